Background: an optimization exercise with open tools, aiming at small area. Do not read the settings as production practice.
RTL that was checked went through simulation tests only; none was proved equivalent to the original.
Order is by start time. A run may have started before the one above it ended, and the first run may already hold edits.
Some runs may be left out. An edit can pass the tests and still lose a function that they never use.
For runs 3 to 6, 12 to 15, 17, 18, 23 and 24, only the layout was checked, not whether the RTL still works.
The flow treats the clock pin as an ideal source, which a real chip does not have.

===== flow/design.v =====
package imem_loader_pkg;
   localparam logic [31:0] NOP_INSTR = 32'h0000_0013;   
   localparam int unsigned HDR_BYTES = 2;
   typedef enum logic [2:0] {
      HDR_LO,
      HDR_HI,
      DATA,
      RUN,
      ERROR
   } load_state_t;
endpackage
module imem_array #(
   parameter int DEPTH = 64,
   parameter int AW    = $clog2(DEPTH)
) (
   input  logic          clk,
   input  logic          we,
   input  logic [AW-1:0] waddr,
   input  logic [31:0]   wdata,
   input  logic [AW-1:0] raddr,
   output logic [31:0]   rdata
);
   logic [31:0] mem [DEPTH];
   always_ff @(posedge clk) begin
      if (we) mem[waddr] <= wdata;
   end
   assign rdata = mem[raddr];
endmodule
module imem_loader #(
   parameter int DEPTH = 64,
   parameter int AW    = $clog2(DEPTH)
) (
   input  logic          clk,
   input  logic          reset,
   input  logic [7:0]    rx_data,
   input  logic          rx_valid,
   output logic          rx_ready,
   input  logic [31:0]   PC,
   output logic [31:0]   Instr,
   output logic          cpu_reset,
   output logic          load_done,
   output logic          load_err,
   output logic [AW:0]   words_loaded
);
   imem_loader_pkg::load_state_t state;
   logic [15:0]   cnt;
   logic [AW:0]   widx;
   logic [1:0]    bsel;
   logic [23:0]   wbuf;
   logic          xfer;
   logic [15:0]   hdr_cnt;
   logic          last_word;
   logic          we;
   logic [31:0]   wdata;
   logic [AW-1:0] ridx;
   logic [31:0]   rdata;
   logic          in_range;
   logic          unused_pc;
   assign rx_ready  = (state == imem_loader_pkg::HDR_LO) || (state == imem_loader_pkg::HDR_HI) || (state == imem_loader_pkg::DATA);
   assign xfer      = rx_valid && rx_ready;
   assign hdr_cnt   = {rx_data, cnt[7:0]};
   assign last_word = (17'(widx) + 17'd1) == {1'b0, cnt};
   assign we        = xfer && (state == imem_loader_pkg::DATA) && (bsel == 2'd3);
   assign wdata     = {rx_data, wbuf};
   always_ff @(posedge clk or posedge reset) begin
      if (reset) begin
         state     <= imem_loader_pkg::HDR_LO;
         cnt       <= '0;
         widx      <= '0;
         bsel      <= '0;
         wbuf      <= '0;
         cpu_reset <= 1'b1;
         load_done <= 1'b0;
         load_err  <= 1'b0;
      end else if (xfer) begin
         case (state)
            imem_loader_pkg::HDR_LO: begin
               cnt[7:0] <= rx_data;
               state    <= imem_loader_pkg::HDR_HI;
            end
            imem_loader_pkg::HDR_HI: begin
               cnt[15:8] <= rx_data;
               if (hdr_cnt == 16'd0) begin
                  state     <= imem_loader_pkg::RUN;
                  cpu_reset <= 1'b0;
                  load_done <= 1'b1;
               end else if (17'(hdr_cnt) > 17'(DEPTH)) begin
                  state    <= imem_loader_pkg::ERROR;
                  load_err <= 1'b1;
               end else begin
                  state <= imem_loader_pkg::DATA;
               end
            end
            imem_loader_pkg::DATA: begin
               bsel <= bsel + 2'd1;
               if (bsel != 2'd3) begin
                  wbuf[{bsel, 3'b000} +: 8] <= rx_data;
               end else begin
                  widx <= widx + 1'b1;
                  if (last_word) begin
                     state     <= imem_loader_pkg::RUN;
                     cpu_reset <= 1'b0;
                     load_done <= 1'b1;
                  end
               end
            end
            default: ;
         endcase
      end
   end
   imem_array #(.DEPTH(DEPTH), .AW(AW)) u_array (
      .clk   (clk),
      .we    (we),
      .waddr (widx[AW-1:0]),
      .wdata (wdata),
      .raddr (ridx),
      .rdata (rdata)
   );
   assign ridx      = PC[AW+1:2];
   assign in_range  = (PC[31:AW+2] == '0) && (17'(ridx) < {1'b0, cnt});
   assign Instr     = ((state == imem_loader_pkg::RUN) && in_range) ? rdata : imem_loader_pkg::NOP_INSTR;
   assign unused_pc = &{1'b0, PC[1:0]};
   assign words_loaded = widx;
endmodule

===== flow/run.sh =====
#!/bin/bash
# synth_recipe.tcl (not shown) runs the flow's synth.tcl, then flattens the netlist and writes it again
# the make line also repeats each setting of config.mk as NAME=value (left out here)
make -C /OpenROAD-flow-scripts/flow DESIGN_CONFIG=/design/flow/config.mk WORK_HOME=/design/flow/orfs CLKGATE_MAP_FILE= SYNTH_SCRIPT=/design/flow/synth_recipe.tcl finish

===== flow/config.mk =====
export PLATFORM = sky130hd
export DESIGN_NAME = imem_loader
export DESIGN_NICKNAME = imem_loader
export VERILOG_FILES = /design/flow/design.v
export SDC_FILE = /design/flow/constraint.sdc
export NUM_CORES = 4
export LEC_CHECK = 0
export CAP_MARGIN = 20
export CORE_MARGIN = 2
export CORE_UTILIZATION = 50
export SLEW_MARGIN = 20

===== flow/constraint.sdc =====
create_clock -name core_clock -period 8.0 [get_ports {clk}]
set_input_delay 1.6000 -clock core_clock [delete_from_list [all_inputs] [get_ports {clk}]]
set_output_delay 1.6000 -clock core_clock [all_outputs]
set_load 0.01 [all_outputs]

==> results.cfg, run 1 <==
[routing]
wire_per_inst_um = 34.74
drc = 0
routed_wl_um = 223000
first_iter_violations = 5443
via_per_inst = 6.370
firstDrtPassIters = 6
vias = 40890
ant_nets = 0

[placement]
finalWeightedCongestion = 0.7961
place.detailed.hpwl_um = 123800
io_buffers = 83

[logic_synthesis]
ys_seq_elements = 2103
synth_top_cell_by_area = edfxtp_1
syn_area_um2 = 81830
synth_area_leaders = edfxtp_1 75%, mux4_2 11%, mux2i_1 2.1%
ys_async_sr_fraction = 0.02615
synth.avg_cell_area_um2 = 21.46
synth_cell_types = 70
dominantRegCellSynth = edfxtp_1
synth_edf_count = 2048
yosysTopAreaCellShare = 0.7515
yosysSeqAreaShare = 0.7683
ys_warn_count = 2
syn-instance-count = 3814

[clock_tree]
clock_sinks = 2103
cts.htree.levels = 4
postCtsSetupBuffers = 0
clkTransAtPathRegs_ns = 0.06
root_buffer = clkbuf_16
cts-resized-gates = 0
cts_hold_buf = 0
clock_path_buffers = 3
cts_tree = done
cts_buffers = 210
clk_latency_ns = 0.85

[sta]
finalHoldViolCount = 0
setup_tns_ns = 0
fmax_mhz = 147.1
maxSlewHeadroom = 0.2265
final-setup-viol-count = 0
grt_setup_unrepaired = no
worst_pin_slew_ns = 1.160
min_period_over_period = 0.8496
fin_skew_ns = 0.03035
final.min_clock_period_ns = 6.797
finalMaxSlewViolations = 0

[grt]
globalRouteTotalUtil = 0.2679
overflow = 0
grt_max_degree = 91
antenna_found_initial = 5
grt_pass1_vias = 40590
grt_first_pass_wirelength_um = 313300

[flow_run]
maxCapViolations = 0

[worst_hold_path]
min_to = load_done
worstHoldStart = load_done
holdPathStages = 1
min-delay-path-class = reg2reg

[outcome]
status = no timing/DRC/antenna violations

[setup_path]
crit_chain = buf_8 > buf_4 > mux4_1 > mux4_2 > o21ai_0 > nor3_1 > clkdlybuf4s50_1
worstSetupPathType = in2out
cp-start-kind = input port
critPathRequiredTime_ns = 6.40
crit_family = buffers and inverters
reg2reg_depth = 5
rrSetupSlack_ns = 4.03
crit_arrival_ns = 5.20
cp_max_fo = 56
critPathSlowestCell = o21ai_0
end_kind = output pin
reg2reg_from = bsel[0]
critical_path.startpoint = PC[2]
reg2reg_to = u_array.mem[0][22]
critPathMaxStageDelay_ns = 0.67
path_buf_inv = 3

[die]
ios = 86
die_h_um = 408.6
die_x_um = 408.6
core-area_um2 = 162600
dieArea_um2 = 166900
rows = 148
start_util = 0.5033

[layout]
fin_nets = 4112
areaGrowthSynthToFinish_pct = 12.93
drive_gt1_frac = 0.2399
-- synthesized netlist by cell type (13+ instances only) --
master,count
edfxtp_1,2048
o21ai_0,64
clkbuf_1,75
a22o_1,27
a211oi_1,33
nor2b_1,20
nor3_1,36
o22ai_1,16
buf_12,13
buf_4,19
mux4_2,412
mux4_1,35
buf_6,22
a221oi_1,47
xnor2_1,16
a21oi_1,66
mux2i_1,173
nand3_1,17
mux2_2,23
buf_2,46
nor2_1,111
nand2_1,106
a22oi_1,98
buf_8,20
dfrtp_1,54
nor3b_1,15
-- per-stage QoR --
step                      instance area, um^2  utilization  hold WS (ns)  std cells  setup WS, ns
after detailed placement                85880       0.5282        0.4584       6021         1.197
after floorplan                         81830            -        0.4811       3814         3.029
final                                   92410       0.5684        0.4756       6419         1.203
after global routing                    92410       0.5684        0.5004       6418        0.9923
after CTS                               92350       0.5680        0.4852       6417         1.198
after global placement                  85760       0.5275        0.4577       6016         1.190
-- sequential cells by signal, summed over array words and instances, names as in the netlist --
signal	cells
bsel	2
cnt	16
cpu_reset	1
load_done	1
load_err	1
state	3
u_array.mem	2048
wbuf	24
widx	7
-- area by class of cell --
| type | instances | area [um^2] |
|---|---|---|
| antenna | 1 | 2.502 |
| sequential | 2103 | 62950 |
| clock buffer | 273 | 5522 |
| multi-input combinational | 1481 | 17860 |
| clock inverter | 123 | 945.9 |
| fill | 12160 | 70170 |
| timing repair buffer | 250 | 2364 |
| tap | 2175 | 2721 |
| inverter | 13 | 48.80 |
-- layout by cell type (no fill, tap or decap), types with 12 or more instances in the layout --
master,n
dfrtp_1,31
clkinv_1,60
o21ai_0,64
clkinv_2,35
edfxtp_1,2048
mux4_1,35
mux2_2,23
a21oi_1,66
clkdlybuf4s50_1,69
a211oi_1,33
dfrtp_4,17
buf_4,145
nor2_4,66
o22ai_1,16
buf_12,20
nand2_1,106
clkbuf_16,210
nor2_1,44
mux4_2,412
nand2b_1,12
a22o_1,27
nand3_1,17
nor3_1,36
a22oi_1,98
nor2b_1,14
nor3b_1,15
a221oi_1,47
mux2i_1,173
clkbuf_1,60
xnor2_1,16
-- worst register-to-register path: cells and delay by family (launching register included) --
kind	cells	cell delay [ns]
simple gates	3	2.19
buf+inv	1	0.60
flops	1	0.45
fa+ha+maj	1	0.35
-- worst max path at each step --
stage | endpoint | slack (ns) | depth (start not counted)
2_1_floorplan | Instr[28] | 3.03 | 9
4_1_cts | Instr[27] | 1.20 | 9
3_5_place_dp | Instr[27] | 1.20 | 9
6_report | Instr[14] | 1.20 | 7
3_3_place_gp | Instr[27] | 1.19 | 9
5_1_grt | Instr[27] | 0.99 | 9
-- cell families after synthesis --
kind of cell | count (synthesis) | share of synthesized area
DFF | 2103 | 0.7683
buffers and inverters | 230 | 0.02009
muxes | 643 | 0.1490
adders and majority gates | 10 | 0.001529
and+or+nand+nor | 383 | 0.02246
xor gates and xnor gates | 19 | 0.002034
AOI/OAI and AO/OA | 426 | 0.03659
-- layer usage --
| metal | wire [um] | global-route usage | share of wire |
|---|---|---|---|
| met1 | 90240 | 0.3763 | 0.40 |
| met2 | 110100 | 0.4380 | 0.49 |
| met3 | 17340 | 0.04722 | 0.078 |
| met4 | 5308 | 0.06992 | 0.024 |
| met5 | 21 | 0 | 0.000094 |
Power of run 1 is not shown: the default activity estimate is doubtful for this run.
==> inputs of run 2 (changes only) <==
==> flow/design.v (replaced) <==
package imem_loader_pkg;
   localparam logic [31:0] NOP_INSTR = 32'h0000_0013;   
   localparam int unsigned HDR_BYTES = 2;
endpackage
module imem_array (
   input  logic        clk,
   input  logic [3:0]  c,           
   input  logic [3:0]  t,           
   input  logic [1:0]  u,           
   input  logic        q15,         
   input  logic        q16,         
   input  logic [3:0]  lane_got,    
   input  logic [15:0] p_we,        
   input  logic [7:0]  wbyte,
   input  logic [5:0]  ridx,        
   input  logic        from_p,      
   input  logic        rd_en,       
   output logic [31:0] rdata
);
   logic [7:0]   p    [16];
   logic [119:0] ring [16];
   logic         t_lo, t_hi;
   logic [4:0]   psum;
   logic [3:0]   pos;
   assign t_lo = (t == 4'd0);
   assign t_hi = (t == 4'd14);
   assign psum = {1'b0, ridx[5:2]} + {1'b0, c};
   assign pos  = (psum >= 5'd15) ? 4'(psum - 5'd15) : psum[3:0];
   genvar j, r;
   generate
      for (j = 0; j < 4; j++) begin : g_lane
         for (r = 0; r < 4; r++) begin : g_cls
            localparam int K = j * 4 + r;
            logic older;   
            logic wr;
            assign older = ({1'b0, u} + {2'b0, lane_got[j]}) <= 3'(r);
            assign wr    = (older ? t_lo : t_hi) & ~(q16 | (q15 & ~older));
            always_ff @(posedge clk) begin
               if (p_we[K]) p[K] <= wbyte;
               ring[K] <= {ring[K][111:0], wr ? p[K] : ring[K][119:112]};
            end
         end
         always_comb begin
            rdata[8*j +: 8] = '0;
            if (rd_en) begin
               if (from_p) rdata[8*j +: 8] = p[j*4 + ridx[1:0]];
               else        rdata[8*j +: 8] = ring[j*4 + ridx[1:0]][8*pos +: 8];
            end
         end
      end
   endgenerate
endmodule
module imem_loader #(
   parameter int DEPTH = 64,
   parameter int AW    = $clog2(DEPTH)
) (
   input  logic          clk,
   input  logic          reset,
   input  logic [7:0]    rx_data,
   input  logic          rx_valid,
   output logic          rx_ready,
   input  logic [31:0]   PC,
   output logic [31:0]   Instr,
   output logic          cpu_reset,
   output logic          load_done,
   output logic          load_err,
   output logic [AW:0]   words_loaded
);
   logic        hi, dat, done, err;
   logic [7:0]  lo;
   logic [6:0]  widx;
   logic [1:0]  bsel;
   logic [3:0]  c, t;
   logic        xfer, wcomp, inc_q;
   logic [15:0] hdr;
   logic [15:0] p_we;
   logic [3:0]  lane_got;
   logic [5:0]  ridx;
   logic        in_range, from_p;
   logic [31:0] rdata;
   logic        unused_pc;
   assign rx_ready  = ~(done | err);
   assign cpu_reset = ~done;
   assign load_done = done;
   assign load_err  = err;
   assign words_loaded = widx;
   assign xfer  = rx_valid & rx_ready;
   assign hdr   = {rx_data, lo};
   assign wcomp = xfer & dat & (bsel == 2'd3);
   assign inc_q = wcomp & (widx[1:0] == 2'd3);
   always_comb begin
      for (int k = 0; k < 16; k++)
         p_we[k] = xfer & dat & (bsel == 2'(k / 4)) & (widx[1:0] == 2'(k % 4));
      for (int k = 0; k < 4; k++)
         lane_got[k] = (bsel > 2'(k));
   end
   always_ff @(posedge clk or posedge reset) begin
      if (reset) begin
         hi   <= 1'b0;
         dat  <= 1'b0;
         done <= 1'b0;
         err  <= 1'b0;
         lo   <= '0;
         widx <= '0;
         bsel <= '0;
         c    <= '0;
         t    <= '0;
      end else begin
         c <= (c == 4'd14) ? 4'd0 : c + 4'd1;
         if (inc_q) t <= (t >= 4'd13) ? t - 4'd13 : t + 4'd2;
         else       t <= (t == 4'd14) ? 4'd0 : t + 4'd1;
         if (xfer) begin
            if (!hi && !dat) begin
               if (!done && !err) begin
                  lo <= rx_data;
                  hi <= 1'b1;
               end
            end else if (hi) begin
               hi <= 1'b0;
               if (hdr == 16'd0)          done <= 1'b1;
               else if (hdr > 16'(DEPTH)) err  <= 1'b1;
               else                       dat  <= 1'b1;
            end else begin
               bsel <= bsel + 2'd1;
               if (bsel == 2'd3) begin
                  widx <= widx + 7'd1;
                  if (widx + 7'd1 == lo[6:0]) begin
                     dat  <= 1'b0;
                     done <= 1'b1;
                  end
               end
            end
         end
      end
   end
   assign ridx     = PC[AW+1:2];
   assign in_range = (PC[31:AW+2] == '0) && ({1'b0, ridx} < widx);
   assign from_p   = ({1'b0, ridx} + 7'd4) >= widx;   
   imem_array u_array (
      .clk      (clk),
      .c        (c),
      .t        (t),
      .u        (widx[1:0]),
      .q15      (widx[6:2] == 5'd15),
      .q16      (widx[6]),
      .lane_got (lane_got),
      .p_we     (p_we),
      .wbyte    (rx_data),
      .ridx     (ridx),
      .from_p   (from_p),
      .rd_en    (done & in_range),
      .rdata    (rdata)
   );
   assign Instr     = (done && in_range) ? rdata : imem_loader_pkg::NOP_INSTR;
   assign unused_pc = &{1'b0, PC[1:0]};
endmodule
==> run 2 against run 1 <==
Clock-buffer cell count increased by 18. Clock skew is 0.0077 ns lower. Cell count decreased by 7.4%. Global-route usage shrank 4.9 points. Hold slack got worse by 0.14 ns. Sequential share of layout area down 9.4 points. First-iteration DRC count fell by 62%. Fmax is 13% lower. Highest routed layer is now met4.
==> results.cfg, run 2 <==
[logic_synthesis]
synth_edf_count = 128
synth.avg_cell_area_um2 = 16.09
yosys.cell_count.top_type = dfxtp_1
ys_async_sr_fraction = 0.01396
syn-instance-count = 3944
synth_area_leaders = dfxtp_1 61%, mux4_2 18%, edfxtp_1 6.1%
ys_seq_elements = 2077
yosysSeqAreaShare = 0.6776
synth_top_cell_by_area = dfxtp_1
dominantRegCellSynth = dfxtp_1
syn_area_um2 = 63460
ys_warn_count = 4
yosysTopAreaCellShare = 0.6056
synth_cell_types = 68
ys_top_cells_by_count = 1920 x dfxtp_1, 512 x mux4_2, 282 x nand2_1

[layout]
fin_nets = 4214
largest_registers = u_array.ring (1920), u_array.p (128), lo (8)
drive_gt1_frac = 0.2679
largest-register = u_array.ring
largest_reg_flops = 1920
areaGrowthSynthToFinish_pct = 15.40
layout_common_cells = 1920 x dfxtp_1, 512 x mux4_2, 282 x nand2_1, 203 x clkbuf_16, 168 x mux2_2
antenna-diode-count = 0
final_common_cell = dfxtp_1
nFillCells = 9657
final_cells = 5946

[sta]
setup_tns_ns = 0
maxSlewHeadroom = 0.3095
whs_ns = 0.3312
finalMaxSlewViolations = 0
fin_skew_ns = 0.02265
final.min_clock_period_ns = 7.844
worst_pin_slew_ns = 1.035
fmax_mhz = 127.5
finalHoldViolCount = 0
final-setup-viol-count = 0
min_period_over_period = 0.9805
finalWorstSetupSlack_ns = 0.1560
grt_setup_unrepaired = no

[clock_tree]
cts.htree.levels = 4
cts_buffers = 197
root_buffer = clkbuf_16
clock_path_buffers = 3
clkTransAtPathRegs_ns = 0.06
clk_latency_ns = 0.81
cts_tree = done
postCtsSetupBuffers = 0
clock_sinks = 2077

[grt]
globalRouteTotalUtil = 0.2188
antenna_found_initial = 1
top_usage_layer = met2
overflow = 0
grt_pass1_vias = 34900
met2_usage = 0.3616
grt_max_degree = 122
grt_first_pass_wirelength_um = 215600
grt_use_met1 = 0.2977
use_met3 = 0.03709

[setup_path]
rrSetupSlack_ns = 4.87
cp-start-kind = input port
end_kind = output pin
critPathMaxStageDelay_ns = 0.56
critPathSlowestCell = clkdlybuf4s50_1
reg2reg_from = widx[1]
cp_max_fo = 37
crit_family = buffers and inverters
worstSetupPathType = in2out
crit_arrival_ns = 6.24
worst-path-stages = 16
reg2reg_to = u_array.ring[5][3]
crit_chain = clkdlybuf4s50_1 > ha_1 > fa_1 > ha_1 > and4b_1 > mux2i_1 > nand4b_1 > o21ai_4 > buf_12 > buf_12 > mux2_2 > a221o_1 > nand3_1 > a311oi_1 > buf_4 > clkdlybuf4s50_1
reg2reg_depth = 7
path_buf_inv = 5
critPathRequiredTime_ns = 6.40

[outcome]
status = no timing/DRC/antenna violations

[worst_hold_path]
holdPathStages = 0
min_to = u_array.ring[1][56]
worstHoldStart = u_array.ring[1][48]
min-delay-path-class = reg2reg

[routing]
via_per_inst = 5.479
ant_nets = 0
routed_wl_um = 140600
vias = 32580
firstDrtPassIters = 5
wire_per_inst_um = 23.64
drc = 0
first_iter_violations = 2070

[placement]
place_ws_ns = 0.06316
io_buffers = 83
finalWeightedCongestion = 0.7702
dp_cells = 5578
place.detailed.hpwl_um = 85410

[flow_run]
maxCapViolations = 0

[die]
die_x_um = 360.3
dieArea_um2 = 129800
core-area_um2 = 125700
ios = 86
rows = 130
die_h_um = 360.3
start_util = 0.5048
[run 2: cell count changes after synthesis, sizes merged, moves of 65 or more]
cell / previous run / this run
dfxtp: 0 / 1920
edfxtp: 2048 / 128
nand3: 17 / 152
mux2i: 173 / 74
nand2: 106 / 283
mux2: 23 / 168
a22oi: 98 / 4
mux4: 447 / 512
[run 2: what timing repair did]
item	4_1_cts	5_1_grt
endpoints found under the setup margin	0	4
resized for setup	0	4
hold buffers	0	0
[run 2: cells by family after synthesis]
logic type / Yosys count / share of synthesized area
xor+xnor: 25 / 0.003568
compound gates: 223 / 0.02798
fa+ha+maj: 44 / 0.008793
buf+inv: 235 / 0.01770
simple gates: 586 / 0.04115
mux: 754 / 0.2232
flops: 2077 / 0.6776
[run 2: worst reg2reg max path, stage by stage (launching register included)]
cell     delay [ns]
dfrtp_1        0.61
inv_1          0.34
ha_1           0.42
nor2_1         0.05
a22oi_1        0.23
a21oi_1        0.12
nor2_2         0.80
mux2_2         0.45
[run 2: how the worst max path moves through the flow]
| stage | from | to | slack [ns] |
|---|---|---|---|
| after global routing | PC[4] | Instr[16] | 0.00009 |
| after global placement | PC[4] | Instr[25] | 0.18 |
| after detailed placement | PC[4] | Instr[31] | 0.06 |
| final | PC[4] | Instr[11] | 0.16 |
| after CTS | PC[4] | Instr[31] | 0.04 |
| after floorplan | PC[2] | Instr[5] | 1.32 |
[run 2: through the flow]
| stage | instance area (um^2) | utilization |
|---|---|---|
| after floorplan | 63460 | - |
| after global placement | 66560 | 0.5294 |
| after detailed placement | 66560 | 0.5294 |
| after CTS | 73220 | 0.5823 |
| after global routing | 73240 | 0.5825 |
| final | 73240 | 0.5825 |
[run 2: final cells by class]
class                   instances  area [um^2]  share of cell area
repair buffers                194         1981             0.02704
well taps                    1650         2064             0.02819
flip-flops and latches       2077        43010              0.5872
multi-input cells            1632        19440              0.2654
clock buffers                 291         5851             0.07989
inverters                      25        93.84            0.001281
clock inverters                77        805.8             0.01100
[run 2: metal layers]
| metal | up-vias | routed length [um] | share of wire |
|---|---|---|---|
| met5 | - | 0 | 0 |
| met4 | 0 | 3073 | 0.022 |
| met3 | 223 | 5979 | 0.043 |
| met2 | 663 | 68250 | 0.49 |
| li1 | 14960 | - | - |
| met1 | 16730 | 63270 | 0.45 |
Power of run 2 is not shown: the default activity estimate is doubtful for this run.
==> inputs of run 3 (changes only) <==
--- a/flow/design.v
+++ b/flow/design.v
@@ -15,7 +15,7 @@
    input  logic [5:0]  ridx,        
    input  logic        from_p,      
    input  logic        rd_en,       
-   output logic [31:0] rdata
+   output logic [31:0] rdata   
 );
    logic [7:0]   p    [16];
    logic [119:0] ring [16];
@@ -26,6 +26,13 @@
    assign t_hi = (t == 4'd14);
    assign psum = {1'b0, ridx[5:2]} + {1'b0, c};
    assign pos  = (psum >= 5'd15) ? 4'(psum - 5'd15) : psum[3:0];
+   logic [3:0]  slot;
+   logic [63:0] sn;
+   assign slot = from_p ? 4'd15 : pos;
+   always_comb begin
+      for (int k = 0; k < 64; k++)
+         sn[k] = ~(rd_en & (ridx[1:0] == 2'(k / 16)) & (slot == 4'(k % 16)));
+   end
    genvar j, r;
    generate
       for (j = 0; j < 4; j++) begin : g_lane
@@ -40,15 +47,61 @@
                ring[K] <= {ring[K][111:0], wr ? p[K] : ring[K][119:112]};
             end
          end
-         always_comb begin
-            rdata[8*j +: 8] = '0;
-            if (rd_en) begin
-               if (from_p) rdata[8*j +: 8] = p[j*4 + ridx[1:0]];
-               else        rdata[8*j +: 8] = ring[j*4 + ridx[1:0]][8*pos +: 8];
+         for (genvar b = 0; b < 8; b++) begin : g_bit
+            logic [63:0] d;
+            for (genvar k = 0; k < 64; k++) begin : g_d
+               if (k % 16 == 15) assign d[k] = p[j*4 + k/16][b];
+               else              assign d[k] = ring[j*4 + k/16][8*(k%16) + b];
+            end
+            if ((8*j + b) == 0 || (8*j + b) == 1 || (8*j + b) == 4) begin : g_one
+               imem_rd_bit #(.EN(1'b0)) u_rd (.sn(sn), .d(d), .en(1'b1), .y(rdata[8*j + b]));
+            end else begin : g_zero
+               imem_rd_bit #(.EN(1'b1)) u_rd (.sn(sn), .d(d), .en(rd_en), .y(rdata[8*j + b]));
             end
          end
       end
    endgenerate
+endmodule
+module imem_rd_bit #(
+   parameter bit EN = 1'b0
+) (
+   input  logic [63:0] sn,
+   input  logic [63:0] d,
+   input  logic        en,
+   output logic        y
+);
+   logic [31:0] l1;   
+   logic [7:0]  l2;   
+   logic [1:0]  l3;   
+   for (genvar k = 0; k < 32; k++) begin : g_l1
+      imem_o22ai u (.a1(sn[2*k]), .a2(d[2*k]), .b1(sn[2*k+1]), .b2(d[2*k+1]), .y(l1[k]));
+   end
+   for (genvar k = 0; k < 8; k++) begin : g_l2
+      imem_nor4 u (.a(l1[4*k]), .b(l1[4*k+1]), .c(l1[4*k+2]), .d(l1[4*k+3]), .y(l2[k]));
+   end
+   for (genvar k = 0; k < 2; k++) begin : g_l3
+      imem_nand4 u (.a(l2[4*k]), .b(l2[4*k+1]), .c(l2[4*k+2]), .d(l2[4*k+3]), .y(l3[k]));
+   end
+   if (EN) begin : g_en
+      imem_nor3 u (.a(l3[0]), .b(l3[1]), .c(~en), .y(y));
+   end else begin : g_one
+      imem_nor2 u (.a(l3[0]), .b(l3[1]), .y(y));
+   end
+endmodule
+module imem_o22ai (input logic a1, a2, b1, b2, output logic y);
+   assign y = ~((a1 | a2) & (b1 | b2));
+endmodule
+module imem_nor4 (input logic a, b, c, d, output logic y);
+   assign y = ~(a | b | c | d);
+endmodule
+module imem_nand4 (input logic a, b, c, d, output logic y);
+   assign y = ~(a & b & c & d);
+endmodule
+module imem_nor3 (input logic a, b, c, output logic y);
+   assign y = ~(a | b | c);
+endmodule
+module imem_nor2 (input logic a, b, output logic y);
+   assign y = ~(a | b);
 endmodule
 module imem_loader #(
    parameter int DEPTH = 64,
@@ -151,6 +204,6 @@
       .rd_en    (done & in_range),
       .rdata    (rdata)
    );
-   assign Instr     = (done && in_range) ? rdata : imem_loader_pkg::NOP_INSTR;
+   assign Instr     = rdata;   
    assign unused_pc = &{1'b0, PC[1:0]};
 endmodule
--- a/flow/config.mk
+++ b/flow/config.mk
@@ -9,3 +9,5 @@
 export CORE_MARGIN = 2
 export CORE_UTILIZATION = 50
 export SLEW_MARGIN = 20
+export SYNTH_HIERARCHICAL = 1
+export SYNTH_MINIMUM_KEEP_SIZE = 0
==> run 3 against run 2 <==
Cell count grew 6.5%. Die area fell by 8.7%. Critical path depth up 2. Area after synthesis shrank 8.8%. Largest cell class unchanged. Non-clock buffer count rose by 237. Still clean. Clock skew up 0.0054 ns. First-iteration DRC count is 37% higher. Fmax is 0.17% lower.
==> results.cfg, run 3 <==
[outcome]
status = no timing/DRC/antenna violations

[setup_path]
end_kind = output pin
critPathSlowestCell = or3_2
crit_arrival_ns = 6.26
critical_path.startpoint = PC[7]
worstSetupPathType = in2out
crit_chain = clkdlybuf4s50_1 > ha_1 > nor2b_2 > a2111oi_1 > nand3_1 > buf_4 > a311oi_4 > buf_4 > or3b_4 > or3_2 > buf_4 > buf_4 > o22ai_1 > nor4_2 > nand4_1 > buf_4 > nor3_2 > clkdlybuf4s50_1
critPathRequiredTime_ns = 6.40
reg2reg_from = widx[6]
worst_path_most_repeated_cell = buf_4
cp_max_fo = 17
critPathMaxStageDelay_ns = 0.51
rrSetupSlack_ns = 4.82
cp-start-kind = input port

[sta]
min_period_over_period = 0.9822
finalHoldViolCount = 0
finalWorstSetupSlack_ns = 0.1425
fmax_mhz = 127.3
final.min_clock_period_ns = 7.857
fin_skew_ns = 0.02800
maxSlewHeadroom = 0.3535
worst_pin_slew_ns = 0.9625
setup_tns_ns = 0
finalMaxSlewViolations = 0
final-setup-viol-count = 0

[clock_tree]
clock_path_buffers = 3
clk_latency_ns = 0.80
clkTransAtPathRegs_ns = 0.06
clock_sinks = 2077
cts_tree = done
cts_hold_buf = 0
cts_buffers = 192
cts.htree.levels = 4
root_buffer = clkbuf_16

[layout]
finalInstanceArea_um2 = 71170
final_cells = 6331
ff_latch_area_um2 = 43010
largest_reg_flops = 1920
fin_nets = 4740
largest_registers = u_array.ring (1920), u_array.p (128), lo (8)
final_common_cell = dfxtp_1
drive_gt1_frac = 0.2441
multi_input_area_um2 = 15000
nFillCells = 8781
largest-register = u_array.ring
layout_common_cells = 1920 x dfxtp_1, 1023 x o22ai_1, 258 x nor4_2, 237 x buf_4, 200 x clkbuf_16
areaGrowthSynthToFinish_pct = 22.91

[routing]
via_per_inst = 5.819
vias = 36840
drc = 0
ant_nets = 0
dr_wl_met2_um = 74540
first_iter_violations = 2826
highest-signal-layer = met4
wl_met3_um = 9964
met1Wirelength_um = 75350
wire_per_inst_um = 25.88
routed_wl_um = 163800
firstDrtPassIters = 5

[placement]
place_ws_ns = -0.2645
finalWeightedCongestion = 0.8177
place.detailed.hpwl_um = 102600
dp_cells = 5944
io_buffers = 83
place_area_um2 = 64380

[grt]
globalRouteTotalUtil = 0.2722
grt_first_pass_wirelength_um = 238600
antenna_found_initial = 3
grt_max_degree = 33
overflow = 0
grt_pass1_vias = 36450

[die]
ios = 86
die_x_um = 344.3
core-area_um2 = 114700
die_h_um = 344.3
start_util = 0.5051
dieArea_um2 = 118600
rows = 124

[logic_synthesis]
syn_area_um2 = 57910
synth.avg_cell_area_um2 = 14.33
ys_warn_count = 10
syn-instance-count = 4041

[worst_hold_path]
worstHoldStart = u_array.ring[15][29]
min-delay-path-class = reg2reg

[flow_run]
maxCapViolations = 0
run 3: through the flow:
stage | util | hold WS [ns]
floorplan | - | 0.3311
global placement | 0.5613 | 0.3318
detailed placement | 0.5615 | 0.3351
CTS | 0.6173 | 0.3343
global route | 0.6207 | 0.3382
finish | 0.6208 | 0.3399
run 3: timing repair:
item | CTS | global route
gates resized for setup | 11 | 38
gates cloned | 0 | 2
pin swaps | 9 | 20
setup buffers | 4 | 17
endpoints found under the setup margin | 32 | 32
run 3: final timing paths:
kind	endpoint	cells after the start
setup / recovery	Instr[29]	18
hold / removal	u_array.ring[15][37]	0
setup reg to reg	u_array.ring[0][4]	7
hold reg to reg	u_array.ring[15][37]	0
max in group asynchronous	t[2]	3
min in group asynchronous	c[2]	3
run 3: cell type report:
| type | count | share of cell area |
|---|---|---|
| Antenna cell | 2 | 0.00007032 |
| Timing Repair Buffer | 431 | 0.06666 |
| Tap cell | 1512 | 0.02658 |
| Sequential cell | 2077 | 0.6042 |
| Multi-Input combinational cell | 1891 | 0.2108 |
| Clock buffer | 305 | 0.08006 |
| Clock inverter | 57 | 0.008631 |
| Inverter | 56 | 0.002953 |
run 3: critical path: cells and delay by family:
family | cells | cell delay (ns)
buf+inv | 7 | 1.96
simple gates | 7 | 1.54
compound gates | 3 | 0.80
fa+ha+maj | 1 | 0.33
run 3: metal layers:
layer / track usage / vias up
met2: 0.4303 / 1165
met3: 0.04360 / 235
met5: 0 / -
met1: 0.3866 / 18470
li1: - / 16970
met4: 0.08053 / 0
Power of run 3 is not shown: the default activity estimate is doubtful for this run.
==> inputs of run 4 (changes only) <==
--- a/flow/design.v
+++ b/flow/design.v
@@ -20,18 +20,23 @@
    logic [7:0]   p    [16];
    logic [119:0] ring [16];
    logic         t_lo, t_hi;
-   logic [4:0]   psum;
-   logic [3:0]   pos;
    assign t_lo = (t == 4'd0);
    assign t_hi = (t == 4'd14);
-   assign psum = {1'b0, ridx[5:2]} + {1'b0, c};
-   assign pos  = (psum >= 5'd15) ? 4'(psum - 5'd15) : psum[3:0];
-   logic [3:0]  slot;
-   logic [63:0] sn;
-   assign slot = from_p ? 4'd15 : pos;
+   logic [3:0]  kq [15];
+   logic [14:0] posq;
+   logic [3:0]  cls;
+   logic [63:0] sn;      
    always_comb begin
-      for (int k = 0; k < 64; k++)
-         sn[k] = ~(rd_en & (ridx[1:0] == 2'(k / 16)) & (slot == 4'(k % 16)));
+      for (int q = 0; q < 15; q++) begin
+         kq[q]   = (4'(q) >= c) ? 4'(q) - c : 4'(q + 15) - c;
+         posq[q] = (ridx[5:2] == kq[q]);
+      end
+      for (int k = 0; k < 4; k++)
+         cls[k] = (ridx[1:0] == 2'(k));
+      for (int k = 0; k < 64; k++) begin
+         if (k % 16 == 15) sn[k] = ~(cls[k / 16] & from_p);
+         else              sn[k] = ~(cls[k / 16] & posq[k % 16] & ~from_p);
+      end
    end
    genvar j, r;
    generate
@@ -54,7 +59,7 @@
                else              assign d[k] = ring[j*4 + k/16][8*(k%16) + b];
             end
             if ((8*j + b) == 0 || (8*j + b) == 1 || (8*j + b) == 4) begin : g_one
-               imem_rd_bit #(.EN(1'b0)) u_rd (.sn(sn), .d(d), .en(1'b1), .y(rdata[8*j + b]));
+               imem_rd_bit #(.EN(1'b0)) u_rd (.sn(sn), .d(d), .en(rd_en), .y(rdata[8*j + b]));
             end else begin : g_zero
                imem_rd_bit #(.EN(1'b1)) u_rd (.sn(sn), .d(d), .en(rd_en), .y(rdata[8*j + b]));
             end
@@ -85,7 +90,7 @@
    if (EN) begin : g_en
       imem_nor3 u (.a(l3[0]), .b(l3[1]), .c(~en), .y(y));
    end else begin : g_one
-      imem_nor2 u (.a(l3[0]), .b(l3[1]), .y(y));
+      imem_o21ai u (.a1(l3[0]), .a2(l3[1]), .b1(en), .y(y));
    end
 endmodule
 module imem_o22ai (input logic a1, a2, b1, b2, output logic y);
@@ -100,8 +105,8 @@
 module imem_nor3 (input logic a, b, c, output logic y);
    assign y = ~(a | b | c);
 endmodule
-module imem_nor2 (input logic a, b, output logic y);
-   assign y = ~(a | b);
+module imem_o21ai (input logic a1, a2, b1, output logic y);
+   assign y = ~((a1 | a2) & b1);
 endmodule
 module imem_loader #(
    parameter int DEPTH = 64,
==> flow/flow/run.sh (new file) <==
#!/bin/bash
# Own layout flow: the standard ORFS flow (standard.sh) with a few options
# changed through make variables. Each tool's full log stays under orfs/logs/;
# make's own output goes to standard.log here.
set -uo pipefail
cd "$(dirname "$0")/.."
bash standard.sh \
  BUFFER_PORTS_ARGS="-buffer_cell sky130_fd_sc_hd__buf_1" \
  CTS_ARGS="-sink_clustering_enable -repair_clock_nets -dont_use_dummy_load" \
  RECOVER_POWER=100 \
  finish > standard.log 2>&1
==> flow/standard.sh (new file) <==
#!/bin/bash
# synth_recipe.tcl (not shown) runs the flow's synth.tcl, then flattens the netlist and writes it again
# the make line also repeats each setting of config.mk as NAME=value (left out here)
make -C /OpenROAD-flow-scripts/flow DESIGN_CONFIG=/design/flow/config.mk WORK_HOME=/design/flow/orfs CLKGATE_MAP_FILE= SYNTH_SCRIPT=/design/flow/synth_recipe.tcl "${@:-finish}"
removed: flow/run.sh
==> run 4 against run 3 <==
Now fails the layout checks on max-capacitance violations, max-slew violations. Critical path depth fell by 2. Fmax rose by 0.94%. Via count rose by 0.27%. Hold slack got worse by 0.033 ns. Register-to-register slack got worse by 1.4 ns. Sequential share of layout area rose by 3.3 points. Non-clock buffer count fell by 220. Global-route usage fell by 0.36 points. Worst setup slack improved by 0.073 ns. Clock skew rose by 0.032 ns. Cell count fell by 3.3%. Area after synthesis rose by 2.0%.
==> results.cfg, run 4 <==
[die]
rows = 126
core-area_um2 = 117600
die_x_um = 347.7
die_h_um = 347.7
dieArea_um2 = 120900
start_util = 0.5022
ios = 86

[sta]
fin_skew_ns = 0.05987
setup_tns_ns = 0
maxSlewHeadroom = -0.9256
worst_pin_slew_ns = 2.888
fmax_mhz = 128.5
finalMaxSlewViolations = 201
finalHoldViolCount = 0
grt_setup_unrepaired = no
min_period_over_period = 0.9730
final.min_clock_period_ns = 7.784
final-setup-viol-count = 0

[logic_synthesis]
ys_top_cells_by_count = 1920 x dfxtp_1, 1024 x o22ai_1, 258 x nor4_2
syn_area_um2 = 59070
yosysSeqAreaShare = 0.7281
ys_async_sr_fraction = 0.01396
synth_top_cell_by_area = dfxtp_1
synth_cell_types = 70
dominantRegCellSynth = dfxtp_1
ys_warn_count = 11
synth_area_leaders = dfxtp_1 65%, o22ai_1 11%, edfxtp_1 6.5%
synth_edf_count = 128
syn-instance-count = 4210
synth.avg_cell_area_um2 = 14.03
ys_seq_elements = 2077
yosys.cell_count.top_type = dfxtp_1
yosysTopAreaCellShare = 0.6508

[routing]
via_per_inst = 6.035
drc = 0
wire_per_inst_um = 26.98
highest-signal-layer = met4
vias = 36940
wl_met3_um = 9400
routed_wl_um = 165200
met1Wirelength_um = 73630
dr_wl_met2_um = 77550
ant_nets = 0
firstDrtPassIters = 8
first_iter_violations = 2845

[setup_path]
end_kind = output pin
worstSetupPathType = in2out
reg2reg_depth = 4
cp-start-kind = input port
cp_max_fo = 15
crit_arrival_ns = 6.18
critPathRequiredTime_ns = 6.40

[layout]
largest_registers = u_array.ring (1920), u_array.p (128), lo (8)
ff_latch_area_um2 = 43010
multi_input_area_um2 = 15680
layout_common_cells = 1920 x dfxtp_1, 1024 x o22ai_1, 253 x nor4_2, 192 x clkbuf_16, 131 x mux2_2
nFillCells = 9523
drive_gt1_frac = 0.1654
areaGrowthSynthToFinish_pct = 14.27
largest-register = u_array.ring
final_common_cell = dfxtp_1
fin_nets = 4686
largest_reg_flops = 1920

[outcome]
so.violations = max-capacitance violations, max-slew violations
status = complete, but fails checks

[clock_tree]
clock_path_buffers = 3
clk_latency_ns = 0.79
cts_tree = done
root_buffer = clkbuf_16
clock_sinks = 2077
cts_hold_buf = 0
cts-resized-gates = 0
postCtsSetupBuffers = 0
cts_buffers = 192
cts.htree.levels = 4
clkTransAtPathRegs_ns = 0.06

[worst_hold_path]
holdPathStages = 0
min-delay-path-class = reg2reg

[grt]
antenna_found_initial = 5
grt_first_pass_wirelength_um = 240300
overflow = 0
grt_pass1_vias = 36530
globalRouteTotalUtil = 0.2687
grt_max_degree = 33

[flow_run]
maxCapViolations = 10

[placement]
finalWeightedCongestion = 0.8717
io_buffers = 83
place.detailed.hpwl_um = 96050
## run 4: path summary, 6_finish.rpt
path                                     start  slack [ns]                   end
max reg2reg                               t[3]        3.43    u_array.ring[8][4]
max                                      PC[4]        0.22             Instr[25]
min                        u_array.ring[2][99]        0.31  u_array.ring[2][107]
max in group asynchronous                reset        5.26                  t[2]
min reg2reg                u_array.ring[2][99]        0.31  u_array.ring[2][107]
min in group asynchronous                reset        1.54                  c[1]
## run 4: metal layers
metal,track usage,up-vias
met5,0,-
met4,0.09179,0
met3,0.03954,325
met2,0.4434,1134
met1,0.3622,18530
li1,-,16960
## run 4: cells by family (layout without fill, tap and decap cells)
kind of cell / count (synthesis) / after routing / synth area share
compound gates: 1136 / 1136 / 0.1207
simple gates: 610 / 610 / 0.09086
fa+ha+maj: 58 / 58 / 0.01229
buf+inv: 95 / 468 / 0.006376
mux: 166 / 166 / 0.03125
other cells: 1 / 4 / 0.00006349
flops: 2077 / 2077 / 0.7281
xor+xnor: 67 / 67 / 0.01038
## run 4: Yosys stat by module (local to each module, per instance), a selection
module / times used / area (um^2) / flops+latches / cells inside
imem_o22ai: 1024 / 6.256 / 0 / 1
imem_nand4: 64 / 6.256 / 0 / 1
imem_nor3: 29 / 10.01 / 0 / 1
imem_o21ai: 3 / 5.005 / 0 / 1
imem_nor4: 256 / 12.51 / 0 / 1
imem_array: 1 / 46490 / 2048 / 2575
imem_loader: 1 / 2151 / 29 / 230
## run 4: stage by stage
stage	hold slack (ns)	setup WS, ns	cells	utilization	instance area (um^2)
3_5_place_dp	0.3350	0.4028	5927	0.5349	62910
3_3_place_gp	0.3321	0.4342	5927	0.5349	62900
4_1_cts	0.3007	0.3845	6119	0.5758	67720
5_1_grt	0.3093	0.1032	6119	0.5738	67490
2_1_floorplan	0.3311	1.548	4210	-	59070
6_report	0.3072	0.2159	6122	0.5739	67490
## run 4: area by class of cell
type                       count  share of cell area
antenna                        3           0.0001112
clock buffer                 192             0.07118
inverter                      65            0.003615
multi-input combinational   2038              0.2324
sequential                  2077              0.6372
tap                         1536             0.02847
timing repair buffer         211             0.02707
## run 4: worst max-delay path, stage by stage
cell	delay, ns
clkbuf_1	0.40
ha_1	0.27
xor2_1	0.07
ha_1	0.30
nand2_1	0.05
o21ai_0	0.17
a31o_2	0.30
nor3b_1	0.09
buf_4	0.23
nand4_1	0.62
clkbuf_1	0.53
o22ai_1	0.18
nor4_2	0.26
nand4_1	0.50
nor3_2	0.39
buf_1	0.18
Power of run 4 is not shown: the default activity estimate is doubtful for this run.
==> inputs of run 5 (changes only) <==
==> flow/run.sh (new file) <==
#!/bin/bash
# synth_recipe.tcl (not shown) runs the flow's synth.tcl, then flattens the netlist and writes it again
# the make line also repeats each setting of config.mk as NAME=value (left out here)
make -C /OpenROAD-flow-scripts/flow DESIGN_CONFIG=/design/flow/config.mk WORK_HOME=/design/flow/orfs CLKGATE_MAP_FILE= SYNTH_SCRIPT=/design/flow/synth_recipe.tcl finish
removed: flow/flow/run.sh
removed: flow/standard.sh
==> run 5 against run 4 <==
Clock skew decreased by 0.032 ns. Largest cell class unchanged. Cell count up 3.0%. Synthesized cell count did not move. First-iteration DRC count is 8.3% higher. Non-clock buffer count rose by 12. Fmax is 1.5% lower. Register-to-register slack better by 1.4 ns. Via count increased by 1.3%. Design area rose by 4.3%. Core utilization increased by 2.5 points. The run now finishes clean. Area after synthesis unchanged.
==> results.cfg, run 5 <==
[layout]
final_common_cell = dfxtp_1
ff_latch_area_um2 = 43010
nFillCells = 9261
drive_gt1_frac = 0.2014
fin_nets = 4699
multi_input_area_um2 = 15890
largest_registers = u_array.ring (1920), u_array.p (128), lo (8)
layout_common_cells = 1920 x dfxtp_1, 1024 x o22ai_1, 257 x nor4_2, 200 x clkbuf_16, 137 x mux2_2
largest_reg_flops = 1920
areaGrowthSynthToFinish_pct = 19.19
largest-register = u_array.ring

[clock_tree]
clkTransAtPathRegs_ns = 0.06
clock_path_buffers = 3
postCtsSetupBuffers = 0
cts.htree.levels = 4
root_buffer = clkbuf_16
cts_buffers = 193
cts_tree = done
clock_sinks = 2077
clk_latency_ns = 0.81

[routing]
via_per_inst = 5.931
ant_nets = 0
routed_wl_um = 166200
vias = 37410
first_iter_violations = 3081
drc = 0
firstDrtPassIters = 5
wire_per_inst_um = 26.34

[logic_synthesis]
yosys.cell_count.top_type = dfxtp_1
ys_seq_elements = 2077
synth_area_leaders = dfxtp_1 65%, o22ai_1 11%, edfxtp_1 6.5%
syn-instance-count = 4210
synth_edf_count = 128
dominantRegCellSynth = dfxtp_1
synth_cell_types = 70
ys_top_cells_by_count = 1920 x dfxtp_1, 1024 x o22ai_1, 258 x nor4_2
ys_async_sr_fraction = 0.01396
syn_area_um2 = 59070
ys_warn_count = 11
synth.avg_cell_area_um2 = 14.03
yosysSeqAreaShare = 0.7281
yosysTopAreaCellShare = 0.6508
synth_top_cell_by_area = dfxtp_1

[placement]
io_buffers = 83
place.detailed.hpwl_um = 96340
finalWeightedCongestion = 0.8733

[die]
dieArea_um2 = 120900
die_h_um = 347.7
rows = 126
die_x_um = 347.7
ios = 86
core-area_um2 = 117600
start_util = 0.5022

[grt]
overflow = 0
antenna_found_initial = 4
grt_max_degree = 33
grt_first_pass_wirelength_um = 241500
grt_pass1_vias = 36970
globalRouteTotalUtil = 0.2700

[worst_hold_path]
min-delay-path-class = reg2reg

[sta]
fmax_mhz = 126.5
grt_setup_unrepaired = no
worst_pin_slew_ns = 0.9050
finalHoldViolCount = 0
fin_skew_ns = 0.02835
min_period_over_period = 0.9883
finalMaxSlewViolations = 0
final-setup-viol-count = 0
setup_tns_ns = 0
maxSlewHeadroom = 0.3960
final.min_clock_period_ns = 7.906

[setup_path]
end_kind = output pin
critPathRequiredTime_ns = 6.40
critPathMaxStageDelay_ns = 0.60
crit_arrival_ns = 6.31
crit_chain = clkdlybuf4s50_1 > ha_1 > xor2_1 > ha_1 > nand2_1 > o21ai_0 > a31o_2 > and3b_1 > nor2b_1 > nand4_1 > buf_12 > o22ai_1 > nor4_2 > nand4_1 > nor3_2 > clkdlybuf4s50_1
worstSetupPathType = in2out
crit_family = simple AND/OR/NAND/NOR gates
cp_max_fo = 32
critPathSlowestCell = clkdlybuf4s50_1
path_buf_inv = 3
cp-start-kind = input port

[flow_run]
maxCapViolations = 0

[outcome]
status = no timing/DRC/antenna violations
-- run 5: per-layer routing --
layer | GRT usage | vias up | wire length (um)
li1 | - | 17110 | -
met1 | 0.3771 | 18750 | 75500
met2 | 0.4175 | 1222 | 74530
met3 | 0.05039 | 322 | 10690
met4 | 0.1026 | 0 | 5451
met5 | 0 | - | 0
-- run 5: repair_timing --
item / in CTS / in global routing
setup endpoints to repair: 0 / 6
hold buffers: 0 / 0
endpoints found under the hold margin: 0 / 0
resized for setup: 0 / 7
-- run 5: final timing paths --
kind / from / endpoint / slack, ns / depth (start not counted)
max in group asynchronous: reset / t[2] / 6.46 / 3
hold / removal: u_array.ring[10][27] / u_array.ring[10][35] / 0.33 / 0
min in group asynchronous: reset / widx[6] / 1.20 / 3
hold reg to reg: u_array.ring[10][27] / u_array.ring[10][35] / 0.33 / 0
setup / recovery: PC[4] / Instr[28] / 0.09 / 16
setup reg to reg: widx[3] / u_array.ring[8][4] / 4.84 / 8
-- run 5: cells by family (layout without fill, tap and decap cells) --
kind of cell               count (synthesis)  count (layout)  synth area share
DFF                                     2077            2077            0.7281
AOI/OAI and AO/OA                       1136            1136            0.1207
and+or+nand+nor                          610             610           0.09086
muxes                                    166             166           0.03125
buffers and inverters                     95             656          0.006376
xor gates and xnor gates                  67              67           0.01038
adders and majority gates                 58              58           0.01229
other                                      1               2        0.00006349
-- run 5: per-module statistics from Yosys (local to each module, per instance), a selection --
module       copies in the design  area [um^2]  flops+latches  cells
imem_o21ai                      3        5.005              0      1
imem_nand4                     64        6.256              0      1
imem_nor3                      29        10.01              0      1
imem_loader                     1         2151             29    230
imem_array                      1        46490           2048   2575
imem_nor4                     256        12.51              0      1
imem_o22ai                   1024        6.256              0      1
-- run 5: through the flow --
| step | cell area (um^2) | util | std cells | hold slack, ns | worst slack, ns |
|---|---|---|---|---|---|
| after global routing | 70400 | 0.5986 | 6307 | 0.3336 | 0.01393 |
| after detailed placement | 63600 | 0.5408 | 5939 | 0.3350 | 0.1126 |
| after CTS | 70340 | 0.5981 | 6307 | 0.3228 | 0.08391 |
| after floorplan | 59070 | - | 4210 | 0.3311 | 1.548 |
| final | 70400 | 0.5986 | 6308 | 0.3262 | 0.09373 |
| after global placement | 63590 | 0.5407 | 5939 | 0.3323 | 0.1162 |
-- run 5: final cells by class --
cell class | instances | area share
sequential | 2077 | 0.6109
tap | 1536 | 0.02730
clock inverter | 73 | 0.01177
antenna | 1 | 0.00003554
timing repair buffer | 223 | 0.03690
multi-input combinational | 2038 | 0.2257
clock buffer | 295 | 0.08397
inverter | 65 | 0.003466
Power of run 5 is not shown: the default activity estimate is doubtful for this run.
==> inputs of run 6 (changes only) <==
--- a/flow/design.v
+++ b/flow/design.v
@@ -4,7 +4,8 @@
 endpackage
 module imem_array (
    input  logic        clk,
-   input  logic [3:0]  c,           
+   input  logic [2:0]  c3,          
+   input  logic [4:0]  c5,          
    input  logic [3:0]  t,           
    input  logic [1:0]  u,           
    input  logic        q15,         
@@ -22,15 +23,24 @@
    logic         t_lo, t_hi;
    assign t_lo = (t == 4'd0);
    assign t_hi = (t == 4'd14);
-   logic [3:0]  kq [15];
+   logic [2:0]  m3, p3;
+   logic [4:0]  m5, p5;
    logic [14:0] posq;
    logic [3:0]  cls;
    logic [63:0] sn;      
    always_comb begin
-      for (int q = 0; q < 15; q++) begin
-         kq[q]   = (4'(q) >= c) ? 4'(q) - c : 4'(q + 15) - c;
-         posq[q] = (ridx[5:2] == kq[q]);
-      end
+      for (int i = 0; i < 3; i++) m3[i] = (ridx[5:2] % 3 == i);
+      for (int i = 0; i < 5; i++) m5[i] = (ridx[5:2] % 5 == i);
+      for (int i = 0; i < 3; i++) begin
+         p3[i] = 1'b0;
+         for (int k = 0; k < 3; k++) p3[i] = p3[i] | (m3[k] & c3[(i - k + 3) % 3]);
+      end
+      for (int i = 0; i < 5; i++) begin
+         p5[i] = 1'b0;
+         for (int k = 0; k < 5; k++) p5[i] = p5[i] | (m5[k] & c5[(i - k + 5) % 5]);
+      end
+      for (int q = 0; q < 15; q++)
+         posq[q] = p3[q % 3] & p5[q % 5];
       for (int k = 0; k < 4; k++)
          cls[k] = (ridx[1:0] == 2'(k));
       for (int k = 0; k < 64; k++) begin
@@ -128,7 +138,9 @@
    logic [7:0]  lo;
    logic [6:0]  widx;
    logic [1:0]  bsel;
-   logic [3:0]  c, t;
+   logic [2:0]  c3;
+   logic [4:0]  c5;
+   logic [3:0]  t;
    logic        xfer, wcomp, inc_q;
    logic [15:0] hdr;
    logic [15:0] p_we;
@@ -161,10 +173,12 @@
          lo   <= '0;
          widx <= '0;
          bsel <= '0;
-         c    <= '0;
+         c3   <= 3'b001;
+         c5   <= 5'b00001;
          t    <= '0;
       end else begin
-         c <= (c == 4'd14) ? 4'd0 : c + 4'd1;
+         c3 <= {c3[1:0], c3[2]};
+         c5 <= {c5[3:0], c5[4]};
          if (inc_q) t <= (t >= 4'd13) ? t - 4'd13 : t + 4'd2;
          else       t <= (t == 4'd14) ? 4'd0 : t + 4'd1;
          if (xfer) begin
@@ -196,7 +210,8 @@
    assign from_p   = ({1'b0, ridx} + 7'd4) >= widx;   
    imem_array u_array (
       .clk      (clk),
-      .c        (c),
+      .c3       (c3),
+      .c5       (c5),
       .t        (t),
       .u        (widx[1:0]),
       .q15      (widx[6:2] == 5'd15),
==> flow/flow/run.sh (new file) <==
#!/bin/bash
# Own layout flow: the standard ORFS flow (standard.sh) with a few options
# changed through make variables. Each tool's full log stays under orfs/logs/;
# make's own output goes to standard.log here.
set -uo pipefail
cd "$(dirname "$0")/.."
bash standard.sh \
  BUFFER_PORTS_ARGS="-buffer_cell sky130_fd_sc_hd__buf_1" \
  CTS_ARGS="-sink_clustering_enable -repair_clock_nets -dont_use_dummy_load -sink_clustering_size 30 -sink_clustering_max_diameter 120 -buf_list sky130_fd_sc_hd__clkbuf_16" \
  finish > standard.log 2>&1
==> flow/standard.sh (new file) <==
#!/bin/bash
# synth_recipe.tcl (not shown) runs the flow's synth.tcl, then flattens the netlist and writes it again
# the make line also repeats each setting of config.mk as NAME=value (left out here)
make -C /OpenROAD-flow-scripts/flow DESIGN_CONFIG=/design/flow/config.mk WORK_HOME=/design/flow/orfs CLKGATE_MAP_FILE= SYNTH_SCRIPT=/design/flow/synth_recipe.tcl "${@:-finish}"
removed: flow/run.sh
==> run 6 against run 5 <==
Sequential cell count increased by 4. Via count decreased by 3.7%. Sequential share of layout area rose by 3.8 points. Core utilization shrank 2.7 points. Fmax up 0.73%. Hold slack got worse by 0.012 ns. Critical path type unchanged. First-iteration DRC count rose by 8.5%. Clock skew up 0.022 ns. Register-to-register slack better by 0.42 ns. Global-route usage fell by 1.3 points. Highest routed layer unchanged. Area after synthesis is 0.77% lower. Largest cell class unchanged. Design area decreased by 5.6%.
==> results.cfg, run 6 <==
[routing]
vias = 36030
drc = 0
first_iter_violations = 3343
via_per_inst = 5.905
firstDrtPassIters = 5
routed_wl_um = 162700
ant_nets = 0
wire_per_inst_um = 26.67

[sta]
fmax_mhz = 127.4
maxSlewHeadroom = 0.4628
grt_setup_unrepaired = yes
final-setup-viol-count = 0
whs_ns = 0.3141
final.min_clock_period_ns = 7.849
fin_skew_ns = 0.05036
finalHoldViolCount = 0
worst_pin_slew_ns = 0.8058
min_period_over_period = 0.9812
finalMaxSlewViolations = 0

[grt]
overflow = 0
grt_max_degree = 34
globalRouteTotalUtil = 0.2573
grt_first_pass_wirelength_um = 231300
grt_pass1_vias = 35260
antenna_found_initial = 5

[logic_synthesis]
dominantRegCellSynth = dfxtp_1
yosysSeqAreaShare = 0.7355
ys_top_cells_by_count = 1920 x dfxtp_1, 1033 x o22ai_1, 257 x nor4_2
ys_seq_elements = 2081
synth_area_leaders = dfxtp_1 66%, o22ai_1 11%, edfxtp_1 6.6%
synth_compound_area_frac = 0.1236
synth_top_cell_by_area = dfxtp_1
ys_async_sr_fraction = 0.01586
yosys.cell_count.top_type = dfxtp_1
muxShareOfSynthArea = 0.03224
ys_warn_count = 10
synth.avg_cell_area_um2 = 14.10
synth_cell_types = 78
syn-instance-count = 4158
synth_xor_area_frac = 0.003138
synth_fa_ha_area_frac = 0.01131
synth-simple-area-share = 0.08725
yosysTopAreaCellShare = 0.6558
synth_edf_count = 128
synth_comb_area_leader = compound AO/OA/AOI/OAI gates
syn_area_um2 = 58610

[flow_run]
maxCapViolations = 0

[placement]
dp_cells = 5990
io_buffers = 83
place.detailed.hpwl_um = 98800
finalWeightedCongestion = 0.8114

[layout]
final_cells = 6102
areaGrowthSynthToFinish_pct = 13.41
ff_latch_area_um2 = 43110
largest_reg_flops = 1920
final_common_cell = dfxtp_1
largest-register = u_array.ring
drive_gt1_frac = 0.1962
largest_registers = u_array.ring (1920), u_array.p (128), lo (8)
nFillCells = 9482
multi_input_area_um2 = 15380
layout_common_cells = 1920 x dfxtp_1, 1030 x o22ai_1, 254 x nor4_2, 188 x buf_4, 142 x mux2_2
fin_nets = 4674

[die]
start_util = 0.5044
core-area_um2 = 116200
die_h_um = 346.4
ios = 86
die_x_um = 346.4
rows = 125
dieArea_um2 = 120000

[clock_tree]
root_buffer = clkbuf_16
clk_latency_ns = 0.71
cts.htree.levels = 3
cts_buffers = 79
clock_sinks = 2081
clock_path_buffers = 3
cts_tree = done
clkTransAtPathRegs_ns = 0.11

[outcome]
status = no timing/DRC/antenna violations

[setup_path]
cp_max_fo = 17
critPathRequiredTime_ns = 6.40
cp-start-kind = input port
worstSetupPathType = in2out
end_kind = output pin
crit_arrival_ns = 6.25

[worst_hold_path]
min-delay-path-class = reg2reg
## run 6: changes by cell type after synthesis, moves of 10 or more
| cell | change |
|---|---|
| xor2_1 | -10 |
| nor2_1 | +23 |
| nor2_2 | -16 |
| nand2_1 | +41 |
| nand3_1 | -17 |
| or2_2 | +19 |
| xnor2_1 | -34 |
| nand4_1 | -29 |
| nor3_1 | -11 |
## run 6: per-stage QoR
step           instance area [um^2]    util  setup slack, ns    TNS, ns
2_1_floorplan                 58610       -           0.5287          0
3_3_place_gp                  63760  0.5487         -0.01008   -0.01008
3_5_place_dp                  63760  0.5487        -0.008005  -0.008005
4_1_cts                       65750  0.5658          0.02036          0
5_1_grt                       66460  0.5719         -0.02320    -0.1539
6_report                      66470  0.5720           0.1508          0
## run 6: repair_timing
item | in CTS | in global routing
hold endpoints to repair | 0 | 0
resized for setup | 2 | 50
endpoints found under the setup margin | 4 | 32
cloned | 0 | 11
hold buffers | 0 | 0
setup buffers | 0 | 20
pin swaps | 3 | 48
## run 6: area by class of cell
class                      count  area share
clock buffer                  79     0.02974
inverter                      65    0.003671
timing repair buffer         374     0.05792
multi-input combinational   1977      0.2313
antenna                        2  0.00007530
sequential                  2081      0.6486
tap                         1524     0.02869
## run 6: path summary, 6_finish.rpt
kind | start | end | slack, ns | cells after the start
worst max-delay path | PC[5] | Instr[5] | 0.15 | 23
worst min-delay path | u_array.ring[4][55] | u_array.ring[4][63] | 0.31 | 0
worst max register to register | widx[1] | u_array.ring[4][5] | 5.26 | 6
worst min register to register | u_array.ring[4][55] | u_array.ring[4][63] | 0.31 | 0
max in group asynchronous | reset | c3[0] | 6.63 | 3
min in group asynchronous | reset | c3[2] | 0.99 | 3
## run 6: worst max-delay path, cell delays in order
cell and delay, ns:
clkbuf_2 0.12, inv_1 0.06, ha_1 0.20, or2_2 0.34, ha_4 0.29, a21boi_2 0.06
a211oi_2 0.30, buf_4 0.17, mux2_2 0.35, xor2_1 0.21, o31ai_1 0.09, a32oi_1 0.19
buf_4 0.17, o22ai_2 0.14, buf_4 0.20, nand2_1 0.17, buf_12 0.20, o22ai_1 0.10
nor4_2 0.47, nand4_1 0.15, buf_4 0.20, nor3_4 0.23, buf_1 0.18
## run 6: metal layers
metal	part of all wire	up-vias	global-route usage
li1	-	16730	-
met1	0.46	18060	0.3698
met2	0.45	1051	0.4108
met3	0.060	184	0.03395
met4	0.025	0	0.06568
met5	0	-	0
## run 6: cell families (layout without fill, tap and decap cells)
group / after synthesis / after routing
compound gates: 1138 / 1138
xor+xnor: 21 / 21
fa+ha+maj: 53 / 53
buf+inv: 100 / 518
flops: 2081 / 2081
mux: 170 / 170
other cells: 1 / 3
simple gates: 594 / 594
## run 6: per-module statistics from Yosys, one instance, submodules excluded, a selection
module       times used  cells inside  cell area (um^2)  flip-flops and latches
imem_array            1          2531             45990                    2048
imem_loader           1           222              2197                      33
imem_nand4           64             1             6.256                       0
imem_nor3            29             1             10.01                       0
imem_nor4           256             1             12.51                       0
imem_o21ai            3             1             5.005                       0
imem_o22ai         1024             1             6.256                       0
Power of run 6 is not shown: the default activity estimate is doubtful for this run.
==> inputs of run 7 (changes only) <==
--- a/flow/design.v
+++ b/flow/design.v
@@ -29,8 +29,14 @@
    logic [3:0]  cls;
    logic [63:0] sn;      
    always_comb begin
-      for (int i = 0; i < 3; i++) m3[i] = (ridx[5:2] % 3 == i);
-      for (int i = 0; i < 5; i++) m5[i] = (ridx[5:2] % 5 == i);
+      m3 = '0;
+      m5 = '0;
+      for (int v = 0; v < 16; v++) begin
+         if (ridx[5:2] == 4'(v)) begin
+            m3[v % 3] = 1'b1;
+            m5[v % 5] = 1'b1;
+         end
+      end
       for (int i = 0; i < 3; i++) begin
          p3[i] = 1'b0;
          for (int k = 0; k < 3; k++) p3[i] = p3[i] | (m3[k] & c3[(i - k + 3) % 3]);
@@ -55,7 +61,7 @@
             localparam int K = j * 4 + r;
             logic older;   
             logic wr;
-            assign older = ({1'b0, u} + {2'b0, lane_got[j]}) <= 3'(r);
+            assign older = lane_got[j] ? (u < 2'(r)) : (u <= 2'(r));   
             assign wr    = (older ? t_lo : t_hi) & ~(q16 | (q15 & ~older));
             always_ff @(posedge clk) begin
                if (p_we[K]) p[K] <= wbyte;
==> flow/flow/run.sh (replaced) <==
#!/bin/bash
# Own layout flow: the standard ORFS flow (standard.sh) with a few options
# changed through make variables. Each tool's full log stays under orfs/logs/;
# make's own output goes to standard.log here.
set -uo pipefail
cd "$(dirname "$0")/.."
F=$(pwd)/flow
bash standard.sh \
  BUFFER_PORTS_ARGS="-buffer_cell sky130_fd_sc_hd__buf_1" \
  CTS_ARGS="-sink_clustering_enable -repair_clock_nets -dont_use_dummy_load -sink_clustering_size 25 -sink_clustering_max_diameter 100 -buf_list sky130_fd_sc_hd__clkbuf_16" \
  POST_CTS_TCL=$F/post_cts.tcl \
  finish > standard.log 2>&1
==> flow/flow/post_cts.tcl (new file) <==
# Area recovery: downsize cells off the critical paths (repair_timing's power
# recovery), then legalize again. Global routing's repair steps follow.
log_cmd estimate_parasitics -placement
log_cmd repair_timing -recover_power 100 -verbose
log_cmd detailed_placement
check_placement -verbose
==> run 7 against run 6 <==
Fmax is 0.46% higher. Global-route usage hardly changed. Area after synthesis fell by 0.51%. Core utilization decreased by 1.6 points. Non-clock buffer count is 157 lower. Via count is 2.9% lower. Critical path depth decreased by 10. Wire length down 3.3%. First-iteration DRC count shrank 12%. Clock-buffer cell count up 14. Cell count down 3.5%. Critical endpoint unchanged. Highest routed layer is now met5.
==> results.cfg, run 7 <==
[grt]
overflow = 0
globalRouteTotalUtil = 0.2570
antenna_found_initial = 11
grt_first_pass_wirelength_um = 229600
grt_pass1_vias = 34360
grt_max_degree = 38

[placement]
io_buffers = 83
finalWeightedCongestion = 0.8098
place.detailed.hpwl_um = 95190

[setup_path]
critPathMaxStageDelay_ns = 0.75
setup.worst_path.end = Instr[5]
end_kind = output pin
critical_path.startpoint = PC[6]
rrSetupSlack_ns = 4.57
crit_arrival_ns = 6.21
cp-start-kind = input port
reg2reg_to = u_array.ring[0][1]
crit_chain = clkbuf_2 > buf_2 > mux2_2 > nor2_1 > a221oi_1 > a21o_1 > o211ai_1 > buf_12 > o22ai_1 > nor4_2 > nand4_1 > nor3_1 > buf_1
crit_family = compound AO/OA/AOI/OAI gates
reg2reg_depth = 8
path_buf_inv = 4
critPathRequiredTime_ns = 6.40
worstSetupPathType = in2out
cp_max_fo = 36
worst-path-stages = 13
reg2reg_from = widx[6]
critPathSlowestCell = o211ai_1

[die]
die_h_um = 345.5
core-area_um2 = 115900
dieArea_um2 = 119400
rows = 125
die_x_um = 345.5
ios = 86
start_util = 0.5031

[sta]
worst_pin_slew_ns = 1.155
fmax_mhz = 128.0
setup_tns_ns = 0
finalMaxSlewViolations = 0
fin_skew_ns = 0.05978
min_period_over_period = 0.9767
final-setup-viol-count = 0
finalHoldViolCount = 0
grt_setup_unrepaired = no
maxSlewHeadroom = 0.2272
final.min_clock_period_ns = 7.814

[layout]
drive_gt1_frac = 0.1604
largest_registers = u_array.ring (1920), u_array.p (128), lo (8)
fin_nets = 4435
final_common_cell = dfxtp_1
largest-register = u_array.ring
areaGrowthSynthToFinish_pct = 10.59
largest_reg_flops = 1920
layout_common_cells = 1920 x dfxtp_1, 1027 x o22ai_1, 253 x nor4_2, 128 x edfxtp_1, 126 x mux2_2

[clock_tree]
clk_latency_ns = 0.71
clkTransAtPathRegs_ns = 0.09
clock_sinks = 2081
cts_tree = done

[routing]
via_per_inst = 5.942
firstDrtPassIters = 5
vias = 34990
wire_per_inst_um = 26.72
first_iter_violations = 2939
ant_nets = 0
drc = 0
routed_wl_um = 157300

[logic_synthesis]
synth_top_cell_by_area = dfxtp_1
syn-instance-count = 4087
synth_area_leaders = dfxtp_1 66%, o22ai_1 11%, edfxtp_1 6.6%
ys_warn_count = 10
ys_top_cells_by_count = 1920 x dfxtp_1, 1028 x o22ai_1, 256 x nor4_2
yosys.cell_count.top_type = dfxtp_1
synth_edf_count = 128
syn_area_um2 = 58310
yosysTopAreaCellShare = 0.6592
yosysSeqAreaShare = 0.7393
synth_cell_types = 75
synth.avg_cell_area_um2 = 14.27
dominantRegCellSynth = dfxtp_1
ys_seq_elements = 2081
ys_async_sr_fraction = 0.01586

[outcome]
status = no timing/DRC/antenna violations

[worst_hold_path]
min-delay-path-class = reg2reg

[flow_run]
maxCapViolations = 0
[run 7: stage by stage]
step / instance area [um^2] / hold slack (ns) / utilization / std cells / setup slack, ns
after floorplan: 58320 / 0.3311 / - / 4090 / 1.296
after global placement: 62070 / 0.3318 / 0.5356 / 5782 / 0.4548
after detailed placement: 62070 / 0.3350 / 0.5356 / 5782 / 0.4305
after global routing: 64480 / 0.3300 / 0.5564 / 5888 / 0.01223
final: 64480 / 0.3200 / 0.5564 / 5889 / 0.1864
[run 7: final cells by class]
cell class | count | area, um^2
fill | 9530 | 51410
timing repair buffer | 217 | 2038
clock buffer | 93 | 2327
antenna | 1 | 2.502
tap | 1524 | 1907
inverter | 54 | 202.7
sequential | 2081 | 43110
multi-input combinational | 1919 | 14900
[run 7: cells by family (layout without fill, tap and decap cells)]
group,after synthesis,in the layout,share of synthesized area
buffers and inverters,90,364,0.006952
flip-flops,2081,2081,0.7393
AO/OA/AOI/OAI,1128,1128,0.1232
AND/OR/NAND/NOR,570,570,0.08888
other,1,5,0.00006431
multiplexers,170,170,0.03217
XOR/XNOR,21,21,0.003798
adder cells (fa/ha/maj),26,26,0.005579
[run 7: layer usage]
layer  GRT usage  vias to the layer above  part of all wire
met1      0.3687                    17620              0.46
met4     0.05988                        2             0.017
met2      0.4162                      914              0.46
met5           0                        -          0.000083
li1            -                    16290                 -
met3     0.03152                      166             0.054
[run 7: modules after synthesis, one instance, submodules excluded, a selection]
module / flops+latches / cell area [um^2]
imem_array: 2048 / 45650
imem_loader: 33 / 2237
imem_nand4: 0 / 6.256
imem_nor3: 0 / 10.01
imem_nor4: 0 / 12.51
imem_o21ai: 0 / 5.005
imem_o22ai: 0 / 6.256
[run 7: how the worst min path moves through the flow]
stage	startpoint	to	slack, ns	depth (start not counted)
2_1_floorplan	u_array.ring[0][96]	u_array.ring[0][104]	0.33	0
3_3_place_gp	u_array.ring[0][34]	u_array.ring[0][42]	0.33	0
3_5_place_dp	u_array.ring[7][20]	u_array.ring[7][28]	0.33	0
5_1_grt	u_array.ring[15][38]	u_array.ring[15][46]	0.33	0
6_report	u_array.ring[15][38]	u_array.ring[15][46]	0.32	0
Power of run 7 is not shown: the default activity estimate is doubtful for this run.
==> inputs of run 8 (changes only) <==
--- a/flow/flow/run.sh
+++ b/flow/flow/run.sh
@@ -8,5 +8,4 @@
 bash standard.sh \
   BUFFER_PORTS_ARGS="-buffer_cell sky130_fd_sc_hd__buf_1" \
   CTS_ARGS="-sink_clustering_enable -repair_clock_nets -dont_use_dummy_load -sink_clustering_size 25 -sink_clustering_max_diameter 100 -buf_list sky130_fd_sc_hd__clkbuf_16" \
-  POST_CTS_TCL=$F/post_cts.tcl \
   finish > standard.log 2>&1
removed: flow/flow/post_cts.tcl
==> run 8 against run 7 <==
Largest cell class unchanged. Clock skew about the same. Global-route usage about the same. Fmax increased by 2.9%. Register-to-register slack improved by 0.84 ns. Highest routed layer unchanged. Still clean. Critical endpoint is now Instr[1]. Synthesized cell count unchanged.
==> results.cfg, run 8 <==
[layout]
drive_gt1_frac = 0.1701
fin_nets = 4422
utilization = 0.5557
largest_reg_flops = 1920
largest_registers = u_array.ring (1920), u_array.p (128), lo (8)
layout_common_cells = 1920 x dfxtp_1, 1027 x o22ai_1, 256 x nor4_2, 139 x mux2_2, 128 x edfxtp_1
antenna-diode-count = 0
areaGrowthSynthToFinish_pct = 10.45
finalInstanceArea_um2 = 64400
largest-register = u_array.ring
nFillCells = 9511
final_common_cell = dfxtp_1

[sta]
finalHoldViolCount = 0
finalMaxSlewViolations = 0
fmax_mhz = 131.7
finalWorstSetupSlack_ns = 0.4046
fin_skew_ns = 0.05943
maxSlewHeadroom = 0.2551
min_period_over_period = 0.9494
worst_pin_slew_ns = 1.113
final-setup-viol-count = 0
setup_tns_ns = 0
grt_setup_unrepaired = no
final.min_clock_period_ns = 7.595

[logic_synthesis]
ys_async_sr_fraction = 0.01586
synth.avg_cell_area_um2 = 14.27
syn-instance-count = 4087
synth_edf_count = 128
yosysTopAreaCellShare = 0.6592
synth_top_cell_by_area = dfxtp_1
yosys.cell_count.top_type = dfxtp_1
yosysSeqAreaShare = 0.7393
ys_seq_elements = 2081
ys_top_cells_by_count = 1920 x dfxtp_1, 1028 x o22ai_1, 256 x nor4_2
synth_cell_types = 75
synth_area_leaders = dfxtp_1 66%, o22ai_1 11%, edfxtp_1 6.6%
ys_warn_count = 10
syn_area_um2 = 58310
dominantRegCellSynth = dfxtp_1

[setup_path]
end_kind = output pin
crit_arrival_ns = 6.00
reg2reg_depth = 7
critPathRequiredTime_ns = 6.40
cp_max_fo = 16
reg2reg_to = u_array.ring[4][3]
worstSetupPathType = in2out
cp-start-kind = input port
reg2reg_from = widx[6]
rrSetupSlack_ns = 5.41

[grt]
overflow = 0
grt_first_pass_wirelength_um = 229400
globalRouteTotalUtil = 0.2569
grt_pass1_vias = 34320
antenna_found_initial = 8
grt_max_degree = 38

[clock_tree]
clock_path_buffers = 3
cts_tree = done
cts.htree.levels = 3
root_buffer = clkbuf_16
postCtsSetupBuffers = 0
clock_sinks = 2081
clkTransAtPathRegs_ns = 0.09
cts_hold_buf = 0
cts-resized-gates = 0
clk_latency_ns = 0.71
cts_buffers = 93

[placement]
io_buffers = 83
place_ws_ns = 0.4305
finalWeightedCongestion = 0.8098
place.detailed.hpwl_um = 95190
place_area_um2 = 62070

[routing]
ant_nets = 0
drc = 0
vias = 35030
via_per_inst = 5.962
wire_per_inst_um = 26.72
first_iter_violations = 2824
routed_wl_um = 157000
firstDrtPassIters = 6

[worst_hold_path]
min_to = u_array.ring[15][62]
worstHoldStart = u_array.ring[15][54]
holdPathStages = 0
min-delay-path-class = reg2reg

[die]
die_h_um = 345.5
core-area_um2 = 115900
die_x_um = 345.5
ios = 86
dieArea_um2 = 119400
rows = 125
start_util = 0.5031

[outcome]
status = no timing/DRC/antenna violations

[flow_run]
maxCapViolations = 0
## run 8: how the worst max path moves through the flow
stage	startpoint	endpoint	cells past startpoint
2_1_floorplan	PC[6]	Instr[10]	11
3_3_place_gp	PC[2]	Instr[1]	18
3_5_place_dp	PC[2]	Instr[1]	18
4_1_cts	PC[2]	Instr[1]	18
5_1_grt	PC[2]	Instr[1]	18
6_report	PC[2]	Instr[1]	18
## run 8: modules after synthesis (local to each module, per instance), excerpt
module       copies in the design  flops+latches  cells inside  area (um^2)
imem_nor4                     256              0             1        12.51
imem_o22ai                   1024              0             1        6.256
imem_nand4                     64              0             1        6.256
imem_o21ai                      3              0             1        5.005
imem_nor3                      29              0             1        10.01
imem_loader                     1             33           227         2237
## run 8: kinds of logic after synthesis
kind of cell / after synthesis / synth area share
buffers and inverters: 90 / 0.006952
adders and majority gates: 26 / 0.005579
xor gates and xnor gates: 21 / 0.003798
other: 1 / 0.00006431
AOI/OAI and AO/OA: 1128 / 0.1232
muxes: 170 / 0.03217
and+or+nand+nor: 570 / 0.08888
DFF: 2081 / 0.7393
## run 8: per-stage QoR
step,hold WS (ns),std cells
2_1_floorplan,0.3311,4090
3_3_place_gp,0.3318,5782
3_5_place_dp,0.3350,5782
4_1_cts,0.3212,5875
5_1_grt,0.3300,5875
6_report,0.3196,5875
## run 8: worst max-delay path, cell delays in order
cell and delay, ns:
buf_1 0.17, inv_1 0.07, ha_1 0.28, nand2b_1 0.14, a21o_1 0.17, a21o_1 0.17
a211oi_1 0.25, o31ai_1 0.20, nor3_1 0.75, nor2b_2 0.49, o21ai_4 0.29, buf_12 0.28
buf_4 0.16, o22ai_1 0.18, nor4_2 0.07, nand4_1 0.31, o21ai_1 0.17, buf_1 0.19
## run 8: layer usage
metal  GRT usage  vias to the layer above  wire length, um  part of all wire
met5           0                        -               13          0.000083
met4     0.05890                        2             3010             0.019
met3     0.03093                      178             8417             0.054
met2      0.4165                      992            72590              0.46
met1      0.3689                    17590            72970              0.46
li1            -                    16260                -                 -
## run 8: layout make-up
type | instances | area (um^2) | share of cell area
clock buffer | 93 | 2327 | 0.03614
inverter | 54 | 202.7 | 0.003147
multi-input combinational | 1919 | 15020 | 0.2333
sequential | 2081 | 43110 | 0.6694
tap | 1524 | 1907 | 0.02961
timing repair buffer | 204 | 1833 | 0.02846
Power of run 8 is not shown: the default activity estimate is doubtful for this run.
==> inputs of run 9 (changes only) <==
--- a/flow/flow/run.sh
+++ b/flow/flow/run.sh
@@ -6,6 +6,7 @@
 cd "$(dirname "$0")/.."
 F=$(pwd)/flow
 bash standard.sh \
+  POST_SYNTH_TCL=$F/downsize_nor.tcl \
   BUFFER_PORTS_ARGS="-buffer_cell sky130_fd_sc_hd__buf_1" \
   CTS_ARGS="-sink_clustering_enable -repair_clock_nets -dont_use_dummy_load -sink_clustering_size 25 -sink_clustering_max_diameter 100 -buf_list sky130_fd_sc_hd__clkbuf_16" \
   finish > standard.log 2>&1
==> flow/flow/downsize_nor.tcl (new file) <==
# Synthesis gives the read tree's 4- and 3-input NORs double drive strength;
# start them at the smallest size and let the repair steps size up where needed.
set ndown 0
foreach inst [[ord::get_db_block] getInsts] {
  set m [[$inst getMaster] getName]
  if {[regexp {^(sky130_fd_sc_hd__nor[34])_2$} $m -> base]} {
    replace_cell [$inst getName] ${base}_1
    incr ndown
  }
}
puts "downsize_nor.tcl: $ndown cells downsized"
==> run 9 against run 8 <==
Design area decreased by 1.8%. Global-route usage increased by 0.97 points. Highest routed layer is now met4. Critical path depth decreased by 1. Critical endpoint is now Instr[25]. Critical path type unchanged.
==> results.cfg, run 9 <==
[routing]
firstDrtPassIters = 6
via_per_inst = 6.056
vias = 35990
first_iter_violations = 3474
drc = 0
ant_nets = 0
routed_wl_um = 157600
wire_per_inst_um = 26.52

[setup_path]
crit_chain = clkbuf_2 > nand3_1 > xnor2_1 > ha_1 > nand2_1 > o31ai_1 > buf_4 > buf_4 > nor2_1 > nand2_1 > nor2_2 > nand2_2 > o22ai_1 > nor4_1 > nand4_1 > nor3_1 > buf_1
critPathMaxStageDelay_ns = 0.72
cp_max_fo = 19
cp-start-kind = input port
critPathRequiredTime_ns = 6.40
reg2reg_depth = 8
path_buf_inv = 4
critPathSlowestCell = nor4_1
worst-path-stages = 17
worstSetupPathType = in2out
crit_arrival_ns = 6.15
crit_family = simple AND/OR/NAND/NOR gates
end_kind = output pin

[logic_synthesis]
ys_warn_count = 10
syn_area_um2 = 56560
syn-instance-count = 4087
synth.avg_cell_area_um2 = 13.84

[die]
die_h_um = 340.3
die_x_um = 340.3
dieArea_um2 = 115800
ios = 86
rows = 123
core-area_um2 = 112300
start_util = 0.5035

[outcome]
status = no timing/DRC/antenna violations

[worst_hold_path]
min-delay-path-class = reg2reg
holdPathStages = 0

[layout]
largest_registers = u_array.ring (1920), u_array.p (128), lo (8)
fin_nets = 4512
drive_gt1_frac = 0.1238
largest-register = u_array.ring
areaGrowthSynthToFinish_pct = 11.81
layout_common_cells = 1920 x dfxtp_1, 1027 x o22ai_1, 263 x nor4_1, 170 x buf_4, 139 x mux2_2
nFillCells = 9325
largest_reg_flops = 1920
final_common_cell = dfxtp_1

[sta]
maxSlewHeadroom = 0.1970
finalHoldViolCount = 0
finalMaxSlewViolations = 0
worst_pin_slew_ns = 1.195
final-setup-viol-count = 0
min_period_over_period = 0.9693
setup_tns_ns = 0
fmax_mhz = 129.0
final.min_clock_period_ns = 7.755
fin_skew_ns = 0.03648
grt_setup_unrepaired = no

[clock_tree]
cts_tree = done
clkTransAtPathRegs_ns = 0.09
cts_hold_buf = 0
cts-resized-gates = 0
clock_sinks = 2081
cts.htree.levels = 3
clock_path_buffers = 3
postCtsSetupBuffers = 0
cts_buffers = 93
clk_latency_ns = 0.69
root_buffer = clkbuf_16

[placement]
finalWeightedCongestion = 0.8456
place.detailed.hpwl_um = 98680
io_buffers = 83

[grt]
overflow = 0
grt_first_pass_wirelength_um = 231300
grt_max_degree = 41
antenna_found_initial = 8
globalRouteTotalUtil = 0.2665
grt_pass1_vias = 35010

[flow_run]
maxCapViolations = 0
run 9: final timing paths:
kind	slack (ns)	to	from
max	0.25	Instr[25]	PC[6]
min	0.32	u_array.ring[15][83]	u_array.ring[15][75]
max reg2reg	5.28	u_array.ring[13][6]	widx[3]
min reg2reg	0.32	u_array.ring[15][83]	u_array.ring[15][75]
max in group asynchronous	6.63	c5[0]	reset
min in group asynchronous	0.98	t[1]	reset
run 9: metrics by stage:
step | utilization | instance area (um^2) | hold slack [ns] | instances | worst slack [ns]
CTS | 0.5627 | 63210 | 0.3177 | 5940 | 0.3118
global route | 0.5629 | 63240 | 0.3238 | 5941 | 0.1461
floorplan | - | 56570 | 0.3311 | 4090 | 1.269
global placement | 0.5418 | 60870 | 0.3319 | 5846 | 0.3999
finish | 0.5629 | 63240 | 0.3204 | 5942 | 0.2454
detailed placement | 0.5419 | 60880 | 0.3351 | 5847 | 0.3205
run 9: cell type report:
class                   count  area [um^2]  share of cell area
diodes                      1        2.502          0.00003957
flip-flops and latches   2081        43110              0.6816
multi-input cells        1919        13300              0.2102
inverters                  54        202.7            0.003205
clock buffers              93         2327             0.03680
repair buffers            294         2427             0.03838
well taps                1500         1877             0.02968
run 9: per-layer routing:
layer	part of all wire	wire length (um)	vias up	global-route usage
met5	0	0	-	0
met4	0.029	4508	0	0.07517
met3	0.065	10230	225	0.03653
met2	0.43	67990	1287	0.3996
met1	0.48	74860	18050	0.4032
li1	-	-	16430	-
run 9: worst register-to-register path, cell delays in order (launching register included):
cell	delay, ns
dfrtp_1	0.52
and3_1	0.27
nand2_1	0.10
nor2_1	0.05
nor2_1	0.11
buf_4	0.27
mux2i_1	0.15
nor2_2	0.68
mux2_2	0.46
Power of run 9 is not shown: the default activity estimate is doubtful for this run.
==> inputs of run 10 (changes only) <==
--- a/flow/config.mk
+++ b/flow/config.mk
@@ -7,7 +7,7 @@
 export LEC_CHECK = 0
 export CAP_MARGIN = 20
 export CORE_MARGIN = 2
-export CORE_UTILIZATION = 50
+export CORE_UTILIZATION = 70
 export SLEW_MARGIN = 20
 export SYNTH_HIERARCHICAL = 1
 export SYNTH_MINIMUM_KEEP_SIZE = 0
==> run 10 against run 9 <==
Clock skew grew 0.027 ns. Area after synthesis is the same. Sequential cell count is the same. Hold slack lost 0.028 ns. Sequential share of layout area grew 1.0 points. Non-clock buffer count shrank 39. Cell count shrank 8.0%. Design area shrank 1.5%. Critical path depth grew 1. Fmax is essentially flat. Critical endpoint is now Instr[12].
==> results.cfg, run 10 <==
[outcome]
status = no timing/DRC/antenna violations

[clock_tree]
cts_buffers = 93
postCtsSetupBuffers = 0
clkTransAtPathRegs_ns = 0.09
clock_sinks = 2081
cts_tree = done
cts_hold_buf = 0
clock_path_buffers = 3
root_buffer = clkbuf_16
cts-resized-gates = 0
cts.htree.levels = 3
clk_latency_ns = 0.69

[logic_synthesis]
syn-instance-count = 4087
ys_warn_count = 10
synth.avg_cell_area_um2 = 13.84
syn_area_um2 = 56560

[routing]
ant_nets = 0
drc = 0
via_per_inst = 6.701
vias = 36610
routed_wl_um = 152300
wire_per_inst_um = 27.87
first_iter_violations = 3691
firstDrtPassIters = 6

[worst_hold_path]
worstHoldStart = u_array.ring[15][70]
min-delay-path-class = reg2reg
holdPathStages = 0
min_to = u_array.ring[15][78]

[die]
core-area_um2 = 80290
ios = 86
rows = 104
start_util = 0.7045
die_x_um = 288.3
dieArea_um2 = 83090
die_h_um = 288.3

[sta]
min_period_over_period = 0.9697
fin_skew_ns = 0.06329
grt_setup_unrepaired = no
fmax_mhz = 128.9
finalMaxSlewViolations = 0
maxSlewHeadroom = 0.2755
worst_pin_slew_ns = 1.079
setup_tns_ns = 0
final-setup-viol-count = 0
finalHoldViolCount = 0
final.min_clock_period_ns = 7.758

[placement]
io_buffers = 83
finalWeightedCongestion = 0.8826
place.detailed.hpwl_um = 91340

[setup_path]
end_kind = output pin
rrSetupSlack_ns = 5.14
cp_max_fo = 16
reg2reg_from = t[1]
reg2reg_depth = 4
reg2reg_to = u_array.ring[10][5]
cp-start-kind = input port
critical_path.startpoint = PC[2]
worstSetupPathType = in2out
critPathRequiredTime_ns = 6.40
crit_arrival_ns = 6.16

[layout]
largest_registers = u_array.ring (1920), u_array.p (128), lo (8)
largest_reg_flops = 1920
areaGrowthSynthToFinish_pct = 10.18
fin_nets = 4473
layout_common_cells = 1920 x dfxtp_1, 1028 x o22ai_1, 263 x nor4_1, 139 x mux2_2, 134 x buf_4
largest-register = u_array.ring
drive_gt1_frac = 0.1129
final_common_cell = dfxtp_1
nFillCells = 4950

[flow_run]
maxCapViolations = 0

[grt]
grt_first_pass_wirelength_um = 222300
overflow = 0
antenna_found_initial = 5
grt_pass1_vias = 35540
globalRouteTotalUtil = 0.3595
grt_max_degree = 34
-- run 10: cell count changes in the layout (fill, tap and decap cells not counted), sizes merged --
cell	previous run	this run
buf	285	246
diode	1	2
-- run 10: layout make-up --
class | count | area, um^2 | share of cell area
diodes | 2 | 5.005 | 0.00008031
clock buffers | 93 | 2327 | 0.03734
well taps | 1060 | 1326 | 0.02128
inverters | 54 | 202.7 | 0.003253
flip-flops and latches | 2081 | 43110 | 0.6918
repair buffers | 255 | 2090 | 0.03353
multi-input cells | 1919 | 13260 | 0.2127
-- run 10: layer usage --
| layer | up-vias | global-route usage | share of wire |
|---|---|---|---|
| li1 | 16330 | - | - |
| met1 | 18150 | 0.5165 | 0.43 |
| met2 | 1852 | 0.5487 | 0.44 |
| met3 | 273 | 0.06848 | 0.093 |
| met4 | 6 | 0.1321 | 0.033 |
| met5 | - | 0 | 0.00030 |
-- run 10: how the worst max path moves through the flow --
stage                 to  slack, ns
6_report       Instr[12]       0.24
3_3_place_gp   Instr[17]       0.44
3_5_place_dp   Instr[12]       0.39
5_1_grt        Instr[12]        0.1
4_1_cts        Instr[12]       0.36
2_1_floorplan  Instr[10]       1.27
-- run 10: metrics by stage --
step | setup slack, ns | area, um^2 | hold WS, ns | instances | util
after floorplan | 1.269 | 56570 | 0.3311 | 4090 | -
after CTS | 0.3631 | 62310 | 0.2949 | 5462 | 0.7761
final | 0.2421 | 62320 | 0.2927 | 5464 | 0.7762
after global routing | 0.09766 | 62310 | 0.2924 | 5462 | 0.7761
after detailed placement | 0.3864 | 59990 | 0.3350 | 5369 | 0.7471
after global placement | 0.4407 | 59970 | 0.3316 | 5368 | 0.7470
-- run 10: critical path, cell delays in order --
cell and delay [ns]:
buf_1 0.42, inv_1 0.09, ha_1 0.30, nand2b_1 0.14
a21o_1 0.17, a21o_1 0.17, a211oi_1 0.26, o31ai_1 0.13
buf_4 0.19, nor3_1 0.54, buf_4 0.24, nand3_2 0.64
buf_4 0.44, o22ai_1 0.18, nor4_1 0.08, nand4_1 0.25
nor3_1 0.15, buf_1 0.15
Power of run 10 is not shown: the default activity estimate is doubtful for this run.
==> inputs of run 11 (changes only) <==
--- a/flow/flow/run.sh
+++ b/flow/flow/run.sh
@@ -8,5 +8,5 @@
 bash standard.sh \
   POST_SYNTH_TCL=$F/downsize_nor.tcl \
   BUFFER_PORTS_ARGS="-buffer_cell sky130_fd_sc_hd__buf_1" \
-  CTS_ARGS="-sink_clustering_enable -repair_clock_nets -dont_use_dummy_load -sink_clustering_size 25 -sink_clustering_max_diameter 100 -buf_list sky130_fd_sc_hd__clkbuf_16" \
+  CTS_ARGS="-sink_clustering_enable -repair_clock_nets -dont_use_dummy_load -sink_clustering_size 30 -sink_clustering_max_diameter 100 -buf_list sky130_fd_sc_hd__clkbuf_16" \
   finish > standard.log 2>&1
--- a/flow/config.mk
+++ b/flow/config.mk
@@ -7,7 +7,7 @@
 export LEC_CHECK = 0
 export CAP_MARGIN = 20
 export CORE_MARGIN = 2
-export CORE_UTILIZATION = 70
+export CORE_UTILIZATION = 50
 export SLEW_MARGIN = 20
 export SYNTH_HIERARCHICAL = 1
 export SYNTH_MINIMUM_KEEP_SIZE = 0
==> run 11 against run 10 <==
Still clean on timing, DRC and antenna. Sequential share of layout area fell by 0.66 points. Critical path depth down 2. Design area is 0.96% higher. Area after synthesis did not move. Sequential cell count unchanged. Cell count increased by 8.5%. Die area up 39%. Worst setup slack worse by 0.0091 ns. Largest cell class unchanged.
==> results.cfg, run 11 <==
[layout]
utilization = 0.5600
drive_gt1_frac = 0.1213
finalInstanceArea_um2 = 62920
largest_registers = u_array.ring (1920), u_array.p (128), lo (8)
fin_nets = 4499
areaGrowthSynthToFinish_pct = 11.24
largest_reg_flops = 1920
layout_common_cells = 1920 x dfxtp_1, 1027 x o22ai_1, 263 x nor4_1, 170 x buf_4, 139 x mux2_2
final_common_cell = dfxtp_1
largest-register = u_array.ring

[logic_synthesis]
ys_warn_count = 10
syn-instance-count = 4087
synth.avg_cell_area_um2 = 13.84
syn_area_um2 = 56560

[flow_run]
maxCapViolations = 0

[sta]
finalMaxSlewViolations = 0
min_period_over_period = 0.9709
fmax_mhz = 128.8
worst_pin_slew_ns = 1.159
setup_tns_ns = 0
finalHoldViolCount = 0
final.min_clock_period_ns = 7.767
maxSlewHeadroom = 0.2216
fin_skew_ns = 0.07710
final-setup-viol-count = 0
grt_setup_unrepaired = no

[clock_tree]
clkTransAtPathRegs_ns = 0.11
postCtsSetupBuffers = 0
cts.htree.levels = 3
clk_latency_ns = 0.70
clock_sinks = 2081
cts_tree = done
root_buffer = clkbuf_16
clock_path_buffers = 3
cts_buffers = 80
cts_hold_buf = 0
cts-resized-gates = 0

[grt]
grt_first_pass_wirelength_um = 230300
globalRouteTotalUtil = 0.2659
antenna_found_initial = 6
overflow = 0
grt_pass1_vias = 34930
grt_max_degree = 41

[setup_path]
cp-start-kind = input port
reg2reg_from = widx[3]
reg2reg_to = u_array.ring[13][6]
rrSetupSlack_ns = 5.31
critPathRequiredTime_ns = 6.40
worstSetupPathType = in2out
crit_arrival_ns = 6.17
end_kind = output pin
reg2reg_depth = 8
cp_max_fo = 19

[routing]
firstDrtPassIters = 6
routed_wl_um = 157200
wire_per_inst_um = 26.51
drc = 0
ant_nets = 0
via_per_inst = 6.028
vias = 35740
first_iter_violations = 3444

[die]
core-area_um2 = 112300
dieArea_um2 = 115800
rows = 123
start_util = 0.5035
die_h_um = 340.3
die_x_um = 340.3
ios = 86

[worst_hold_path]
min-delay-path-class = reg2reg
holdPathStages = 0
worstHoldStart = u_array.ring[2][16]
min_to = u_array.ring[2][24]

[placement]
finalWeightedCongestion = 0.8456
io_buffers = 83
place.detailed.hpwl_um = 98680
place_area_um2 = 60880

[outcome]
status = no timing/DRC/antenna violations
[run 11: layout make-up]
class	count	area, um^2
multi-input cells	1919	13300
flip-flops and latches	2081	43110
repair buffers	294	2427
clock buffers	80	2002
inverters	54	202.7
well taps	1500	1877
fillers	9355	49430
diodes	1	2.502
[run 11: stage by stage]
stage                     cells  setup WS, ns  hold slack [ns]
after detailed placement   5847        0.3205           0.3351
after global routing       5928        0.1332           0.2880
after CTS                  5927        0.3100           0.2700
final                      5929        0.2330           0.2713
after floorplan            4090         1.269           0.3311
after global placement     5846        0.3999           0.3319
[run 11: worst max-delay path, cell delays in order]
cell	delay, ns
clkbuf_2	0.46
nand3_1	0.17
xnor2_1	0.17
ha_1	0.30
nand2_1	0.05
o31ai_1	0.28
buf_4	0.19
buf_4	0.17
nor2_1	0.07
and2_1	0.25
nand3_2	0.42
o22ai_1	0.17
nor4_1	0.77
nand4_1	0.49
nor3_1	0.40
buf_1	0.20
[run 11: worst max path at each step]
stage	from	endpoint	slack [ns]	depth (start not counted)
global route	PC[6]	Instr[16]	0.13	18
CTS	PC[6]	Instr[25]	0.31	16
floorplan	PC[6]	Instr[10]	1.27	11
finish	PC[6]	Instr[25]	0.23	16
global placement	PC[6]	Instr[25]	0.40	12
detailed placement	PC[6]	Instr[25]	0.32	16
[run 11: layer usage]
metal,track usage,share of wire,up-vias
met5,0,0,-
met4,0.08012,0.027,0
met3,0.03759,0.071,198
met2,0.3974,0.43,1272
met1,0.4006,0.47,17880
li1,-,-,16390
Power of run 11 is not shown: the default activity estimate is doubtful for this run.
==> inputs of run 12 (changes only) <==
--- a/flow/design.v
+++ b/flow/design.v
@@ -14,7 +14,7 @@
    input  logic [15:0] p_we,        
    input  logic [7:0]  wbyte,
    input  logic [5:0]  ridx,        
-   input  logic        from_p,      
+   input  logic [15:0] lq,          
    input  logic        rd_en,       
    output logic [31:0] rdata   
 );
@@ -27,6 +27,7 @@
    logic [4:0]  m5, p5;
    logic [14:0] posq;
    logic [3:0]  cls;
+   logic [3:0]  latest;   
    logic [63:0] sn;      
    always_comb begin
       m3 = '0;
@@ -47,11 +48,13 @@
       end
       for (int q = 0; q < 15; q++)
          posq[q] = p3[q % 3] & p5[q % 5];
-      for (int k = 0; k < 4; k++)
-         cls[k] = (ridx[1:0] == 2'(k));
+      for (int k = 0; k < 4; k++) begin
+         cls[k]    = (ridx[1:0] == 2'(k));
+         latest[k] = (ridx[5:2] == lq[4*k +: 4]);
+      end
       for (int k = 0; k < 64; k++) begin
-         if (k % 16 == 15) sn[k] = ~(cls[k / 16] & from_p);
-         else              sn[k] = ~(cls[k / 16] & posq[k % 16] & ~from_p);
+         if (k % 16 == 15) sn[k] = ~(cls[k / 16] & latest[k / 16]);
+         else              sn[k] = ~(cls[k / 16] & posq[k % 16] & ~latest[k / 16]);
       end
    end
    genvar j, r;
@@ -152,7 +155,8 @@
    logic [15:0] p_we;
    logic [3:0]  lane_got;
    logic [5:0]  ridx;
-   logic        in_range, from_p;
+   logic        in_range;
+   logic [15:0] lq;
    logic [31:0] rdata;
    logic        unused_pc;
    assign rx_ready  = ~(done | err);
@@ -213,7 +217,10 @@
    end
    assign ridx     = PC[AW+1:2];
    assign in_range = (PC[31:AW+2] == '0) && ({1'b0, ridx} < widx);
-   assign from_p   = ({1'b0, ridx} + 7'd4) >= widx;   
+   always_comb begin
+      for (int k = 0; k < 4; k++)
+         lq[4*k +: 4] = (2'(k) < widx[1:0]) ? widx[5:2] : widx[5:2] - 4'd1;
+   end
    imem_array u_array (
       .clk      (clk),
       .c3       (c3),
@@ -226,7 +233,7 @@
       .p_we     (p_we),
       .wbyte    (rx_data),
       .ridx     (ridx),
-      .from_p   (from_p),
+      .lq       (lq),
       .rd_en    (done & in_range),
       .rdata    (rdata)
    );
--- a/flow/flow/run.sh
+++ b/flow/flow/run.sh
@@ -8,5 +8,5 @@
 bash standard.sh \
   POST_SYNTH_TCL=$F/downsize_nor.tcl \
   BUFFER_PORTS_ARGS="-buffer_cell sky130_fd_sc_hd__buf_1" \
-  CTS_ARGS="-sink_clustering_enable -repair_clock_nets -dont_use_dummy_load -sink_clustering_size 30 -sink_clustering_max_diameter 100 -buf_list sky130_fd_sc_hd__clkbuf_16" \
+  CTS_ARGS="-sink_clustering_enable -repair_clock_nets -dont_use_dummy_load -sink_clustering_size 25 -sink_clustering_max_diameter 100 -buf_list sky130_fd_sc_hd__clkbuf_16" \
   finish > standard.log 2>&1
--- a/flow/config.mk
+++ b/flow/config.mk
@@ -7,7 +7,7 @@
 export LEC_CHECK = 0
 export CAP_MARGIN = 20
 export CORE_MARGIN = 2
-export CORE_UTILIZATION = 50
+export CORE_UTILIZATION = 70
 export SLEW_MARGIN = 20
 export SYNTH_HIERARCHICAL = 1
 export SYNTH_MINIMUM_KEEP_SIZE = 0
==> run 12 against run 11 <==
Synthesized cell count rose by 0.93%. Hold slack improved by 0.046 ns. Core utilization rose by 22 points. Area after synthesis rose by 0.64%. Design area fell by 0.68%. Fmax rose by 0.20%. Wire length fell by 1.7%. Register-to-register slack got worse by 0.37 ns. Critical path depth fell by 4. Cell count fell by 7.6%. Critical path type unchanged. First-iteration DRC count rose by 13%. Sequential cell count did not move.
==> results.cfg, run 12 <==
[outcome]
status = no timing/DRC/antenna violations

[sta]
setup_tns_ns = 0
fmax_mhz = 129.0
finalMaxSlewViolations = 0
final.min_clock_period_ns = 7.751
finalHoldViolCount = 0
finalWorstSetupSlack_ns = 0.2487
maxSlewHeadroom = 0.2023
final-setup-viol-count = 0
fin_skew_ns = 0.03129
min_period_over_period = 0.9689
worst_pin_slew_ns = 1.192
grt_setup_unrepaired = no

[logic_synthesis]
syn_area_um2 = 56920
syn-instance-count = 4125
synth.avg_cell_area_um2 = 13.80
ys_warn_count = 10

[routing]
ant_nets = 0
drc = 0
first_iter_violations = 3899
firstDrtPassIters = 6
vias = 36760
via_per_inst = 6.707
wire_per_inst_um = 28.20
routed_wl_um = 154600

[die]
core-area_um2 = 80550
dieArea_um2 = 83620
ios = 86
start_util = 0.7067
die_h_um = 289.2
rows = 104
die_x_um = 289.2

[setup_path]
end_kind = output pin
crit_arrival_ns = 6.15
critPathSlowestCell = o21ai_4
reg2reg_from = widx[2]
cp_max_fo = 29
worstSetupPathType = in2out
rrSetupSlack_ns = 4.94
critPathMaxStageDelay_ns = 0.96
crit_chain = clkbuf_2 > nand2b_1 > nor2_1 > a21oi_1 > o221ai_2 > buf_4 > o21ai_4 > o22ai_1 > nor4_1 > nand4_1 > nor3_1 > buf_1
path_buf_inv = 3
cp-start-kind = input port
critical_path.startpoint = PC[6]
critPathRequiredTime_ns = 6.40
crit_family = simple AND/OR/NAND/NOR gates

[placement]
place.detailed.hpwl_um = 93210
place_ws_ns = 0.4344
io_buffers = 83
finalWeightedCongestion = 0.8900
dp_cells = 5388

[grt]
globalRouteTotalUtil = 0.3630
antenna_found_initial = 7
grt_use_met1 = 0.5206
met2_usage = 0.5526
use_met3 = 0.06244
grt_max_degree = 34
overflow = 0
grt_pass1_vias = 35770
top_usage_layer = met2
grt_first_pass_wirelength_um = 224600

[worst_hold_path]
worstHoldStart = u_array.ring[3][79]
min-delay-path-class = reg2reg

[layout]
ff_latch_area_um2 = 43110
multi_input_area_um2 = 13650
largest-register = u_array.ring
nFillCells = 4976
largest_reg_flops = 1920
fin_nets = 4488
areaGrowthSynthToFinish_pct = 9.779
final_cells = 5481
final_common_cell = dfxtp_1
layout_common_cells = 1920 x dfxtp_1, 1028 x o22ai_1, 270 x nor4_1, 137 x mux2_2, 128 x edfxtp_1
largest_registers = u_array.ring (1920), u_array.p (128), lo (8)
drive_gt1_frac = 0.1093
utilization = 0.7758
antenna-diode-count = 0

[clock_tree]
cts_tree = done
clkTransAtPathRegs_ns = 0.09
cts_buffers = 93
clk_latency_ns = 0.68
postCtsSetupBuffers = 0
clock_sinks = 2081
cts_hold_buf = 0
cts-resized-gates = 0
root_buffer = clkbuf_16
cts.htree.levels = 3
clock_path_buffers = 3

[flow_run]
maxCapViolations = 0
==> run 12: per-stage QoR <==
step,instance area (um^2),hold WS [ns]
6_report,62490,0.3172
3_3_place_gp,60090,0.3319
4_1_cts,62490,0.3226
2_1_floorplan,56930,0.3311
5_1_grt,62490,0.3227
3_5_place_dp,60160,0.3351
==> run 12: worst register-to-register path, cell delays in order (launching register included) <==
cell and delay (ns):
dfrtp_1 0.57, ha_1 0.33, and3_1 0.22, and2_1 0.16
nor2_1 0.09, buf_4 0.26, mux2i_1 0.14, nor2_2 0.75
mux2_2 0.42
==> run 12: path summary, 6_finish.rpt <==
check / endpoint / cells after the start
max: Instr[12] / 12
min reg2reg: u_array.ring[3][87] / 0
max reg2reg: u_array.ring[4][3] / 8
max in group asynchronous: c5[0] / 3
min: u_array.ring[3][87] / 0
min in group asynchronous: widx[5] / 3
==> run 12: layer usage <==
metal  part of all wire  wire length, um
met5                  0                0
met3              0.097            14960
met4              0.043             6655
met1               0.42            65180
met2               0.44            67790
==> run 12: cell type report <==
class	count	share of cell area
Sequential cell	2081	0.6899
Multi-Input combinational cell	1955	0.2184
Clock buffer	93	0.03724
Timing Repair Buffer	239	0.03011
Tap cell	1060	0.02122
Inverter	53	0.003184
Power of run 12 is not shown: the default activity estimate is doubtful for this run.
==> inputs of run 13 (changes only) <==
--- a/flow/flow/run.sh
+++ b/flow/flow/run.sh
@@ -8,5 +8,5 @@
 bash standard.sh \
   POST_SYNTH_TCL=$F/downsize_nor.tcl \
   BUFFER_PORTS_ARGS="-buffer_cell sky130_fd_sc_hd__buf_1" \
-  CTS_ARGS="-sink_clustering_enable -repair_clock_nets -dont_use_dummy_load -sink_clustering_size 25 -sink_clustering_max_diameter 100 -buf_list sky130_fd_sc_hd__clkbuf_16" \
+  CTS_ARGS="-sink_clustering_enable -repair_clock_nets -dont_use_dummy_load -sink_clustering_size 30 -sink_clustering_max_diameter 100 -buf_list sky130_fd_sc_hd__clkbuf_16" \
   finish > standard.log 2>&1
--- a/flow/config.mk
+++ b/flow/config.mk
@@ -7,7 +7,7 @@
 export LEC_CHECK = 0
 export CAP_MARGIN = 20
 export CORE_MARGIN = 2
-export CORE_UTILIZATION = 70
+export CORE_UTILIZATION = 80
 export SLEW_MARGIN = 20
 export SYNTH_HIERARCHICAL = 1
 export SYNTH_MINIMUM_KEEP_SIZE = 0
==> run 13 against run 12 <==
Critical path depth rose by 1. Worst setup slack got worse by 0.040 ns. Area after synthesis unchanged. First-iteration DRC count is 32% higher. Synthesized cell count unchanged. Design area down 0.96%. Still clean. Critical path type unchanged. Non-clock buffer count down 28. Die area is 12% lower. Cell count decreased by 2.9%. Via count is 5.7% higher. Sequential share of layout area is 0.67 points higher.
==> results.cfg, run 13 <==
[setup_path]
reg2reg_from = widx[6]
crit_chain = buf_1 > buf_4 > nand2b_1 > nor2_1 > a21oi_1 > o221ai_2 > buf_4 > o21ai_4 > o22ai_1 > nor4_1 > nand4_1 > nor3_1 > buf_1
crit_arrival_ns = 6.19
rrSetupSlack_ns = 4.93
reg2reg_to = u_array.ring[4][4]
cp_max_fo = 24
end_kind = output pin
critPathRequiredTime_ns = 6.40
critPathMaxStageDelay_ns = 0.93
worstSetupPathType = in2out
critPathSlowestCell = o21ai_4
reg2reg_depth = 7
cp-start-kind = input port
critical_path.startpoint = PC[4]

[logic_synthesis]
ys_warn_count = 10
syn_area_um2 = 56920
synth.avg_cell_area_um2 = 13.80
syn-instance-count = 4125

[clock_tree]
cts_tree = done
cts_buffers = 79
postCtsSetupBuffers = 0
cts-resized-gates = 0
clock_path_buffers = 3
clock_sinks = 2081
root_buffer = clkbuf_16
clkTransAtPathRegs_ns = 0.10
cts.htree.levels = 3
cts_hold_buf = 0
clk_latency_ns = 0.69

[sta]
setup_tns_ns = 0
fmax_mhz = 128.3
grt_setup_unrepaired = no
finalMaxSlewViolations = 0
fin_skew_ns = 0.07324
whs_ns = 0.3358
worst_pin_slew_ns = 1.192
finalHoldViolCount = 0
final-setup-viol-count = 0
final.min_clock_period_ns = 7.792
maxSlewHeadroom = 0.2025
min_period_over_period = 0.9740

[worst_hold_path]
worstHoldStart = u_array.ring[3][16]
min-delay-path-class = reg2reg
min_to = u_array.ring[3][24]
holdPathStages = 0

[routing]
ant_nets = 0
routed_wl_um = 162800
via_per_inst = 7.303
first_iter_violations = 5148
firstDrtPassIters = 8
wire_per_inst_um = 30.60
drc = 0
vias = 38870

[die]
rows = 97
core-area_um2 = 70270
start_util = 0.8101
die_x_um = 270.7
die_h_um = 270.7
dieArea_um2 = 73300
ios = 86

[placement]
finalWeightedCongestion = 0.9343
place.detailed.hpwl_um = 93770
io_buffers = 83

[grt]
grt_max_degree = 34
globalRouteTotalUtil = 0.4353
grt_first_pass_wirelength_um = 239700
grt_pass1_vias = 38590
overflow = 0
antenna_found_initial = 1

[layout]
largest_reg_flops = 1920
nFillCells = 2996
fin_nets = 4446
final_common_cell = dfxtp_1
areaGrowthSynthToFinish_pct = 8.722
utilization = 0.8807
largest_registers = u_array.ring (1920), u_array.p (128), lo (8)
layout_common_cells = 1920 x dfxtp_1, 1028 x o22ai_1, 270 x nor4_1, 137 x mux2_2, 128 x edfxtp_1
drive_gt1_frac = 0.1007
largest-register = u_array.ring

[outcome]
status = no timing/DRC/antenna violations

[flow_run]
maxCapViolations = 0
-- run 13: cell count changes in the layout (fill, tap and decap cells not counted) --
| cell | change |
|---|---|
| diode_2 | +3 |
| clkbuf_16 | -14 |
| buf_4 | -37 |
| buf_6 | +1 |
| buf_12 | +10 |
| buf_8 | -1 |
| buf_16 | -1 |
-- run 13: cell type report --
cell class,count,area [um^2],area share
Timing Repair Buffer,211,1773,0.02865
Clock buffer,79,1977,0.03194
Antenna cell,3,7.507,0.0001213
Inverter,53,198.9,0.003215
Sequential cell,2081,43110,0.6966
Tap cell,940,1176,0.01900
Multi-Input combinational cell,1955,13650,0.2205
-- run 13: worst max-delay path, delay by kind of cell --
kind            cells  cell delay (ns)
compound gates      4             1.49
simple gates        5             2.01
buf+inv             4             1.06
-- run 13: worst max-delay path by stage --
stage,endpoint
2_1_floorplan,Instr[10]
3_3_place_gp,Instr[26]
3_5_place_dp,Instr[20]
4_1_cts,Instr[25]
5_1_grt,Instr[26]
6_report,Instr[28]
-- run 13: routing by layer --
metal / routed length, um / global-route usage
met5: 0 / 0
met4: 9281 / 0.2354
met1: 61200 / 0.5877
met2: 72630 / 0.6644
met3: 19730 / 0.09559
-- run 13: metrics by stage --
step / worst slack (ns) / std cells / area [um^2]
after global placement: 0.5631 / 5238 / 59860
after global routing: 0.09786 / 5319 / 61880
final: 0.2083 / 5322 / 61890
after floorplan: 1.123 / 4128 / 56930
after detailed placement: 0.5443 / 5238 / 59860
after CTS: 0.4889 / 5317 / 61840
Power of run 13 is not shown: the default activity estimate is doubtful for this run.
==> inputs of run 14 (changes only) <==
--- a/flow/design.v
+++ b/flow/design.v
@@ -66,9 +66,13 @@
             logic wr;
             assign older = lane_got[j] ? (u < 2'(r)) : (u <= 2'(r));   
             assign wr    = (older ? t_lo : t_hi) & ~(q16 | (q15 & ~older));
+            logic [7:0] ring_in;   
+            for (genvar b = 0; b < 8; b++) begin : g_wr
+               imem_a22o u_wr (.a1(wr), .a2(p[K][b]), .b1(~wr), .b2(ring[K][112 + b]), .y(ring_in[b]));
+            end
             always_ff @(posedge clk) begin
                if (p_we[K]) p[K] <= wbyte;
-               ring[K] <= {ring[K][111:0], wr ? p[K] : ring[K][119:112]};
+               ring[K] <= {ring[K][111:0], ring_in};
             end
          end
          for (genvar b = 0; b < 8; b++) begin : g_bit
@@ -111,6 +115,9 @@
    end else begin : g_one
       imem_o21ai u (.a1(l3[0]), .a2(l3[1]), .b1(en), .y(y));
    end
+endmodule
+module imem_a22o (input logic a1, a2, b1, b2, output logic y);
+   assign y = (a1 & a2) | (b1 & b2);
 endmodule
 module imem_o22ai (input logic a1, a2, b1, b2, output logic y);
    assign y = ~((a1 | a2) & (b1 | b2));
--- a/flow/flow/run.sh
+++ b/flow/flow/run.sh
@@ -8,5 +8,5 @@
 bash standard.sh \
   POST_SYNTH_TCL=$F/downsize_nor.tcl \
   BUFFER_PORTS_ARGS="-buffer_cell sky130_fd_sc_hd__buf_1" \
-  CTS_ARGS="-sink_clustering_enable -repair_clock_nets -dont_use_dummy_load -sink_clustering_size 30 -sink_clustering_max_diameter 100 -buf_list sky130_fd_sc_hd__clkbuf_16" \
+  CTS_ARGS="-sink_clustering_enable -repair_clock_nets -dont_use_dummy_load -sink_clustering_size 25 -sink_clustering_max_diameter 100 -buf_list sky130_fd_sc_hd__clkbuf_16" \
   finish > standard.log 2>&1
--- a/flow/config.mk
+++ b/flow/config.mk
@@ -7,7 +7,7 @@
 export LEC_CHECK = 0
 export CAP_MARGIN = 20
 export CORE_MARGIN = 2
-export CORE_UTILIZATION = 80
+export CORE_UTILIZATION = 70
 export SLEW_MARGIN = 20
 export SYNTH_HIERARCHICAL = 1
 export SYNTH_MINIMUM_KEEP_SIZE = 0
==> run 14 against run 13 <==
Still clean on timing, DRC and antenna. First-iteration DRC count is 23% lower. Sequential cell count unchanged. Via count decreased by 5.1%. Hold slack got worse by 0.047 ns. Core utilization down 11 points. Global-route usage down 7.6 points. Worst setup slack better by 0.048 ns. Wire length is 6.4% lower.
==> results.cfg, run 14 <==
[sta]
finalMaxSlewViolations = 0
final-setup-viol-count = 0
min_period_over_period = 0.9680
finalHoldViolCount = 0
setup_tns_ns = 0
whs_ns = 0.2891
final.min_clock_period_ns = 7.744
worst_pin_slew_ns = 1.118
fin_skew_ns = 0.07333
maxSlewHeadroom = 0.2521
fmax_mhz = 129.1
grt_setup_unrepaired = no

[routing]
firstDrtPassIters = 7
via_per_inst = 6.748
routed_wl_um = 152400
drc = 0
wire_per_inst_um = 27.88
vias = 36900
first_iter_violations = 3947
ant_nets = 0

[outcome]
status = no timing/DRC/antenna violations

[die]
core-area_um2 = 80290
die_x_um = 288.2
start_util = 0.7044
ios = 86
dieArea_um2 = 83090
die_h_um = 288.2
rows = 104

[layout]
largest_registers = u_array.ring (1920), u_array.p (128), lo (8)
fin_nets = 4474
final_common_cell = dfxtp_1
largest_reg_flops = 1920
final_cells = 5468
multi_input_area_um2 = 13090
layout_common_cells = 1920 x dfxtp_1, 1029 x o22ai_1, 270 x nor4_1, 129 x a22o_1, 128 x edfxtp_1
nFillCells = 4999
ff_latch_area_um2 = 43110
drive_gt1_frac = 0.07261
largest-register = u_array.ring
areaGrowthSynthToFinish_pct = 9.789

[setup_path]
critPathRequiredTime_ns = 6.40
worstSetupPathType = in2out
cp_max_fo = 16
crit_arrival_ns = 6.14
cp-start-kind = input port
end_kind = output pin

[placement]
place.detailed.hpwl_um = 88010
io_buffers = 83
finalWeightedCongestion = 0.8478
dp_cells = 5372

[clock_tree]
cts_hold_buf = 0
clock_sinks = 2081
cts_buffers = 93
clock_path_buffers = 3
postCtsSetupBuffers = 0
cts.htree.levels = 3
clkTransAtPathRegs_ns = 0.09
cts_tree = done
root_buffer = clkbuf_16
cts-resized-gates = 0
clk_latency_ns = 0.69

[grt]
globalRouteTotalUtil = 0.3597
grt_first_pass_wirelength_um = 222900
grt_pass1_vias = 35860
grt_max_degree = 44
overflow = 0
antenna_found_initial = 6

[logic_synthesis]
ys_warn_count = 12
syn_area_um2 = 56560
syn-instance-count = 4132
synth.avg_cell_area_um2 = 13.69

[worst_hold_path]
min-delay-path-class = reg2reg

[flow_run]
maxCapViolations = 0
run 14: stage by stage:
stage / setup WS (ns) / util / area (um^2)
floorplan: 1.148 / - / 56570
global placement: 0.5189 / 0.7441 / 59740
detailed placement: 0.5014 / 0.7441 / 59740
CTS: 0.4879 / 0.7731 / 62070
global route: 0.2125 / 0.7734 / 62090
finish: 0.2563 / 0.7734 / 62090
run 14: per-layer routing:
| metal | GRT usage | up-vias | wire length (um) |
|---|---|---|---|
| met2 | 0.5422 | 2001 | 66490 |
| met4 | 0.1565 | 0 | 6617 |
| met5 | 0 | - | 0 |
| met1 | 0.5106 | 18040 | 64300 |
| li1 | - | 16500 | - |
| met3 | 0.07133 | 354 | 15020 |
run 14: critical path, stage by stage:
cell	delay, ns
clkbuf_2	0.24
mux2i_1	0.37
nor2_1	0.08
o31ai_1	0.44
o311ai_4	0.39
buf_4	0.30
o21ai_4	0.71
buf_4	0.38
o22ai_1	0.11
nor4_1	0.25
nand4_1	0.27
nor3_1	0.74
buf_1	0.22
run 14: worst paths after layout:
| kind | start | end | slack (ns) | cells after the start |
|---|---|---|---|---|
| setup reg to reg | widx[6] | u_array.ring[10][5] | 5.21 | 7 |
| setup / recovery | PC[7] | Instr[15] | 0.26 | 13 |
| hold reg to reg | u_array.ring[14][53] | u_array.ring[14][61] | 0.29 | 0 |
| min in group asynchronous | reset | err | 0.98 | 3 |
| hold / removal | u_array.ring[14][53] | u_array.ring[14][61] | 0.29 | 0 |
| max in group asynchronous | reset | c3[0] | 6.59 | 3 |
run 14: cell type report:
class	instances	area share
antenna	1	0.00004030
clock buffer	93	0.03748
inverter	69	0.004171
multi-input combinational	1945	0.2109
sequential	2081	0.6943
tap	1060	0.02136
timing repair buffer	219	0.03182
Power of run 14 is not shown: the default activity estimate is doubtful for this run.
==> inputs of run 15 (changes only) <==
--- a/flow/flow/run.sh
+++ b/flow/flow/run.sh
@@ -8,5 +8,5 @@
 bash standard.sh \
   POST_SYNTH_TCL=$F/downsize_nor.tcl \
   BUFFER_PORTS_ARGS="-buffer_cell sky130_fd_sc_hd__buf_1" \
-  CTS_ARGS="-sink_clustering_enable -repair_clock_nets -dont_use_dummy_load -sink_clustering_size 25 -sink_clustering_max_diameter 100 -buf_list sky130_fd_sc_hd__clkbuf_16" \
+  CTS_ARGS="-sink_clustering_enable -repair_clock_nets -dont_use_dummy_load -sink_clustering_size 30 -sink_clustering_max_diameter 100 -buf_list sky130_fd_sc_hd__clkbuf_16" \
   finish > standard.log 2>&1
--- a/flow/config.mk
+++ b/flow/config.mk
@@ -7,7 +7,7 @@
 export LEC_CHECK = 0
 export CAP_MARGIN = 20
 export CORE_MARGIN = 2
-export CORE_UTILIZATION = 70
+export CORE_UTILIZATION = 80
 export SLEW_MARGIN = 20
 export SYNTH_HIERARCHICAL = 1
 export SYNTH_MINIMUM_KEEP_SIZE = 0
==> run 15 against run 14 <==
Area after synthesis stayed put. Cell count decreased by 2.7%. Clock-buffer cell count fell by 14. Non-clock buffer count shrank 18. First-iteration DRC count rose by 22%. Highest routed layer is now met5. Critical endpoint is now Instr[20]. Sequential share of layout area grew 0.75 points. Design area fell by 1.1%. Hold slack better by 0.021 ns. Via count rose by 6.3%. Wire length increased by 6.9%. Still clean on timing, DRC and antenna. Worst setup slack gained 0.11 ns. Clock skew fell by 0.024 ns.
==> results.cfg, run 15 <==
[clock_tree]
cts-resized-gates = 0
clock_path_buffers = 3
postCtsSetupBuffers = 0
cts_buffers = 79
cts_tree = done
cts_hold_buf = 0
cts.htree.levels = 3
clkTransAtPathRegs_ns = 0.10
clk_latency_ns = 0.66
clock_sinks = 2081
root_buffer = clkbuf_16

[die]
die_x_um = 269.9
start_util = 0.8076
dieArea_um2 = 72840
rows = 97
die_h_um = 269.9
ios = 86
core-area_um2 = 70030

[placement]
place_ws_ns = 0.6676
finalWeightedCongestion = 0.8779
place_area_um2 = 59440
io_buffers = 83
place.detailed.hpwl_um = 90840

[routing]
ant_nets = 0
first_iter_violations = 4820
via_per_inst = 7.370
vias = 39220
firstDrtPassIters = 8
wire_per_inst_um = 30.62
drc = 0
routed_wl_um = 162900

[setup_path]
cp-start-kind = input port
end_kind = output pin
worstSetupPathType = in2out
reg2reg_from = widx[6]
rrSetupSlack_ns = 5.12
crit_arrival_ns = 6.03
reg2reg_to = u_array.ring[1][3]
critPathRequiredTime_ns = 6.40
cp_max_fo = 33
reg2reg_depth = 7

[logic_synthesis]
synth.avg_cell_area_um2 = 13.69
syn_area_um2 = 56560
ys_warn_count = 12
syn-instance-count = 4132

[layout]
fin_nets = 4442
largest-register = u_array.ring
final_common_cell = dfxtp_1
layout_common_cells = 1920 x dfxtp_1, 1029 x o22ai_1, 270 x nor4_1, 129 x a22o_1, 128 x edfxtp_1
largest_registers = u_array.ring (1920), u_array.p (128), lo (8)
drive_gt1_frac = 0.06560
finalInstanceArea_um2 = 61430
largest_reg_flops = 1920
areaGrowthSynthToFinish_pct = 8.617

[sta]
finalWorstSetupSlack_ns = 0.3687
finalMaxSlewViolations = 0
final-setup-viol-count = 0
finalHoldViolCount = 0
min_period_over_period = 0.9539
worst_pin_slew_ns = 1.187
maxSlewHeadroom = 0.2085
fin_skew_ns = 0.04924
final.min_clock_period_ns = 7.631
fmax_mhz = 131.0
setup_tns_ns = 0
grt_setup_unrepaired = no

[worst_hold_path]
min-delay-path-class = reg2reg
worstHoldStart = u_array.ring[15][62]
min_to = u_array.ring[15][70]
holdPathStages = 0

[grt]
grt_first_pass_wirelength_um = 239400
grt_pass1_vias = 39160
antenna_found_initial = 2
grt_max_degree = 34
overflow = 0
globalRouteTotalUtil = 0.4362

[flow_run]
maxCapViolations = 0

[outcome]
status = no timing/DRC/antenna violations
-- run 15: worst max path at each step --
stage | depth (start not counted) | slack [ns] | startpoint | endpoint
6_report | 12 | 0.37 | PC[5] | Instr[20]
5_1_grt | 13 | 0.29 | PC[6] | Instr[20]
4_1_cts | 14 | 0.63 | PC[5] | Instr[9]
3_5_place_dp | 13 | 0.67 | PC[6] | Instr[20]
3_3_place_gp | 12 | 0.76 | PC[6] | Instr[12]
2_1_floorplan | 11 | 1.15 | PC[4] | Instr[10]
-- run 15: critical path: stages --
cell      delay [ns]
clkbuf_2        0.50
nand2b_1        0.34
nor2_1          0.09
o31ai_1         0.42
o311ai_4        0.32
buf_6           0.25
o21ai_4         0.63
o22ai_1         0.21
nor4_1          0.59
nand4_1         0.45
nor3_1          0.42
buf_1           0.19
-- run 15: layout make-up --
cell class	count	area, um^2
Sequential cell	2081	43110
Tap cell	940	1176
Timing Repair Buffer	201	1828
Multi-Input combinational cell	1945	13070
Clock buffer	79	1977
Antenna cell	6	15.01
Fill cell	3165	8598
Inverter	69	259.0
-- run 15: per-layer routing --
metal / vias up / wire (um) / global-route usage
met1: 19050 / 60660 / 0.5734
met5: - / 15 / 0
met3: 676 / 19510 / 0.1036
li1: 16430 / - / -
met4: 2 / 10380 / 0.2563
met2: 3060 / 72350 / 0.6681
-- run 15: per-stage QoR --
stage	hold slack, ns	instances	util
final	0.3102	5321	0.8772
after global routing	0.3062	5317	0.8771
after CTS	0.3156	5315	0.8770
after detailed placement	0.3350	5236	0.8488
after global placement	0.3321	5234	0.8485
after floorplan	0.3311	4135	-
Power of run 15 is not shown: the default activity estimate is doubtful for this run.
==> inputs of run 16 (changes only) <==
--- a/flow/design.v
+++ b/flow/design.v
@@ -28,7 +28,6 @@
    logic [14:0] posq;
    logic [3:0]  cls;
    logic [3:0]  latest;   
-   logic [63:0] sn;      
    always_comb begin
       m3 = '0;
       m5 = '0;
@@ -52,14 +51,12 @@
          cls[k]    = (ridx[1:0] == 2'(k));
          latest[k] = (ridx[5:2] == lq[4*k +: 4]);
       end
-      for (int k = 0; k < 64; k++) begin
-         if (k % 16 == 15) sn[k] = ~(cls[k / 16] & latest[k / 16]);
-         else              sn[k] = ~(cls[k / 16] & posq[k % 16] & ~latest[k / 16]);
-      end
    end
    genvar j, r;
    generate
       for (j = 0; j < 4; j++) begin : g_lane
+         logic [63:0] sn;
+         imem_rd_sel u_sel (.cls(cls), .posq(posq), .latest(latest), .sn(sn));
          for (r = 0; r < 4; r++) begin : g_cls
             localparam int K = j * 4 + r;
             logic older;   
@@ -115,6 +112,26 @@
    end else begin : g_one
       imem_o21ai u (.a1(l3[0]), .a2(l3[1]), .b1(en), .y(y));
    end
+endmodule
+module imem_rd_sel (
+   input  logic [3:0]  cls,
+   input  logic [14:0] posq,
+   input  logic [3:0]  latest,
+   output logic [63:0] sn
+);
+   for (genvar k = 0; k < 64; k++) begin : g_sn
+      if (k % 16 == 15) begin : g_p
+         imem_nand2 u (.a(cls[k / 16]), .b(latest[k / 16]), .y(sn[k]));
+      end else begin : g_ring
+         imem_nand3 u (.a(cls[k / 16]), .b(posq[k % 16]), .c(~latest[k / 16]), .y(sn[k]));
+      end
+   end
+endmodule
+module imem_nand2 (input logic a, b, output logic y);
+   assign y = ~(a & b);
+endmodule
+module imem_nand3 (input logic a, b, c, output logic y);
+   assign y = ~(a & b & c);
 endmodule
 module imem_a22o (input logic a1, a2, b1, b2, output logic y);
    assign y = (a1 & a2) | (b1 & b2);
==> run 16 against run 15 <==
Die area increased by 1.2%. Sequential cell count is the same. Via count grew 2.0%. Highest routed layer unchanged. Register-to-register slack got worse by 0.09 ns. Clock skew is 0.025 ns higher. Critical endpoint unchanged. Area after synthesis is 1.3% higher. Wire length down 3.3%. Clock-buffer cell count unchanged.
==> results.cfg, run 16 <==
[setup_path]
critPathRequiredTime_ns = 6.40
cp_max_fo = 15
crit_chain = buf_1 > buf_4 > xor2_1 > nor4_2 > inv_1 > nand3_1 > o22ai_1 > nor4_1 > nand4_1 > nor3_1 > buf_1
critPathSlowestCell = nor4_2
critPathMaxStageDelay_ns = 0.80
worstSetupPathType = in2out
end_kind = output pin
worst_path_most_repeated_cell = buf_1
crit_family = simple AND/OR/NAND/NOR gates
cp-start-kind = input port
crit_arrival_ns = 6.23
path_buf_inv = 4

[sta]
worst_pin_slew_ns = 1.188
finalHoldViolCount = 0
fin_skew_ns = 0.07408
grt_setup_unrepaired = no
finalMaxSlewViolations = 0
whs_ns = 0.3105
min_period_over_period = 0.9790
final.min_clock_period_ns = 7.832
final-setup-viol-count = 0
setup_tns_ns = 0
fmax_mhz = 127.7
maxSlewHeadroom = 0.2083

[outcome]
status = no timing/DRC/antenna violations

[logic_synthesis]
syn_area_um2 = 57270
syn-instance-count = 4320
ys_warn_count = 12
synth.avg_cell_area_um2 = 13.26

[clock_tree]
cts_tree = done
cts_buffers = 79
cts.htree.levels = 3
clkTransAtPathRegs_ns = 0.10
clock_sinks = 2081
postCtsSetupBuffers = 0
cts-resized-gates = 0
clock_path_buffers = 3
root_buffer = clkbuf_16
clk_latency_ns = 0.68
cts_hold_buf = 0

[layout]
layout_common_cells = 1920 x dfxtp_1, 1028 x o22ai_1, 265 x nor4_1, 253 x nand3_1, 129 x a22o_1
largest_reg_flops = 1920
drive_gt1_frac = 0.04690
areaGrowthSynthToFinish_pct = 6.827
final_common_cell = dfxtp_1
fin_nets = 4587
largest_registers = u_array.ring (1920), u_array.p (128), lo (8)
largest-register = u_array.ring
utilization = 0.8588

[grt]
overflow = 0
grt_first_pass_wirelength_um = 235200
globalRouteTotalUtil = 0.4179
grt_max_degree = 49
grt_pass1_vias = 38840
antenna_found_initial = 13

[placement]
finalWeightedCongestion = 0.9208
place.detailed.hpwl_um = 98990
io_buffers = 83

[routing]
first_iter_violations = 5815
wl_met3_um = 18440
routed_wl_um = 157600
dr_wl_met2_um = 70040
met1Wirelength_um = 60850
ant_nets = 0
drc = 0
firstDrtPassIters = 8
highest-signal-layer = met5
via_per_inst = 7.307
vias = 40000
wire_per_inst_um = 28.79

[worst_hold_path]
min-delay-path-class = reg2reg

[die]
start_util = 0.8039
dieArea_um2 = 73740
rows = 98
die_h_um = 271.6
core-area_um2 = 71240
die_x_um = 271.6
ios = 86

[flow_run]
maxCapViolations = 0
## run 16: path summary, 6_finish.rpt
kind	start	end	slack, ns	cells past startpoint
worst max-delay path	PC[4]	Instr[20]	0.17	11
worst min-delay path	u_array.ring[9][111]	u_array.ring[9][119]	0.31	0
worst max register to register	widx[2]	u_array.ring[5][2]	5.03	8
worst min register to register	u_array.ring[9][111]	u_array.ring[9][119]	0.31	0
max in group asynchronous	reset	c3[0]	6.65	3
min in group asynchronous	reset	lo[2]	1.00	3
## run 16: per-stage QoR
step	std cells	setup slack, ns	instance area (um^2)
floorplan	4323	1.504	57280
finish	5474	0.1678	61180
detailed placement	5391	0.5516	59190
global route	5472	0.1350	61180
global placement	5391	0.6418	59190
CTS	5470	0.5262	61170
## run 16: area by class of cell
| cell class | count | area [um^2] |
|---|---|---|
| clock buffer | 79 | 1977 |
| tap | 950 | 1189 |
| fill | 3536 | 10060 |
| timing repair buffer | 147 | 817.0 |
| sequential | 2081 | 43110 |
| multi-input combinational | 2126 | 13750 |
| inverter | 87 | 326.6 |
| antenna | 4 | 10.01 |
## run 16: routing by layer
metal  global-route usage  up-vias
li1                     -    17100
met1               0.5801    19490
met2               0.6372     2849
met3              0.09314      553
met4               0.1891        6
met5                    0        -
Power of run 16 is not shown: the default activity estimate is doubtful for this run.
==> inputs of run 17 (changes only) <==
--- a/flow/design.v
+++ b/flow/design.v
@@ -14,7 +14,7 @@
    input  logic [15:0] p_we,        
    input  logic [7:0]  wbyte,
    input  logic [5:0]  ridx,        
-   input  logic [15:0] lq,          
+   input  logic [3:0]  latest,      
    input  logic        rd_en,       
    output logic [31:0] rdata   
 );
@@ -27,7 +27,6 @@
    logic [4:0]  m5, p5;
    logic [14:0] posq;
    logic [3:0]  cls;
-   logic [3:0]  latest;   
    always_comb begin
       m3 = '0;
       m5 = '0;
@@ -49,14 +48,17 @@
          posq[q] = p3[q % 3] & p5[q % 5];
       for (int k = 0; k < 4; k++) begin
          cls[k]    = (ridx[1:0] == 2'(k));
-         latest[k] = (ridx[5:2] == lq[4*k +: 4]);
       end
    end
    genvar j, r;
    generate
       for (j = 0; j < 4; j++) begin : g_lane
          logic [63:0] sn;
-         imem_rd_sel u_sel (.cls(cls), .posq(posq), .latest(latest), .sn(sn));
+         if (j % 2 == 0) begin : g_sel
+            imem_rd_sel u_sel (.cls(cls), .posq(posq), .latest(latest), .sn(sn));
+         end else begin : g_share
+            assign sn = g_lane[j - 1].sn;
+         end
          for (r = 0; r < 4; r++) begin : g_cls
             localparam int K = j * 4 + r;
             logic older;   
@@ -180,7 +182,8 @@
    logic [3:0]  lane_got;
    logic [5:0]  ridx;
    logic        in_range;
-   logic [15:0] lq;
+   logic        lat_hi, lat_lo;
+   logic [3:0]  latest;
    logic [31:0] rdata;
    logic        unused_pc;
    assign rx_ready  = ~(done | err);
@@ -204,7 +207,6 @@
          dat  <= 1'b0;
          done <= 1'b0;
          err  <= 1'b0;
-         lo   <= '0;
          widx <= '0;
          bsel <= '0;
          c3   <= 3'b001;
@@ -217,10 +219,7 @@
          else       t <= (t == 4'd14) ? 4'd0 : t + 4'd1;
          if (xfer) begin
             if (!hi && !dat) begin
-               if (!done && !err) begin
-                  lo <= rx_data;
-                  hi <= 1'b1;
-               end
+               if (!done && !err) hi <= 1'b1;
             end else if (hi) begin
                hi <= 1'b0;
                if (hdr == 16'd0)          done <= 1'b1;
@@ -239,11 +238,16 @@
          end
       end
    end
+   always_ff @(posedge clk) begin
+      if (xfer && !hi && !dat && !done && !err) lo <= rx_data;
+   end
    assign ridx     = PC[AW+1:2];
    assign in_range = (PC[31:AW+2] == '0) && ({1'b0, ridx} < widx);
+   assign lat_hi = (ridx[5:2] == widx[5:2]);
+   assign lat_lo = (ridx[5:2] == widx[5:2] - 4'd1);
    always_comb begin
       for (int k = 0; k < 4; k++)
-         lq[4*k +: 4] = (2'(k) < widx[1:0]) ? widx[5:2] : widx[5:2] - 4'd1;
+         latest[k] = (2'(k) < widx[1:0]) ? lat_hi : lat_lo;
    end
    imem_array u_array (
       .clk      (clk),
@@ -257,7 +261,7 @@
       .p_we     (p_we),
       .wbyte    (rx_data),
       .ridx     (ridx),
-      .lq       (lq),
+      .latest   (latest),
       .rd_en    (done & in_range),
       .rdata    (rdata)
    );
==> run 17 against run 16 <==
The layout now fails its checks (negative setup slack). Wire length grew 2.3%. Area after synthesis shrank 1.9%. Cell count shrank 0.47%. Synthesized cell count shrank 4.4%. Via count shrank 0.19%. Sequential share of layout area shrank 0.23 points. Clock skew shrank 0.034 ns. Worst setup slack lost 0.23 ns. Hold slack gained 0.0096 ns. First-iteration DRC count shrank 6.7%. Clock-buffer cell count is the same.
==> results.cfg, run 17 <==
[setup_path]
cp_max_fo = 15
worstSetupPathType = in2out
critPathMaxStageDelay_ns = 0.65
critPathSlowestCell = nor4_1
crit_chain = buf_1 > xnor2_1 > xnor2_1 > or4_4 > o21ai_1 > inv_1 > nand3_1 > buf_4 > o22ai_1 > nor4_1 > nand4_1 > nor3_1 > buf_1
end_kind = output pin
critPathRequiredTime_ns = 6.40
cp-start-kind = input port
path_buf_inv = 4
crit_family = simple AND/OR/NAND/NOR gates
crit_arrival_ns = 6.46

[logic_synthesis]
synth.avg_cell_area_um2 = 13.61
syn-instance-count = 4128
syn_area_um2 = 56160
ys_warn_count = 12

[placement]
place_area_um2 = 59420
place.detailed.hpwl_um = 99590
io_buffers = 83
place_ws_ns = 0.3955
finalWeightedCongestion = 0.9316
dp_cells = 5366

[sta]
min_period_over_period = 1.008
fin_skew_ns = 0.04045
finalWorstSetupSlack_ns = -0.06396
worst_pin_slew_ns = 1.396
whs_ns = 0.3200
final-setup-viol-count = 1
maxSlewHeadroom = 0.06571
grt_setup_unrepaired = no
finalHoldViolCount = 0
fmax_mhz = 124.0
final.min_clock_period_ns = 8.064
finalMaxSlewViolations = 0

[die]
ios = 86
die_x_um = 269.0
dieArea_um2 = 72340
rows = 97
start_util = 0.8048
core-area_um2 = 69790
die_h_um = 269.0

[clock_tree]
postCtsSetupBuffers = 0
clock_sinks = 2081
clock_path_buffers = 3
root_buffer = clkbuf_16
cts-resized-gates = 0
clkTransAtPathRegs_ns = 0.11
cts.htree.levels = 3
cts_hold_buf = 0
clk_latency_ns = 0.67
cts_tree = done
cts_buffers = 79

[layout]
final_cells = 5448
drive_gt1_frac = 0.08191
areaGrowthSynthToFinish_pct = 9.390
final_common_cell = dfxtp_1
fin_nets = 4572
layout_common_cells = 1920 x dfxtp_1, 1027 x o22ai_1, 262 x nor4_1, 229 x buf_4, 136 x edfxtp_1
largest-register = u_array.ring
largest_reg_flops = 1920
largest_registers = u_array.ring (1920), u_array.p (128), lo (8)
finalInstanceArea_um2 = 61440

[routing]
first_iter_violations = 5428
via_per_inst = 7.328
vias = 39920
wire_per_inst_um = 29.58
firstDrtPassIters = 7
ant_nets = 0
routed_wl_um = 161100
drc = 0

[outcome]
status = complete, but fails checks
so.violations = negative setup slack

[grt]
grt_first_pass_wirelength_um = 234300
overflow = 0
globalRouteTotalUtil = 0.4349
grt_pass1_vias = 38500
grt_max_degree = 33
antenna_found_initial = 10

[flow_run]
maxCapViolations = 0

[worst_hold_path]
min-delay-path-class = reg2reg
-- run 17: final cells by class --
type                    count  area (um^2)
flip-flops and latches   2081        43150
multi-input cells        1954        12720
fillers                  3015         8349
repair buffers            317         2132
clock buffers              79         1977
well taps                 940         1176
inverters                  74        277.8
diodes                      3        7.507
-- run 17: worst reg2reg max path: cells and delay by family (launching register included) --
kind            cells  cell delay, ns
fa+ha+maj           1            0.32
mux                 1            0.24
buf+inv             2            0.53
simple gates        4            1.11
flops               1            0.57
compound gates      1            0.33
-- run 17: per-layer routing --
layer	wire length, um	GRT usage	up-vias
met4	8241	0.2051	16
met5	94	0	-
li1	-	-	16750
met3	19460	0.1047	648
met1	61520	0.5886	19460
met2	71810	0.6695	3058
-- run 17: worst paths after layout --
kind / from / to / slack, ns / depth (start not counted)
worst min-delay path: u_array.ring[1][88] / u_array.ring[1][96] / 0.32 / 0
min in group asynchronous: reset / t[2] / 1.14 / 2
worst min register to register: u_array.ring[1][88] / u_array.ring[1][96] / 0.32 / 0
worst max-delay path: PC[7] / Instr[17] / -0.06 / 13
max in group asynchronous: reset / err / 6.44 / 2
worst max register to register: widx[2] / u_array.ring[1][5] / 4.78 / 9
-- run 17: stage by stage --
step           setup TNS (ns)  utilization
4_1_cts                     0       0.8797
3_3_place_gp                0       0.8514
3_5_place_dp                0       0.8514
5_1_grt                     0       0.8803
6_report             -0.06396       0.8804
2_1_floorplan               0            -
Power of run 17 is not shown: the default activity estimate is doubtful for this run.
==> inputs of run 18 (changes only) <==
--- a/flow/design.v
+++ b/flow/design.v
@@ -54,11 +54,7 @@
    generate
       for (j = 0; j < 4; j++) begin : g_lane
          logic [63:0] sn;
-         if (j % 2 == 0) begin : g_sel
-            imem_rd_sel u_sel (.cls(cls), .posq(posq), .latest(latest), .sn(sn));
-         end else begin : g_share
-            assign sn = g_lane[j - 1].sn;
-         end
+         imem_rd_sel u_sel (.cls_ring(cls & ~latest), .cls_p(cls & latest), .posq(posq), .sn(sn));
          for (r = 0; r < 4; r++) begin : g_cls
             localparam int K = j * 4 + r;
             logic older;   
@@ -116,24 +112,21 @@
    end
 endmodule
 module imem_rd_sel (
-   input  logic [3:0]  cls,
+   input  logic [3:0]  cls_ring,   
+   input  logic [3:0]  cls_p,      
    input  logic [14:0] posq,
-   input  logic [3:0]  latest,
    output logic [63:0] sn
 );
    for (genvar k = 0; k < 64; k++) begin : g_sn
       if (k % 16 == 15) begin : g_p
-         imem_nand2 u (.a(cls[k / 16]), .b(latest[k / 16]), .y(sn[k]));
+         assign sn[k] = ~cls_p[k / 16];
       end else begin : g_ring
-         imem_nand3 u (.a(cls[k / 16]), .b(posq[k % 16]), .c(~latest[k / 16]), .y(sn[k]));
+         imem_nand2 u (.a(cls_ring[k / 16]), .b(posq[k % 16]), .y(sn[k]));
       end
    end
 endmodule
 module imem_nand2 (input logic a, b, output logic y);
    assign y = ~(a & b);
-endmodule
-module imem_nand3 (input logic a, b, c, output logic y);
-   assign y = ~(a & b & c);
 endmodule
 module imem_a22o (input logic a1, a2, b1, b2, output logic y);
    assign y = (a1 & a2) | (b1 & b2);
==> flow/flow/run.sh (replaced) <==
#!/bin/bash
# Own layout flow: the standard ORFS flow (standard.sh) with a few options
# changed through make variables and step hooks. Each tool's full log stays under
# orfs/logs/; make's own output goes to standard.log here.
#  - downsize_nor.tcl (after synthesis): read-tree NOR gates start at drive 1.
#  - pre_gpl.tcl + BUFFER_PORTS_ARGS: small port buffers (buf_1 out, buf_2 in).
#  - CTS_ARGS: clkbuf_16 only, larger sink clusters, no dummy loads.
set -uo pipefail
cd "$(dirname "$0")/.."
F=$(pwd)/flow
bash standard.sh \
  POST_SYNTH_TCL=$F/downsize_nor.tcl \
  PRE_GLOBAL_PLACE_TCL=$F/pre_gpl.tcl \
  BUFFER_PORTS_ARGS="-inputs -buffer_cell sky130_fd_sc_hd__buf_2" \
  CTS_ARGS="-sink_clustering_enable -repair_clock_nets -dont_use_dummy_load -sink_clustering_size 30 -sink_clustering_max_diameter 100 -buf_list sky130_fd_sc_hd__clkbuf_16" \
  finish > standard.log 2>&1
==> flow/flow/pre_gpl.tcl (new file) <==
# Output ports get the smallest buffer here; global_place.tcl then buffers the
# inputs (BUFFER_PORTS_ARGS), which fan out to several gates, with buf_2.
buffer_ports -outputs -buffer_cell sky130_fd_sc_hd__buf_1
--- a/flow/config.mk
+++ b/flow/config.mk
@@ -8,6 +8,7 @@
 export CAP_MARGIN = 20
 export CORE_MARGIN = 2
 export CORE_UTILIZATION = 80
+export SETUP_SLACK_MARGIN = 0.1
 export SLEW_MARGIN = 20
 export SYNTH_HIERARCHICAL = 1
 export SYNTH_MINIMUM_KEEP_SIZE = 0
==> run 18 against run 17 <==
The run now finishes clean. Design area shrank 1.6%. Non-clock buffer count is 226 lower. Register-to-register slack lost 0.02 ns. Synthesized cell count grew 3.6%. Cell count fell by 1.3%. Wire length fell by 2.0%.
==> results.cfg, run 18 <==
[grt]
use_met3 = 0.09966
grt_pass1_vias = 38610
grt_max_degree = 46
overflow = 0
antenna_found_initial = 14
grt_first_pass_wirelength_um = 235100
top_usage_layer = met2
globalRouteTotalUtil = 0.4239
grt_use_met1 = 0.5624
met2_usage = 0.6547

[sta]
worst_pin_slew_ns = 1.235
maxSlewHeadroom = 0.1765
whs_ns = 0.2933
fin_skew_ns = 0.05357
finalMaxSlewViolations = 0
final-setup-viol-count = 0
setup_tns_ns = 0
min_period_over_period = 0.9638
final.min_clock_period_ns = 7.711
fmax_mhz = 129.7
finalHoldViolCount = 0
grt_setup_unrepaired = no

[die]
core-area_um2 = 70150
ios = 86
die_h_um = 270.2
start_util = 0.8080
dieArea_um2 = 73000
die_x_um = 270.2
rows = 97

[clock_tree]
cts_hold_buf = 0
clk_latency_ns = 0.69
cts.htree.levels = 3
cts-resized-gates = 0
clkTransAtPathRegs_ns = 0.11
postCtsSetupBuffers = 0
root_buffer = clkbuf_16
clock_path_buffers = 3
clock_sinks = 2081
cts_tree = done
cts_buffers = 79

[layout]
fin_nets = 4497
largest_registers = u_array.ring (1920), u_array.p (128), lo (8)
layout_common_cells = 1920 x dfxtp_1, 1029 x o22ai_1, 263 x nor4_1, 260 x nand2_1, 136 x edfxtp_1
final_common_cell = dfxtp_1
utilization = 0.8617
finalInstanceArea_um2 = 60450
largest_reg_flops = 1920
areaGrowthSynthToFinish_pct = 6.642
largest-register = u_array.ring
drive_gt1_frac = 0.04944

[routing]
ant_nets = 0
vias = 39140
first_iter_violations = 5018
via_per_inst = 7.277
drc = 0
routed_wl_um = 157900
wire_per_inst_um = 29.36
firstDrtPassIters = 8

[setup_path]
end_kind = output pin
crit_arrival_ns = 6.11
critPathRequiredTime_ns = 6.40
cp-start-kind = input port
cp_max_fo = 45
reg2reg_depth = 9
worstSetupPathType = in2out

[logic_synthesis]
ys_warn_count = 12
syn_area_um2 = 56680
synth.avg_cell_area_um2 = 13.25
syn-instance-count = 4278

[flow_run]
maxCapViolations = 0

[placement]
io_buffers = 83
finalWeightedCongestion = 0.8910
place_area_um2 = 58440
place.detailed.hpwl_um = 98130

[worst_hold_path]
holdPathStages = 0
min-delay-path-class = reg2reg

[outcome]
status = no timing/DRC/antenna violations
run 18: per-stage QoR:
step	instances	worst slack [ns]
final	5378	0.2894
after global routing	5376	0.2201
after CTS	5370	0.5765
after detailed placement	5291	0.6337
after global placement	5290	0.5263
after floorplan	4281	1.405
run 18: final cells by class:
type                       instances  area [um^2]
fill                            3344         9702
tap                              940         1176
timing repair buffer              91        590.6
inverter                          88        330.3
antenna                            8        20.02
clock buffer                      79         1977
sequential                      2081        43150
multi-input combinational       2091        13210
run 18: routing by layer:
layer  vias to the layer above  wire length, um
li1                      16650                -
met1                     18980            59340
met2                      2852            70900
met3                       649            17540
met4                         8            10080
met5                         -               56
run 18: path summary, 6_finish.rpt:
kind,slack (ns),end,start
max,0.29,Instr[8],PC[4]
min,0.29,u_array.ring[8][47],u_array.ring[8][39]
max reg2reg,4.76,u_array.ring[8][2],widx[2]
min reg2reg,0.29,u_array.ring[8][47],u_array.ring[8][39]
max in group asynchronous,6.49,c5[4],reset
min in group asynchronous,1.05,dat,reset
run 18: critical path: stages:
cell	delay [ns]
buf_2	0.41
ha_1	0.33
or4_1	0.61
o21ai_0	0.38
nor3b_4	0.18
buf_4	0.31
nand2_1	0.46
o22ai_1	0.16
nor4_1	0.60
nand4_1	0.35
nor3_1	0.64
Power of run 18 is not shown: the default activity estimate is doubtful for this run.
==> inputs of run 19 (changes only) <==
--- a/flow/design.v
+++ b/flow/design.v
@@ -16,6 +16,7 @@
    input  logic [5:0]  ridx,        
    input  logic [3:0]  latest,      
    input  logic        rd_en,       
+   input  logic        rd_en_n,     
    output logic [31:0] rdata   
 );
    logic [7:0]   p    [16];
@@ -79,7 +80,7 @@
             if ((8*j + b) == 0 || (8*j + b) == 1 || (8*j + b) == 4) begin : g_one
                imem_rd_bit #(.EN(1'b0)) u_rd (.sn(sn), .d(d), .en(rd_en), .y(rdata[8*j + b]));
             end else begin : g_zero
-               imem_rd_bit #(.EN(1'b1)) u_rd (.sn(sn), .d(d), .en(rd_en), .y(rdata[8*j + b]));
+               imem_rd_bit #(.EN(1'b1)) u_rd (.sn(sn), .d(d), .en(rd_en_n), .y(rdata[8*j + b]));
             end
          end
       end
@@ -106,7 +107,7 @@
       imem_nand4 u (.a(l2[4*k]), .b(l2[4*k+1]), .c(l2[4*k+2]), .d(l2[4*k+3]), .y(l3[k]));
    end
    if (EN) begin : g_en
-      imem_nor3 u (.a(l3[0]), .b(l3[1]), .c(~en), .y(y));
+      imem_nor3 u (.a(l3[0]), .b(l3[1]), .c(en), .y(y));
    end else begin : g_one
       imem_o21ai u (.a1(l3[0]), .a2(l3[1]), .b1(en), .y(y));
    end
@@ -256,6 +257,7 @@
       .ridx     (ridx),
       .latest   (latest),
       .rd_en    (done & in_range),
+      .rd_en_n  (~(done & in_range)),
       .rdata    (rdata)
    );
    assign Instr     = rdata;   
==> flow/flow/run.sh (replaced) <==
#!/bin/bash
# Own layout flow: the standard ORFS flow (standard.sh) with a few options
# changed through make variables and step hooks. Each tool's full log stays under
# orfs/logs/; make's own output goes to standard.log here.
#  - downsize_nor.tcl (after synthesis): read-tree NOR gates start at drive 1.
#  - BUFFER_PORTS_ARGS + post_gpl.tcl: small port buffers (buf_2 in, buf_1 out).
#  - CTS_ARGS: clkbuf_16 only, larger sink clusters, no dummy loads.
set -uo pipefail
cd "$(dirname "$0")/.."
F=$(pwd)/flow
bash standard.sh \
  POST_SYNTH_TCL=$F/downsize_nor.tcl \
  BUFFER_PORTS_ARGS="-buffer_cell sky130_fd_sc_hd__buf_2" \
  POST_GLOBAL_PLACE_TCL=$F/post_gpl.tcl \
  CTS_ARGS="-sink_clustering_enable -repair_clock_nets -dont_use_dummy_load -sink_clustering_size 35 -sink_clustering_max_diameter 60 -buf_list sky130_fd_sc_hd__clkbuf_16" \
  finish > standard.log 2>&1
==> flow/flow/post_gpl.tcl (new file) <==
# Port buffers are buf_2 (BUFFER_PORTS_ARGS); the output ones, which drive only
# the port, are switched to buf_1 here. Later repair steps size up if needed.
set n 0
foreach inst [[ord::get_db_block] getInsts] {
  if {[string match output* [$inst getName]] &&
      [[$inst getMaster] getName] eq "sky130_fd_sc_hd__buf_2"} {
    replace_cell [$inst getName] sky130_fd_sc_hd__buf_1
    incr n
  }
}
puts "post_gpl.tcl: $n output buffers set to buf_1"
removed: flow/flow/pre_gpl.tcl
==> run 19 against run 18 <==
Register-to-register slack got worse by 0.42 ns. Die area fell by 0.26%. Largest cell class unchanged. Sequential cell count did not move.
==> results.cfg, run 19 <==
[layout]
final_common_cell = dfxtp_1
finalInstanceArea_um2 = 60480
largest_reg_flops = 1920
fin_nets = 4508
layout_common_cells = 1920 x dfxtp_1, 1029 x o22ai_1, 271 x nand2_1, 263 x nor4_1, 136 x edfxtp_1
nFillCells = 3298
largest-register = u_array.ring
largest_registers = u_array.ring (1920), u_array.p (128), lo (8)
areaGrowthSynthToFinish_pct = 6.978
drive_gt1_frac = 0.04841

[setup_path]
rrSetupSlack_ns = 4.34
crit_family = simple AND/OR/NAND/NOR gates
end_kind = output pin
cp_max_fo = 29
crit_arrival_ns = 6.12
crit_chain = buf_2 > nand2b_2 > o21ai_0 > a221oi_1 > nand3_1 > and2_1 > buf_4 > nand2_1 > o22ai_1 > nor4_1 > nand4_1 > nor3_1 > buf_1
cp-start-kind = input port
worstSetupPathType = in2out
path_buf_inv = 3
critPathMaxStageDelay_ns = 0.57
critPathSlowestCell = a221oi_1
critPathRequiredTime_ns = 6.40

[die]
rows = 97
die_h_um = 269.8
die_x_um = 269.8
start_util = 0.8073
ios = 86
dieArea_um2 = 72810
core-area_um2 = 70030

[sta]
finalMaxSlewViolations = 0
fmax_mhz = 129.5
whs_ns = 0.3080
final-setup-viol-count = 0
finalWorstSetupSlack_ns = 0.2789
final.min_clock_period_ns = 7.721
maxSlewHeadroom = 0.2051
setup_tns_ns = 0
min_period_over_period = 0.9651
fin_skew_ns = 0.06428
worst_pin_slew_ns = 1.192
grt_setup_unrepaired = no
finalHoldViolCount = 0

[logic_synthesis]
syn-instance-count = 4251
syn_area_um2 = 56530
synth.avg_cell_area_um2 = 13.30
ys_warn_count = 12

[routing]
routed_wl_um = 149800
drc = 0
via_per_inst = 7.150
ant_nets = 0
first_iter_violations = 4854
wire_per_inst_um = 27.81
vias = 38520
firstDrtPassIters = 6

[clock_tree]
clkTransAtPathRegs_ns = 0.10
clock_path_buffers = 3
postCtsSetupBuffers = 0
cts_tree = done
cts_buffers = 81
cts.htree.levels = 3
cts-resized-gates = 0
clk_latency_ns = 0.68
clock_sinks = 2081
cts_hold_buf = 0
root_buffer = clkbuf_16

[outcome]
status = no timing/DRC/antenna violations

[placement]
place.detailed.hpwl_um = 93330
place_ws_ns = 0.6299
io_buffers = 83
place_area_um2 = 58420

[grt]
grt_pass1_vias = 37360
grt_first_pass_wirelength_um = 223200
antenna_found_initial = 7
grt_max_degree = 61
overflow = 0
globalRouteTotalUtil = 0.4012

[flow_run]
maxCapViolations = 0

[worst_hold_path]
min-delay-path-class = reg2reg
## run 19: per-stage QoR
stage                     utilization  std cells
final                          0.8636       5387
after global routing           0.8635       5384
after CTS                      0.8631       5380
after detailed placement       0.8342       5299
after global placement         0.8349       5299
after floorplan                     -       4254
## run 19: layout make-up
class,count,area (um^2),area share
Sequential cell,2081,43150,0.7135
Inverter,57,214.0,0.003538
Timing Repair Buffer,128,718.2,0.01188
Multi-Input combinational cell,2094,13180,0.2179
Antenna cell,6,15.01,0.0002483
Tap cell,940,1176,0.01945
Clock buffer,81,2027,0.03352
## run 19: metal layers
| metal | vias to the layer above | global-route usage | routed length (um) |
|---|---|---|---|
| met5 | - | 0 | 30 |
| met4 | 4 | 0.1883 | 8058 |
| met3 | 524 | 0.1006 | 17650 |
| met2 | 2772 | 0.6102 | 66280 |
| met1 | 18580 | 0.5482 | 57790 |
| li1 | 16640 | - | - |
## run 19: final timing paths
kind / startpoint / to / depth (start not counted)
worst max register to register: widx[6] / u_array.ring[5][6] / 7
worst max-delay path: PC[5] / Instr[14] / 13
worst min register to register: u_array.ring[1][24] / u_array.ring[1][32] / 0
worst min-delay path: u_array.ring[1][24] / u_array.ring[1][32] / 0
max in group asynchronous: reset / c3[0] / 3
min in group asynchronous: reset / bsel[0] / 3
Power of run 19 is not shown: the default activity estimate is doubtful for this run.
==> inputs of run 20 (changes only) <==
--- a/flow/flow/run.sh
+++ b/flow/flow/run.sh
@@ -12,5 +12,5 @@
   POST_SYNTH_TCL=$F/downsize_nor.tcl \
   BUFFER_PORTS_ARGS="-buffer_cell sky130_fd_sc_hd__buf_2" \
   POST_GLOBAL_PLACE_TCL=$F/post_gpl.tcl \
-  CTS_ARGS="-sink_clustering_enable -repair_clock_nets -dont_use_dummy_load -sink_clustering_size 35 -sink_clustering_max_diameter 60 -buf_list sky130_fd_sc_hd__clkbuf_16" \
+  CTS_ARGS="-sink_clustering_enable -repair_clock_nets -dont_use_dummy_load -sink_clustering_size 30 -sink_clustering_max_diameter 100 -buf_list sky130_fd_sc_hd__clkbuf_16" \
   finish > standard.log 2>&1
--- a/flow/config.mk
+++ b/flow/config.mk
@@ -8,7 +8,7 @@
 export CAP_MARGIN = 20
 export CORE_MARGIN = 2
 export CORE_UTILIZATION = 80
-export SETUP_SLACK_MARGIN = 0.1
+export SETUP_SLACK_MARGIN = 0.3
 export SLEW_MARGIN = 20
 export SYNTH_HIERARCHICAL = 1
 export SYNTH_MINIMUM_KEEP_SIZE = 0
==> run 20 against run 19 <==
Hold slack lost 0.011 ns. Design area is essentially flat. Core utilization shrank 0.064 points. Die area is the same. Clock-buffer cell count shrank 2. Still clean on timing, DRC and antenna. Cell count is essentially flat. First-iteration DRC count grew 6.5%. Worst setup slack gained 0.035 ns. Critical endpoint is now Instr[20].
==> results.cfg, run 20 <==
[outcome]
status = no timing/DRC/antenna violations

[sta]
grt_setup_unrepaired = no
finalHoldViolCount = 0
setup_tns_ns = 0
finalMaxSlewViolations = 0
worst_pin_slew_ns = 1.251
min_period_over_period = 0.9608
final.min_clock_period_ns = 7.687
fmax_mhz = 130.1
fin_skew_ns = 0.05771
final-setup-viol-count = 0
maxSlewHeadroom = 0.1657

[logic_synthesis]
syn-instance-count = 4251
syn_area_um2 = 56530
ys_warn_count = 12
synth.avg_cell_area_um2 = 13.30

[layout]
fin_nets = 4508
layout_common_cells = 1920 x dfxtp_1, 1029 x o22ai_1, 270 x nand2_1, 262 x nor4_1, 136 x edfxtp_1
largest-register = u_array.ring
final_common_cell = dfxtp_1
largest_registers = u_array.ring (1920), u_array.p (128), lo (8)
areaGrowthSynthToFinish_pct = 6.899
largest_reg_flops = 1920
drive_gt1_frac = 0.04864

[worst_hold_path]
holdPathStages = 0
min_to = u_array.ring[3][110]
worstHoldStart = u_array.ring[3][102]
min-delay-path-class = reg2reg

[die]
ios = 86
start_util = 0.8073
die_h_um = 269.8
die_x_um = 269.8
core-area_um2 = 70030
dieArea_um2 = 72810
rows = 97

[clock_tree]
cts.htree.levels = 3
clkTransAtPathRegs_ns = 0.11
root_buffer = clkbuf_16
cts_buffers = 79
cts_tree = done
clk_latency_ns = 0.67
clock_path_buffers = 3
clock_sinks = 2081

[routing]
firstDrtPassIters = 6
drc = 0
routed_wl_um = 150300
vias = 38190
first_iter_violations = 5169
wire_per_inst_um = 27.91
via_per_inst = 7.091
ant_nets = 0

[setup_path]
crit_arrival_ns = 6.09
worstSetupPathType = in2out
crit_chain = buf_2 > xnor2_2 > o2bb2ai_1 > a221oi_1 > nand3_1 > and2_1 > buf_4 > nand2_1 > o22ai_1 > nor4_1 > nand4_1 > nor3_1 > buf_1
reg2reg_from = widx[5]
critPathRequiredTime_ns = 6.40
end_kind = output pin
reg2reg_depth = 8
crit_family = simple AND/OR/NAND/NOR gates
critPathSlowestCell = a221oi_1
cp_max_fo = 29
critPathMaxStageDelay_ns = 0.61
worst-path-stages = 13
reg2reg_to = u_array.ring[5][1]
cp-start-kind = input port
rrSetupSlack_ns = 4.74
critical_path.startpoint = PC[5]
path_buf_inv = 3

[grt]
antenna_found_initial = 7
grt_max_degree = 61
overflow = 0
grt_first_pass_wirelength_um = 224900
globalRouteTotalUtil = 0.4046
grt_pass1_vias = 37520

[placement]
io_buffers = 83
place.detailed.hpwl_um = 93790

[flow_run]
maxCapViolations = 0
[run 20: how the worst max path moves through the flow]
stage / endpoint / slack [ns]
after detailed placement: Instr[18] / 0.56
after global routing: Instr[3] / 0.32
final: Instr[20] / 0.31
after floorplan: Instr[0] / 1.44
after global placement: Instr[23] / 0.63
after CTS: Instr[18] / 0.52
[run 20: worst register-to-register path, cell delays in order (launching register included)]
cell and delay, ns:
dfrtp_1 0.53, nand2_1 0.15, nor3b_1 0.79, nor2_1 0.30, buf_4 0.29, mux2i_1 0.13, or2_1 0.38, inv_1 0.26
a22o_1 0.30
[run 20: area by class of cell]
type / count / area (um^2)
Sequential cell: 2081 / 43150
Multi-Input combinational cell: 2094 / 13190
Fill cell: 3365 / 9595
Clock buffer: 79 / 1977
Tap cell: 940 / 1176
Timing Repair Buffer: 130 / 714.4
Inverter: 57 / 214.0
Antenna cell: 4 / 10.01
[run 20: metrics by stage]
stage	util	std cells	area, um^2	setup slack [ns]	hold WS, ns
floorplan	-	4254	56560	1.443	0.3311
global placement	0.8352	5302	58480	0.6306	0.3314
detailed placement	0.8344	5302	58430	0.5558	0.3351
CTS	0.8626	5381	60410	0.5183	0.2999
global route	0.8629	5382	60430	0.3213	0.2991
finish	0.8630	5385	60430	0.3134	0.2968
[run 20: metal layers]
metal | global-route usage | vias to the layer above | part of all wire | routed length [um]
met5 | 0 | - | 0.000073 | 11
met4 | 0.1870 | 2 | 0.052 | 7794
met3 | 0.07930 | 449 | 0.11 | 16010
met2 | 0.6249 | 2515 | 0.45 | 67360
met1 | 0.5608 | 18580 | 0.39 | 59110
li1 | - | 16640 | - | -
[run 20: what timing repair did]
item,4_1_cts,5_1_grt
endpoints found under the setup margin,0,4
gates resized for setup,0,3
hold buffers,0,0
setup buffers,0,0
Power of run 20 is not shown: the default activity estimate is doubtful for this run.
==> inputs of run 21 (changes only) <==
--- a/flow/config.mk
+++ b/flow/config.mk
@@ -7,7 +7,7 @@
 export LEC_CHECK = 0
 export CAP_MARGIN = 20
 export CORE_MARGIN = 2
-export CORE_UTILIZATION = 80
+export CORE_UTILIZATION = 85
 export SETUP_SLACK_MARGIN = 0.3
 export SLEW_MARGIN = 20
 export SYNTH_HIERARCHICAL = 1
==> run 21 against run 20 <==
Largest cell class unchanged. Worst setup slack better by 0.074 ns. Synthesized cell count stayed put. Area after synthesis unchanged. Design area hardly changed. Critical endpoint is now Instr[5].
==> results.cfg, run 21 <==
[clock_tree]
postCtsSetupBuffers = 0
clock_sinks = 2081
cts_buffers = 79
root_buffer = clkbuf_16
clock_path_buffers = 3
clkTransAtPathRegs_ns = 0.11
clk_latency_ns = 0.68
cts_tree = done
cts.htree.levels = 3

[grt]
grt_first_pass_wirelength_um = 255600
grt_pass1_vias = 41390
antenna_found_initial = 9
globalRouteTotalUtil = 0.5029
overflow = 0
grt_max_degree = 61

[layout]
layout_common_cells = 1920 x dfxtp_1, 1029 x o22ai_1, 271 x nand2_1, 260 x nor4_1, 136 x edfxtp_1
areaGrowthSynthToFinish_pct = 6.792
fin_nets = 4506
largest_registers = u_array.ring (1920), u_array.p (128), lo (8)
final_common_cell = dfxtp_1
largest_reg_flops = 1920
drive_gt1_frac = 0.04888
utilization = 0.9183
largest-register = u_array.ring
nFillCells = 2290

[die]
die_h_um = 261.9
ios = 86
core-area_um2 = 65750
dieArea_um2 = 68590
die_x_um = 261.9
start_util = 0.8599
rows = 94

[setup_path]
crit_arrival_ns = 6.01
worstSetupPathType = in2out
cp-start-kind = input port
end_kind = output pin
critPathRequiredTime_ns = 6.40
cp_max_fo = 27

[sta]
min_period_over_period = 0.9516
finalHoldViolCount = 0
fin_skew_ns = 0.05825
final-setup-viol-count = 0
setup_tns_ns = 0
final.min_clock_period_ns = 7.613
fmax_mhz = 131.4
finalMaxSlewViolations = 0
whs_ns = 0.3025
grt_setup_unrepaired = no
worst_pin_slew_ns = 1.222
maxSlewHeadroom = 0.1850

[routing]
wl_met3_um = 24740
firstDrtPassIters = 9
highest-signal-layer = met5
routed_wl_um = 176000
vias = 42280
ant_nets = 0
met1Wirelength_um = 58920
dr_wl_met2_um = 76950
drc = 0
via_per_inst = 7.952
first_iter_violations = 7192
wire_per_inst_um = 33.10

[logic_synthesis]
ys_warn_count = 12
syn-instance-count = 4251
synth.avg_cell_area_um2 = 13.30
syn_area_um2 = 56530

[flow_run]
maxCapViolations = 0

[placement]
place.detailed.hpwl_um = 101300
io_buffers = 83

[outcome]
status = no timing/DRC/antenna violations

[worst_hold_path]
min-delay-path-class = reg2reg
run 21: timing repair:
| item | 4_1_cts | 5_1_grt |
|---|---|---|
| endpoints found under the setup margin | 2 | 30 |
| pin swaps | 0 | 0 |
| cloned | 0 | 0 |
| hold buffers | 0 | 0 |
| resized for setup | 2 | 8 |
| hold endpoints to repair | 0 | 0 |
run 21: path summary, 6_finish.rpt:
check | startpoint | end | slack, ns | cells after the start
worst min-delay path | u_array.ring[3][49] | u_array.ring[3][57] | 0.30 | 0
worst min register to register | u_array.ring[3][49] | u_array.ring[3][57] | 0.30 | 0
worst max-delay path | PC[7] | Instr[5] | 0.39 | 13
max in group asynchronous | reset | c5[0] | 6.59 | 3
min in group asynchronous | reset | t[2] | 1.03 | 3
worst max register to register | widx[6] | u_array.ring[5][5] | 4.62 | 7
run 21: routing by layer:
layer	global-route usage	up-vias
met3	0.1676	1265
met5	0.006944	-
met4	0.3263	6
met1	0.6222	20120
met2	0.7633	4219
li1	-	16670
run 21: cell type report:
type,instances,area [um^2],area share
timing repair buffer,128,720.7,0.01194
antenna,14,35.03,0.0005803
clock buffer,79,1977,0.03274
multi-input combinational,2094,13200,0.2186
tap,864,1081,0.01791
inverter,57,214.0,0.003544
sequential,2081,43150,0.7147
run 21: stage by stage:
| step | cell area, um^2 | std cells | setup WS [ns] |
|---|---|---|---|
| CTS | 60290 | 5302 | 0.4522 |
| global route | 60340 | 5304 | 0.3767 |
| detailed placement | 58310 | 5223 | 0.5400 |
| global placement | 58340 | 5222 | 0.6872 |
| floorplan | 56560 | 4254 | 1.443 |
| finish | 60370 | 5317 | 0.3871 |
run 21: critical path, stage by stage:
cell	delay [ns]
clkbuf_4	0.35
mux2_1	0.38
a21oi_1	0.19
o221ai_1	0.19
a211oi_2	0.53
nor2_2	0.35
buf_4	0.33
nand2_1	0.30
o22ai_1	0.17
nor4_1	0.78
nand4_1	0.22
nor3_1	0.40
buf_1	0.20
Power of run 21 is not shown: the default activity estimate is doubtful for this run.
==> inputs of run 22 (changes only) <==
--- a/flow/config.mk
+++ b/flow/config.mk
@@ -7,7 +7,8 @@
 export LEC_CHECK = 0
 export CAP_MARGIN = 20
 export CORE_MARGIN = 2
-export CORE_UTILIZATION = 85
+export CORE_UTILIZATION = 80
+export GPL_TIMING_DRIVEN = 0
 export SETUP_SLACK_MARGIN = 0.3
 export SLEW_MARGIN = 20
 export SYNTH_HIERARCHICAL = 1
==> run 22 against run 21 <==
Worst setup slack gained 0.025 ns. Critical endpoint is now Instr[25]. Via count shrank 8.5%. Wire length shrank 13%. Critical path type unchanged. Area after synthesis is the same. Design area grew 0.68%. Critical path depth grew 2.
==> results.cfg, run 22 <==
[die]
die_h_um = 269.8
core-area_um2 = 70030
rows = 97
start_util = 0.8073
die_x_um = 269.8
dieArea_um2 = 72810
ios = 86

[clock_tree]
postCtsSetupBuffers = 0
cts.htree.levels = 3
cts_buffers = 79
clock_sinks = 2081
clock_path_buffers = 3
clkTransAtPathRegs_ns = 0.11
clk_latency_ns = 0.67
root_buffer = clkbuf_16
cts_tree = done

[grt]
grt_first_pass_wirelength_um = 226200
antenna_found_initial = 7
grt_max_degree = 32
globalRouteTotalUtil = 0.4077
grt_pass1_vias = 37370
overflow = 0

[routing]
ant_nets = 0
first_iter_violations = 4846
firstDrtPassIters = 9
vias = 38670
via_per_inst = 7.177
wire_per_inst_um = 28.37
drc = 0
routed_wl_um = 152900

[sta]
maxSlewHeadroom = 0.2427
finalHoldViolCount = 0
worst_pin_slew_ns = 1.136
fmax_mhz = 131.8
final-setup-viol-count = 0
final.min_clock_period_ns = 7.588
min_period_over_period = 0.9485
finalMaxSlewViolations = 0
fin_skew_ns = 0.04222
grt_setup_unrepaired = no

[setup_path]
end_kind = output pin
critPathRequiredTime_ns = 6.40
cp_max_fo = 12
worstSetupPathType = in2out
setup.worst_path.end = Instr[25]
critical_path.startpoint = PC[5]
reg2reg_from = widx[4]
cp-start-kind = input port
reg2reg_to = u_array.ring[5][1]
reg2reg_depth = 8
rrSetupSlack_ns = 4.82
crit_arrival_ns = 5.99

[placement]
io_buffers = 83
place.detailed.hpwl_um = 97430

[layout]
fin_nets = 4510
layout_common_cells = 1920 x dfxtp_1, 1029 x o22ai_1, 271 x nand2_1, 263 x nor4_1, 136 x edfxtp_1
utilization = 0.8679
largest-register = u_array.ring
nFillCells = 3300
drive_gt1_frac = 0.04929
largest_reg_flops = 1920
final_common_cell = dfxtp_1
largest_registers = u_array.ring (1920), u_array.p (128), lo (8)
areaGrowthSynthToFinish_pct = 7.514

[logic_synthesis]
syn_area_um2 = 56530
syn-instance-count = 4251
synth.avg_cell_area_um2 = 13.30
ys_warn_count = 12

[outcome]
status = no timing/DRC/antenna violations

[worst_hold_path]
min-delay-path-class = reg2reg

[flow_run]
maxCapViolations = 0
[run 22: how the worst min path moves through the flow]
stage	slack [ns]	cells after the start	end	from
CTS	0.32	0	u_array.ring[3][8]	u_array.ring[3][0]
global placement	0.33	0	u_array.ring[3][108]	u_array.ring[3][100]
floorplan	0.33	0	u_array.ring[0][104]	u_array.ring[0][96]
global route	0.32	0	u_array.ring[3][8]	u_array.ring[3][0]
finish	0.32	0	u_array.ring[14][98]	u_array.ring[14][90]
detailed placement	0.33	0	u_array.ring[0][58]	u_array.ring[0][50]
[run 22: timing repair]
action | 4_1_cts | 5_1_grt
setup endpoints to repair | 0 | 6
resized for setup | 0 | 1
hold buffers | 0 | 0
[run 22: final cells by class]
type	count	area [um^2]	share of cell area
repair buffers	110	923.4	0.01519
flip-flops and latches	2081	43150	0.7099
inverters	57	214.0	0.003520
plain buffers	22	137.6	0.002264
multi-input cells	2094	13190	0.2170
diodes	5	12.51	0.0002059
well taps	940	1176	0.01935
clock buffers	79	1977	0.03253
[run 22: layer usage]
metal	wire length (um)	share of wire	global-route usage	up-vias
met4	8562	0.056	0.2025	6
met2	67910	0.44	0.6217	2688
met5	39	0.00026	0	-
met3	17220	0.11	0.09851	544
li1	-	-	-	16640
met1	59150	0.39	0.5536	18800
[run 22: critical path, stage by stage]
cell and delay (ns):
buf_2 0.17, buf_4 0.20, buf_2 0.23, nand2b_1 0.15
o2bb2ai_1 0.12, a221oi_1 0.63, nand3_1 0.24, and2_2 0.39
buf_12 0.23, nand2_1 0.30, o22ai_1 0.17, nor4_1 0.61
nand4_1 0.33, nor3_1 0.39, buf_1 0.19
[run 22: stage by stage]
| step | hold WS, ns | instances | TNS [ns] | area [um^2] | setup WS (ns) |
|---|---|---|---|---|---|
| 2_1_floorplan | 0.3311 | 4254 | 0 | 56560 | 1.443 |
| 3_3_place_gp | 0.3313 | 5277 | -48.42 | 58150 | -1.769 |
| 3_5_place_dp | 0.3350 | 5304 | 0 | 58780 | 0.5919 |
| 4_1_cts | 0.3163 | 5383 | 0 | 60760 | 0.4555 |
| 5_1_grt | 0.3153 | 5383 | 0 | 60770 | 0.3827 |
| 6_report | 0.3164 | 5388 | 0 | 60780 | 0.4116 |
Power of run 22 is not shown: the default activity estimate is doubtful for this run.
==> inputs of run 23 (changes only) <==
--- a/flow/design.v
+++ b/flow/design.v
@@ -66,8 +66,12 @@
             for (genvar b = 0; b < 8; b++) begin : g_wr
                imem_a22o u_wr (.a1(wr), .a2(p[K][b]), .b1(~wr), .b2(ring[K][112 + b]), .y(ring_in[b]));
             end
+            logic [7:0] p_in;      
+            for (genvar b = 0; b < 8; b++) begin : g_pw
+               imem_a22o u_pw (.a1(p_we[K]), .a2(wbyte[b]), .b1(~p_we[K]), .b2(p[K][b]), .y(p_in[b]));
+            end
             always_ff @(posedge clk) begin
-               if (p_we[K]) p[K] <= wbyte;
+               p[K]    <= p_in;
                ring[K] <= {ring[K][111:0], ring_in};
             end
          end
--- a/flow/config.mk
+++ b/flow/config.mk
@@ -8,8 +8,7 @@
 export CAP_MARGIN = 20
 export CORE_MARGIN = 2
 export CORE_UTILIZATION = 80
-export GPL_TIMING_DRIVEN = 0
-export SETUP_SLACK_MARGIN = 0.3
+export SETUP_SLACK_MARGIN = 0.2
 export SLEW_MARGIN = 20
 export SYNTH_HIERARCHICAL = 1
 export SYNTH_MINIMUM_KEEP_SIZE = 0
==> run 23 against run 22 <==
Still clean. Design area is 0.34% lower. Non-clock buffer count is 18 higher. Register-to-register slack better by 0.27 ns. Sequential cell count is the same. Highest routed layer unchanged.
==> results.cfg, run 23 <==
[die]
core-area_um2 = 69910
start_util = 0.8065
ios = 86
rows = 97
die_h_um = 269.5
die_x_um = 269.5
dieArea_um2 = 72610

[layout]
fin_nets = 4653
final_common_cell = dfxtp_1
drive_gt1_frac = 0.05321
largest_reg_flops = 1920
layout_common_cells = 2048 x dfxtp_1, 1026 x o22ai_1, 266 x nand2_1, 264 x nor4_1, 256 x a22o_1
areaGrowthSynthToFinish_pct = 7.439
largest-register = u_array.ring
largest_registers = u_array.ring (1920), u_array.p (128), lo (8)

[setup_path]
critPathRequiredTime_ns = 6.40
critPathMaxStageDelay_ns = 0.57
critical_path.startpoint = PC[6]
path_buf_inv = 4
crit_arrival_ns = 6.03
critPathSlowestCell = nor4_1
cp_max_fo = 31
worstSetupPathType = in2out
crit_chain = buf_2 > nor2b_1 > a221oi_1 > nand2_1 > a211oi_2 > buf_4 > a21oi_4 > buf_16 > nand2_1 > o22ai_1 > nor4_1 > nand4_1 > nor3_1 > buf_1
cp-start-kind = input port
reg2reg_depth = 8
worst_path_most_repeated_cell = nand2_1
end_kind = output pin
reg2reg_from = widx[2]
crit_family = simple AND/OR/NAND/NOR gates
worst-path-stages = 14

[clock_tree]
cts_hold_buf = 0
postCtsSetupBuffers = 0
cts_tree = done
clk_latency_ns = 0.66
cts-resized-gates = 0
clock_sinks = 2081
clock_path_buffers = 3
clkTransAtPathRegs_ns = 0.10
cts.htree.levels = 3
root_buffer = clkbuf_16
cts_buffers = 79

[grt]
globalRouteTotalUtil = 0.4131
grt_first_pass_wirelength_um = 231200
overflow = 0
antenna_found_initial = 6
grt_max_degree = 46
grt_pass1_vias = 38710

[routing]
drc = 0
ant_nets = 0
vias = 39980
firstDrtPassIters = 6
first_iter_violations = 5120
routed_wl_um = 154400
wire_per_inst_um = 27.91
via_per_inst = 7.224

[worst_hold_path]
worstHoldStart = u_array.ring[0][80]
holdPathStages = 0
min-delay-path-class = reg2reg

[flow_run]
maxCapViolations = 0

[sta]
finalMaxSlewViolations = 0
maxSlewHeadroom = 0.1401
final-setup-viol-count = 0
grt_setup_unrepaired = no
fmax_mhz = 131.1
worst_pin_slew_ns = 1.287
fin_skew_ns = 0.04458
finalHoldViolCount = 0
setup_tns_ns = 0
final.min_clock_period_ns = 7.627
min_period_over_period = 0.9533

[logic_synthesis]
synth.avg_cell_area_um2 = 12.89
ys_warn_count = 12
syn-instance-count = 4373
syn_area_um2 = 56380

[placement]
io_buffers = 83
place.detailed.hpwl_um = 98090

[outcome]
status = no timing/DRC/antenna violations
## run 23: stage by stage
step | area, um^2 | hold slack (ns) | worst slack [ns] | instances | util
6_report | 60570 | 0.3072 | 0.3733 | 5534 | 0.8665
3_3_place_gp | 58550 | 0.3318 | 0.7266 | 5444 | 0.8375
5_1_grt | 60550 | 0.3085 | 0.2988 | 5526 | 0.8662
4_1_cts | 60490 | 0.3097 | 0.5963 | 5524 | 0.8653
2_1_floorplan | 56400 | 0.3311 | 1.327 | 4376 | -
3_5_place_dp | 58510 | 0.3350 | 0.6350 | 5445 | 0.8370
## run 23: path summary, 6_finish.rpt
check / end / slack, ns
max in group asynchronous: err / 6.52
hold / removal: u_array.ring[0][88] / 0.31
hold reg to reg: u_array.ring[0][88] / 0.31
setup / recovery: Instr[5] / 0.37
setup reg to reg: u_array.ring[3][6] / 5.09
min in group asynchronous: t[2] / 1.04
## run 23: cell type report
cell class / instances / area [um^2]
Antenna cell: 8 / 20.02
Clock buffer: 79 / 1977
Fill cell: 3339 / 9335
Inverter: 73 / 276.5
Multi-Input combinational cell: 2203 / 14310
Sequential cell: 2081 / 41870
Tap cell: 940 / 1176
Timing Repair Buffer: 150 / 945.9
## run 23: layer usage
metal  up-vias  track usage  share of wire
met5         -            0        0.00060
met3       543       0.1020           0.11
met4        10       0.1930          0.054
li1      17200            -              -
met1     19410       0.5666           0.39
met2      2808       0.6258           0.44
Power of run 23 is not shown: the default activity estimate is doubtful for this run.
==> inputs of run 24 (changes only) <==
--- a/flow/config.mk
+++ b/flow/config.mk
@@ -8,7 +8,7 @@
 export CAP_MARGIN = 20
 export CORE_MARGIN = 2
 export CORE_UTILIZATION = 80
-export SETUP_SLACK_MARGIN = 0.2
+export SETUP_SLACK_MARGIN = 0.3
 export SLEW_MARGIN = 20
 export SYNTH_HIERARCHICAL = 1
 export SYNTH_MINIMUM_KEEP_SIZE = 0
==> run 24 against run 23 <==
Critical path depth down 2. Clock skew up 0.00079 ns. Area after synthesis unchanged. Cell count about the same. Still clean on timing, DRC and antenna. Synthesized cell count unchanged. First-iteration DRC count down 3.2%. Critical endpoint is now Instr[10].
==> results.cfg, run 24 <==
[layout]
finalInstanceArea_um2 = 60570
layout_common_cells = 2048 x dfxtp_1, 1026 x o22ai_1, 266 x nand2_1, 263 x nor4_1, 256 x a22o_1
final_common_cell = dfxtp_1
nFillCells = 3345
drive_gt1_frac = 0.05342
multi_input_area_um2 = 14320
largest-register = u_array.ring
final_cells = 5529
fin_nets = 4653
largest_reg_flops = 1920
utilization = 0.8664
largest_registers = u_array.ring (1920), u_array.p (128), lo (8)
areaGrowthSynthToFinish_pct = 7.428
ff_latch_area_um2 = 41870

[setup_path]
crit_arrival_ns = 6.07
end_kind = output pin
reg2reg_to = u_array.ring[3][6]
critPathRequiredTime_ns = 6.40
cp_max_fo = 24
cp-start-kind = input port
reg2reg_depth = 8
reg2reg_from = widx[2]
rrSetupSlack_ns = 5.06
worstSetupPathType = in2out

[die]
dieArea_um2 = 72610
ios = 86
rows = 97
die_h_um = 269.5
start_util = 0.8065
die_x_um = 269.5
core-area_um2 = 69910

[routing]
routed_wl_um = 154200
wire_per_inst_um = 27.90
ant_nets = 0
firstDrtPassIters = 9
via_per_inst = 7.235
first_iter_violations = 4954
drc = 0
vias = 40000

[grt]
grt_pass1_vias = 38710
grt_max_degree = 46
overflow = 0
grt_first_pass_wirelength_um = 231200
antenna_found_initial = 6
globalRouteTotalUtil = 0.4131

[sta]
fmax_mhz = 130.4
finalHoldViolCount = 0
fin_skew_ns = 0.04537
worst_pin_slew_ns = 1.288
maxSlewHeadroom = 0.1392
final-setup-viol-count = 0
final.min_clock_period_ns = 7.669
grt_setup_unrepaired = no
finalMaxSlewViolations = 0
setup_tns_ns = 0
min_period_over_period = 0.9586

[placement]
io_buffers = 83
place.detailed.hpwl_um = 98090
dp_cells = 5445
place_area_um2 = 58510

[clock_tree]
cts_buffers = 79
cts_tree = done
clock_sinks = 2081
clk_latency_ns = 0.66
clock_path_buffers = 3
clkTransAtPathRegs_ns = 0.10
root_buffer = clkbuf_16
cts_hold_buf = 0
cts.htree.levels = 3

[logic_synthesis]
ys_warn_count = 12
synth.avg_cell_area_um2 = 12.89
syn-instance-count = 4373
syn_area_um2 = 56380

[worst_hold_path]
holdPathStages = 0
min-delay-path-class = reg2reg
min_to = u_array.ring[0][88]
worstHoldStart = u_array.ring[0][80]

[flow_run]
maxCapViolations = 0

[outcome]
status = no timing/DRC/antenna violations
## run 24: worst max-delay path, stage by stage
cell and delay [ns]:
buf_2 0.44, xnor2_1 0.33, a32oi_1 0.39, nor2b_1 0.13, a2111oi_4 0.48, nor2_4 0.39
nand2_1 0.41, o22ai_1 0.14, nor4_1 0.59, nand4_1 0.42, nor3_1 0.28, buf_1 0.43
## run 24: area by class of cell
cell class / instances / share of cell area
multi-input combinational: 2203 / 0.2364
tap: 940 / 0.01942
sequential: 2081 / 0.6913
antenna: 3 / 0.0001240
inverter: 73 / 0.004566
timing repair buffer: 150 / 0.01562
clock buffer: 79 / 0.03264
## run 24: worst max-delay path by stage
| stage | cells past startpoint | end | startpoint | slack (ns) |
|---|---|---|---|---|
| global route | 14 | Instr[7] | PC[6] | 0.35 |
| finish | 12 | Instr[10] | PC[5] | 0.33 |
| CTS | 12 | Instr[10] | PC[6] | 0.60 |
| global placement | 13 | Instr[5] | PC[6] | 0.73 |
| floorplan | 9 | Instr[0] | PC[4] | 1.33 |
| detailed placement | 13 | Instr[5] | PC[6] | 0.64 |
## run 24: routing by layer
metal | global-route usage | share of wire
met5 | 0 | 0.00066
met1 | 0.5666 | 0.39
met2 | 0.6258 | 0.44
met4 | 0.1930 | 0.053
met3 | 0.1020 | 0.12
## run 24: what timing repair did
| action | CTS | global route |
|---|---|---|
| gates resized for setup | 0 | 1 |
| endpoints found under the setup margin | 0 | 1 |
| setup buffers | 0 | 0 |
| endpoints found under the hold margin | 0 | 0 |
## run 24: stage by stage
step	hold slack [ns]	setup WS, ns
finish	0.3066	0.3310
global placement	0.3318	0.7266
detailed placement	0.3350	0.6350
floorplan	0.3311	1.327
CTS	0.3097	0.5963
global route	0.3085	0.3538
Power of run 24 is not shown: the default activity estimate is doubtful for this run.
==> inputs of run 25 (changes only) <==
--- a/flow/design.v
+++ b/flow/design.v
@@ -66,12 +66,8 @@
             for (genvar b = 0; b < 8; b++) begin : g_wr
                imem_a22o u_wr (.a1(wr), .a2(p[K][b]), .b1(~wr), .b2(ring[K][112 + b]), .y(ring_in[b]));
             end
-            logic [7:0] p_in;      
-            for (genvar b = 0; b < 8; b++) begin : g_pw
-               imem_a22o u_pw (.a1(p_we[K]), .a2(wbyte[b]), .b1(~p_we[K]), .b2(p[K][b]), .y(p_in[b]));
-            end
             always_ff @(posedge clk) begin
-               p[K]    <= p_in;
+               if (p_we[K]) p[K] <= wbyte;
                ring[K] <= {ring[K][111:0], ring_in};
             end
          end
--- a/flow/config.mk
+++ b/flow/config.mk
@@ -5,10 +5,10 @@
 export SDC_FILE = /design/flow/constraint.sdc
 export NUM_CORES = 4
 export LEC_CHECK = 0
-export CAP_MARGIN = 20
+export CAP_MARGIN = 5
 export CORE_MARGIN = 2
 export CORE_UTILIZATION = 80
 export SETUP_SLACK_MARGIN = 0.3
-export SLEW_MARGIN = 20
+export SLEW_MARGIN = 5
 export SYNTH_HIERARCHICAL = 1
 export SYNTH_MINIMUM_KEEP_SIZE = 0
==> run 25 against run 24 <==
Highest routed layer unchanged. Design area shrank 0.22%. Clock skew grew 0.012 ns. Critical endpoint is now Instr[20]. Clock-buffer cell count is the same. Via count shrank 4.2%. Sequential share of layout area grew 2.3 points. Critical path depth grew 1. Largest cell class unchanged.
==> results.cfg, run 25 <==
[setup_path]
rrSetupSlack_ns = 4.73
crit_arrival_ns = 6.09
critPathRequiredTime_ns = 6.40
worstSetupPathType = in2out
end_kind = output pin
cp-start-kind = input port
cp_max_fo = 29

[sta]
fmax_mhz = 130.1
finalMaxSlewViolations = 0
final-setup-viol-count = 0
fin_skew_ns = 0.05771
final.min_clock_period_ns = 7.687
min_period_over_period = 0.9608
worst_pin_slew_ns = 1.254
maxSlewHeadroom = 0.1637
grt_setup_unrepaired = no
whs_ns = 0.2985
setup_tns_ns = 0
finalHoldViolCount = 0

[grt]
grt_pass1_vias = 37520
overflow = 0
globalRouteTotalUtil = 0.4046
antenna_found_initial = 7
grt_first_pass_wirelength_um = 224900
grt_max_degree = 61

[routing]
drc = 0
first_iter_violations = 5020
firstDrtPassIters = 8
via_per_inst = 7.113
vias = 38310
routed_wl_um = 150500
ant_nets = 0
wire_per_inst_um = 27.95

[clock_tree]
clock_sinks = 2081
cts_tree = done
cts_buffers = 79
cts.htree.levels = 3
clock_path_buffers = 3
clk_latency_ns = 0.67
clkTransAtPathRegs_ns = 0.11
root_buffer = clkbuf_16
postCtsSetupBuffers = 0

[worst_hold_path]
min-delay-path-class = reg2reg

[logic_synthesis]
syn_area_um2 = 56530
syn-instance-count = 4251
synth.avg_cell_area_um2 = 13.30
ys_warn_count = 12

[layout]
largest_registers = u_array.ring (1920), u_array.p (128), lo (8)
fin_nets = 4509
largest-register = u_array.ring
largest_reg_flops = 1920
areaGrowthSynthToFinish_pct = 6.899
final_common_cell = dfxtp_1
drive_gt1_frac = 0.04863
layout_common_cells = 1920 x dfxtp_1, 1029 x o22ai_1, 270 x nand2_1, 262 x nor4_1, 136 x edfxtp_1

[placement]
place.detailed.hpwl_um = 93790
io_buffers = 83

[die]
rows = 97
start_util = 0.8073
dieArea_um2 = 72810
die_h_um = 269.8
core-area_um2 = 70030
ios = 86
die_x_um = 269.8

[flow_run]
maxCapViolations = 0

[outcome]
status = no timing/DRC/antenna violations
==> run 25: final cells by class <==
| class | instances | area [um^2] |
|---|---|---|
| multi-input combinational | 2094 | 13190 |
| tap | 940 | 1176 |
| fill | 3368 | 9595 |
| clock buffer | 79 | 1977 |
| timing repair buffer | 131 | 719.4 |
| inverter | 57 | 214.0 |
| antenna | 4 | 10.01 |
| sequential | 2081 | 43150 |
==> run 25: worst paths after layout <==
path | end | startpoint | depth (start not counted)
max in group asynchronous | c3[0] | reset | 3
min reg2reg | u_array.ring[3][110] | u_array.ring[3][102] | 0
min in group asynchronous | t[3] | reset | 3
max reg2reg | u_array.ring[1][3] | widx[5] | 8
min | u_array.ring[3][110] | u_array.ring[3][102] | 0
max | Instr[20] | PC[5] | 13
==> run 25: metal layers <==
layer / vias up / GRT usage / share of wire
met4: 2 / 0.1870 / 0.053
met1: 18560 / 0.5608 / 0.39
met2: 2604 / 0.6249 / 0.45
met5: - / 0 / 0.000073
met3: 472 / 0.07930 / 0.11
li1: 16670 / - / -
==> run 25: per-stage QoR <==
stage / instances / instance area, um^2 / util / worst slack [ns]
2_1_floorplan: 4254 / 56560 / - / 1.443
3_3_place_gp: 5302 / 58480 / 0.8352 / 0.6306
3_5_place_dp: 5302 / 58430 / 0.8344 / 0.5558
4_1_cts: 5381 / 60410 / 0.8626 / 0.5183
5_1_grt: 5383 / 60430 / 0.8629 / 0.3213
6_report: 5386 / 60430 / 0.8630 / 0.3134
==> run 25: critical path, stage by stage <==
cell,delay (ns)
buf_2,0.46
xnor2_2,0.25
o2bb2ai_1,0.21
a221oi_1,0.61
nand3_1,0.18
and2_1,0.61
buf_4,0.38
nand2_1,0.28
o22ai_1,0.13
nor4_1,0.58
nand4_1,0.27
nor3_1,0.32
buf_1,0.18
==> run 25: what timing repair did <==
| item | 4_1_cts | 5_1_grt |
|---|---|---|
| resized for setup | 0 | 3 |
| setup endpoints to repair | 0 | 4 |
| hold buffers | 0 | 0 |
Power of run 25 is not shown: the default activity estimate is doubtful for this run.

port drivers added, routing unchanged:
The results above use ideal ports. As a check the final layouts listed here were re-extracted and re-timed, cells and wires unchanged. Step 1 sets driving cells, clkbuf_16 on the clock port and buf_2 on the other inputs (assumed; they add their load-dependent delay and slew). Step 2, shift: input delay + t, output delay - t, t = (earliest + latest rising clock arrival at the registers) / 2. This alone moves slack from input paths to output paths. a / b / c = ideal / step 1 / step 2; a / b = the first two.
| run | shift t [ns] | setup WS [ns] | pins driven straight from the clock port |
|---|---|---|---|
| run 1 | 0.921 | 1.203 / 1.150 / 1.150 | 1 |
| run 2 | 0.879 | 0.156 / 0.098 / 0.098 | 1 |
| run 3 | 0.857 | 0.143 / 0.115 / 0.115 | 1 |
| run 4 | 0.833 | 0.216 / 0.187 / 0.187 | 1 |
| run 5 | 0.876 | 0.094 / 0.064 / 0.064 | 1 |
| run 6 | 0.757 | 0.151 / 0.129 / 0.129 | 1 |
| run 7 | 0.746 | 0.186 / 0.161 / 0.161 | 1 |
| run 8 | 0.742 | 0.405 / 0.384 / 0.384 | 1 |
| run 9 | 0.754 | 0.245 / 0.220 / 0.220 | 1 |
| run 10 | 0.732 | 0.242 / 0.208 / 0.208 | 1 |
| run 11 | 0.740 | 0.233 / 0.207 / 0.207 | 1 |
| run 12 | 0.728 | 0.249 / 0.225 / 0.225 | 1 |
| run 13 | 0.724 | 0.208 / 0.182 / 0.182 | 1 |
| run 14 | 0.724 | 0.256 / 0.234 / 0.234 | 1 |
| run 15 | 0.724 | 0.369 / 0.345 / 0.345 | 1 |
| run 16 | 0.717 | 0.168 / 0.141 / 0.141 | 1 |
| run 17 | 0.726 | -0.064 / -0.234 / -0.234 | 1 |
| run 18 | 0.723 | 0.289 / 0.172 / 0.172 | 1 |
| run 19 | 0.724 | 0.279 / 0.148 / 0.148 | 1 |
| run 20 | 0.718 | 0.313 / 0.204 / 0.204 | 1 |
| run 21 | 0.724 | 0.387 / 0.305 / 0.305 | 1 |
| run 22 | 0.730 | 0.412 / 0.338 / 0.338 | 1 |
| run 23 | 0.717 | 0.373 / 0.351 / 0.351 | 1 |
| run 24 | 0.715 | 0.331 / 0.310 / 0.310 | 1 |
| run 25 | 0.717 | 0.313 / 0.176 / 0.176 | 1 |
The setup slack of run 17, which loses most, moves by -0.170 ns with the drivers and by -0.170 ns with both steps.
